Source: an optimization exercise on an open RTL-to-GDS flow (aim: small area). Production flows keep margins and buffers that such runs may drop. RTL that was checked went through simulation tests only; none was proved equivalent to the original. Runs are listed by start time; runs that overlapped did not see each other's results, and the first one shown may already differ from the original design. The series may have gaps, and a smaller design here may also do less where the tests do not look. For runs 3 to 5, only the layout was checked, not whether the RTL still works. Power is estimated from default activity; no workload was simulated.

==> flow/run.sh <==
#!/bin/bash
# synth_recipe.tcl (not shown) runs the flow's synth.tcl, then flattens the netlist and writes it again
# the make line also repeats each setting of config.mk as NAME=value (left out here)
make -C /OpenROAD-flow-scripts/flow DESIGN_CONFIG=/design/flow/config.mk WORK_HOME=/design/flow/orfs CLKGATE_MAP_FILE= SYNTH_SCRIPT=/design/flow/synth_recipe.tcl finish
==> flow/config.mk <==
export PLATFORM = sky130hd
export DESIGN_NAME = renameStage
export DESIGN_NICKNAME = renameStage
export VERILOG_FILES = /design/flow/design.v
export SDC_FILE = /design/flow/constraint.sdc
export NUM_CORES = 4
export LEC_CHECK = 0
export CAP_MARGIN = 20
export CORE_MARGIN = 2
export CORE_UTILIZATION = 40
export SLEW_MARGIN = 20
==> flow/constraint.sdc <==
create_clock -name core_clock -period 4.0 [get_ports {CLK}]
set_input_delay 0.8000 -clock core_clock [delete_from_list [all_inputs] [get_ports {CLK}]]
set_output_delay 0.8000 -clock core_clock [all_outputs]
set_load 0.01 [all_outputs]
==> flow/design.v <==
package renamePkg;
  localparam int ARCH_REGS = 32;
  localparam int PHYS_REGS = 64;
  localparam int FREE_TAGS = PHYS_REGS - ARCH_REGS;
  localparam int PAYLOAD_WIDTH = 64;
  localparam int ROB_IDX_WIDTH = 6;
  localparam int ARCH_WIDTH = $clog2(ARCH_REGS);
  localparam int TAG_WIDTH = $clog2(PHYS_REGS);
  localparam int COUNT_WIDTH = $clog2(PHYS_REGS + 1);
  typedef logic [ARCH_WIDTH-1:0] archReg_t;
  typedef logic [TAG_WIDTH-1:0] physTag_t;
  typedef logic [ROB_IDX_WIDTH-1:0] robIdx_t;
  typedef struct packed {
    logic [PAYLOAD_WIDTH-1:0] payload;
    robIdx_t                  robTail;
    physTag_t                 physSrc1;
    physTag_t                 physSrc2;
    physTag_t                 physDest;
    archReg_t                 archDest;
    logic                     destNeeded;
    logic                     isMem;
  } dispatchPacket_t;
endpackage
module renameTable (
  input  logic                                        CLK,
  input  logic                                        RESET,
  input  renamePkg::archReg_t                         srcArch1,
  input  renamePkg::archReg_t                         srcArch2,
  output renamePkg::physTag_t                         physSrc1,
  output renamePkg::physTag_t                         physSrc2,
  input  logic                                        renameWrite,
  input  renamePkg::archReg_t                         writeArch,
  input  renamePkg::physTag_t                         writeTag,
  input  logic                                        restoreReq,
  input  renamePkg::physTag_t [renamePkg::ARCH_REGS-1:0] restoreMap
);
  renamePkg::physTag_t mapTable [renamePkg::ARCH_REGS];
  always_ff @(posedge CLK) begin
    if (!RESET) begin
      for (int i = 0; i < renamePkg::ARCH_REGS; i++) begin
        mapTable[i] <= renamePkg::physTag_t'(i);
      end
    end else if (restoreReq) begin
      for (int i = 0; i < renamePkg::ARCH_REGS; i++) begin
        mapTable[i] <= restoreMap[i];
      end
    end else if (renameWrite) begin
      mapTable[writeArch] <= writeTag;
    end
  end
  assign physSrc1 = mapTable[srcArch1];
  assign physSrc2 = mapTable[srcArch2];
endmodule
module freeList (
  input  logic                CLK,
  input  logic                RESET,
  input  logic                popReq,
  output renamePkg::physTag_t headTag,
  output logic                empty,
  input  logic                pushReq,
  input  renamePkg::physTag_t pushTag,
  output logic                full
);
  renamePkg::physTag_t fifoMem [renamePkg::PHYS_REGS];
  logic [renamePkg::TAG_WIDTH-1:0]   rdPtr;
  logic [renamePkg::TAG_WIDTH-1:0]   wrPtr;
  logic [renamePkg::COUNT_WIDTH-1:0] count;
  logic doPop;
  logic doPush;
  assign empty = (count == '0);
  assign full = (count == renamePkg::COUNT_WIDTH'(renamePkg::PHYS_REGS));
  assign doPop = popReq && !empty;
  assign doPush = pushReq && !full;
  always_ff @(posedge CLK) begin
    if (!RESET) begin
      for (int i = 0; i < renamePkg::FREE_TAGS; i++) begin
        fifoMem[i] <= renamePkg::physTag_t'(renamePkg::ARCH_REGS + i);
      end
    end else if (doPush) begin
      fifoMem[wrPtr] <= pushTag;
    end
  end
  always_ff @(posedge CLK) begin
    if (!RESET) begin
      rdPtr <= '0;
      wrPtr <= renamePkg::TAG_WIDTH'(renamePkg::FREE_TAGS);
      count <= renamePkg::COUNT_WIDTH'(renamePkg::FREE_TAGS);
    end else begin
      if (doPop) begin
        rdPtr <= rdPtr + 1'b1;
      end
      if (doPush) begin
        wrPtr <= wrPtr + 1'b1;
      end
      if (doPush && !doPop) begin
        count <= count + 1'b1;
      end else if (doPop && !doPush) begin
        count <= count - 1'b1;
      end
    end
  end
  assign headTag = fifoMem[rdPtr];
endmodule
module dispatchControl (
  input  logic                               CLK,
  input  logic                               RESET,
  input  logic                               FREEZE,
  input  logic                               decodeEmpty,
  output logic                               decodePop,
  input  renamePkg::archReg_t                destArch,
  input  logic                               regWrite,
  input  logic                               link,
  input  logic                               memRead,
  input  logic                               memWrite,
  input  logic [renamePkg::PAYLOAD_WIDTH-1:0] payload,
  input  renamePkg::physTag_t                physSrc1,
  input  renamePkg::physTag_t                physSrc2,
  input  renamePkg::physTag_t                freeHead,
  input  logic                               freeEmpty,
  output logic                               freePop,
  output logic                               renameWrite,
  output renamePkg::physTag_t                physDest,
  input  logic                               iqFull,
  input  logic                               lsqFull,
  input  logic                               robFull,
  input  renamePkg::robIdx_t                 robTail,
  output logic                               iqPush,
  output logic                               lsqPush,
  output logic                               robPush,
  output renamePkg::dispatchPacket_t         issuePacket
);
  logic destNeeded;
  logic isMem;
  logic targetFull;
  logic advance;
  renamePkg::dispatchPacket_t nextPacket;
  assign destNeeded = regWrite || link;
  assign isMem = memRead || memWrite;
  assign targetFull = isMem ? lsqFull : iqFull;
  assign advance = !FREEZE && !decodeEmpty && !robFull && !targetFull &&
                   !(destNeeded && freeEmpty);
  assign decodePop = advance;
  assign freePop = advance && destNeeded;
  assign renameWrite = advance && destNeeded;
  assign physDest = destNeeded ? freeHead : '0;
  always_comb begin
    nextPacket.payload = payload;
    nextPacket.robTail = robTail;
    nextPacket.physSrc1 = physSrc1;
    nextPacket.physSrc2 = physSrc2;
    nextPacket.physDest = physDest;
    nextPacket.archDest = destArch;
    nextPacket.destNeeded = destNeeded;
    nextPacket.isMem = isMem;
  end
  always_ff @(posedge CLK) begin
    if (!RESET) begin
      iqPush <= 1'b0;
      lsqPush <= 1'b0;
      robPush <= 1'b0;
    end else begin
      iqPush <= advance && !isMem;
      lsqPush <= advance && isMem;
      robPush <= advance;
    end
  end
  always_ff @(posedge CLK) begin
    if (advance) begin
      issuePacket <= nextPacket;
    end
  end
endmodule
module renameStage (
  input  logic                                        CLK,
  input  logic                                        RESET,
  input  logic                                        FREEZE,
  input  logic                                        decodeEmpty,
  output logic                                        decodePop,
  input  logic [4:0]                                  srcArch1,
  input  logic [4:0]                                  srcArch2,
  input  logic [4:0]                                  destArch,
  input  logic                                        regWrite,
  input  logic                                        link,
  input  logic                                        memRead,
  input  logic                                        memWrite,
  input  logic [63:0]                                 payload,
  input  logic                                        iqFull,
  input  logic                                        lsqFull,
  input  logic                                        robFull,
  input  logic [5:0]                                  robTail,
  output logic                                        iqPush,
  output logic                                        lsqPush,
  output logic                                        robPush,
  output logic [94:0]                                 issuePacket,
  input  logic                                        freeReq,
  input  logic [5:0]                                  freeTag,
  output logic                                        freeFull,
  input  logic                                        restoreReq,
  input  logic [191:0]                                restoreMap
);
  renamePkg::physTag_t physSrc1;
  renamePkg::physTag_t physSrc2;
  renamePkg::physTag_t physDest;
  renamePkg::physTag_t freeHead;
  logic                freeEmpty;
  logic                freePop;
  logic                renameWrite;
  renameTable i_renameTable (
    .CLK        (CLK),
    .RESET      (RESET),
    .srcArch1   (srcArch1),
    .srcArch2   (srcArch2),
    .physSrc1   (physSrc1),
    .physSrc2   (physSrc2),
    .renameWrite(renameWrite),
    .writeArch  (destArch),
    .writeTag   (physDest),
    .restoreReq (restoreReq),
    .restoreMap (restoreMap)
  );
  freeList i_freeList (
    .CLK    (CLK),
    .RESET  (RESET),
    .popReq (freePop),
    .headTag(freeHead),
    .empty  (freeEmpty),
    .pushReq(freeReq),
    .pushTag(freeTag),
    .full   (freeFull)
  );
  dispatchControl i_dispatchControl (
    .CLK        (CLK),
    .RESET      (RESET),
    .FREEZE     (FREEZE),
    .decodeEmpty(decodeEmpty),
    .decodePop  (decodePop),
    .destArch   (destArch),
    .regWrite   (regWrite),
    .link       (link),
    .memRead    (memRead),
    .memWrite   (memWrite),
    .payload    (payload),
    .physSrc1   (physSrc1),
    .physSrc2   (physSrc2),
    .freeHead   (freeHead),
    .freeEmpty  (freeEmpty),
    .freePop    (freePop),
    .renameWrite(renameWrite),
    .physDest   (physDest),
    .iqFull     (iqFull),
    .lsqFull    (lsqFull),
    .robFull    (robFull),
    .robTail    (robTail),
    .iqPush     (iqPush),
    .lsqPush    (lsqPush),
    .robPush    (robPush),
    .issuePacket(issuePacket)
  );
endmodule
==> metrics.md, run 1 <==
| Metric | Value |
|---|---|
| Slew @ Worst Pin | `0.978 ns` |
| DP Worst Slack | `-0.0583 ns` |
| Tot GR Track Use | `0.243` |
| Dpl hpwl | `74400 um` |
| Layout Nets | `2953` |
| Clock Latency Late Sink | `0.63 ns` |
| Cells after synthesis | `2208` |
| Buffers on Ports | `395` |
| Yosys warning count | `3` |
| Top_reg_cell synth | `edfxtp_1` |
| Initial antenna violation count | `3` |
| Worst R2R Start | `i_freeList.count[2]` |
| Setup TNS | `0 ns` |
| Sequential area share after synthesis | `0.632` |
| Gpl congestion | `0.930` |
| Postcts setup bufs | `0` |
| Max cap viols | `0` |
| RSZ-0062 raised after global routing | `false` |
| Min-delay worst type | `flip-flop to flip-flop` |
| Root buffer cell | `clkbuf_16` |
| Die height | `290 um` |
| Synth top area share | `0.615` |
| Area grow syn2layout | `24.4%` |
| Worst reg-to-reg setup slack | `0.53 ns` |
| Routed vias | `22000` |
| Rows | `104` |
| Synthesized area per cell | `14.8 sq um` |
| Post-route ant nets | `0` |
| CP Max Fanout | `7` |
| Initial core utilization | `0.406` |
| VDD IR-drop max | `0.303 mV` |
| Tot Pwr | `0.0172 W` |
| H-tree depth | `3` |
| Data arrival, critical path | `2.78 ns` |
| Main combinational cell family by area after synthesis | `multiplexers` |
| Post-synthesis cell type with the largest combined area | `edfxtp_1` |
| Routed len/inst | `27.6 um` |
| FFs w/ async S/R, synth | `0` |
| Num CTS Buffers | `77` |
| First-pass GRT wire length | `152000 um` |
| Grt total ovfl | `0` |
| GR peak layer | `met2` |
| Post-synthesis compound-gate area fraction | `0.0615` |
| Met2 GRT Util | `0.403` |
| Achievable Freq | `279 MHz` |
| Final Util | `0.505` |
| Pin count of the biggest net entering global routing | `98` |
| Core area | `80800 sq um` |
| EDFF count, synth | `671` |
| Clock skew | `0.0343 ns` |
| Adder-cell area share of the yosys netlist | `0.00405` |
| Syn Std Cell Area | `32800 sq um` |
| Leak Pwr | `13.0 nW` |
| Post-CTS Hold Buffers | `0` |
| Slew headroom | `0.347` |
| Clock tree sinks | `699` |
| Horiz. Die Dim | `290 um` |
| # diodes | `0` |
| Worst Path Required | `3.20 ns` |
| Final hold viol count | `0` |
| Crit start category | `primary input` |
| Worst setup margin | `0.415 ns` |
| Clock slew at reported path FFs | `0.05 ns` |
| Cell with the most instances after synthesis | `edfxtp_1` |
| Cell variety after synth | `81` |
| CTS tree | `built` |
| R2R Path End | `i_freeList.count[6]` |
| Multiplexer area fraction after synthesis | `0.159` |
| Outcome | `no timing/DRC/antenna violations` |
| Met1 Usage GRT | `0.322` |
| Yosys reg bits | `699` |
| Pre-antenna DRT Iters | `5` |
| Final wirelength | `104000 um` |
| Drc violations | `0` |
| Hold Startpoint | `i_freeList.rdPtr[1]` |
| Final Max Slew Viols | `0` |
| Tmin final | `3.58 ns` |
| Area contributors post-synth | `edfxtp_1, mux4_2, nand2_1` |
| Worst-case hold slack | `0.514 ns` |
| Share of cells above drive strength 1 | `0.201` |
| Worst Reg-to-Reg Cells | `12` |
| First DRT Iteration DRCs | `2331` |
| CP Capture Type | `primary output` |
| Post-CTS Resized | `0` |
| Vias in the first global route | `22400` |
| GR met3 Demand/Resource | `0.0549` |
| Fraction of the mapped netlist area in simple logic gates | `0.107` |
| Post-synthesis xor/xnor area fraction | `0.00347` |
| Top cells by count, synth | `edfxtp_1, nand2_1, mux4_2, nor2_1, clkbuf_1` |
| Via density | `5.84` |
| Period utilization | `0.896` |
| Pwr Density | `421 nW/um^2` |
| Count of final setup violators | `0` |
| Crit path kind | `primary input to primary output` |
| Die area | `84300 sq um` |
| Bufs on Longest Clock Path | `3` |
| Hold Path Depth | `2` |
| # IOs | `396` |
logic make-up (layout without fill, tap and decap cells):
logic type / count (synthesis) / in the layout
fa+ha+maj: 10 / 10
buf+inv: 199 / 701
compound gates: 311 / 311
simple gates: 710 / 710
xor+xnor: 13 / 13
flops: 699 / 699
mux: 266 / 266
routing by layer:
metal | share of wire | vias to the layer above
met2 | 0.49 | 1166
met3 | 0.092 | 167
met4 | 0.026 | 6
met1 | 0.39 | 11100
met5 | 0.00044 | -
li1 | - | 9536
flip-flops by register name, indices dropped and copies added, names as in the netlist, named ones only:
signal / count
i_dispatchControl.robPush: 1
i_freeList.rdPtr: 6
i_freeList.fifoMem: 384
i_freeList.wrPtr: 6
i_dispatchControl.issuePacket: 95
i_dispatchControl.lsqPush: 1
i_renameTable.mapTable: 192
i_freeList.count: 7
i_dispatchControl.iqPush: 1
worst max path at each step:
stage | cells after the start | end | startpoint | slack, ns
2_1_floorplan | 3 | decodePop | link | 0.09
3_5_place_dp | 14 | i_freeList.count[6] | iqFull | -0.06
6_report | 6 | decodePop | FREEZE | 0.42
3_3_place_gp | 14 | i_freeList.count[6] | iqFull | 0.02
5_1_grt | 13 | i_freeList.count[5] | i_freeList.count[2] | 0.30
4_1_cts | 6 | decodePop | FREEZE | 0.41
power by group:
part / internal [W] / total, W / leakage (nW) / switching (W)
clock network: 0.00411 / 0.00704 / 1.23 / 0.00293
logic: 0.000816 / 0.00167 / 5.42 / 0.000853
registers: 0.00830 / 0.00844 / 6.39 / 0.000147
total: 0.0132 / 0.0172 / 13.0 / 0.00393
worst max-delay path: stages:
cell	delay, ns
clkdlybuf4s50_1	0.40
nor3_1	0.24
nand3_1	0.25
buf_4	0.24
a21oi_4	0.25
clkdlybuf4s50_1	0.60
final cells by class:
cell class                 instances  area [sq um]
fill                            6794         40000
inverter                          22          82.6
clock inverter                    46           390
tap                             1060          1330
clock buffer                      96          2090
sequential                       699         20700
timing repair buffer             537          5170
multi-input combinational       1310         11000
cell usage in the layout (no fill, tap or decap), types with 26 or more instances in the layout:
master / Yosys / layout
dfxtp_1: 28 / 26
mux2_2: 38 / 38
nor2_1: 158 / 158
o21ai_0: 81 / 81
clkbuf_16: 0 / 81
o21ai_1: 42 / 42
and2_1: 27 / 26
clkdlybuf4s50_1: 0 / 388
a21oi_1: 65 / 64
edfxtp_1: 671 / 671
buf_4: 14 / 131
mux4_2: 175 / 175
nor3_1: 51 / 51
nand3_1: 60 / 60
nor3b_1: 48 / 48
or3_1: 39 / 39
mux2i_1: 33 / 33
nand2_1: 212 / 212
stage by stage:
| step | cell area, sq um | std cells |
|---|---|---|
| floorplan | 32800 | 2208 |
| global placement | 38300 | 3628 |
| detailed placement | 38300 | 3628 |
| CTS | 40800 | 3770 |
| global route | 40800 | 3770 |
| finish | 40800 | 3770 |
==> run 2: changes to the inputs <==
==> flow/design.v (replaced) <==
package renamePkg;
  localparam int ARCH_REGS = 32;
  localparam int PHYS_REGS = 64;
  localparam int FREE_TAGS = PHYS_REGS - ARCH_REGS;
  localparam int PAYLOAD_WIDTH = 64;
  localparam int ROB_IDX_WIDTH = 6;
  localparam int ARCH_WIDTH = $clog2(ARCH_REGS);
  localparam int TAG_WIDTH = $clog2(PHYS_REGS);
  typedef logic [ARCH_WIDTH-1:0] archReg_t;
  typedef logic [TAG_WIDTH-1:0] physTag_t;
  typedef logic [ROB_IDX_WIDTH-1:0] robIdx_t;
endpackage
module renameTable (
  input  logic                                        CLK,
  input  logic                                        RESET,
  input  renamePkg::archReg_t                         srcArch1,
  input  renamePkg::archReg_t                         srcArch2,
  output renamePkg::physTag_t                         physSrc1,
  output renamePkg::physTag_t                         physSrc2,
  input  logic                                        renameWrite,
  input  renamePkg::archReg_t                         writeArch,
  input  renamePkg::physTag_t                         writeTag,
  input  logic                                        restoreReq,
  input  logic [6*renamePkg::ARCH_REGS-1:0]           restoreMap
);
  localparam int N = renamePkg::ARCH_REGS;
  localparam int W = renamePkg::TAG_WIDTH;
  logic [W-1:0] mapN [N];
  logic         selRestore;
  logic [W-1:0] fillZero;    
  logic [W-1:0] fillOne;     
  assign selRestore = RESET & restoreReq;
  assign fillZero   = (RESET & ~restoreReq) ? writeTag : '0;
  assign fillOne    = ~RESET ? '1 : restoreReq ? '0 : writeTag;
  for (genvar i = 0; i < N; i++) begin : g_entry
    logic         en;
    logic [W-1:0] fill;
    assign en = ~RESET | restoreReq | (renameWrite & (writeArch == i));
    for (genvar b = 0; b < W; b++) begin : g_bit
      assign fill[b] = ((i >> b) & 1) ? fillOne[b] : fillZero[b];
    end
    always_ff @(posedge CLK) begin
      if (en) begin
        mapN[i] <= ~((selRestore ? restoreMap[W*i +: W] : '0) | fill);
      end
    end
  end
  assign physSrc1 = ~mapN[srcArch1];
  assign physSrc2 = ~mapN[srcArch2];
endmodule
module freeList (
  input  logic                CLK,
  input  logic                RESET,
  input  logic                popReq,
  output renamePkg::physTag_t lastTag,
  output logic                empty,
  input  logic                pushReq,
  input  renamePkg::physTag_t pushTag,
  output logic                full
);
  localparam int W = renamePkg::TAG_WIDTH;
  renamePkg::physTag_t fifoMem [renamePkg::PHYS_REGS];
  logic [W:0] lastPtr;
  logic [W:0] headPtr;
  logic [W:0] wrPtr;
  logic       firstPass;
  logic doPop;
  logic doPush;
  assign headPtr = lastPtr + 1'b1;
  assign empty = (wrPtr == headPtr);
  assign full  = (wrPtr[W-1:0] == headPtr[W-1:0]) && (wrPtr[W] != headPtr[W]);
  assign doPop  = popReq && !empty;
  assign doPush = pushReq && !full;
  always_ff @(posedge CLK) begin
    if (doPush) begin
      fifoMem[wrPtr[W-1:0]] <= pushTag;
    end
  end
  always_ff @(posedge CLK) begin
    if (!RESET) begin
      lastPtr <= '1;
      wrPtr <= (W+1)'(renamePkg::FREE_TAGS);
      firstPass <= 1'b1;
    end else begin
      if (doPop) begin
        lastPtr <= headPtr;
        if (headPtr[W-1:0] == (W)'(renamePkg::FREE_TAGS)) begin
          firstPass <= 1'b0;
        end
      end
      if (doPush) begin
        wrPtr <= wrPtr + 1'b1;
      end
    end
  end
  assign lastTag = firstPass ? {1'b1, lastPtr[W-2:0]} : fifoMem[lastPtr[W-1:0]];
endmodule
module dispatchControl (
  input  logic                               CLK,
  input  logic                               RESET,
  input  logic                               FREEZE,
  input  logic                               decodeEmpty,
  output logic                               decodePop,
  input  renamePkg::archReg_t                srcArch1,
  input  renamePkg::archReg_t                srcArch2,
  input  renamePkg::archReg_t                destArch,
  input  logic                               regWrite,
  input  logic                               link,
  input  logic                               memRead,
  input  logic                               memWrite,
  input  logic [renamePkg::PAYLOAD_WIDTH-1:0] payload,
  input  logic                               freeEmpty,
  output logic                               freePop,
  output renamePkg::archReg_t                lastSrc1,
  output renamePkg::archReg_t                lastSrc2,
  output renamePkg::archReg_t                lastDest,
  output logic                               lastDestNeeded,
  output logic                               lastIsMem,
  output logic [renamePkg::PAYLOAD_WIDTH-1:0] lastPayload,
  output renamePkg::robIdx_t                 lastRobTail,
  input  logic                               iqFull,
  input  logic                               lsqFull,
  input  logic                               robFull,
  input  renamePkg::robIdx_t                 robTail,
  output logic                               iqPush,
  output logic                               lsqPush,
  output logic                               robPush
);
  logic destNeeded;
  logic isMem;
  logic targetFull;
  logic advance;
  assign destNeeded = regWrite || link;
  assign isMem = memRead || memWrite;
  assign targetFull = isMem ? lsqFull : iqFull;
  assign advance = !FREEZE && !decodeEmpty && !robFull && !targetFull &&
                   !(destNeeded && freeEmpty);
  assign decodePop = advance;
  assign freePop = advance && destNeeded;
  always_ff @(posedge CLK) begin
    if (!RESET) begin
      robPush <= 1'b0;
    end else begin
      robPush <= advance;
    end
  end
  always_ff @(posedge CLK) begin
    lastSrc1 <= srcArch1;
    lastSrc2 <= srcArch2;
    lastDest <= destArch;
    lastDestNeeded <= destNeeded;
    lastIsMem <= isMem;
    lastPayload <= payload;
    lastRobTail <= robTail;
  end
  assign iqPush = robPush && !lastIsMem;
  assign lsqPush = robPush && lastIsMem;
endmodule
module renameStage (
  input  logic                                        CLK,
  input  logic                                        RESET,
  input  logic                                        FREEZE,
  input  logic                                        decodeEmpty,
  output logic                                        decodePop,
  input  logic [4:0]                                  srcArch1,
  input  logic [4:0]                                  srcArch2,
  input  logic [4:0]                                  destArch,
  input  logic                                        regWrite,
  input  logic                                        link,
  input  logic                                        memRead,
  input  logic                                        memWrite,
  input  logic [63:0]                                 payload,
  input  logic                                        iqFull,
  input  logic                                        lsqFull,
  input  logic                                        robFull,
  input  logic [5:0]                                  robTail,
  output logic                                        iqPush,
  output logic                                        lsqPush,
  output logic                                        robPush,
  output logic [94:0]                                 issuePacket,
  input  logic                                        freeReq,
  input  logic [5:0]                                  freeTag,
  output logic                                        freeFull,
  input  logic                                        restoreReq,
  input  logic [191:0]                                restoreMap
);
  renamePkg::physTag_t physSrc1;
  renamePkg::physTag_t physSrc2;
  renamePkg::physTag_t allocTag;
  logic                freeEmpty;
  logic                freePop;
  renamePkg::archReg_t lastSrc1;
  renamePkg::archReg_t lastSrc2;
  renamePkg::archReg_t lastDest;
  logic                lastDestNeeded;
  logic                lastIsMem;
  logic [63:0]         lastPayload;
  renamePkg::robIdx_t  lastRobTail;
  renameTable i_renameTable (
    .CLK        (CLK),
    .RESET      (RESET),
    .srcArch1   (lastSrc1),
    .srcArch2   (lastSrc2),
    .physSrc1   (physSrc1),
    .physSrc2   (physSrc2),
    .renameWrite(robPush && lastDestNeeded),
    .writeArch  (lastDest),
    .writeTag   (allocTag),
    .restoreReq (restoreReq),
    .restoreMap (restoreMap)
  );
  freeList i_freeList (
    .CLK    (CLK),
    .RESET  (RESET),
    .popReq (freePop),
    .lastTag(allocTag),
    .empty  (freeEmpty),
    .pushReq(freeReq),
    .pushTag(freeTag),
    .full   (freeFull)
  );
  dispatchControl i_dispatchControl (
    .CLK           (CLK),
    .RESET         (RESET),
    .FREEZE        (FREEZE),
    .decodeEmpty   (decodeEmpty),
    .decodePop     (decodePop),
    .srcArch1      (srcArch1),
    .srcArch2      (srcArch2),
    .destArch      (destArch),
    .regWrite      (regWrite),
    .link          (link),
    .memRead       (memRead),
    .memWrite      (memWrite),
    .payload       (payload),
    .freeEmpty     (freeEmpty),
    .freePop       (freePop),
    .lastSrc1      (lastSrc1),
    .lastSrc2      (lastSrc2),
    .lastDest      (lastDest),
    .lastDestNeeded(lastDestNeeded),
    .lastIsMem     (lastIsMem),
    .lastPayload   (lastPayload),
    .lastRobTail   (lastRobTail),
    .iqFull        (iqFull),
    .lsqFull       (lsqFull),
    .robFull       (robFull),
    .robTail       (robTail),
    .iqPush        (iqPush),
    .lsqPush       (lsqPush),
    .robPush       (robPush)
  );
  assign issuePacket = {lastPayload, lastRobTail, physSrc1, physSrc2,
                        lastDestNeeded ? allocTag : 6'd0,
                        lastDest, lastDestNeeded, lastIsMem};
endmodule
==> run 2 against run 1 <==
Effect of this change: now fails the layout checks on setup timing; first-iteration DRC count grew 39%; worst hold slack lost 0.035 ns; count of clock-buffer cells in the layout grew 2; sequential share of layout area shrank 1.5 points; total power grew 0.18%; non-clock buffer count grew 108; routed wire length grew 25%; synthesized cell count shrank 4.4%; clock power shrank 2%; sequential power shrank 0.7%; maximum frequency shrank 13%; synthesized area shrank 7.8%; critical path type is now flip-flop to primary output; largest power group unchanged.
==> metrics.md, run 2 <==
| Metric | Value |
|---|---|
| Horiz. Die Dim | `279 um (-3.9%)` |
| Rows | `100 (-3.8%)` |
| Clock skew | `0.0327 ns (-0.00153 ns)` |
| Area grow syn2layout | `31.0%` |
| Slew @ Worst Pin | `1.09 ns (+0.113 ns)` |
| Vias in the first global route | `23000 (+2.8%)` |
| Fail Reasons | `setup timing` |
| Period utilization | `1.04 (+0.140)` |
| Cell with the most instances after synthesis | `edfxtp_1` |
| CP Max Fanout | `7 (unchanged)` |
| Initial core utilization | `0.405 (-0.000441)` |
| Dpl hpwl | `97800 um (+31%)` |
| Worst Setup EP | `issuePacket[7]` |
| Crit path top cell by count | `buf_4` |
| Die height | `279 um (-3.9%)` |
| Post-synthesis cell type with the largest combined area | `edfxtp_1` |
| Buffers on Ports | `395 (unchanged)` |
| EDFF count, synth | `576 (-14%)` |
| Post-CTS Hold Buffers | `0 (unchanged)` |
| Clock Latency Late Sink | `0.66 ns (+0.03 ns)` |
| CTS tree | `built` |
| Final Max Slew Viols | `0 (unchanged)` |
| Tot Pwr | `0.0172 W (+0.18%)` |
| Worst Path Required | `3.20 ns (about the same)` |
| Final hold viol count | `0 (unchanged)` |
| Setup TNS | `-0.196 ns (-0.196 ns)` |
| Synthesized area per cell | `14.3 sq um (-3.5%)` |
| Most frequent cells in the layout | `edfxtp_1, clkdlybuf4s50_1, buf_4` |
| Worst setup margin | `-0.144 ns (-0.559 ns)` |
| Final wirelength | `130000 um (+25%)` |
| Crit path max-delay family | `buffers and inverters` |
| Dpl cell area | `36400 sq um (-5.0%)` |
| Via density | `6.29 (+7.8%)` |
| Pre-antenna DRT Iters | `6 (+1)` |
| Num CTS Buffers | `75 (-2.6%)` |
| Clk network pwr share | `0.402 (-0.008)` |
| FFs w/ async S/R, synth | `0 (unchanged)` |
| Routed vias | `23300 (+6.1%)` |
| Logic pwr share | `0.110 (+0.013)` |
| Worst Reg-to-Reg Cells | `10 (-2)` |
| Max cap viols | `0 (unchanged)` |
| Crit start category | `flip-flop` |
| Layout Nets | `2973 (+0.68%)` |
| Achievable Freq | `241 MHz (-13%)` |
| Filler Cells Inserted | `6225 (-8.4%)` |
| Outcome | `complete, but fails checks` |
| Net Sw Frac | `0.256 (+0.0264)` |
| Clock slew at reported path FFs | `0.06 ns (about the same)` |
| Tmin final | `4.14 ns (+0.559 ns)` |
| Critical path depth | `9 (+3)` |
| Data arrival, critical path | `3.34 ns (+0.56 ns)` |
| Yosys warning count | `4 (+1)` |
| CP bufs+invs | `4 (+1)` |
| Min-delay worst type | `flip-flop to flip-flop` |
| Routed len/inst | `35.1 um (+27%)` |
| Yosys reg bits | `685 (-2.0%)` |
| Count of final setup violators | `2 (+2)` |
| Drc violations | `0 (unchanged)` |
| Sequential area share after synthesis | `0.645 (+0.0128)` |
| Int Power | `0.0128 W (-3.3%)` |
| Clock tree sinks | `685 (-2.0%)` |
| Slew headroom | `0.265 (-0.0821)` |
| Flop pwr share | `0.488 (-0.004)` |
| Initial antenna violation count | `10 (+7)` |
| CP max-delay cell | `mux4_2` |
| First-pass GRT wire length | `179000 um (+18%)` |
| Tot GR Track Use | `0.330 (+0.0874)` |
| Top cells by count, synth | `edfxtp_1, o21ai_0, nand2_1, nor2_1, dfxtp_1` |
| Synth top area share | `0.572 (-0.0423)` |
| Top_reg_cell synth | `edfxtp_1` |
| Core area | `74600 sq um (-7.7%)` |
| Worst path cell trace | `buf_6 -> mux4_2 -> o221ai_4 -> buf_4 -> a21oi_1 -> a21oi_2 -> a41oi_1 -> buf_4 -> clkdlybuf4s50_1` |
| Die area | `77800 sq um (-7.7%)` |
| Grt total ovfl | `0 (unchanged)` |
| # IOs | `396 (unchanged)` |
| Area of all placed cells without fillers | `39600 sq um (-2.9%)` |
| Most common cell after layout, fill and taps aside | `edfxtp_1` |
| Post-route ant nets | `0 (unchanged)` |
| RSZ-0062 raised after global routing | `true` |
| Leak Pwr | `13.8 nW (+5.7%)` |
| Pin count of the biggest net entering global routing | `81 (-17%)` |
| DP Worst Slack | `0.0947 ns (+0.153 ns)` |
| Worst reg-to-reg setup slack | `0.64 ns (+0.11 ns)` |
| Net Sw Power | `0.00439 W (+12%)` |
| VDD IR-drop max | `0.365 mV (+20%)` |
| Bufs on Longest Clock Path | `3 (unchanged)` |
| Root buffer cell | `clkbuf_16` |
| Max reg flops | `384 (unchanged)` |
| Gpl congestion | `1.13 (+22%)` |
| CP Capture Type | `primary output` |
| Cells after synthesis | `2110 (-4.4%)` |
| H-tree depth | `3 (unchanged)` |
| Worst stage delay on the critical path | `0.55 ns (-0.05 ns)` |
| Pwr Density | `434 nW/um^2 (+3.2%)` |
| Syn Std Cell Area | `30200 sq um (-7.8%)` |
| Cell variety after synth | `87 (+7.4%)` |
| Area contributors post-synth | `edfxtp_1, dfxtp_1, mux4_2` |
| Crit path kind | `flip-flop to primary output` |
| R2R Path End | `i_renameTable.mapN[2][5]` |
| Share of cells above drive strength 1 | `0.252 (+0.0512)` |
| First DRT Iteration DRCs | `3240 (+39%)` |
[run 2: worst min path at each step]
stage                                    from  cells after the start  slack, ns             endpoint
after floorplan           i_freeList.wrPtr[6]                      2       0.46  i_freeList.wrPtr[6]
after global placement    i_freeList.wrPtr[6]                      2       0.47  i_freeList.wrPtr[6]
after detailed placement  i_freeList.wrPtr[6]                      2       0.48  i_freeList.wrPtr[6]
after CTS                 i_freeList.wrPtr[6]                      2       0.49  i_freeList.wrPtr[6]
after global routing      i_freeList.wrPtr[6]                      2       0.54  i_freeList.wrPtr[6]
final                     i_freeList.wrPtr[6]                      2       0.48  i_freeList.wrPtr[6]
[run 2: power groups by stage]
stage	Combinational, W	Sequential, W	Clock (W)
after floorplan	0.000769	0.00825	0
after global placement	0.00178	0.00850	0
after detailed placement	0.00178	0.00849	0
after CTS	0.00183	0.00835	0.00700
after global routing	0.00196	0.00836	0.00730
final	0.00189	0.00838	0.00691
[run 2: worst register-to-register path, delay by kind of cell (launching register included)]
family | cells | cell delay (ns)
DFF | 1 | 0.40
muxes | 1 | 0.39
buffers and inverters | 4 | 0.83
AOI/OAI and AO/OA | 5 | 1.47
[run 2: cell type report]
class | count | area [sq um] | share of cell area
antenna | 7 | 17.5 | 0.000443
timing repair buffer | 645 | 6100 | 0.154
inverter | 18 | 67.6 | 0.00171
tap | 969 | 1210 | 0.0306
clock buffer | 98 | 2010 | 0.0509
sequential | 685 | 19500 | 0.493
clock inverter | 40 | 437 | 0.0110
multi-input combinational | 1249 | 10200 | 0.259
[run 2: per-stage QoR]
step	hold WS, ns	instances	utilization
2_1_floorplan	0.456	2110	-
3_3_place_gp	0.469	3541	0.488
3_5_place_dp	0.477	3541	0.488
4_1_cts	0.485	3693	0.526
5_1_grt	0.536	3708	0.531
6_report	0.480	3711	0.531
[run 2: kinds of logic after synthesis]
group,after synthesis,synth area share
flip-flops,685,0.645
adder cells (fa/ha/maj),3,0.00124
XOR/XNOR,16,0.00555
AO/OA/AOI/OAI,553,0.139
AND/OR/NAND/NOR,513,0.0848
buffers and inverters,176,0.0302
multiplexers,164,0.0944
[run 2: routing by layer]
| layer | share of wire | up-vias | track usage | wire, um |
|---|---|---|---|---|
| met5 | 0.000069 | - | 0 | 9 |
| met4 | 0.068 | 2 | 0.186 | 8860 |
| met3 | 0.097 | 377 | 0.0742 | 12700 |
| met2 | 0.46 | 1626 | 0.519 | 59600 |
| met1 | 0.38 | 11800 | 0.424 | 49200 |
| li1 | - | 9545 | - | - |
[run 2: timing repair]
item | in CTS | in global routing
setup buffers | 12 | 8
resized for setup | 77 | 53
cloned | 2 | 1
pin swaps | 4 | 4
endpoints found under the setup margin | 18 | 16
==> run 3: changes to the inputs <==
--- a/flow/design.v
+++ b/flow/design.v
@@ -45,8 +45,16 @@
       end
     end
   end
-  assign physSrc1 = ~mapN[srcArch1];
-  assign physSrc2 = ~mapN[srcArch2];
+  always_comb begin
+    physSrc1 = '1;
+    physSrc2 = '1;
+    for (int i = 0; i < N; i++) begin
+      physSrc1 = physSrc1 & ((srcArch1 == i) ? mapN[i] : '1);
+      physSrc2 = physSrc2 & ((srcArch2 == i) ? mapN[i] : '1);
+    end
+    physSrc1 = ~physSrc1;
+    physSrc2 = ~physSrc2;
+  end
 endmodule
 module freeList (
   input  logic                CLK,
@@ -93,7 +101,16 @@
       end
     end
   end
-  assign lastTag = firstPass ? {1'b1, lastPtr[W-2:0]} : fifoMem[lastPtr[W-1:0]];
+  logic [renamePkg::PHYS_REGS-1:0] rdSel;
+  renamePkg::physTag_t             rdData;
+  always_comb begin
+    rdData = '0;
+    for (int i = 0; i < renamePkg::PHYS_REGS; i++) begin
+      rdSel[i] = (lastPtr[W-1:0] == W'(i));
+      rdData = rdData | (rdSel[i] ? fifoMem[i] : '0);
+    end
+  end
+  assign lastTag = firstPass ? {1'b1, lastPtr[W-2:0]} : rdData;
 endmodule
 module dispatchControl (
   input  logic                               CLK,
==> flow/flow/run.sh (new file) <==
#!/bin/bash
# Standard ORFS layout with smaller port buffers and no CTS dummy loads.
cp standard.sh standard_sh_copy.log
export BUFFER_PORTS_ARGS="-buffer_cell sky130_fd_sc_hd__buf_1"
export CTS_ARGS="-sink_clustering_enable -repair_clock_nets -dont_use_dummy_load"
bash standard.sh > standard.log 2>&1
==> flow/standard.sh (new file) <==
#!/bin/bash
# synth_recipe.tcl (not shown) runs the flow's synth.tcl, then flattens the netlist and writes it again
# the make line also repeats each setting of config.mk as NAME=value (left out here)
make -C /OpenROAD-flow-scripts/flow DESIGN_CONFIG=/design/flow/config.mk WORK_HOME=/design/flow/orfs CLKGATE_MAP_FILE= SYNTH_SCRIPT=/design/flow/synth_recipe.tcl "${@:-finish}"
removed: flow/run.sh
==> run 3 against run 2 <==
Effect of this change: the layout still fails its checks (setup timing); routed wire length rose by 25%; count of clock-buffer cells in the layout fell by 25; total power fell by 8.2%; largest power group unchanged.
==> metrics.md, run 3 <==
| Metric | Value |
|---|---|
| Outcome | `complete, but fails checks` |
| Fail Reasons | `setup timing` |
| Syn Std Cell Area | `28800 sq um (-4.7%)` |
| R2R Path End | `i_renameTable.mapN[1][0]` |
| Worst Path Required | `3.20 ns (about the same)` |
| Hold Path Sink | `i_dispatchControl.lastPayload[61]` |
| Logic pwr share | `0.106 (-0.004)` |
| Critical path depth | `12 (+3)` |
| Final Max Slew Viols | `0 (unchanged)` |
| Net Sw Power | `0.00408 W (-7.2%)` |
| Post-CTS Hold Buffers | `0 (unchanged)` |
| Hold Startpoint | `payload[61]` |
| Layout Nets | `3279 (+10%)` |
| Bufs on Longest Clock Path | `3 (unchanged)` |
| CP Max Fanout | `7 (unchanged)` |
| Buffers on Ports | `395 (unchanged)` |
| Pin count of the biggest net entering global routing | `81 (unchanged)` |
| Worst Reg-to-Reg Cells | `11 (+1)` |
| Clock slew at reported path FFs | `0.06 ns (about the same)` |
| Sequential area share after synthesis | `0.673 (+0.0279)` |
| CP Launch Point | `i_freeList.lastPtr[0]` |
| Gpl congestion | `1.07 (-4.9%)` |
| Die height | `272 um (-2.4%)` |
| CP Capture Type | `primary output` |
| Final wirelength | `163000 um (+25%)` |
| Worst path cell trace | `clkinvlp_4 -> ha_4 -> buf_4 -> and3_4 -> buf_12 -> nand3_2 -> nand4_1 -> or4_4 -> nor4_4 -> buf_12 -> nor3b_4 -> buf_2` |
| Die area | `74100 sq um (-4.7%)` |
| Tot GR Track Use | `0.432 (+0.101)` |
| Routed len/inst | `41.5 um (+18%)` |
| Slew @ Worst Pin | `1.24 ns (+0.146 ns)` |
| RSZ-0062 raised after global routing | `true` |
| Count of final setup violators | `8 (+6)` |
| Vias in the first global route | `24900 (+8.0%)` |
| Cell with the most instances after synthesis | `edfxtp_1` |
| Yosys reg bits | `679 (-0.88%)` |
| Pre-antenna DRT Iters | `5 (-1)` |
| Clk network pwr share | `0.369 (-0.033)` |
| Root buffer cell | `clkbuf_16` |
| Min-delay worst type | `primary input to flip-flop` |
| Max reg flops | `384 (unchanged)` |
| Clock skew | `0.0995 ns (+0.0668 ns)` |
| H-tree depth | `3 (unchanged)` |
| FFs w/ async S/R, synth | `0 (unchanged)` |
| CP bufs+invs | `5 (+1)` |
| Cells after synthesis | `2264 (+7.3%)` |
| Crit path kind | `flip-flop to primary output` |
| Data arrival, critical path | `3.42 ns (+0.08 ns)` |
| Placed insts | `3829 (+8.1%)` |
| CTS tree | `built` |
| Area grow syn2layout | `28.0%` |
| Drc violations | `0 (unchanged)` |
| CP max-delay cell | `or4_4` |
| Routed vias | `26100 (+12%)` |
| Crit path top cell by count | `buf_12` |
| Achievable Freq | `237 MHz (-1.7%)` |
| Most common cell after layout, fill and taps aside | `edfxtp_1` |
| DP Worst Slack | `-0.0848 ns (-0.179 ns)` |
| Tmin final | `4.22 ns (+0.0719 ns)` |
| Flop pwr share | `0.526 (+0.038)` |
| Synthesized area per cell | `12.7 sq um (-11%)` |
| Worst setup margin | `-0.216 ns (-0.0719 ns)` |
| Rows | `98 (-2.0%)` |
| Final hold viol count | `0 (unchanged)` |
| Yosys warning count | `4 (unchanged)` |
| Area contributors post-synth | `edfxtp_1, dfxtp_1, nand3_1` |
| Top cells by count, synth | `edfxtp_1, nand3_1, o22ai_1, nor2_1, o21ai_0` |
| First DRT Iteration DRCs | `4010 (+24%)` |
| Cell variety after synth | `84 (-3.4%)` |
| Via density | `6.63 (+5.4%)` |
| Clock Latency Late Sink | `0.67 ns (about the same)` |
| Pwr Density | `428 nW/um^2 (-1.3%)` |
| Fin cells | `3936 (+6.1%)` |
| Core area | `71400 sq um (-4.3%)` |
| EDFF count, synth | `576 (unchanged)` |
| Crit path max-delay family | `simple AND/OR/NAND/NOR gates` |
| Slew headroom | `0.170 (-0.0955)` |
| Worst R2R Start | `i_freeList.lastPtr[2]` |
| Share of cells above drive strength 1 | `0.238 (-0.0144)` |
| Synth top area share | `0.601 (+0.0285)` |
| Net Sw Frac | `0.258 (+0.00280)` |
| Initial antenna violation count | `14 (+4)` |
| Post-synthesis cell type with the largest combined area | `edfxtp_1` |
| Max cap viols | `0 (unchanged)` |
| Crit start category | `flip-flop` |
| Int Power | `0.0117 W (-8.6%)` |
| Top_reg_cell synth | `edfxtp_1` |
| Leak Pwr | `12.7 nW (-7.7%)` |
| First-pass GRT wire length | `215000 um (+20%)` |
| Num CTS Buffers | `73 (-2.7%)` |
| Final Util | `0.516 (-0.0147)` |
| Post-route ant nets | `0 (unchanged)` |
| Horiz. Die Dim | `272 um (-2.4%)` |
| Worst reg-to-reg setup slack | `0.08 ns (-0.56 ns)` |
| # IOs | `396 (unchanged)` |
| Worst stage delay on the critical path | `0.56 ns (about the same)` |
| Grt total ovfl | `0 (unchanged)` |
| Hold Path Depth | `1 (-1)` |
| Most frequent cells in the layout | `edfxtp_1, buf_1, buf_4` |
| Setup TNS | `-0.804 ns (-0.608 ns)` |
| VDD IR-drop max | `0.408 mV (+12%)` |
| Initial core utilization | `0.403 (-0.00188)` |
| Dpl hpwl | `126000 um (+29%)` |
| Period utilization | `1.05 (+0.0180)` |
| Clock tree sinks | `679 (-0.88%)` |
[run 3: stage by stage]
stage                     power (W)  cell area, sq um  hold WS, ns
final                        0.0158             36800        0.219
after global placement      0.00994             34100        0.522
after CTS                    0.0157             36500        0.210
after global routing         0.0160             36800        0.216
after detailed placement    0.00993             34100        0.546
after floorplan             0.00878             28800        0.499
[run 3: metal layers]
layer / share of wire / global-route usage / vias up
met5: 0.00021 / 0 / -
met4: 0.10 / 0.352 / 6
met2: 0.46 / 0.692 / 2248
met3: 0.10 / 0.0995 / 623
li1: - / - / 10300
met1: 0.33 / 0.496 / 12900
[run 3: what timing repair did]
item,4_1_cts,5_1_grt
gates resized for setup,117,57
gates cloned,0,2
pin swaps,27,19
setup buffers,17,10
setup endpoints to repair,18,16
[run 3: power by group through the flow]
| stage | combinational [W] | sequential, W | clock, W |
|---|---|---|---|
| global placement | 0.00154 | 0.00841 | 0 |
| detailed placement | 0.00154 | 0.00839 | 0 |
| finish | 0.00166 | 0.00829 | 0.00582 |
| global route | 0.00169 | 0.00827 | 0.00608 |
| floorplan | 0.000603 | 0.00818 | 0 |
| CTS | 0.00158 | 0.00826 | 0.00583 |
[run 3: worst max-delay path by stage]
stage / end / slack [ns]
after floorplan: issuePacket[10] / 0.71
final: issuePacket[10] / -0.22
after CTS: issuePacket[10] / -0.22
after detailed placement: issuePacket[11] / -0.08
after global routing: issuePacket[10] / -0.25
after global placement: issuePacket[11] / 0.007
[run 3: area by class of cell]
cell class              count  area [sq um]
fillers                  6278         34500
flip-flops and latches    679         19400
diodes                     10          25.0
clock buffers              73          1830
inverters                  13          56.3
multi-input cells        1396          9130
repair buffers            815          5200
well taps                 950          1190
[run 3: cell families (layout without fill, tap and decap cells)]
logic type | Yosys count | count (layout) | share of synthesized area
and+or+nand+nor | 759 | 759 | 0.144
DFF | 679 | 679 | 0.673
AOI/OAI and AO/OA | 580 | 580 | 0.133
buffers and inverters | 189 | 901 | 0.0300
muxes | 32 | 32 | 0.0121
xor gates and xnor gates | 20 | 20 | 0.00609
adders and majority gates | 5 | 5 | 0.00217
other | 0 | 10 | 0
==> run 4: changes to the inputs <==
==> flow/design.v (replaced) <==
package renamePkg;
  localparam int ARCH_REGS = 32;
  localparam int PHYS_REGS = 64;
  localparam int FREE_TAGS = PHYS_REGS - ARCH_REGS;
  localparam int PAYLOAD_WIDTH = 64;
  localparam int ROB_IDX_WIDTH = 6;
  localparam int ARCH_WIDTH = $clog2(ARCH_REGS);
  localparam int TAG_WIDTH = $clog2(PHYS_REGS);
  typedef logic [ARCH_WIDTH-1:0] archReg_t;
  typedef logic [TAG_WIDTH-1:0] physTag_t;
  typedef logic [ROB_IDX_WIDTH-1:0] robIdx_t;
endpackage
module rsAoi21Row #(
  parameter int W = 6
) (
  input  logic         a,
  input  logic [W-1:0] b,
  input  logic [W-1:0] c,
  output logic [W-1:0] y
);
  assign y = ~((b & {W{a}}) | c);
endmodule
module rsAoiRow #(
  parameter int W = 6,
  parameter int L = 3
) (
  input  logic [L*W-1:0] d,
  input  logic [L-1:0]   s,
  output logic [W-1:0]   y
);
  always_comb begin
    for (int b = 0; b < W; b++) begin
      y[b] = 1'b1;
      for (int l = 0; l < L; l++) begin
        y[b] = y[b] & ~(d[W*l + b] & s[l]);
      end
    end
  end
endmodule
module rsNor2 (
  input  logic a,
  input  logic b,
  output logic y
);
  assign y = ~(a | b);
endmodule
module rsSelect #(
  parameter int K   = 32,
  parameter int W   = 6,
  parameter bit INV = 1'b0
) (
  input  logic [K*W-1:0] d,
  input  logic [K-1:0]   s,
  output logic [W-1:0]   y
);
  localparam int N3 = K / 3;
  localparam int R  = K % 3;
  localparam int NL = N3 + (R > 0);
  logic [W-1:0] l1 [NL];
  for (genvar j = 0; j < N3; j++) begin : g_aoi
    rsAoiRow #(.W(W), .L(3)) u_aoi (.d(d[3*W*j +: 3*W]), .s(s[3*j +: 3]), .y(l1[j]));
  end
  if (R > 0) begin : g_rem
    rsAoiRow #(.W(W), .L(R)) u_aoi (.d(d[K*W-1 -: R*W]), .s(s[K-1 -: R]), .y(l1[N3]));
  end
  always_comb begin
    for (int b = 0; b < W; b++) begin
      y[b] = 1'b1;
      for (int j = 0; j < NL; j++) begin
        y[b] = y[b] & l1[j][b];
      end
      y[b] = INV ? y[b] : ~y[b];
    end
  end
endmodule
module rsDecode #(
  parameter int W = 6
) (
  input  logic           en,
  input  logic [W-1:0]   a,
  output logic [2**W-1:0] y
);
  localparam int WL = W / 2;
  localparam int WH = W - WL;
  logic [2**WL-1:0] loN;
  logic [2**WH-1:0] hiN;
  always_comb begin
    for (int i = 0; i < 2**WL; i++) loN[i] = ~(en & (a[WL-1:0] == WL'(i)));
    for (int i = 0; i < 2**WH; i++) hiN[i] = ~(a[W-1:WL] == WH'(i));
  end
  for (genvar i = 0; i < 2**W; i++) begin : g_out
    rsNor2 u_nor (.a(loN[i % (2**WL)]), .b(hiN[i / (2**WL)]), .y(y[i]));
  end
endmodule
module renameTable (
  input  logic                                        RESET,
  input  logic [6*renamePkg::ARCH_REGS-1:0]           mapN,
  input  renamePkg::archReg_t                         srcArch1,
  input  renamePkg::archReg_t                         srcArch2,
  output renamePkg::physTag_t                         physSrc1,
  output renamePkg::physTag_t                         physSrc2,
  input  logic                                        renameWrite,
  input  renamePkg::archReg_t                         writeArch,
  input  renamePkg::physTag_t                         writeTag,
  input  logic                                        restoreReq,
  input  logic [6*renamePkg::ARCH_REGS-1:0]           restoreMap,
  output logic [6*renamePkg::ARCH_REGS-1:0]           mapNextN,
  output logic [renamePkg::ARCH_REGS-1:0]             mapLoad
);
  localparam int N = renamePkg::ARCH_REGS;
  localparam int W = renamePkg::TAG_WIDTH;
  logic         selRestore;
  logic         loadAll;
  logic [W-1:0] fillZero;    
  logic [W-1:0] fillOne;     
  logic [N-1:0] writeSel;
  logic [N-1:0] sel1;
  logic [N-1:0] sel2;
  assign selRestore = RESET & restoreReq;
  assign loadAll    = ~RESET | restoreReq;
  assign fillZero   = (RESET & ~restoreReq) ? writeTag : '0;
  assign fillOne    = ~RESET ? '1 : restoreReq ? '0 : writeTag;
  rsDecode #(.W(5)) u_decW (.en(renameWrite), .a(writeArch), .y(writeSel));
  rsDecode #(.W(5)) u_dec1 (.en(1'b1), .a(srcArch1), .y(sel1));
  rsDecode #(.W(5)) u_dec2 (.en(1'b1), .a(srcArch2), .y(sel2));
  for (genvar i = 0; i < N; i++) begin : g_entry
    logic [W-1:0] fill;
    assign mapLoad[i] = loadAll | writeSel[i];
    for (genvar b = 0; b < W; b++) begin : g_bit
      assign fill[b] = ((i >> b) & 1) ? fillOne[b] : fillZero[b];
    end
    rsAoi21Row #(.W(W)) u_next (
      .a(selRestore),
      .b(restoreMap[W*i +: W]),
      .c(fill),
      .y(mapNextN[W*i +: W])
    );
  end
  rsSelect #(.K(N), .W(W), .INV(1'b1)) u_rd1 (.d(mapN), .s(sel1), .y(physSrc1));
  rsSelect #(.K(N), .W(W), .INV(1'b1)) u_rd2 (.d(mapN), .s(sel2), .y(physSrc2));
endmodule
module freeList (
  input  logic [6*renamePkg::PHYS_REGS-1:0] fifoMem,
  input  logic [renamePkg::TAG_WIDTH:0]     lastPtr,
  input  logic [renamePkg::TAG_WIDTH:0]     wrPtr,
  input  logic                              firstPass,
  input  logic                              popReq,
  output renamePkg::physTag_t               lastTag,
  output logic                              empty,
  output logic                              doPop,
  output logic                              doPush,
  input  logic                              pushReq,
  output logic                              full,
  output logic [renamePkg::PHYS_REGS-1:0]   slotLoad
);
  localparam int W = renamePkg::TAG_WIDTH;
  localparam int P = renamePkg::PHYS_REGS;
  logic [W:0]   headPtr;
  logic [P-1:0] rdSel;
  assign headPtr = lastPtr + 1'b1;
  assign empty = (wrPtr == headPtr);
  assign full  = (wrPtr[W-1:0] == headPtr[W-1:0]) && (wrPtr[W] != headPtr[W]);
  assign doPop  = popReq && !empty;
  assign doPush = pushReq && !full;
  rsDecode #(.W(W)) u_decW (.en(doPush), .a(wrPtr[W-1:0]), .y(slotLoad));
  rsDecode #(.W(W)) u_decR (.en(!firstPass), .a(lastPtr[W-1:0]), .y(rdSel));
  renamePkg::physTag_t rdData;
  rsSelect #(.K(P), .W(W)) u_rd (.d(fifoMem), .s(rdSel), .y(rdData));
  assign lastTag = rdData | (firstPass ? {1'b1, lastPtr[W-2:0]} : '0);
endmodule
module dispatchControl (
  input  logic FREEZE,
  input  logic decodeEmpty,
  input  logic regWrite,
  input  logic link,
  input  logic memRead,
  input  logic memWrite,
  input  logic freeEmpty,
  input  logic iqFull,
  input  logic lsqFull,
  input  logic robFull,
  output logic destNeeded,
  output logic isMem,
  output logic advance
);
  logic targetFull;
  assign destNeeded = regWrite || link;
  assign isMem = memRead || memWrite;
  assign targetFull = isMem ? lsqFull : iqFull;
  assign advance = !FREEZE && !decodeEmpty && !robFull && !targetFull &&
                   !(destNeeded && freeEmpty);
endmodule
module renameStage (
  input  logic                                        CLK,
  input  logic                                        RESET,
  input  logic                                        FREEZE,
  input  logic                                        decodeEmpty,
  output logic                                        decodePop,
  input  logic [4:0]                                  srcArch1,
  input  logic [4:0]                                  srcArch2,
  input  logic [4:0]                                  destArch,
  input  logic                                        regWrite,
  input  logic                                        link,
  input  logic                                        memRead,
  input  logic                                        memWrite,
  input  logic [63:0]                                 payload,
  input  logic                                        iqFull,
  input  logic                                        lsqFull,
  input  logic                                        robFull,
  input  logic [5:0]                                  robTail,
  output logic                                        iqPush,
  output logic                                        lsqPush,
  output logic                                        robPush,
  output logic [94:0]                                 issuePacket,
  input  logic                                        freeReq,
  input  logic [5:0]                                  freeTag,
  output logic                                        freeFull,
  input  logic                                        restoreReq,
  input  logic [191:0]                                restoreMap
);
  localparam int W = renamePkg::TAG_WIDTH;
  localparam int N = renamePkg::ARCH_REGS;
  localparam int P = renamePkg::PHYS_REGS;
  logic [W-1:0] mapN [N];
  logic [W*N-1:0] mapFlatN;
  logic [W*N-1:0] mapNextN;
  logic [N-1:0]   mapLoad;
  logic [W-1:0] fifoMem [P];
  logic [W*P-1:0] fifoFlat;
  logic [P-1:0]   slotLoad;
  logic [W:0]     lastPtr;
  logic [W:0]     wrPtr;
  logic           firstPass;
  renamePkg::archReg_t lastSrc1;
  renamePkg::archReg_t lastSrc2;
  renamePkg::archReg_t lastDest;
  logic                lastDestNeeded;
  logic                lastIsMem;
  logic [63:0]         lastPayload;
  renamePkg::robIdx_t  lastRobTail;
  renamePkg::physTag_t physSrc1;
  renamePkg::physTag_t physSrc2;
  renamePkg::physTag_t allocTag;
  logic                freeEmpty;
  logic                doPop;
  logic                doPush;
  logic                destNeeded;
  logic                isMem;
  logic                advance;
  for (genvar i = 0; i < N; i++) begin : g_mapFlat
    assign mapFlatN[W*i +: W] = mapN[i];
  end
  for (genvar i = 0; i < P; i++) begin : g_fifoFlat
    assign fifoFlat[W*i +: W] = fifoMem[i];
  end
  renameTable i_renameTable (
    .RESET      (RESET),
    .mapN       (mapFlatN),
    .srcArch1   (lastSrc1),
    .srcArch2   (lastSrc2),
    .physSrc1   (physSrc1),
    .physSrc2   (physSrc2),
    .renameWrite(robPush && lastDestNeeded),
    .writeArch  (lastDest),
    .writeTag   (allocTag),
    .restoreReq (restoreReq),
    .restoreMap (restoreMap),
    .mapNextN   (mapNextN),
    .mapLoad    (mapLoad)
  );
  freeList i_freeList (
    .fifoMem  (fifoFlat),
    .lastPtr  (lastPtr),
    .wrPtr    (wrPtr),
    .firstPass(firstPass),
    .popReq   (advance && destNeeded),
    .lastTag  (allocTag),
    .empty    (freeEmpty),
    .doPop    (doPop),
    .doPush   (doPush),
    .pushReq  (freeReq),
    .full     (freeFull),
    .slotLoad (slotLoad)
  );
  dispatchControl i_dispatchControl (
    .FREEZE     (FREEZE),
    .decodeEmpty(decodeEmpty),
    .regWrite   (regWrite),
    .link       (link),
    .memRead    (memRead),
    .memWrite   (memWrite),
    .freeEmpty  (freeEmpty),
    .iqFull     (iqFull),
    .lsqFull    (lsqFull),
    .robFull    (robFull),
    .destNeeded (destNeeded),
    .isMem      (isMem),
    .advance    (advance)
  );
  assign decodePop = advance;
  for (genvar i = 0; i < N; i++) begin : g_map
    always_ff @(posedge CLK) begin
      if (mapLoad[i]) begin
        mapN[i] <= mapNextN[W*i +: W];
      end
    end
  end
  for (genvar i = 0; i < P; i++) begin : g_slot
    always_ff @(posedge CLK) begin
      if (slotLoad[i]) begin
        fifoMem[i] <= freeTag;
      end
    end
  end
  always_ff @(posedge CLK) begin
    if (!RESET) begin
      lastPtr <= '1;
      wrPtr <= (W+1)'(renamePkg::FREE_TAGS);
      firstPass <= 1'b1;
    end else begin
      if (doPop) begin
        lastPtr <= lastPtr + 1'b1;
        if (lastPtr[W-1:0] == W'(renamePkg::FREE_TAGS - 1)) begin
          firstPass <= 1'b0;
        end
      end
      if (doPush) begin
        wrPtr <= wrPtr + 1'b1;
      end
    end
  end
  always_ff @(posedge CLK) begin
    if (!RESET) begin
      robPush <= 1'b0;
    end else begin
      robPush <= advance;
    end
  end
  always_ff @(posedge CLK) begin
    lastSrc1 <= srcArch1;
    lastSrc2 <= srcArch2;
    lastDest <= destArch;
    lastDestNeeded <= destNeeded;
    lastIsMem <= isMem;
    lastPayload <= payload;
    lastRobTail <= robTail;
  end
  assign iqPush = robPush && !lastIsMem;
  assign lsqPush = robPush && lastIsMem;
  assign issuePacket = {lastPayload, lastRobTail, physSrc1, physSrc2,
                        lastDestNeeded ? allocTag : 6'd0,
                        lastDest, lastDestNeeded, lastIsMem};
endmodule
--- a/flow/config.mk
+++ b/flow/config.mk
@@ -9,3 +9,4 @@
 export CORE_MARGIN = 2
 export CORE_UTILIZATION = 40
 export SLEW_MARGIN = 20
+export SYNTH_HIERARCHICAL = 1
==> run 4 against run 3 <==
Effect of this change: still fails the layout checks on setup timing; count of clock-buffer cells in the layout rose by 1; clock skew fell by 0.0038 ns; total power fell by 6.5%; core utilization fell by 2.4 points; register-to-register slack improved by 0.24 ns; sequential power fell by 2%; non-clock buffer count fell by 299; critical endpoint is now issuePacket[11]; largest cell class unchanged.
==> metrics.md, run 4 <==
| Metric | Value |
|---|---|
| Period utilization | `1.07 (+0.0123)` |
| Rows | `93 (-5.1%)` |
| Min-delay worst type | `primary input to flip-flop` |
| Routed len/inst | `28.8 um (-31%)` |
| Synth top area share | `0.667 (+0.0656)` |
| # IOs | `396 (unchanged)` |
| Net Sw Power | `0.00328 W (-19%)` |
| Clock slew at reported path FFs | `0.06 ns (about the same)` |
| Synthesized area per cell | `15.5 sq um (+22%)` |
| Die height | `259 um (-5.0%)` |
| Final Max Slew Viols | `0 (unchanged)` |
| Main combinational cell family by area after synthesis | `compound AO/OA/AOI/OAI gates` |
| Area grow syn2layout | `22.0%` |
| Fin cells | `3124 (-21%)` |
| Cells after synthesis | `1677 (-26%)` |
| Most frequent cells in the layout | `edfxtp_1, buf_1, a222oi_1` |
| Post-synthesis compound-gate area fraction | `0.142 (+0.00881)` |
| Buffers on Ports | `395 (unchanged)` |
| Int Power | `0.0115 W (-2.0%)` |
| Max reg flops | `384 (unchanged)` |
| Leak Pwr | `10.2 nW (-20%)` |
| Horiz. Die Dim | `259 um (-5.0%)` |
| Post-route ant nets | `0 (unchanged)` |
| Pwr Density | `466 nW/um^2 (+8.8%)` |
| Logic pwr share | `0.059 (-0.047)` |
| Final hold viol count | `0 (unchanged)` |
| Final wirelength | `90100 um (-45%)` |
| Gpl congestion | `0.985 (-8.3%)` |
| Crit start category | `flip-flop` |
| Placed insts | `3033 (-21%)` |
| Multiplexer area fraction after synthesis | `0.000771 (-0.0113)` |
| Clk network pwr share | `0.391 (+0.022)` |
| First-pass GRT wire length | `127000 um (-41%)` |
| Root buffer cell | `clkbuf_16` |
| RSZ-0062 raised after global routing | `true` |
| Pin count of the biggest net entering global routing | `82 (+1.2%)` |
| Outcome | `complete, but fails checks` |
| EDFF count, synth | `576 (unchanged)` |
| Post-synthesis xor/xnor area fraction | `0.00574 (-0.000348)` |
| Worst Path Required | `3.20 ns (about the same)` |
| Achievable Freq | `234 MHz (-1.2%)` |
| Yosys reg bits | `679 (unchanged)` |
| Grt total ovfl | `0 (unchanged)` |
| Fraction of the mapped netlist area in simple logic gates | `0.100 (-0.0433)` |
| Most common cell after layout, fill and taps aside | `edfxtp_1` |
| Yosys warning count | `18 (+14)` |
| Share of cells above drive strength 1 | `0.124 (-0.113)` |
| Setup TNS | `-1.04 ns (-0.237 ns)` |
| VDD IR-drop max | `0.341 mV (-16%)` |
| Initial core utilization | `0.403 (about the same)` |
| Cell with the most instances after synthesis | `edfxtp_1` |
| Initial antenna violation count | `4 (-10)` |
| Pre-antenna DRT Iters | `13 (+8)` |
| H-tree depth | `3 (unchanged)` |
| Top_reg_cell synth | `edfxtp_1` |
| Num CTS Buffers | `74 (+1.4%)` |
| Via density | `6.36 (-4.0%)` |
| CP Max Fanout | `6 (-1)` |
| Clock Latency Late Sink | `0.63 ns (-0.04 ns)` |
| Cell variety after synth | `48 (-43%)` |
| Tot GR Track Use | `0.258 (-0.174)` |
| Clock skew | `0.0957 ns (-0.00380 ns)` |
| Slew @ Worst Pin | `1.01 ns (-0.228 ns)` |
| Final Util | `0.492 (-0.0242)` |
| Core area | `64300 sq um (-9.8%)` |
| Adder-cell area share of the yosys netlist | `0.00145 (-0.000727)` |
| Net Sw Frac | `0.223 (-0.0358)` |
| DP Worst Slack | `-0.193 ns (-0.108 ns)` |
| Drc violations | `0 (unchanged)` |
| Sequential area share after synthesis | `0.746 (+0.0735)` |
| Top cells by count, synth | `edfxtp_1, a222oi_1, nor2_1, a21oi_1, dfxtp_1` |
| Data arrival, critical path | `3.47 ns (+0.05 ns)` |
| Die area | `66900 sq um (-9.7%)` |
| Max cap viols | `0 (unchanged)` |
| Layout Nets | `2567 (-22%)` |
| Dpl hpwl | `65000 um (-48%)` |
| CTS tree | `built` |
| Bufs on Longest Clock Path | `3 (unchanged)` |
| Crit path kind | `flip-flop to primary output` |
| Worst-case hold slack | `0.262 ns (+0.0436 ns)` |
| Clock tree sinks | `679 (unchanged)` |
| Worst setup margin | `-0.265 ns (-0.0493 ns)` |
| Flop pwr share | `0.549 (+0.023)` |
| FFs w/ async S/R, synth | `0 (unchanged)` |
| Vias in the first global route | `18900 (-24%)` |
| Routed vias | `19900 (-24%)` |
| Tmin final | `4.27 ns (+0.0493 ns)` |
| First DRT Iteration DRCs | `3994 (-0.40%)` |
| CP Capture Type | `primary output` |
| Slew headroom | `0.327 (+0.158)` |
| Count of final setup violators | `6 (-2)` |
| Syn Std Cell Area | `25900 sq um (-9.8%)` |
| Fail Reasons | `setup timing` |
| Area contributors post-synth | `edfxtp_1, a222oi_1, dfxtp_1` |
| Post-synthesis cell type with the largest combined area | `edfxtp_1` |
[run 4: changes by cell type after synthesis, sizes merged, moves of 83 or more]
cell / previous run / this run
o22ai: 128 / 0
nand2: 117 / 17
a21oi: 102 / 193
nor2: 124 / 224
o21ai: 154 / 11
buf: 92 / 7
clkbuf: 84 / 1
nand3: 221 / 24
a222oi: 3 / 246
[run 4: final cells by class]
| cell class | instances | area (sq um) |
|---|---|---|
| Antenna cell | 3 | 7.51 |
| Fill cell | 5581 | 32700 |
| Tap cell | 855 | 1070 |
| Multi-Input combinational cell | 990 | 6770 |
| Sequential cell | 679 | 19400 |
| Inverter | 7 | 26.3 |
| Timing Repair Buffer | 516 | 2550 |
| Clock buffer | 74 | 1850 |
[run 4: power by group through the flow]
stage / logic, W / registers (W) / clock network [W]
CTS: 0.000856 / 0.00809 / 0.00586
floorplan: 0.000327 / 0.00821 / 0
finish: 0.000876 / 0.00810 / 0.00577
detailed placement: 0.000836 / 0.00824 / 0
global route: 0.000925 / 0.00812 / 0.00612
global placement: 0.000825 / 0.00823 / 0
[run 4: logic make-up (layout without fill, tap and decap cells)]
group | after synthesis | after routing
AO/OA/AOI/OAI | 475 | 475
flip-flops | 679 | 679
other | 1 | 11
AND/OR/NAND/NOR | 485 | 485
multiplexers | 2 | 2
buffers and inverters | 15 | 597
adder cells (fa/ha/maj) | 3 | 3
XOR/XNOR | 17 | 17
[run 4: per-layer routing]
layer,vias up,GRT usage,share of wire
met3,253,0.0488,0.10
met5,-,0,0
li1,8339,-,-
met4,0,0.114,0.048
met2,1433,0.413,0.47
met1,9849,0.345,0.38
[run 4: path summary, 6_finish.rpt]
kind                                  start               to  slack (ns)  depth (start not counted)
worst max-delay path             lastPtr[1]  issuePacket[11]       -0.27                         12
worst min-delay path            payload[31]  lastPayload[31]        0.26                          1
worst max register to register   lastPtr[1]       mapN[8][3]        0.32                         15
worst min register to register   lastPtr[6]       lastPtr[6]        0.53                          2
[run 4: critical path, stage by stage, from the launching register on]
cell	delay, ns
dfxtp_4	0.36
buf_6	0.14
nand4b_1	0.16
buf_6	0.17
nor2_4	0.06
a222oi_1	0.50
nand4_1	0.28
nor4_4	0.40
buf_4	0.18
nand4_1	0.09
a21o_1	0.21
and2_4	0.17
buf_6	0.12
[run 4: timing repair]
action,4_1_cts,5_1_grt
hold buffers,0,0
gates resized for setup,64,20
setup buffers,12,1
endpoints found under the setup margin,7,7
pin swaps,35,19
cloned,0,0
hold endpoints to repair,0,0
[run 4: modules after synthesis, one instance, submodules excluded, a selection]
| module | copies in the design | cells inside | flops+latches | area [sq um] |
|---|---|---|---|---|
| rsNor2 | 224 | 1 | 0 | 3.75 |
| freeList | 1 | 36 | 0 | 274 |
| renameTable | 1 | 55 | 0 | 333 |
| dispatchControl | 1 | 6 | 0 | 48.8 |
| renameStage | 1 | 742 | 679 | 19800 |
[run 4: per-stage QoR]
| step | cell area [sq um] | power (W) |
|---|---|---|
| 2_1_floorplan | 26000 | 0.00854 |
| 3_3_place_gp | 29300 | 0.00905 |
| 3_5_place_dp | 29300 | 0.00907 |
| 4_1_cts | 31600 | 0.0148 |
| 5_1_grt | 31600 | 0.0152 |
| 6_report | 31600 | 0.0147 |
==> run 5: changes to the inputs <==
--- a/flow/config.mk
+++ b/flow/config.mk
@@ -8,5 +8,6 @@
 export CAP_MARGIN = 20
 export CORE_MARGIN = 2
 export CORE_UTILIZATION = 40
+export GPL_TIMING_DRIVEN = 0
 export SLEW_MARGIN = 20
 export SYNTH_HIERARCHICAL = 1
==> run 5 against run 4 <==
Effect of this change: still fails the layout checks on setup timing; global-route usage down 1.4 points; count of clock-buffer cells in the layout unchanged; non-clock buffer count shrank 51; clock skew decreased by 0.0067 ns; clock power decreased by 1%; cell count fell by 1.5%; core utilization fell by 0.089 points; sequential share of layout area grew 0.14 points; synthesized cell count unchanged; worst hold slack improved by 0.0026 ns; sequential cell count unchanged; highest routed layer unchanged.
==> metrics.md, run 5 <==
| Metric | Value |
|---|---|
| VDD IR-drop max | `0.380 mV (+11%)` |
| First-pass GRT wire length | `120000 um (-5.4%)` |
| Pin count of the biggest net entering global routing | `55 (-33%)` |
| Placed insts | `2950 (-2.7%)` |
| Pre-antenna DRT Iters | `11 (-2)` |
| Worst Path Required | `3.20 ns (about the same)` |
| Bufs on Longest Clock Path | `3 (unchanged)` |
| Fin cells | `3076 (-1.5%)` |
| Multi-input gate area | `6880 sq um (+1.6%)` |
| Horiz. Die Dim | `259 um (unchanged)` |
| Layout Nets | `2516 (-2.0%)` |
| Synth top area share | `0.667 (unchanged)` |
| Count of final setup violators | `6 (unchanged)` |
| EDFF count, synth | `576 (unchanged)` |
| Share of cells above drive strength 1 | `0.110 (-0.0147)` |
| Die area | `66900 sq um (unchanged)` |
| Cell variety after synth | `48 (unchanged)` |
| Rows | `93 (unchanged)` |
| Min-delay worst type | `primary input to flip-flop` |
| FFs w/ async S/R, synth | `0 (unchanged)` |
| Initial core utilization | `0.403 (unchanged)` |
| Worst setup margin | `-0.258 ns (+0.00748 ns)` |
| Buffers on Ports | `395 (unchanged)` |
| Grt total ovfl | `0 (unchanged)` |
| Slew @ Worst Pin | `1.16 ns (+0.151 ns)` |
| Yosys reg bits | `679 (unchanged)` |
| Sequential area share after synthesis | `0.746 (unchanged)` |
| Routed vias | `19200 (-3.3%)` |
| Outcome | `complete, but fails checks` |
| Gpl congestion | `0.950 (-3.6%)` |
| Yosys warning count | `18 (unchanged)` |
| Setup TNS | `-1.01 ns (+0.0341 ns)` |
| Filler Cells Inserted | `5602 (+0.38%)` |
| Slew headroom | `0.227 (-0.100)` |
| Area grow syn2layout | `21.7%` |
| Cell with the most instances after synthesis | `edfxtp_1` |
| Via density | `6.25 (-1.8%)` |
| First DRT Iteration DRCs | `3360 (-16%)` |
| GR met3 Demand/Resource | `0.0554 (+0.00655)` |
| Clock skew | `0.0890 ns (-0.00674 ns)` |
| Max reg flops | `384 (unchanged)` |
| Initial antenna violation count | `6 (+2)` |
| Tmin final | `4.26 ns (-0.00748 ns)` |
| Routed len/inst | `27.7 um (-3.8%)` |
| Clock slew at reported path FFs | `0.05 ns (about the same)` |
| DP Worst Slack | `-0.910 ns (-0.717 ns)` |
| Post-synthesis cell type with the largest combined area | `edfxtp_1` |
| Clock Latency Late Sink | `0.63 ns (about the same)` |
| Tot GR Track Use | `0.244 (-0.0138)` |
| CTS tree | `built` |
| Met1 Usage GRT | `0.311 (-0.0339)` |
| Most frequent cells in the layout | `edfxtp_1, buf_1, a222oi_1` |
| Num CTS Buffers | `74 (unchanged)` |
| Final Max Slew Viols | `0 (unchanged)` |
| Final hold viol count | `0 (unchanged)` |
| # IOs | `396 (unchanged)` |
| Top cells by count, synth | `edfxtp_1, a222oi_1, nor2_1, a21oi_1, dfxtp_1` |
| Drc violations | `0 (unchanged)` |
| Fail Reasons | `setup timing` |
| Crit path kind | `flip-flop to primary output` |
| Die height | `259 um (unchanged)` |
| Clock tree sinks | `679 (unchanged)` |
| Vias in the first global route | `18500 (-2.5%)` |
| Data arrival, critical path | `3.46 ns (about the same)` |
| Area contributors post-synth | `edfxtp_1, a222oi_1, dfxtp_1` |
| Most common cell after layout, fill and taps aside | `edfxtp_1` |
| Root buffer cell | `clkbuf_16` |
| Achievable Freq | `235 MHz (+0.18%)` |
| Core area | `64300 sq um (unchanged)` |
| Final wirelength | `85300 um (-5.3%)` |
| Crit start category | `flip-flop` |
| Syn Std Cell Area | `25900 sq um (unchanged)` |
| Dpl hpwl | `60600 um (-6.7%)` |
| GR peak layer | `met2` |
| Cells after synthesis | `1677 (unchanged)` |
| Met2 GRT Util | `0.399 (-0.0141)` |
| Top_reg_cell synth | `edfxtp_1` |
| H-tree depth | `3 (unchanged)` |
| Post-route ant nets | `0 (unchanged)` |
| CP Max Fanout | `8 (+2)` |
| Leak Pwr | `10.0 nW (-1.4%)` |
| Max cap viols | `0 (unchanged)` |
| Pwr Density | `465 nW/um^2 (-0.17%)` |
| RSZ-0062 raised after global routing | `true` |
| Storage cell area | `19400 sq um (about the same)` |
| Tot Pwr | `0.0147 W (-0.35%)` |
| CP Capture Type | `primary output` |
| Synthesized area per cell | `15.5 sq um (unchanged)` |
| Period utilization | `1.06 (-0.00187)` |
run 5: metrics by stage:
step / area, sq um / hold slack, ns / utilization
2_1_floorplan: 26000 / 0.470 / -
3_3_place_gp: 28500 / 0.486 / 0.443
3_5_place_dp: 28900 / 0.502 / 0.449
4_1_cts: 31400 / 0.228 / 0.488
5_1_grt: 31600 / 0.252 / 0.491
6_report: 31600 / 0.265 / 0.491
run 5: final timing paths:
kind	from	end	slack, ns	cells past startpoint
worst min register to register	wrPtr[6]	wrPtr[6]	0.50	2
worst min-delay path	payload[11]	lastPayload[11]	0.26	1
worst max-delay path	firstPass	issuePacket[7]	-0.26	11
worst max register to register	lastPtr[4]	fifoMem[29][5]	0.18	8
run 5: power by group:
part | total [W] | internal (W) | switching [W]
clock network | 0.00570 | 0.00323 | 0.00247
registers | 0.00811 | 0.00795 | 0.000155
logic | 0.000887 | 0.000292 | 0.000595
run 5: cells by family (layout without fill, tap and decap cells):
logic type               after synthesis  after routing  share of synthesized area
XOR/XNOR                              17             17                    0.00574
AO/OA/AOI/OAI                        475            475                      0.142
AND/OR/NAND/NOR                      485            485                      0.100
flip-flops                           679            679                      0.746
buffers and inverters                 15            546                    0.00333
multiplexers                           2              2                   0.000772
other                                  1             14                   0.000145
adder cells (fa/ha/maj)                3              3                    0.00145
run 5: critical path, cell delays in order, from the launching register on:
cell,delay [ns]
dfxtp_4,0.37
inv_6,0.06
or4b_4,0.35
buf_4,0.18
nor2_4,0.06
a222oi_1,0.39
nand4_1,0.29
nor4_2,0.36
nand4_1,0.23
a21o_1,0.25
and2_4,0.19
buf_2,0.14
run 5: timing repair:
| action | 4_1_cts | 5_1_grt |
|---|---|---|
| setup buffers | 39 | 7 |
| hold buffers | 0 | 0 |
| endpoints found under the setup margin | 194 | 61 |
| gates resized for setup | 82 | 32 |
| pin swaps | 48 | 41 |
run 5: layout make-up:
type                            instances  share of cell area
Timing Repair Buffer                  457              0.0728
Tap cell                              855              0.0339
Inverter                                7            0.000990
Sequential cell                       679               0.614
Buffer                                  8             0.00190
Antenna cell                            6            0.000475
Clock buffer                           74              0.0586
Multi-Input combinational cell        990               0.218
run 5: per-layer routing:
layer	wire (um)	up-vias	part of all wire
met1	32100	9554	0.38
met3	8530	196	0.10
li1	-	8253	-
met4	3810	0	0.045
met2	40900	1209	0.48
met5	0	-	0
run 5: modules after synthesis, one instance, submodules excluded, a selection:
module	times used	flops+latches	cell area, sq um	cells inside
dispatchControl	1	0	48.8	6
freeList	1	0	274	36
renameStage	1	679	19800	742
renameTable	1	0	333	55
rsNor2	224	0	3.75	1
==> run 6: changes to the inputs <==
--- a/flow/design.v
+++ b/flow/design.v
@@ -141,11 +141,11 @@
 endmodule
 module freeList (
   input  logic [6*renamePkg::PHYS_REGS-1:0] fifoMem,
-  input  logic [renamePkg::TAG_WIDTH:0]     lastPtr,
+  input  logic [renamePkg::TAG_WIDTH:0]     rdPtr,
   input  logic [renamePkg::TAG_WIDTH:0]     wrPtr,
   input  logic                              firstPass,
   input  logic                              popReq,
-  output renamePkg::physTag_t               lastTag,
+  output renamePkg::physTag_t               headTag,
   output logic                              empty,
   output logic                              doPop,
   output logic                              doPush,
@@ -155,18 +155,16 @@
 );
   localparam int W = renamePkg::TAG_WIDTH;
   localparam int P = renamePkg::PHYS_REGS;
-  logic [W:0]   headPtr;
   logic [P-1:0] rdSel;
-  assign headPtr = lastPtr + 1'b1;
-  assign empty = (wrPtr == headPtr);
-  assign full  = (wrPtr[W-1:0] == headPtr[W-1:0]) && (wrPtr[W] != headPtr[W]);
+  assign empty = (wrPtr == rdPtr);
+  assign full  = (wrPtr[W-1:0] == rdPtr[W-1:0]) && (wrPtr[W] != rdPtr[W]);
   assign doPop  = popReq && !empty;
   assign doPush = pushReq && !full;
   rsDecode #(.W(W)) u_decW (.en(doPush), .a(wrPtr[W-1:0]), .y(slotLoad));
-  rsDecode #(.W(W)) u_decR (.en(!firstPass), .a(lastPtr[W-1:0]), .y(rdSel));
+  rsDecode #(.W(W)) u_decR (.en(!firstPass), .a(rdPtr[W-1:0]), .y(rdSel));
   renamePkg::physTag_t rdData;
   rsSelect #(.K(P), .W(W)) u_rd (.d(fifoMem), .s(rdSel), .y(rdData));
-  assign lastTag = rdData | (firstPass ? {1'b1, lastPtr[W-2:0]} : '0);
+  assign headTag = rdData | (firstPass ? {1'b1, rdPtr[W-2:0]} : '0);
 endmodule
 module dispatchControl (
   input  logic FREEZE,
@@ -228,11 +226,11 @@
   logic [W-1:0] fifoMem [P];
   logic [W*P-1:0] fifoFlat;
   logic [P-1:0]   slotLoad;
-  logic [W:0]     lastPtr;
+  logic [W:0]     rdPtr;
   logic [W:0]     wrPtr;
   logic           firstPass;
-  renamePkg::archReg_t lastSrc1;
-  renamePkg::archReg_t lastSrc2;
+  renamePkg::physTag_t lastPhys1;
+  renamePkg::physTag_t lastPhys2;
   renamePkg::archReg_t lastDest;
   logic                lastDestNeeded;
   logic                lastIsMem;
@@ -240,7 +238,8 @@
   renamePkg::robIdx_t  lastRobTail;
   renamePkg::physTag_t physSrc1;
   renamePkg::physTag_t physSrc2;
-  renamePkg::physTag_t allocTag;
+  renamePkg::physTag_t headTag;
+  renamePkg::physTag_t lastTag;
   logic                freeEmpty;
   logic                doPop;
   logic                doPush;
@@ -256,13 +255,13 @@
   renameTable i_renameTable (
     .RESET      (RESET),
     .mapN       (mapFlatN),
-    .srcArch1   (lastSrc1),
-    .srcArch2   (lastSrc2),
+    .srcArch1   (srcArch1),
+    .srcArch2   (srcArch2),
     .physSrc1   (physSrc1),
     .physSrc2   (physSrc2),
-    .renameWrite(robPush && lastDestNeeded),
-    .writeArch  (lastDest),
-    .writeTag   (allocTag),
+    .renameWrite(advance && destNeeded),
+    .writeArch  (destArch),
+    .writeTag   (headTag),
     .restoreReq (restoreReq),
     .restoreMap (restoreMap),
     .mapNextN   (mapNextN),
@@ -270,11 +269,11 @@
   );
   freeList i_freeList (
     .fifoMem  (fifoFlat),
-    .lastPtr  (lastPtr),
+    .rdPtr    (rdPtr),
     .wrPtr    (wrPtr),
     .firstPass(firstPass),
     .popReq   (advance && destNeeded),
-    .lastTag  (allocTag),
+    .headTag  (headTag),
     .empty    (freeEmpty),
     .doPop    (doPop),
     .doPush   (doPush),
@@ -314,13 +313,13 @@
   end
   always_ff @(posedge CLK) begin
     if (!RESET) begin
-      lastPtr <= '1;
+      rdPtr <= '0;
       wrPtr <= (W+1)'(renamePkg::FREE_TAGS);
       firstPass <= 1'b1;
     end else begin
       if (doPop) begin
-        lastPtr <= lastPtr + 1'b1;
-        if (lastPtr[W-1:0] == W'(renamePkg::FREE_TAGS - 1)) begin
+        rdPtr <= rdPtr + 1'b1;
+        if (rdPtr[W-1:0] == W'(renamePkg::FREE_TAGS - 1)) begin
           firstPass <= 1'b0;
         end
       end
@@ -337,17 +336,17 @@
     end
   end
   always_ff @(posedge CLK) begin
-    lastSrc1 <= srcArch1;
-    lastSrc2 <= srcArch2;
+    lastPhys1 <= physSrc1;
+    lastPhys2 <= physSrc2;
     lastDest <= destArch;
     lastDestNeeded <= destNeeded;
     lastIsMem <= isMem;
     lastPayload <= payload;
     lastRobTail <= robTail;
+    lastTag <= destNeeded ? headTag : '0;
   end
   assign iqPush = robPush && !lastIsMem;
   assign lsqPush = robPush && lastIsMem;
-  assign issuePacket = {lastPayload, lastRobTail, physSrc1, physSrc2,
-                        lastDestNeeded ? allocTag : 6'd0,
+  assign issuePacket = {lastPayload, lastRobTail, lastPhys1, lastPhys2, lastTag,
                         lastDest, lastDestNeeded, lastIsMem};
 endmodule
==> flow/flow/run.sh (replaced) <==
#!/bin/bash
# Standard ORFS layout (standard.sh, standard synthesis
# unchanged) with buf_1 port buffers and a CTS without dummy loads
# built from clkbuf_4. Each tool's output goes to the ORFS logs;
# make's own output goes to standard.log.
export BUFFER_PORTS_ARGS="-buffer_cell sky130_fd_sc_hd__buf_1"
export CTS_ARGS="-sink_clustering_enable -repair_clock_nets -dont_use_dummy_load -buf_list sky130_fd_sc_hd__clkbuf_4"
bash standard.sh > standard.log 2>&1
==> run 6 against run 5 <==
Effect of this change: clock power shrank 22%; core utilization is essentially flat; combinational power shrank 9.5%; now clean on timing, DRC and antenna; synthesized cell count shrank 0.54%; clock skew grew 0.037 ns; global-route usage grew 0.49 points; cell count grew 5.6%; maximum frequency grew 9.3%; highest routed layer is now met5; sequential power is essentially flat; routed wire length grew 0.80%; critical path depth is the same.
==> metrics.md, run 6 <==
| Metric | Value |
|---|---|
| Horiz. Die Dim | `259 um (about the same)` |
| Slew @ Worst Pin | `0.959 ns (-0.201 ns)` |
| Cells after synthesis | `1668 (-0.54%)` |
| First DRT Iteration DRCs | `3353 (-0.21%)` |
| Achievable Freq | `257 MHz (+9.3%)` |
| Via density | `6.09 (-2.5%)` |
| Most common cell after layout, fill and taps aside | `edfxtp_1` |
| Crit path top cell by count | `nand4_1` |
| CP max-delay cell | `nor3b_2` |
| Tot GR Track Use | `0.249 (+0.00493)` |
| Crit path max-delay family | `simple AND/OR/NAND/NOR gates` |
| Buffers on Ports | `395 (unchanged)` |
| Sequential area share after synthesis | `0.751 (+0.00498)` |
| Clock slew at reported path FFs | `0.06 ns (about the same)` |
| H-tree depth | `4 (+1)` |
| Root buffer cell | `clkbuf_4` |
| Final Max Slew Viols | `0 (unchanged)` |
| Crit path kind | `flip-flop to flip-flop` |
| Post-route ant nets | `0 (unchanged)` |
| Routed len/inst | `26.5 um (-4.5%)` |
| EDFF count, synth | `576 (unchanged)` |
| Leak Pwr | `9.94 nW (-0.80%)` |
| Syn Std Cell Area | `26000 sq um (+0.16%)` |
| Period utilization | `0.974 (-0.0903)` |
| Most frequent cells in the layout | `edfxtp_1, buf_1, a222oi_1` |
| Bufs on Longest Clock Path | `3 (unchanged)` |
| Core area | `64300 sq um (unchanged)` |
| Clock tree sinks | `687 (+1.2%)` |
| Routed vias | `19800 (+2.9%)` |
| Count of final setup violators | `0 (-6)` |
| Setup TNS | `0 ns (+1.01 ns)` |
| Initial antenna violation count | `8 (+2)` |
| Pwr Density | `423 nW/um^2 (-9.0%)` |
| Final wirelength | `86000 um (+0.80%)` |
| Slew headroom | `0.357 (+0.130)` |
| Max cap viols | `0 (unchanged)` |
| Area grow syn2layout | `21.4%` |
| Dpl cell area | `28900 sq um (+0.20%)` |
| Cell with the most instances after synthesis | `edfxtp_1` |
| Pin count of the biggest net entering global routing | `81 (+47%)` |
| Vias in the first global route | `19800 (+7.0%)` |
| Yosys warning count | `18 (unchanged)` |
| Crit start category | `flip-flop` |
| Tot Pwr | `0.0134 W (-9.1%)` |
| Outcome | `no timing/DRC/antenna violations` |
| Drc violations | `0 (unchanged)` |
| Cell variety after synth | `44 (-8.3%)` |
| First-pass GRT wire length | `122000 um (+1.9%)` |
| Clock Latency Late Sink | `1.06 ns (+0.43 ns)` |
| Data arrival, critical path | `4.62 ns (+1.16 ns)` |
| Num CTS Buffers | `177 (+140%)` |
| FFs w/ async S/R, synth | `0 (unchanged)` |
| Synth top area share | `0.666 (-0.00106)` |
| Top cells by count, synth | `edfxtp_1, a222oi_1, nor2_1, a21oi_1, dfxtp_1` |
| Die height | `259 um (about the same)` |
| Layout Nets | `2675 (+6.3%)` |
| Worst-case hold slack | `0.0496 ns (-0.215 ns)` |
| CP Max Fanout | `13 (+5)` |
| Pre-antenna DRT Iters | `13 (+2)` |
| Tmin final | `3.90 ns (-0.361 ns)` |
| Worst path cell trace | `or3b_2 -> nor2_1 -> a222oi_1 -> nand4_1 -> nor4_4 -> nand4_1 -> a21o_1 -> inv_1 -> nor3b_2 -> buf_4 -> a21oi_1` |
| Clock skew | `0.126 ns (+0.0371 ns)` |
| Worst stage delay on the critical path | `0.68 ns (+0.29 ns)` |
| Grt total ovfl | `0 (unchanged)` |
| CP Capture Type | `flip-flop` |
| Area contributors post-synth | `edfxtp_1, a222oi_1, dfxtp_1` |
| Synthesized area per cell | `15.6 sq um (+0.70%)` |
| CP bufs+invs | `2 (-1)` |
| Top_reg_cell synth | `edfxtp_1` |
| Worst Path Required | `4.72 ns (+1.52 ns)` |
| Min-delay worst type | `primary input to flip-flop` |
| Final hold viol count | `0 (unchanged)` |
| Yosys reg bits | `687 (+1.2%)` |
| Post-synthesis cell type with the largest combined area | `edfxtp_1` |
| Share of cells above drive strength 1 | `0.115 (+0.00482)` |
| Dpl hpwl | `60900 um (+0.49%)` |
| # IOs | `396 (unchanged)` |
| Area of all placed cells without fillers | `31600 sq um (about the same)` |
| Gpl congestion | `0.964 (+1.5%)` |
| CTS tree | `built` |
| Die area | `67000 sq um (+0.15%)` |
| Rows | `93 (unchanged)` |
| Max reg flops | `384 (unchanged)` |
| Initial core utilization | `0.404 (+0.000642)` |
| VDD IR-drop max | `0.225 mV (-41%)` |
[run 6: changes by cell type after synthesis, moves of 3 or more]
cell / before / now
dfxtp_1: 103 / 111
and2_1: 20 / 23
xnor2_1: 9 / 13
xor2_1: 8 / 3
nand2_1: 17 / 13
[run 6: where the power goes]
part	total, W	switching [W]	internal (W)
sequential	0.00810	0.000114	0.00799
combinational	0.000803	0.000516	0.000287
clock	0.00446	0.00246	0.00199
total	0.0134	0.00309	0.0103
[run 6: cell families (layout without fill, tap and decap cells)]
logic type / count (synthesis) / after routing / synth area share
AOI/OAI and AO/OA: 472 / 472 / 0.141
xor gates and xnor gates: 16 / 16 / 0.00539
adders and majority gates: 2 / 2 / 0.000963
buffers and inverters: 14 / 714 / 0.00318
DFF: 687 / 687 / 0.751
muxes: 2 / 2 / 0.000770
other: 1 / 26 / 0.000144
and+or+nand+nor: 474 / 474 / 0.0975
[run 6: area by class of cell]
type	count	area, sq um
Buffer	8	60.1
Sequential cell	687	19500
Antenna cell	18	45.0
Clock buffer	177	1330
Tap cell	855	1070
Fill cell	5609	32800
Multi-Input combinational cell	974	6560
Inverter	6	26.3
Timing Repair Buffer	523	2940
[run 6: worst paths after layout]
| path | to | slack, ns | startpoint | depth (start not counted) |
|---|---|---|---|---|
| worst min-delay path | mapN[16][5] | 0.05 | restoreMap[101] | 2 |
| worst max-delay path | mapN[27][2] | 0.10 | rdPtr[5] | 11 |
| worst max register to register | mapN[27][2] | 0.10 | rdPtr[5] | 11 |
| worst min register to register | firstPass | 0.55 | firstPass | 2 |
[run 6: timing repair]
| item | 4_1_cts | 5_1_grt |
|---|---|---|
| setup endpoints to repair | 192 | 102 |
| gates cloned | 0 | 0 |
| gates resized for setup | 15 | 14 |
| hold buffers | 98 | 0 |
| pin swaps | 1 | 9 |
| setup buffers | 12 | 2 |
| endpoints found under the hold margin | 98 | 0 |
[run 6: metrics by stage]
stage	setup slack (ns)	std cells	util
finish	0.104	3248	0.490
global placement	-1.89	2925	0.444
global route	-0.00120	3241	0.490
CTS	0.00383	3228	0.489
detailed placement	-0.631	2941	0.449
floorplan	0.798	1675	-
[run 6: per-module statistics from Yosys (local to each module, per instance), excerpt]
module / times used / flops+latches / cells inside / area [sq um]
renameStage: 1 / 687 / 748 / 19900
renameTable: 1 / 0 / 55 / 333
freeList: 1 / 0 / 21 / 155
dispatchControl: 1 / 0 / 6 / 48.8
rsNor2: 224 / 0 / 1 / 3.75
[run 6: layer usage]
| layer | vias to the layer above | global-route usage | share of wire |
|---|---|---|---|
| li1 | 8589 | - | - |
| met4 | 4 | 0.120 | 0.040 |
| met5 | - | 0 | 0.00026 |
| met1 | 9704 | 0.320 | 0.38 |
| met3 | 201 | 0.0664 | 0.10 |
| met2 | 1273 | 0.395 | 0.47 |
==> run 7: changes to the inputs <==
==> flow/flow/run.sh (replaced) <==
#!/bin/bash
# Standard ORFS layout with smaller port buffers and no CTS dummy loads.
cp standard.sh standard_sh_copy.log
export BUFFER_PORTS_ARGS="-buffer_cell sky130_fd_sc_hd__buf_1"
export CTS_ARGS="-sink_clustering_enable -repair_clock_nets -dont_use_dummy_load"
bash standard.sh > standard.log 2>&1
--- a/flow/config.mk
+++ b/flow/config.mk
@@ -9,5 +9,6 @@
 export CORE_MARGIN = 2
 export CORE_UTILIZATION = 40
 export GPL_TIMING_DRIVEN = 0
+export SETUP_SLACK_MARGIN = 0.1
 export SLEW_MARGIN = 20
 export SYNTH_HIERARCHICAL = 1
==> run 7 against run 6 <==
Effect of this change: critical path type unchanged; largest cell class unchanged; critical endpoint unchanged; register-to-register slack is essentially flat; core utilization shrank 0.76 points; cell area shrank 1.5%.
==> metrics.md, run 7 <==
| Metric | Value |
|---|---|
| Outcome | `no timing/DRC/antenna violations` |
| Clock skew | `0.106 ns (-0.0196 ns)` |
| Clock tree sinks | `687 (unchanged)` |
| Via density | `6.21 (+2.0%)` |
| Sequential area share after synthesis | `0.751 (unchanged)` |
| CP Max Fanout | `9 (-4)` |
| Routed len/inst | `27.7 um (+4.5%)` |
| Hold Path Depth | `1 (-1)` |
| Dpl cell area | `28900 sq um (unchanged)` |
| Die area | `67000 sq um (unchanged)` |
| Num CTS Buffers | `73 (-59%)` |
| Pre-antenna DRT Iters | `11 (-2)` |
| H-tree depth | `3 (-1)` |
| Gpl congestion | `0.964 (unchanged)` |
| Root buffer cell | `clkbuf_16` |
| Hold Startpoint | `payload[27]` |
| CP bufs+invs | `4 (+2)` |
| Count of final setup violators | `0 (unchanged)` |
| Min-delay worst type | `primary input to flip-flop` |
| Post-route ant nets | `0 (unchanged)` |
| Syn Std Cell Area | `26000 sq um (unchanged)` |
| CTS tree | `built` |
| Tot GR Track Use | `0.242 (-0.00776)` |
| Clock slew at reported path FFs | `0.06 ns (about the same)` |
| R2R Path End | `mapN[27][2]` |
| Pin count of the biggest net entering global routing | `81 (unchanged)` |
| Synthesized area per cell | `15.6 sq um (unchanged)` |
| Routed vias | `18900 (-4.6%)` |
| First DRT Iteration DRCs | `3284 (-2.1%)` |
| Layout Nets | `2474 (-7.5%)` |
| Slew @ Worst Pin | `0.950 ns (-0.00909 ns)` |
| Cells after synthesis | `1668 (unchanged)` |
| Multi-input gate area | `6570 sq um (+0.11%)` |
| Cell with the most instances after synthesis | `edfxtp_1` |
| Yosys warning count | `18 (unchanged)` |
| # IOs | `396 (unchanged)` |
| Data arrival, critical path | `4.26 ns (-0.36 ns)` |
| Initial antenna violation count | `9 (+1)` |
| Buffers on Ports | `395 (unchanged)` |
| VDD IR-drop max | `0.287 mV (+28%)` |
| Yosys reg bits | `687 (unchanged)` |
| Initial core utilization | `0.404 (unchanged)` |
| Placed insts | `2941 (unchanged)` |
| Horiz. Die Dim | `259 um (unchanged)` |
| Post-synthesis cell type with the largest combined area | `edfxtp_1` |
| Clock Latency Late Sink | `0.64 ns (-0.42 ns)` |
| Die height | `259 um (unchanged)` |
| Top cells by count, synth | `edfxtp_1, a222oi_1, nor2_1, a21oi_1, dfxtp_1` |
| Pwr Density | `466 nW/um^2 (+10%)` |
| Cell variety after synth | `44 (unchanged)` |
| Hold Path Sink | `lastPayload[27]` |
| Worst path cell trace | `clkinvlp_4 -> nand4b_1 -> buf_4 -> nor2_1 -> a222oi_1 -> nand4_1 -> nor4_2 -> nand4_1 -> a21o_1 -> inv_1 -> nor3b_4 -> buf_4 -> a21oi_1` |
| Final hold viol count | `0 (unchanged)` |
| Worst Path Required | `4.37 ns (-0.35 ns)` |
| Area grow syn2layout | `19.6%` |
| Worst Reg-to-Reg Cells | `13 (+2)` |
| Slew headroom | `0.363 (+0.00610)` |
| FFs w/ async S/R, synth | `0 (unchanged)` |
| Worst stage delay on the critical path | `0.58 ns (-0.10 ns)` |
| Dpl hpwl | `60900 um (unchanged)` |
| Area contributors post-synth | `edfxtp_1, a222oi_1, dfxtp_1` |
| Share of cells above drive strength 1 | `0.0787 (-0.0359)` |
| Grt total ovfl | `0 (unchanged)` |
| Filler Cells Inserted | `5581 (-0.50%)` |
| Final wirelength | `84100 um (-2.3%)` |
| Top_reg_cell synth | `edfxtp_1` |
| Crit path kind | `flip-flop to flip-flop` |
| Worst reg-to-reg setup slack | `0.11 ns (about the same)` |
| Area of all placed cells without fillers | `31100 sq um (-1.5%)` |
| Max cap viols | `0 (unchanged)` |
| Critical path depth | `13 (+2)` |
| EDFF count, synth | `576 (unchanged)` |
| Storage cell area | `19500 sq um (about the same)` |
| Leak Pwr | `9.62 nW (-3.2%)` |
| Max reg flops | `384 (unchanged)` |
| Tmin final | `3.89 ns (-0.00757 ns)` |
| Synth top area share | `0.666 (unchanged)` |
| Drc violations | `0 (unchanged)` |
| Period utilization | `0.972 (-0.00189)` |
| Rows | `93 (unchanged)` |
| Vias in the first global route | `18500 (-6.6%)` |
| Crit path max-delay family | `simple AND/OR/NAND/NOR gates` |
| Core area | `64300 sq um (unchanged)` |
| RSZ-0062 raised after global routing | `true` |
| Most frequent cells in the layout | `edfxtp_1, buf_1, a222oi_1` |
| Worst R2R Start | `firstPass` |
| Most common cell after layout, fill and taps aside | `edfxtp_1` |
| Crit start category | `flip-flop` |
| Final Max Slew Viols | `0 (unchanged)` |
| Fin cells | `3037 (-6.5%)` |
| First-pass GRT wire length | `119000 um (-2.8%)` |
| CP Capture Type | `flip-flop` |
| Bufs on Longest Clock Path | `3 (unchanged)` |
| CP max-delay cell | `nor4_2` |
| Achievable Freq | `257 MHz (+0.19%)` |
run 7: layer usage:
metal | part of all wire | track usage
met4 | 0.042 | 0.102
met1 | 0.39 | 0.318
met2 | 0.47 | 0.391
met5 | 0.00040 | 0
met3 | 0.097 | 0.0495
run 7: report_power, final:
part	leakage [nW]	internal, W	total [W]	switching, W
logic	2.53	0.000226	0.000726	0.000500
clock network	0.900	0.00319	0.00565	0.00246
registers	6.19	0.00799	0.00810	0.000113
run 7: what timing repair did:
action                                  4_1_cts  5_1_grt
pin swaps                                     1       11
hold buffers                                  0        0
endpoints found under the hold margin         0        0
endpoints found under the setup margin      193      165
setup buffers                                12        3
gates resized for setup                      19       14
run 7: cell type report:
type                       count  share of cell area
inverter                       6            0.000846
buffer                         8             0.00193
tap                          855              0.0344
antenna                        8            0.000644
sequential                   687               0.629
multi-input combinational    974               0.211
timing repair buffer         426              0.0633
clock buffer                  73              0.0588
run 7: modules after synthesis, one instance, submodules excluded, excerpt:
module           flops+latches  copies in the design
renameStage                687                     1
freeList                     0                     1
renameTable                  0                     1
dispatchControl              0                     1
rsNor2                       0                   224
run 7: through the flow:
stage | setup TNS (ns) | setup WS [ns] | hold WS (ns) | util | power, W
6_report | 0 | 0.111 | 0.257 | 0.483 | 0.0145
5_1_grt | 0 | 0.0733 | 0.238 | 0.483 | 0.0149
4_1_cts | 0 | 0.0509 | 0.225 | 0.481 | 0.0146
3_5_place_dp | -60.28 | -0.631 | 0.529 | 0.449 | 0.00895
3_3_place_gp | -204.35 | -1.89 | 0.507 | 0.444 | 0.00891
2_1_floorplan | 0 | 0.798 | 0.493 | - | 0.00848
run 7: logic make-up (layout without fill, tap and decap cells):
logic type | Yosys count | count (layout) | synth area share
adder cells (fa/ha/maj) | 2 | 2 | 0.000963
AO/OA/AOI/OAI | 472 | 472 | 0.141
flip-flops | 687 | 687 | 0.751
other | 1 | 16 | 0.000144
multiplexers | 2 | 2 | 0.000770
XOR/XNOR | 16 | 16 | 0.00539
AND/OR/NAND/NOR | 474 | 474 | 0.0975
buffers and inverters | 14 | 513 | 0.00318
run 7: how the worst max path moves through the flow:
stage | startpoint | end | slack, ns
5_1_grt | firstPass | mapN[27][2] | 0.07
6_report | firstPass | mapN[27][2] | 0.11
3_3_place_gp | rdPtr[2] | mapN[28][3] | -1.89
3_5_place_dp | rdPtr[0] | mapN[27][5] | -0.63
2_1_floorplan | firstPass | mapN[0][2] | 0.80
4_1_cts | firstPass | mapN[27][5] | 0.05
==> run 8: changes to the inputs <==
==> flow/flow/run.sh (replaced) <==
#!/bin/bash
# Standard ORFS layout (standard.sh, standard synthesis
# unchanged) with buf_1 port buffers and a CTS without dummy loads
# and with larger sink clusters. Each tool's output goes to the
# ORFS logs; make's own output goes to standard.log.
export BUFFER_PORTS_ARGS="-buffer_cell sky130_fd_sc_hd__buf_1"
export CTS_ARGS="-sink_clustering_enable -repair_clock_nets -dont_use_dummy_load -sink_clustering_size 26 -sink_clustering_max_diameter 90"
bash standard.sh > standard.log 2>&1
==> run 8 against run 7 <==
Effect of this change: cell area is 3.2% lower; highest routed layer unchanged; worst hold slack better by 0.035 ns; synthesized cell count stayed put; core utilization is 1.5 points lower; count of clock-buffer cells in the layout is 39 lower.
==> metrics.md, run 8 <==
| Metric | Value |
|---|---|
| Outcome | `no timing/DRC/antenna violations` |
| # IOs | `396 (unchanged)` |
| Routed vias | `18700 (-1.1%)` |
| Initial core utilization | `0.404 (unchanged)` |
| Worst path cell trace | `clkinvlp_4 -> buf_4 -> nand4bb_4 -> nor2_1 -> a222oi_1 -> nand4_1 -> nor4_2 -> nand4_1 -> a21o_1 -> and2_1 -> a21oi_1` |
| CTS tree | `built` |
| VDD IR-drop max | `0.254 mV (-12%)` |
| Post-synthesis compound-gate area fraction | `0.141 (unchanged)` |
| Met1 wire length | `32900 um (+0.68%)` |
| Area grow syn2layout | `15.8%` |
| Clock tree sinks | `687 (unchanged)` |
| Top cells by count, synth | `edfxtp_1, a222oi_1, nor2_1, a21oi_1, dfxtp_1` |
| Post-route ant nets | `0 (unchanged)` |
| Vias in the first global route | `18200 (-1.7%)` |
| Initial antenna violation count | `7 (-2)` |
| Clk network pwr share | `0.293 (-0.098)` |
| Pin count of the biggest net entering global routing | `81 (unchanged)` |
| Final Util | `0.468 (-0.0153)` |
| Cell with the most instances after synthesis | `edfxtp_1` |
| Metal2 WL | `39300 um (-0.89%)` |
| Routed len/inst | `27.8 um (+0.51%)` |
| Post-synthesis cell type with the largest combined area | `edfxtp_1` |
| Slew headroom | `0.378 (+0.0148)` |
| Main combinational cell family by area after synthesis | `compound AO/OA/AOI/OAI gates` |
| Hold Path Depth | `1 (unchanged)` |
| Synth top area share | `0.666 (unchanged)` |
| Dpl hpwl | `60900 um (unchanged)` |
| First DRT Iteration DRCs | `3153 (-4.0%)` |
| Hold Startpoint | `payload[57]` |
| Worst stage delay on the critical path | `0.48 ns (-0.10 ns)` |
| CP Max Fanout | `16 (+7)` |
| CP max-delay cell | `nor4_2` |
| Pwr Density | `414 nW/um^2 (-11%)` |
| Worst R2R Start | `firstPass` |
| Min-delay worst type | `primary input to flip-flop` |
| Die area | `67000 sq um (unchanged)` |
| Crit path kind | `flip-flop to flip-flop` |
| Int Power | `0.00973 W (-15%)` |
| Setup TNS | `0 ns (unchanged)` |
| Core area | `64300 sq um (unchanged)` |
| Area contributors post-synth | `edfxtp_1, a222oi_1, dfxtp_1` |
| Max reg flops | `384 (unchanged)` |
| Worst reg-to-reg setup slack | `0.11 ns (about the same)` |
| Uppermost layer routed | `met5` |
| Net Sw Frac | `0.219 (+0.00654)` |
| Most frequent cells in the layout | `edfxtp_1, buf_1, a222oi_1` |
| Pre-antenna DRT Iters | `13 (+2)` |
| Clock slew at reported path FFs | `0.10 ns (+0.04 ns)` |
| Tot Pwr | `0.0125 W (-14%)` |
| Worst Path Required | `4.37 ns (about the same)` |
| Logic pwr share | `0.058 (+0.008)` |
| Bufs on Longest Clock Path | `3 (unchanged)` |
| Layout Nets | `2436 (-1.5%)` |
| Worst-case hold slack | `0.292 ns (+0.0346 ns)` |
| Leak Pwr | `9.14 nW (-5.0%)` |
| Period utilization | `0.971 (about the same)` |
| Hold Path Sink | `lastPayload[57]` |
| Final wirelength | `83400 um (-0.75%)` |
| Crit path top cell by count | `nand4_1` |
| Most common cell after layout, fill and taps aside | `edfxtp_1` |
| Synthesized area per cell | `15.6 sq um (unchanged)` |
| Grt total ovfl | `0 (unchanged)` |
| Adder-cell area share of the yosys netlist | `0.000963 (unchanged)` |
| Count of final setup violators | `0 (unchanged)` |
| Gpl congestion | `0.964 (unchanged)` |
| Num CTS Buffers | `34 (-53%)` |
| Buffers on Ports | `395 (unchanged)` |
| Crit start category | `flip-flop` |
| Via density | `6.22 (+0.18%)` |
| Syn Std Cell Area | `26000 sq um (unchanged)` |
| First-pass GRT wire length | `118000 um (-0.98%)` |
| Storage cell area | `19500 sq um (about the same)` |
| Share of cells above drive strength 1 | `0.0618 (-0.0169)` |
| Clock skew | `0.0927 ns (-0.0137 ns)` |
| Die height | `259 um (unchanged)` |
| Net Sw Power | `0.00273 W (-11%)` |
| Root buffer cell | `clkbuf_16` |
| Top_reg_cell synth | `edfxtp_1` |
| Tmin final | `3.89 ns (-0.00346 ns)` |
| Sequential area share after synthesis | `0.751 (unchanged)` |
| FFs w/ async S/R, synth | `0 (unchanged)` |
| Yosys warning count | `18 (unchanged)` |
| Achievable Freq | `257 MHz (about the same)` |
| Fraction of the mapped netlist area in simple logic gates | `0.0975 (unchanged)` |
| R2R Path End | `mapN[4][4]` |
| Worst Reg-to-Reg Cells | `11 (-2)` |
| Rows | `93 (unchanged)` |
| Fin cells | `2999 (-1.3%)` |
| Cell variety after synth | `44 (unchanged)` |
| Tot GR Track Use | `0.238 (-0.00346)` |
| Yosys reg bits | `687 (unchanged)` |
| Multi-input gate area | `6570 sq um (about the same)` |
| Final hold viol count | `0 (unchanged)` |
| CP Capture Type | `flip-flop` |
| RSZ-0062 raised after global routing | `true` |
| Multiplexer area fraction after synthesis | `0.000770 (unchanged)` |
| Filler Cells Inserted | `5664 (+1.5%)` |
| Horiz. Die Dim | `259 um (unchanged)` |
| Max cap viols | `0 (unchanged)` |
| Final Max Slew Viols | `0 (unchanged)` |
| Drc violations | `0 (unchanged)` |
| H-tree depth | `2 (-1)` |
| Post-CTS Hold Buffers | `0 (unchanged)` |
| Clock Latency Late Sink | `0.59 ns (-0.05 ns)` |
| EDFF count, synth | `576 (unchanged)` |
| Placed insts | `2941 (unchanged)` |
| Data arrival, critical path | `4.26 ns (about the same)` |
| WL met3 | `7640 um (-6.3%)` |
| Slew @ Worst Pin | `0.930 ns (-0.0196 ns)` |
| Post-synthesis xor/xnor area fraction | `0.00539 (unchanged)` |
| Cells after synthesis | `1668 (unchanged)` |
| Flop pwr share | `0.649 (+0.090)` |
run 8: cell counts after synthesis:
Identical to the previous run, type by type.
run 8: layout make-up:
class                      count  area share
clock buffer                  34      0.0283
timing repair buffer         427      0.0652
tap                          855      0.0356
inverter                       6    0.000873
buffer                         8     0.00200
multi-input combinational    974       0.218
sequential                   687       0.649
antenna                        8    0.000665
run 8: critical path, delay by kind of cell, from the launching register on:
family | cells | cell delay [ns]
AO/OA/AOI/OAI | 3 | 1.00
buffers and inverters | 2 | 0.43
flip-flops | 1 | 0.43
AND/OR/NAND/NOR | 6 | 1.83
run 8: cell families after synthesis:
kind of cell / after synthesis
fa+ha+maj: 2
simple gates: 474
buf+inv: 14
other cells: 1
xor+xnor: 16
flops: 687
mux: 2
compound gates: 472
run 8: power by group through the flow:
| stage | logic [W] | registers, W | clock network [W] |
|---|---|---|---|
| final | 0.000725 | 0.00808 | 0.00365 |
| after global routing | 0.000769 | 0.00810 | 0.00395 |
| after CTS | 0.000715 | 0.00808 | 0.00372 |
| after detailed placement | 0.000712 | 0.00824 | 0 |
| after global placement | 0.000666 | 0.00825 | 0 |
| after floorplan | 0.000242 | 0.00823 | 0 |
run 8: how the worst max path moves through the flow:
stage          cells after the start  startpoint  slack [ns]     endpoint
3_3_place_gp                      10    rdPtr[2]       -1.89  mapN[28][3]
2_1_floorplan                     10   firstPass        0.80   mapN[0][2]
6_report                          11   firstPass        0.11   mapN[4][4]
3_5_place_dp                      10    rdPtr[0]       -0.63  mapN[27][5]
5_1_grt                           14   firstPass        0.02  mapN[29][0]
4_1_cts                           12   firstPass        0.08  mapN[29][0]
run 8: per-stage QoR:
| step | instance area (sq um) | setup WS [ns] |
|---|---|---|
| floorplan | 26000 | 0.798 |
| global placement | 28600 | -1.89 |
| detailed placement | 28900 | -0.631 |
| CTS | 30000 | 0.0770 |
| global route | 30100 | 0.0177 |
| finish | 30100 | 0.115 |
run 8: Yosys stat by module (local to each module, per instance), excerpt:
module | cells inside | flops+latches | area [sq um] | times used
renameStage | 748 | 687 | 19900 | 1
renameTable | 55 | 0 | 333 | 1
freeList | 21 | 0 | 155 | 1
dispatchControl | 6 | 0 | 48.8 | 1
rsNor2 | 1 | 0 | 3.75 | 224
run 8: metal layers:
layer	vias up	global-route usage
met1	9337	0.321
met5	-	0
met3	174	0.0371
met4	4	0.0984
met2	1089	0.386
li1	8056	-
run 8: timing repair:
item / CTS / global route
setup buffers: 12 / 4
pin swaps: 1 / 14
setup endpoints to repair: 193 / 128
resized for setup: 21 / 10
hold endpoints to repair: 0 / 0
==> run 9: changes to the inputs <==
--- a/flow/config.mk
+++ b/flow/config.mk
@@ -5,10 +5,10 @@
 export SDC_FILE = /design/flow/constraint.sdc
 export NUM_CORES = 4
 export LEC_CHECK = 0
-export CAP_MARGIN = 20
+export CAP_MARGIN = 5
 export CORE_MARGIN = 2
 export CORE_UTILIZATION = 40
 export GPL_TIMING_DRIVEN = 0
 export SETUP_SLACK_MARGIN = 0.1
-export SLEW_MARGIN = 20
+export SLEW_MARGIN = 5
 export SYNTH_HIERARCHICAL = 1
==> run 9 against run 8 <==
Effect of this change: still clean; critical path depth stayed put; count of clock-buffer cells in the layout unchanged; via count down 0.73%; maximum frequency grew 2.3%; die area is the same.
==> metrics.md, run 9 <==
| Metric | Value |
|---|---|
| Synthesized area per cell | `15.6 sq um (unchanged)` |
| H-tree depth | `2 (unchanged)` |
| Post-synthesis cell type with the largest combined area | `edfxtp_1` |
| Data arrival, critical path | `4.19 ns (-0.07 ns)` |
| Clock Latency Late Sink | `0.59 ns (about the same)` |
| Pre-antenna DRT Iters | `14 (+1)` |
| Final hold viol count | `0 (unchanged)` |
| Via density | `6.19 (-0.57%)` |
| RSZ-0062 raised after global routing | `false` |
| Slew headroom | `0.335 (-0.0430)` |
| First DRT Iteration DRCs | `3249 (+3.0%)` |
| Clock skew | `0.0862 ns (-0.00648 ns)` |
| Layout Nets | `2431 (-0.21%)` |
| Cells after synthesis | `1668 (unchanged)` |
| Root buffer cell | `clkbuf_16` |
| CP Max Fanout | `13 (-3)` |
| Tot GR Track Use | `0.238 (about the same)` |
| Core area | `64300 sq um (unchanged)` |
| Clock slew at reported path FFs | `0.09 ns (about the same)` |
| Min-delay worst type | `primary input to flip-flop` |
| EDFF count, synth | `576 (unchanged)` |
| Pin count of the biggest net entering global routing | `87 (+7.4%)` |
| CTS tree | `built` |
| Worst setup margin | `0.201 ns (+0.0863 ns)` |
| Final Util | `0.467 (-0.000856)` |
| Filler Cells Inserted | `5692 (+0.49%)` |
| DP Worst Slack | `-0.687 ns (-0.0566 ns)` |
| Final wirelength | `83400 um (about the same)` |
| Clk network pwr share | `0.292 (about the same)` |
| First-pass GRT wire length | `118000 um (about the same)` |
| Int Power | `0.00972 W (about the same)` |
| Drc violations | `0 (unchanged)` |
| Leak Pwr | `9.12 nW (-0.26%)` |
| Grt total ovfl | `0 (unchanged)` |
| FFs w/ async S/R, synth | `0 (unchanged)` |
| Routed len/inst | `27.9 um (+0.12%)` |
| Buffers on Ports | `395 (unchanged)` |
| # IOs | `396 (unchanged)` |
| Tmin final | `3.80 ns (-0.0863 ns)` |
| Clock tree sinks | `687 (unchanged)` |
| Synth top area share | `0.666 (unchanged)` |
| Crit path kind | `flip-flop to flip-flop` |
| Final Max Slew Viols | `0 (unchanged)` |
| CP Capture Type | `flip-flop` |
| Area of all placed cells without fillers | `30000 sq um (-0.18%)` |
| Sequential area share after synthesis | `0.751 (unchanged)` |
| Area grow syn2layout | `15.6%` |
| Horiz. Die Dim | `259 um (unchanged)` |
| Top_reg_cell synth | `edfxtp_1` |
| Dpl cell area | `28900 sq um (about the same)` |
| Bufs on Longest Clock Path | `3 (unchanged)` |
| Pwr Density | `414 nW/um^2 (about the same)` |
| Top cells by count, synth | `edfxtp_1, a222oi_1, nor2_1, a21oi_1, dfxtp_1` |
| Setup TNS | `0 ns (unchanged)` |
| Num CTS Buffers | `34 (unchanged)` |
| VDD IR-drop max | `0.305 mV (+20%)` |
| Die height | `259 um (unchanged)` |
| Initial core utilization | `0.404 (unchanged)` |
| Count of final setup violators | `0 (unchanged)` |
| Cell with the most instances after synthesis | `edfxtp_1` |
| Crit start category | `flip-flop` |
| Period utilization | `0.950 (-0.0216)` |
| Cell variety after synth | `44 (unchanged)` |
| Net Sw Frac | `0.218 (-0.000932)` |
| Vias in the first global route | `18200 (+0.20%)` |
| Share of cells above drive strength 1 | `0.0596 (-0.00220)` |
| Syn Std Cell Area | `26000 sq um (unchanged)` |
| Slew @ Worst Pin | `0.992 ns (+0.0620 ns)` |
| Worst Path Required | `4.39 ns (+0.02 ns)` |
| Logic pwr share | `0.058 (about the same)` |
| Max cap viols | `0 (unchanged)` |
| Area contributors post-synth | `edfxtp_1, a222oi_1, dfxtp_1` |
| Flop pwr share | `0.650 (about the same)` |
| Die area | `67000 sq um (unchanged)` |
| Rows | `93 (unchanged)` |
| Hold Path Depth | `1 (unchanged)` |
| Yosys reg bits | `687 (unchanged)` |
| Net Sw Power | `0.00271 W (-0.58%)` |
| Most frequent cells in the layout | `edfxtp_1, buf_1, a222oi_1` |
| Outcome | `no timing/DRC/antenna violations` |
| Worst Reg-to-Reg Cells | `11 (unchanged)` |
| Max reg flops | `384 (unchanged)` |
| Gpl congestion | `0.964 (unchanged)` |
| Yosys warning count | `18 (unchanged)` |
| Most common cell after layout, fill and taps aside | `edfxtp_1` |
| Post-route ant nets | `0 (unchanged)` |
| Worst-case hold slack | `0.295 ns (+0.00286 ns)` |
| Dpl hpwl | `60500 um (-0.70%)` |
| Routed vias | `18500 (-0.73%)` |
| Initial antenna violation count | `13 (+6)` |
| Achievable Freq | `263 MHz (+2.3%)` |
==> run 9: final timing paths <==
path,start,slack [ns],endpoint
max,rdPtr[4],0.20,mapN[7][2]
min,payload[57],0.29,lastPayload[57]
max reg2reg,rdPtr[4],0.20,mapN[7][2]
min reg2reg,firstPass,0.54,firstPass
==> run 9: layout make-up <==
type                    count  area [sq um]  area share
diodes                      8          20.0    0.000667
plain buffers               8          60.1     0.00200
clock buffers              34           851      0.0283
inverters                   6          22.5    0.000750
multi-input cells         974          6560       0.218
flip-flops and latches    687         19500       0.650
well taps                 855          1070      0.0356
repair buffers            422          1930      0.0642
==> run 9: power by group through the flow <==
stage               combinational, W  clock (W)  sequential, W
detailed placement          0.000710          0        0.00824
global placement            0.000666          0        0.00825
CTS                         0.000712    0.00372        0.00808
global route                0.000765    0.00394        0.00810
floorplan                   0.000242          0        0.00823
finish                      0.000721    0.00363        0.00808
==> run 9: metal layers <==
layer | global-route usage | share of wire
met4 | 0.0915 | 0.037
met1 | 0.316 | 0.39
met5 | 0 | 0.00025
met3 | 0.0420 | 0.099
met2 | 0.391 | 0.48
==> run 9: cells by family after synthesis <==
kind of cell             synth area share
flip-flops                          0.751
other                            0.000144
multiplexers                     0.000770
XOR/XNOR                          0.00539
AO/OA/AOI/OAI                       0.141
buffers and inverters             0.00318
AND/OR/NAND/NOR                    0.0975
adder cells (fa/ha/maj)          0.000963
==> run 9: modules after synthesis, one instance, submodules excluded, excerpt <==
module / flops+latches / cell area [sq um] / copies in the design
freeList: 0 / 155 / 1
dispatchControl: 0 / 48.8 / 1
renameTable: 0 / 333 / 1
renameStage: 687 / 19900 / 1
rsNor2: 0 / 3.75 / 224
==> run 9: critical path: stages (launching register included) <==
cell and delay, ns:
dfxtp_2 0.54, nand3b_1 0.35, nor2_1 0.18, a222oi_1 0.52
nand4_1 0.34, nor4_2 0.60, nand4_1 0.19, a21o_1 0.21
inv_1 0.10, o21ai_2 0.16, buf_8 0.26, a21oi_1 0.18
==> run 9: through the flow <==
stage / instances / power [W]
2_1_floorplan: 1675 / 0.00848
3_3_place_gp: 2925 / 0.00891
3_5_place_dp: 2939 / 0.00895
4_1_cts: 2984 / 0.0125
5_1_grt: 2993 / 0.0128
6_report: 2994 / 0.0124
==> run 9: what timing repair did <==
item,4_1_cts,5_1_grt
gates resized for setup,24,5
pin swaps,4,2
setup buffers,11,2
setup endpoints to repair,193,106
hold buffers,0,0
==> run 10: changes to the inputs <==
--- a/flow/design.v
+++ b/flow/design.v
@@ -37,6 +37,16 @@
     end
   end
 endmodule
+module rsOai21Row #(
+  parameter int W = 32
+) (
+  input  logic [W-1:0] a,
+  input  logic [W-1:0] b,
+  input  logic         c,
+  output logic [W-1:0] y
+);
+  assign y = ~((a | b) & {W{c}});
+endmodule
 module rsNor2 (
   input  logic a,
   input  logic b,
@@ -74,9 +84,12 @@
   end
 endmodule
 module rsDecode #(
-  parameter int W = 6
+  parameter int W      = 6,
+  parameter bit USE_EN = 1'b1,
+  parameter bit FORCE  = 1'b0
 ) (
   input  logic           en,
+  input  logic           force_,
   input  logic [W-1:0]   a,
   output logic [2**W-1:0] y
 );
@@ -85,11 +98,21 @@
   logic [2**WL-1:0] loN;
   logic [2**WH-1:0] hiN;
   always_comb begin
-    for (int i = 0; i < 2**WL; i++) loN[i] = ~(en & (a[WL-1:0] == WL'(i)));
+    for (int i = 0; i < 2**WL; i++) loN[i] = ~((en | ~USE_EN) & (a[WL-1:0] == WL'(i)));
     for (int i = 0; i < 2**WH; i++) hiN[i] = ~(a[W-1:WL] == WH'(i));
   end
-  for (genvar i = 0; i < 2**W; i++) begin : g_out
-    rsNor2 u_nor (.a(loN[i % (2**WL)]), .b(hiN[i / (2**WL)]), .y(y[i]));
+  if (FORCE) begin : g_force
+    logic [2**W-1:0] loX;
+    logic [2**W-1:0] hiX;
+    for (genvar i = 0; i < 2**W; i++) begin : g_x
+      assign loX[i] = loN[i % (2**WL)];
+      assign hiX[i] = hiN[i / (2**WL)];
+    end
+    rsOai21Row #(.W(2**W)) u_oai (.a(loX), .b(hiX), .c(~force_), .y(y));
+  end else begin : g_plain
+    for (genvar i = 0; i < 2**W; i++) begin : g_out
+      rsNor2 u_nor (.a(loN[i % (2**WL)]), .b(hiN[i / (2**WL)]), .y(y[i]));
+    end
   end
 endmodule
 module renameTable (
@@ -113,19 +136,17 @@
   logic         loadAll;
   logic [W-1:0] fillZero;    
   logic [W-1:0] fillOne;     
-  logic [N-1:0] writeSel;
   logic [N-1:0] sel1;
   logic [N-1:0] sel2;
   assign selRestore = RESET & restoreReq;
   assign loadAll    = ~RESET | restoreReq;
   assign fillZero   = (RESET & ~restoreReq) ? writeTag : '0;
   assign fillOne    = ~RESET ? '1 : restoreReq ? '0 : writeTag;
-  rsDecode #(.W(5)) u_decW (.en(renameWrite), .a(writeArch), .y(writeSel));
-  rsDecode #(.W(5)) u_dec1 (.en(1'b1), .a(srcArch1), .y(sel1));
-  rsDecode #(.W(5)) u_dec2 (.en(1'b1), .a(srcArch2), .y(sel2));
+  rsDecode #(.W(5), .FORCE(1'b1)) u_decW (.en(renameWrite), .force_(loadAll), .a(writeArch), .y(mapLoad));
+  rsDecode #(.W(5), .USE_EN(1'b0)) u_dec1 (.en(1'b0), .force_(1'b0), .a(srcArch1), .y(sel1));
+  rsDecode #(.W(5), .USE_EN(1'b0)) u_dec2 (.en(1'b0), .force_(1'b0), .a(srcArch2), .y(sel2));
   for (genvar i = 0; i < N; i++) begin : g_entry
     logic [W-1:0] fill;
-    assign mapLoad[i] = loadAll | writeSel[i];
     for (genvar b = 0; b < W; b++) begin : g_bit
       assign fill[b] = ((i >> b) & 1) ? fillOne[b] : fillZero[b];
     end
@@ -160,8 +181,8 @@
   assign full  = (wrPtr[W-1:0] == rdPtr[W-1:0]) && (wrPtr[W] != rdPtr[W]);
   assign doPop  = popReq && !empty;
   assign doPush = pushReq && !full;
-  rsDecode #(.W(W)) u_decW (.en(doPush), .a(wrPtr[W-1:0]), .y(slotLoad));
-  rsDecode #(.W(W)) u_decR (.en(!firstPass), .a(rdPtr[W-1:0]), .y(rdSel));
+  rsDecode #(.W(W)) u_decW (.en(doPush), .force_(1'b0), .a(wrPtr[W-1:0]), .y(slotLoad));
+  rsDecode #(.W(W)) u_decR (.en(!firstPass), .force_(1'b0), .a(rdPtr[W-1:0]), .y(rdSel));
   renamePkg::physTag_t rdData;
   rsSelect #(.K(P), .W(W)) u_rd (.d(fifoMem), .s(rdSel), .y(rdData));
   assign headTag = rdData | (firstPass ? {1'b1, rdPtr[W-2:0]} : '0);
==> run 10 against run 9 <==
Effect of this change: still clean on timing, DRC and antenna; clock power about the same; cell count fell by 1.3%; clock skew is 0.037 ns lower; die area fell by 0.68%; count of clock-buffer cells in the layout unchanged; global-route usage is 0.20 points lower; critical endpoint is now mapN[4][4]; largest cell class unchanged; highest routed layer unchanged.
==> metrics.md, run 10 <==
| Metric | Value |
|---|---|
| Outcome | `no timing/DRC/antenna violations` |
| First DRT Iteration DRCs | `3339 (+2.8%)` |
| Die height | `258 um (-0.34%)` |
| Setup TNS | `0 ns (unchanged)` |
| Post-route ant nets | `0 (unchanged)` |
| CTS tree | `built` |
| Routed len/inst | `27.8 um (-0.14%)` |
| Vias in the first global route | `18100 (-0.68%)` |
| Max cap viols | `0 (unchanged)` |
| Data arrival, critical path | `4.18 ns (about the same)` |
| Drc violations | `0 (unchanged)` |
| Yosys warning count | `19 (+1)` |
| Crit start category | `flip-flop` |
| Routed vias | `18800 (+1.3%)` |
| Buffers on Ports | `395 (unchanged)` |
| Max reg flops | `384 (unchanged)` |
| Worst Path Required | `4.38 ns (about the same)` |
| Count of final setup violators | `0 (unchanged)` |
| Tot GR Track Use | `0.236 (-0.00202)` |
| Pin count of the biggest net entering global routing | `105 (+21%)` |
| Num CTS Buffers | `34 (unchanged)` |
| Most common cell after layout, fill and taps aside | `edfxtp_1` |
| Layout Nets | `2395 (-1.5%)` |
| Dpl hpwl | `58300 um (-3.6%)` |
| Hold Path Sink | `lastPayload[18]` |
| Final hold viol count | `0 (unchanged)` |
| RSZ-0062 raised after global routing | `true` |
| Worst R2R Start | `firstPass` |
| Area of all placed cells without fillers | `29900 sq um (-0.42%)` |
| Crit path kind | `flip-flop to flip-flop` |
| Die area | `66600 sq um (-0.68%)` |
| CP Capture Type | `flip-flop` |
| R2R Path End | `mapN[4][4]` |
| Slew @ Worst Pin | `1.06 ns (+0.0681 ns)` |
| Hold Path Depth | `1 (unchanged)` |
| Min-delay worst type | `primary input to flip-flop` |
| Via density | `6.35 (+2.6%)` |
| Most frequent cells in the layout | `edfxtp_1, buf_1, a222oi_1` |
| Gpl congestion | `1.00 (+3.7%)` |
| Share of cells above drive strength 1 | `0.0697 (+0.0101)` |
| CP Max Fanout | `16 (+3)` |
| Clock Latency Late Sink | `0.59 ns (about the same)` |
| Clock tree sinks | `687 (unchanged)` |
| Clock skew | `0.0495 ns (-0.0367 ns)` |
| Worst Reg-to-Reg Cells | `11 (unchanged)` |
| VDD IR-drop max | `0.289 mV (-5.1%)` |
| Horiz. Die Dim | `258 um (-0.34%)` |
| Achievable Freq | `263 MHz (about the same)` |
| Pre-antenna DRT Iters | `13 (-1)` |
| Dpl cell area | `28700 sq um (-0.77%)` |
| Leak Pwr | `9.06 nW (-0.60%)` |
| DP Worst Slack | `-0.712 ns (-0.0244 ns)` |
| Tot Pwr | `0.0125 W (+0.71%)` |
| Cells after synthesis | `1636 (-1.9%)` |
| Tmin final | `3.80 ns (+0.00258 ns)` |
| Final wirelength | `82200 um (-1.4%)` |
| Final Max Slew Viols | `0 (unchanged)` |
| # IOs | `396 (unchanged)` |
| Synthesized area per cell | `15.8 sq um (+1.3%)` |
| Pwr Density | `419 nW/um^2 (+1.1%)` |
| Worst setup margin | `0.199 ns (-0.00258 ns)` |
| Final Util | `0.466 (about the same)` |
| Area grow syn2layout | `15.9%` |
| Core area | `64100 sq um (-0.36%)` |
| Post-CTS Hold Buffers | `0 (unchanged)` |
| Bufs on Longest Clock Path | `3 (unchanged)` |
| Hold Startpoint | `payload[18]` |
| Grt total ovfl | `0 (unchanged)` |
| Period utilization | `0.950 (about the same)` |
| Slew headroom | `0.289 (-0.0456)` |
| CP Launch Point | `firstPass` |
| First-pass GRT wire length | `117000 um (-0.28%)` |
| Syn Std Cell Area | `25800 sq um (-0.69%)` |
| Clock slew at reported path FFs | `0.09 ns (about the same)` |
| Initial antenna violation count | `7 (-6)` |
| H-tree depth | `2 (unchanged)` |
| Initial core utilization | `0.403 (-0.00132)` |
| Root buffer cell | `clkbuf_16` |
| Rows | `93 (unchanged)` |
| Worst reg-to-reg setup slack | `0.20 ns (about the same)` |
## run 10: what timing repair did
item | CTS | global route
pin swaps | 1 | 11
gates resized for setup | 50 | 29
setup buffers | 12 | 3
cloned | 0 | 0
endpoints found under the setup margin | 307 | 204
hold endpoints to repair | 0 | 0
## run 10: metrics by stage
stage	hold slack, ns	cells
2_1_floorplan	0.493	1636
3_3_place_gp	0.511	2886
3_5_place_dp	0.534	2901
4_1_cts	0.270	2947
5_1_grt	0.283	2953
6_report	0.313	2956
## run 10: layout make-up
type | instances | area [sq um]
Antenna cell | 6 | 15.0
Buffer | 7 | 41.3
Clock buffer | 34 | 851
Fill cell | 5664 | 34200
Inverter | 8 | 33.8
Multi-Input combinational cell | 934 | 6440
Sequential cell | 687 | 19500
Tap cell | 855 | 1070
Timing Repair Buffer | 425 | 1930
## run 10: power by group
group / leakage, nW / total (W) / switching (W) / internal [W]
registers: 6.19 / 0.00809 / 0.000115 / 0.00798
logic: 2.45 / 0.000785 / 0.000542 / 0.000243
clock network: 0.419 / 0.00365 / 0.00212 / 0.00153
total: 9.06 / 0.0125 / 0.00277 / 0.00975
## run 10: worst max path at each step
stage,to,cells past startpoint
2_1_floorplan,mapN[0][0],5
3_3_place_gp,mapN[3][2],10
3_5_place_dp,mapN[5][1],10
4_1_cts,mapN[12][2],8
5_1_grt,mapN[16][5],8
6_report,mapN[4][4],11
## run 10: per-layer routing
| metal | up-vias | GRT usage | share of wire |
|---|---|---|---|
| met3 | 209 | 0.0524 | 0.11 |
| met5 | - | 0 | 0.00033 |
| met4 | 4 | 0.103 | 0.045 |
| met1 | 9306 | 0.326 | 0.39 |
| met2 | 1279 | 0.360 | 0.45 |
| li1 | 7973 | - | - |
## run 10: critical path, stage by stage (launching register included)
cell and delay [ns]:
dfxtp_2 0.44, clkinvlp_4 0.12, buf_4 0.17, or4b_4 0.33, nor2_1 0.14, a222oi_1 0.47, nand4_1 0.37, nor4_4 0.46
nand4_1 0.19, a21o_1 0.24, and2_2 0.34, a21oi_1 0.30
==> run 11: changes to the inputs <==
--- a/flow/config.mk
+++ b/flow/config.mk
@@ -7,7 +7,7 @@
 export LEC_CHECK = 0
 export CAP_MARGIN = 5
 export CORE_MARGIN = 2
-export CORE_UTILIZATION = 40
+export CORE_UTILIZATION = 55
 export GPL_TIMING_DRIVEN = 0
 export SETUP_SLACK_MARGIN = 0.1
 export SLEW_MARGIN = 5
==> run 11 against run 10 <==
Effect of this change: core utilization up 17 points; register-to-register slack worse by 0.24 ns; now fails the layout checks on setup timing; clock power down 6.3%; cell area down 1.4%; die area down 27%; via count up 0.27%; combinational power up 0.6%; count of clock-buffer cells in the layout down 3; synthesized area unchanged; maximum frequency down 5.9%.
==> metrics.md, run 11 <==
| Metric | Value |
|---|---|
| Outcome | `complete, but fails checks` |
| Fail Reasons | `setup timing` |
| CP Capture Type | `flip-flop` |
| Cells after synthesis | `1636 (unchanged)` |
| First DRT Iteration DRCs | `3684 (+10%)` |
| Core area | `46500 sq um (-28%)` |
| Int Power | `0.00960 W (-1.6%)` |
| Leak Pwr | `9.03 nW (-0.38%)` |
| Clock skew | `0.0633 ns (+0.0137 ns)` |
| Initial antenna violation count | `2 (-5)` |
| Filler Cells Inserted | `3533 (-38%)` |
| Min-delay worst type | `primary input to flip-flop` |
| Share of cells above drive strength 1 | `0.0645 (-0.00519)` |
| Worst Reg-to-Reg Cells | `8 (-3)` |
| Most common cell after layout, fill and taps aside | `edfxtp_1` |
| Final hold viol count | `0 (unchanged)` |
| Drc violations | `0 (unchanged)` |
| Max cap viols | `0 (unchanged)` |
| Clock slew at reported path FFs | `0.10 ns (about the same)` |
| Yosys warning count | `19 (unchanged)` |
| Pwr Density | `417 nW/um^2 (-0.42%)` |
| Count of final setup violators | `6 (+6)` |
| DP Worst Slack | `-0.962 ns (-0.250 ns)` |
| Clk network pwr share | `0.278 (-0.013)` |
| Post-CTS Hold Buffers | `0 (unchanged)` |
| Rows | `79 (-15%)` |
| Metal2 WL | `36000 um (-2.3%)` |
| Die area | `48700 sq um (-27%)` |
| Horiz. Die Dim | `221 um (-14%)` |
| Net Sw Frac | `0.220 (-0.00175)` |
| VDD IR-drop max | `0.376 mV (+30%)` |
| H-tree depth | `1 (-1)` |
| Crit path max-delay family | `compound AO/OA/AOI/OAI gates` |
| Layout Nets | `2393 (-0.084%)` |
| Synthesized area per cell | `15.8 sq um (unchanged)` |
| WL met3 | `10900 um (+16%)` |
| Logic pwr share | `0.064 (about the same)` |
| Net Sw Power | `0.00270 W (-2.6%)` |
| First-pass GRT wire length | `114000 um (-2.6%)` |
| Pre-antenna DRT Iters | `13 (unchanged)` |
| Period utilization | `1.01 (+0.0598)` |
| Grt total ovfl | `0 (unchanged)` |
| # IOs | `396 (unchanged)` |
| Gpl congestion | `0.999 (about the same)` |
| Vias in the first global route | `17500 (-3.0%)` |
| Multi-input gate area | `6420 sq um (-0.35%)` |
| Clock tree sinks | `687 (unchanged)` |
| Final wirelength | `81700 um (-0.64%)` |
| CP Max Fanout | `12 (-4)` |
| Storage cell area | `19500 sq um (about the same)` |
| Hold Path Depth | `1 (unchanged)` |
| Tot Pwr | `0.0123 W (-1.8%)` |
| Achievable Freq | `247 MHz (-5.9%)` |
| Buffers on Ports | `395 (unchanged)` |
| Final Max Slew Viols | `0 (unchanged)` |
| Root buffer cell | `clkbuf_16` |
| Flop pwr share | `0.657 (+0.011)` |
| Bufs on Longest Clock Path | `3 (unchanged)` |
| Worst stage delay on the critical path | `1.05 ns (+0.58 ns)` |
| Uppermost layer routed | `met5` |
| Via density | `6.97 (+9.8%)` |
| Slew headroom | `0.235 (-0.0546)` |
| Worst setup margin | `-0.0406 ns (-0.239 ns)` |
| Crit path kind | `flip-flop to flip-flop` |
| CP max-delay cell | `o21ai_0` |
| Slew @ Worst Pin | `1.14 ns (+0.0755 ns)` |
| Post-route ant nets | `0 (unchanged)` |
| Routed vias | `18800 (+0.27%)` |
| Pin count of the biggest net entering global routing | `73 (-30%)` |
| Data arrival, critical path | `4.27 ns (+0.09 ns)` |
| Syn Std Cell Area | `25800 sq um (unchanged)` |
| Dpl hpwl | `58600 um (+0.50%)` |
| CTS tree | `built` |
| Most frequent cells in the layout | `edfxtp_1, buf_1, a222oi_1` |
| RSZ-0062 raised after global routing | `true` |
| Tmin final | `4.04 ns (+0.239 ns)` |
| Num CTS Buffers | `31 (-8.8%)` |
| Crit start category | `flip-flop` |
| CP bufs+invs | `0 (-2)` |
| Met1 wire length | `32000 um (-0.86%)` |
| Clock Latency Late Sink | `0.62 ns (+0.03 ns)` |
| Routed len/inst | `30.3 um (+8.8%)` |
| Area grow syn2layout | `14.3%` |
| Worst path cell trace | `xnor2_1 -> nand4_1 -> nor3_1 -> o21a_1 -> a2111oi_2 -> and2_1 -> nand3b_1 -> o21ai_0` |
| Max reg flops | `384 (unchanged)` |
| Die height | `221 um (-14%)` |
| Initial core utilization | `0.556 (+0.153)` |
| Critical path depth | `8 (-3)` |
| # diodes | `0 (-6)` |
| Worst Path Required | `4.23 ns (-0.15 ns)` |
| Tot GR Track Use | `0.325 (+0.0887)` |
==> run 11: worst paths after layout <==
kind         slack, ns         from              end
max reg2reg      -0.04     wrPtr[4]      mapN[10][1]
min               0.26  payload[28]  lastPayload[28]
min reg2reg       0.53    firstPass        firstPass
max              -0.04     wrPtr[4]      mapN[10][1]
==> run 11: timing repair <==
item | in CTS | in global routing
resized for setup | 38 | 33
pin swaps | 5 | 10
endpoints found under the setup margin | 263 | 241
setup buffers | 12 | 5
==> run 11: stage by stage <==
stage	instances	util	cell area, sq um	hold WS (ns)	setup TNS, ns
global route	2700	0.635	29500	0.242	-2.87
detailed placement	2652	0.610	28300	0.537	-88.51
floorplan	1636	-	25800	0.493	0
finish	2700	0.635	29500	0.262	-0.195
global placement	2638	0.604	28100	0.514	-240.54
CTS	2695	0.632	29400	0.225	0
==> run 11: final cells by class <==
| type | count | share of cell area |
|---|---|---|
| Multi-Input combinational cell | 934 | 0.218 |
| Sequential cell | 687 | 0.662 |
| Inverter | 8 | 0.00102 |
| Buffer | 7 | 0.00140 |
| Clock buffer | 31 | 0.0263 |
| Timing Repair Buffer | 426 | 0.0654 |
| Tap cell | 607 | 0.0257 |
==> run 11: power by group through the flow <==
stage	logic [W]	clock network [W]	registers, W
4_1_cts	0.000759	0.00347	0.00809
2_1_floorplan	0.000272	0	0.00824
3_3_place_gp	0.000718	0	0.00825
6_report	0.000790	0.00342	0.00809
3_5_place_dp	0.000753	0	0.00825
5_1_grt	0.000836	0.00369	0.00810
==> run 11: layer usage <==
layer / GRT usage / up-vias
li1: - / 7974
met1: 0.468 / 9336
met2: 0.479 / 1345
met3: 0.100 / 162
met4: 0.0969 / 4
met5: 0 / -
==> run 12: changes to the inputs <==
==> flow/flow/run.sh (replaced) <==
#!/bin/bash
# Standard ORFS layout (standard.sh, standard synthesis
# unchanged) with buf_1 port buffers and a CTS without dummy loads
# and built from clkbuf_8. Each tool's output goes to the
# ORFS logs; make's own output goes to standard.log.
export BUFFER_PORTS_ARGS="-buffer_cell sky130_fd_sc_hd__buf_1"
export CTS_ARGS="-sink_clustering_enable -repair_clock_nets -dont_use_dummy_load -buf_list sky130_fd_sc_hd__clkbuf_8 -sink_clustering_size 16 -sink_clustering_max_diameter 70"
bash standard.sh > standard.log 2>&1
--- a/flow/config.mk
+++ b/flow/config.mk
@@ -7,7 +7,7 @@
 export LEC_CHECK = 0
 export CAP_MARGIN = 5
 export CORE_MARGIN = 2
-export CORE_UTILIZATION = 55
+export CORE_UTILIZATION = 40
 export GPL_TIMING_DRIVEN = 0
 export SETUP_SLACK_MARGIN = 0.1
 export SLEW_MARGIN = 5
==> run 12 against run 11 <==
Effect of this change: setup slack improved by 0.21 ns; clock skew down 0.0090 ns; first-iteration DRC count is 9.6% lower; cell area grew 0.92%; maximum frequency rose by 5.5%; largest cell class unchanged; core utilization decreased by 17 points; critical path depth rose by 5; highest routed layer unchanged; via count rose by 0.62%; largest power group unchanged; sequential cell count unchanged; register-to-register slack better by 0.21 ns; the run now finishes clean.
==> metrics.md, run 12 <==
| Metric | Value |
|---|---|
| DP Worst Slack | `-0.712 ns (+0.250 ns)` |
| Setup TNS | `0 ns (+0.195 ns)` |
| Outcome | `no timing/DRC/antenna violations` |
| First DRT Iteration DRCs | `3330 (-9.6%)` |
| Net Sw Power | `0.00282 W (+4.5%)` |
| Dpl hpwl | `58300 um (-0.50%)` |
| Clock slew at reported path FFs | `0.09 ns (about the same)` |
| First-pass GRT wire length | `118000 um (+3.3%)` |
| RSZ-0062 raised after global routing | `false` |
| Worst setup margin | `0.172 ns (+0.212 ns)` |
| Most frequent cells in the layout | `edfxtp_1, buf_1, a222oi_1` |
| Grt total ovfl | `0 (unchanged)` |
| Initial antenna violation count | `8 (+6)` |
| CP Capture Type | `flip-flop` |
| Min-delay worst type | `primary input to flip-flop` |
| Routed len/inst | `27.9 um (-7.7%)` |
| Flop pwr share | `0.664 (+0.007)` |
| Logic pwr share | `0.065 (about the same)` |
| Slew @ Worst Pin | `0.996 ns (-0.140 ns)` |
| Slew headroom | `0.332 (+0.0976)` |
| Max reg flops | `384 (unchanged)` |
| Clock skew | `0.0543 ns (-0.00896 ns)` |
| Initial core utilization | `0.403 (-0.153)` |
| Period utilization | `0.957 (-0.0531)` |
| Num CTS Buffers | `51 (+65%)` |
| Pin count of the biggest net entering global routing | `105 (+44%)` |
| Buffers on Ports | `395 (unchanged)` |
| Routed vias | `18900 (+0.62%)` |
| Clock Latency Late Sink | `0.70 ns (+0.08 ns)` |
| Final Max Slew Viols | `0 (unchanged)` |
| Horiz. Die Dim | `258 um (+17%)` |
| Post-route ant nets | `0 (unchanged)` |
| CTS tree | `built` |
| Tot Pwr | `0.0122 W (-0.95%)` |
| VDD IR-drop max | `0.350 mV (-7.0%)` |
| Layout Nets | `2410 (+0.71%)` |
| Net Sw Frac | `0.232 (+0.0121)` |
| Count of final setup violators | `0 (-6)` |
| Clk network pwr share | `0.271 (-0.007)` |
| Filler Cells Inserted | `5700 (+61%)` |
| Area grow syn2layout | `15.3%` |
| Via density | `6.37 (-8.6%)` |
| Max cap viols | `0 (unchanged)` |
| Pre-antenna DRT Iters | `15 (+2)` |
| Share of cells above drive strength 1 | `0.0796 (+0.0151)` |
| Leak Pwr | `9.00 nW (-0.32%)` |
| Final wirelength | `83000 um (+1.6%)` |
| Die height | `258 um (+17%)` |
| Cells after synthesis | `1636 (unchanged)` |
| Bufs on Longest Clock Path | `3 (unchanged)` |
| Yosys warning count | `19 (unchanged)` |
| Synthesized area per cell | `15.8 sq um (unchanged)` |
| Drc violations | `0 (unchanged)` |
| Tmin final | `3.83 ns (-0.212 ns)` |
| H-tree depth | `2 (+1)` |
| CP Max Fanout | `14 (+2)` |
| Die area | `66600 sq um (+37%)` |
| Core area | `64100 sq um (+38%)` |
| Final hold viol count | `0 (unchanged)` |
| Rows | `93 (+18%)` |
| Worst Path Required | `4.47 ns (+0.24 ns)` |
| Most common cell after layout, fill and taps aside | `edfxtp_1` |
| Crit start category | `flip-flop` |
| Tot GR Track Use | `0.238 (-0.0871)` |
| Root buffer cell | `clkbuf_8` |
| Crit path kind | `flip-flop to flip-flop` |
| Syn Std Cell Area | `25800 sq um (unchanged)` |
| # IOs | `396 (unchanged)` |
| Int Power | `0.00936 W (-2.5%)` |
| Vias in the first global route | `18200 (+3.9%)` |
| Achievable Freq | `261 MHz (+5.5%)` |
| Pwr Density | `409 nW/um^2 (-1.8%)` |
| Gpl congestion | `1.00 (about the same)` |
| Clock tree sinks | `687 (unchanged)` |
| Data arrival, critical path | `4.29 ns (+0.02 ns)` |
-- run 12: stage by stage --
stage          cells   util  area, sq um  hold WS, ns
6_report        2972  0.464        29800        0.194
5_1_grt         2969  0.464        29800        0.142
4_1_cts         2962  0.462        29600        0.130
3_5_place_dp    2901  0.447        28700        0.534
3_3_place_gp    2886  0.442        28400        0.511
2_1_floorplan   1636      -        25800        0.493
-- run 12: path summary, 6_finish.rpt --
check | from | end | slack (ns) | cells after the start
setup / recovery | firstPass | mapN[20][4] | 0.17 | 13
hold / removal | payload[18] | lastPayload[18] | 0.19 | 1
setup reg to reg | firstPass | mapN[20][4] | 0.17 | 13
hold reg to reg | firstPass | firstPass | 0.53 | 2
-- run 12: routing by layer --
layer | track usage | up-vias | wire length (um)
met5 | 0 | - | 41
met4 | 0.103 | 6 | 3630
met3 | 0.0596 | 212 | 9970
met2 | 0.360 | 1313 | 37000
met1 | 0.326 | 9412 | 32300
li1 | - | 7995 | -
-- run 12: final cells by class --
cell class                 count  area (sq um)  area share
timing repair buffer         423          1900      0.0638
buffer                         7          41.3     0.00139
clock buffer                  51           702      0.0236
antenna                        7          17.5    0.000589
tap                          855          1070      0.0359
multi-input combinational    934          6470       0.217
sequential                   687         19500       0.656
inverter                       8          33.8     0.00113
-- run 12: power by group through the flow --
stage,clock (W),combinational (W),sequential (W)
2_1_floorplan,0,0.000272,0.00824
3_3_place_gp,0,0.000716,0.00825
3_5_place_dp,0,0.000759,0.00825
4_1_cts,0.00341,0.000765,0.00809
5_1_grt,0.00363,0.000832,0.00811
6_report,0.00330,0.000789,0.00809
-- run 12: timing repair --
action	4_1_cts	5_1_grt
pin swaps	1	13
setup endpoints to repair	347	221
setup buffers	10	3
hold buffers	0	0
resized for setup	52	35
hold endpoints to repair	0	0
-- run 12: critical path, stage by stage (launching register included) --
cell        delay, ns
dfxtp_4          0.41
clkinvlp_4       0.08
buf_4            0.18
or4b_4           0.35
nor2_1           0.16
a222oi_1         0.44
nand4_1          0.39
nor4_4           0.46
nand4_1          0.19
a21o_1           0.24
inv_1            0.09
o21ai_2          0.11
buf_8            0.24
a21oi_1          0.25

-- port drivers added, routing unchanged --
How much do the figures lean on ideal ports? The routed layouts below were timed once more, with nothing changed but the port constraints. Step 1, drivers: a clkbuf_16 drives CLK and a buf_2 each remaining input, both assumed. Step 2 adds t to the input delays and takes it off the output delays; t is the mean of the earliest and latest rising clock arrival at the registers after step 1. Input paths then give back, and output paths get back, about the clock's delay inside the block. Slacks: ideal ports / drivers / drivers and shift; pairs: ideal ports / drivers.
| run | t (ns) | slack for setup (ns) | worst data-port slew with drivers (ns) | cell pins on the clock port's net |
|---|---|---|---|---|
| run 1 | 0.673 | 0.415 / 0.389 / -0.097 | 0.12 | 1 |
| run 2 | 0.712 | -0.144 / -0.214 / 0.118 | 0.14 | 1 |
| run 3 | 0.685 | -0.216 / -0.281 / 0.082 | 0.15 | 1 |
| run 4 | 0.650 | -0.265 / -0.333 / 0.316 | 0.13 | 1 |
| run 5 | 0.658 | -0.258 / -0.327 / 0.183 | 0.11 | 1 |
| run 6 | 1.064 | 0.104 / 0.094 / 0.104 | 0.12 | 1 |
| run 7 | 0.649 | 0.111 / 0.111 / 0.111 | 0.11 | 1 |
| run 8 | 0.615 | 0.115 / 0.115 / 0.115 | 0.12 | 1 |
| run 9 | 0.609 | 0.201 / 0.201 / 0.201 | 0.12 | 1 |
| run 10 | 0.628 | 0.199 / 0.199 / 0.199 | 0.11 | 1 |
| run 11 | 0.647 | -0.041 / -0.041 / -0.041 | 0.09 | 1 |
| run 12 | 0.732 | 0.172 / 0.171 / 0.171 | 0.12 | 1 |
With both steps, setup timing fails in run 1, where it was met with ideal ports. For run 1, which loses most, drivers alone change the setup slack by -0.026 ns; drivers and shift together by -0.512 ns.
